What follows belongs to an exercise in optimizing a design on an open flow for small area; a production flow would make more cautious choices. Function was checked by simulation only, so behaviour that the tests miss may differ from the original. Order is by start time. A run may have started before the one above it ended, and the first run may already hold edits. Some runs may be left out. An edit can pass the tests and still lose a function that they never use.

==> design/flow/run.sh <==
#!/bin/bash
# synth_recipe.tcl (not shown) runs the flow's synth.tcl, then flattens the netlist and writes it again
# the make line also repeats each setting of config.mk as NAME=value (left out here)
make -C /OpenROAD-flow-scripts/flow DESIGN_CONFIG=/design/flow/config.mk WORK_HOME=/design/flow/orfs CLKGATE_MAP_FILE= SYNTH_SCRIPT=/design/flow/synth_recipe.tcl finish
==> design/flow/config.mk <==
export PLATFORM = sky130hd
export DESIGN_NAME = usb_bridge_top
export DESIGN_NICKNAME = usb_bridge_top
export VERILOG_FILES = /design/flow/design.v
export SDC_FILE = /design/flow/constraint.sdc
export NUM_CORES = 4
export LEC_CHECK = 0
export CAP_MARGIN = 20
export CORE_MARGIN = 2
export CORE_UTILIZATION = 40
export SLEW_MARGIN = 20
==> design/flow/constraint.sdc <==
create_clock -name core_clock -period 10.0 [get_ports {PHY_CLKOUT}]
set_input_delay 2.0000 -clock core_clock [delete_from_list [all_inputs] [get_ports {PHY_CLKOUT}]]
set_output_delay 2.0000 -clock core_clock [all_outputs]
set_load 0.01 [all_outputs]
==> design/flow/design.v <==
`timescale 1ns/1ps
`default_nettype none
module byte_fifo #(
  parameter int FIFO_DEPTH = 16
) (
  input  logic                               PHY_CLKOUT,
  input  logic                               RESET_IN,
  input  logic                               push_i,
  input  logic [7:0]                         push_data_i,
  input  logic                               pop_i,
  output logic [7:0]                         pop_data_o,
  output logic                               full_o,
  output logic [$clog2(FIFO_DEPTH + 1)-1:0]  count_o
);
  localparam int AW = (FIFO_DEPTH > 1) ? $clog2(FIFO_DEPTH) : 1;
  localparam logic [AW-1:0] LAST_SLOT = AW'(FIFO_DEPTH - 1);
  logic [7:0]           mem [FIFO_DEPTH];
  logic [AW-1:0]        wr_ptr;
  logic [AW-1:0]        rd_ptr;
  logic                 push_ok;
  logic                 pop_ok;
  assign full_o     = (count_o == FIFO_DEPTH);
  assign push_ok    = push_i & ~full_o;
  assign pop_ok     = pop_i & (count_o != '0);
  assign pop_data_o = mem[rd_ptr];                  
  always_ff @(posedge PHY_CLKOUT) begin
    if (push_ok) begin
      mem[wr_ptr] <= push_data_i;
    end
  end
  always_ff @(posedge PHY_CLKOUT) begin
    if (RESET_IN) begin
      wr_ptr  <= '0;
      rd_ptr  <= '0;
      count_o <= '0;
    end else begin
      if (push_ok) begin
        wr_ptr <= (wr_ptr == LAST_SLOT) ? '0 : wr_ptr + 1'b1;
      end
      if (pop_ok) begin
        rd_ptr <= (rd_ptr == LAST_SLOT) ? '0 : rd_ptr + 1'b1;
      end
      case ({push_ok, pop_ok})
        2'b10:   count_o <= count_o + 1'b1;
        2'b01:   count_o <= count_o - 1'b1;
        default: count_o <= count_o;                
      endcase
    end
  end
endmodule
`default_nettype wire
`timescale 1ns/1ps
`default_nettype none
module uart_channel #(
  parameter int CLKS_PER_BIT = 520,
  parameter int FIFO_DEPTH   = 16
) (
  input  logic         PHY_CLKOUT,
  input  logic         RESET_IN,
  input  logic         port_rx_valid,               
  input  logic [7:0]   port_rx_data,
  output logic         port_rx_ready,               
  output logic [$clog2(FIFO_DEPTH + 1)-1:0] port_tx_count,  
  input  logic         port_tx_pop,
  output logic [7:0]   port_tx_data,                
  output logic         uart_txd_o,
  input  logic         uart_rxd_i
);
  localparam int DB = 8;                           
  localparam int FB = DB + 2;                      
  localparam int CW = $clog2(CLKS_PER_BIT);
  localparam int QW = $clog2(FIFO_DEPTH + 1);
  localparam logic [CW-1:0] BIT_LAST  = CW'(CLKS_PER_BIT - 1);
  localparam logic [CW-1:0] HALF_LAST = CW'(CLKS_PER_BIT / 2 - 1);
  localparam logic [3:0]    STOP_IDX  = 4'(FB - 1);
  logic                 down_full;
  logic                 down_pop;
  logic [7:0]           down_data;
  logic [QW-1:0]        down_count;
  logic                 up_full;
  logic                 up_push;
  logic                 tx_busy;
  logic [FB-1:0]        tx_shift;
  logic [CW-1:0]        tx_clk_cnt;
  logic [3:0]           tx_bits_left;
  logic                 rxd_meta;
  logic                 rxd_sync;
  logic                 rx_active;
  logic                 rx_done;                    
  logic [CW-1:0]        rx_clk_cnt;
  logic [3:0]           rx_bit_idx;                 
  logic [7:0]           rx_shift;
  assign port_rx_ready = ~down_full;
  byte_fifo #(.FIFO_DEPTH(FIFO_DEPTH)) down_fifo_inst (
    .PHY_CLKOUT  (PHY_CLKOUT),
    .RESET_IN    (RESET_IN),
    .push_i      (port_rx_valid & ~down_full),
    .push_data_i (port_rx_data),
    .pop_i       (down_pop),
    .pop_data_o  (down_data),
    .full_o      (down_full),
    .count_o     (down_count)
  );
  assign down_pop   = ~tx_busy & (down_count != '0);
  assign uart_txd_o = tx_shift[0];
  always_ff @(posedge PHY_CLKOUT) begin
    if (RESET_IN) begin
      tx_busy      <= 1'b0;
      tx_shift     <= '1;                           
      tx_clk_cnt   <= '0;
      tx_bits_left <= '0;
    end else if (down_pop) begin
      tx_busy      <= 1'b1;
      tx_shift     <= {1'b1, down_data, 1'b0};
      tx_clk_cnt   <= BIT_LAST;
      tx_bits_left <= 4'(FB);
    end else if (tx_busy) begin
      if (tx_clk_cnt != '0) begin
        tx_clk_cnt <= tx_clk_cnt - 1'b1;
      end else begin
        tx_clk_cnt   <= BIT_LAST;
        tx_shift     <= {1'b1, tx_shift[FB-1:1]};
        tx_bits_left <= tx_bits_left - 1'b1;
        if (tx_bits_left == 4'd1) begin
          tx_busy <= 1'b0;                          
        end
      end
    end
  end
  always_ff @(posedge PHY_CLKOUT) begin
    if (RESET_IN) begin
      rxd_meta <= 1'b1;
      rxd_sync <= 1'b1;
    end else begin
      rxd_meta <= uart_rxd_i;
      rxd_sync <= rxd_meta;
    end
  end
  always_ff @(posedge PHY_CLKOUT) begin
    if (RESET_IN) begin
      rx_active  <= 1'b0;
      rx_done    <= 1'b0;
      rx_clk_cnt <= '0;
      rx_bit_idx <= '0;
    end else begin
      rx_done <= 1'b0;
      if (!rx_active) begin
        if (!rxd_sync) begin
          rx_active  <= 1'b1;
          rx_clk_cnt <= HALF_LAST;                  
          rx_bit_idx <= '0;
        end
      end else if (rx_clk_cnt != '0) begin
        rx_clk_cnt <= rx_clk_cnt - 1'b1;
      end else begin
        rx_clk_cnt <= BIT_LAST;
        rx_bit_idx <= rx_bit_idx + 1'b1;
        if (rx_bit_idx == '0 && rxd_sync) begin
          rx_active <= 1'b0;                        
        end else if (rx_bit_idx == STOP_IDX) begin
          rx_active <= 1'b0;
          rx_done   <= rxd_sync;                    
        end
      end
    end
  end
  always_ff @(posedge PHY_CLKOUT) begin
    if (rx_active && rx_clk_cnt == '0 && rx_bit_idx != '0 && rx_bit_idx != STOP_IDX) begin
      rx_shift <= {rxd_sync, rx_shift[DB-1:1]};     
    end
  end
  assign up_push = rx_done & ~up_full;              
  byte_fifo #(.FIFO_DEPTH(FIFO_DEPTH)) up_fifo_inst (
    .PHY_CLKOUT  (PHY_CLKOUT),
    .RESET_IN    (RESET_IN),
    .push_i      (up_push),
    .push_data_i (rx_shift),
    .pop_i       (port_tx_pop),
    .pop_data_o  (port_tx_data),
    .full_o      (up_full),
    .count_o     (port_tx_count)
  );
endmodule
`default_nettype wire
`timescale 1ns/1ps
`default_nettype none
module gpio_endpoint (
  input  logic                 PHY_CLKOUT,
  input  logic                 RESET_IN,
  input  logic                 byte_valid_i,
  input  logic [7:0]           byte_data_i,
  input  logic                 byte_last_i,
  output logic [9:0]           parallel_o
);
  logic [7:0] prev_byte;                            
  always_ff @(posedge PHY_CLKOUT) begin
    if (RESET_IN) begin
      prev_byte  <= '0;
      parallel_o <= '0;
    end else if (byte_valid_i) begin
      if (byte_last_i) begin
        parallel_o <= {byte_data_i[1:0], prev_byte};
        prev_byte  <= '0;                           
      end else begin
        prev_byte <= byte_data_i;
      end
    end
  end
endmodule
`default_nettype wire
`timescale 1ns/1ps
`default_nettype none
module usb_ep_arbiter #(
  parameter int MAX_PKT_BYTES = 8,
  parameter int CNT_W         = 5                   
) (
  input  logic                 PHY_CLKOUT,
  input  logic                 RESET_IN,
  input  logic                 usb_rx_valid_i,
  input  logic [7:0]           usb_rx_data_i,
  input  logic [3:0]           usb_rx_endpt_i,
  input  logic                 usb_rx_last_i,
  output logic                 usb_rx_ready_o,
  output logic                 usb_tx_valid_o,
  output logic [7:0]           usb_tx_data_o,
  output logic [3:0]           usb_tx_endpt_o,
  output logic                 usb_tx_last_o,
  input  logic                 usb_tx_pop_i,
  output logic [2:0]           uart_rx_valid_o,
  output logic [7:0]           uart_rx_data_o,
  input  logic [2:0]           uart_rx_ready_i,
  input  logic [3*CNT_W-1:0]   uart_tx_count_i,
  output logic [2:0]           uart_tx_pop_o,
  input  logic [23:0]          uart_tx_data_i,
  output logic                 gpio_valid_o,
  output logic [7:0]           gpio_data_o,
  output logic                 gpio_last_o
);
  localparam logic [3:0] EP_UART1    = 4'h5;
  localparam logic [3:0] EP_UART2    = 4'h6;
  localparam logic [3:0] EP_UART3    = 4'h7;
  localparam logic [3:0] EP_PARALLEL = 4'h8;
  localparam int N     = 3;
  localparam int IDX_W = $clog2(N);
  localparam logic [11:0] MAX_LEN = 12'(MAX_PKT_BYTES);
  logic [3:0]            uart_endpt [N];            
  logic [N-1:0]          uart_hit;
  logic [N-1:0]          uart_ready;
  logic [11:0]           chan_count [N];            
  logic [7:0]            chan_data [N];
  logic                  tx_active;
  logic [IDX_W-1:0]      grant_idx;
  logic [IDX_W-1:0]      rr_ptr;                    
  logic [11:0]           remaining;
  logic                  pick_found;
  logic [IDX_W-1:0]      pick_idx;
  logic [11:0]           pick_len;
  assign uart_endpt[0] = EP_UART1;
  assign uart_endpt[1] = EP_UART2;
  assign uart_endpt[2] = EP_UART3;
  assign uart_rx_data_o = usb_rx_data_i;
  for (genvar g = 0; g < N; g++) begin : g_port
    assign uart_hit[g]        = (usb_rx_endpt_i == uart_endpt[g]);
    assign uart_rx_valid_o[g] = usb_rx_valid_i & uart_hit[g];
    assign uart_ready[g]      = uart_rx_ready_i[g];
    assign chan_count[g]      = 12'(uart_tx_count_i[g*CNT_W +: CNT_W]);
    assign chan_data[g]       = uart_tx_data_i[g*8 +: 8];
    assign uart_tx_pop_o[g]   = usb_tx_pop_i & tx_active & (grant_idx == IDX_W'(g));
  end
  assign usb_rx_ready_o = ~|(uart_hit & ~uart_ready);
  assign gpio_valid_o = usb_rx_valid_i & (usb_rx_endpt_i == EP_PARALLEL);
  assign gpio_data_o  = usb_rx_data_i;
  assign gpio_last_o  = usb_rx_last_i;
  always_comb begin
    int cand;
    pick_found = 1'b0;
    pick_idx   = '0;
    for (int k = 0; k < N; k++) begin
      cand = (int'(rr_ptr) + k) % N;
      if (!pick_found && chan_count[cand] != '0) begin
        pick_found = 1'b1;
        pick_idx   = IDX_W'(cand);
      end
    end
    pick_len = (chan_count[pick_idx] > MAX_LEN) ? MAX_LEN : chan_count[pick_idx];
  end
  always_ff @(posedge PHY_CLKOUT) begin
    if (RESET_IN) begin
      tx_active <= 1'b0;
      grant_idx <= '0;
      rr_ptr    <= '0;
      remaining <= '0;
    end else if (!tx_active) begin
      if (pick_found) begin
        tx_active <= 1'b1;
        grant_idx <= pick_idx;
        remaining <= pick_len;                      
        rr_ptr    <= (pick_idx == IDX_W'(N - 1)) ? '0 : pick_idx + 1'b1;
      end
    end else if (usb_tx_pop_i) begin
      remaining <= remaining - 1'b1;
      if (remaining == 12'd1) begin
        tx_active <= 1'b0;                          
      end
    end
  end
  assign usb_tx_valid_o = tx_active;
  assign usb_tx_data_o  = chan_data[grant_idx];
  assign usb_tx_endpt_o = uart_endpt[grant_idx];
  assign usb_tx_last_o  = tx_active & (remaining == 12'd1);
endmodule
`default_nettype wire
`timescale 1ns/1ps
`default_nettype none
module usb_bridge_top #(
  parameter int CLKS_PER_BIT  = 520,                
  parameter int FIFO_DEPTH    = 16,
  parameter int MAX_PKT_BYTES = 8
) (
  input  logic                                PHY_CLKOUT,
  input  logic                                RESET_IN,
  input  logic                                usb_rx_valid_i,
  input  logic [7:0]                          usb_rx_data_i,
  input  logic [3:0]                          usb_rx_endpt_i,
  input  logic                                usb_rx_last_i,
  output logic                                usb_rx_ready_o,
  output logic                                usb_tx_valid_o,
  output logic [7:0]                          usb_tx_data_o,
  output logic [3:0]                          usb_tx_endpt_o,
  output logic                                usb_tx_last_o,
  input  logic                                usb_tx_pop_i,
  output logic [2:0]                          usb_uart_txd_o,
  input  logic [2:0]                          usb_uart_rxd_i,
  output logic [9:0]                          usb_parallel_o
);
  localparam int NUM_UART = 3;
  localparam int CNT_W    = $clog2(FIFO_DEPTH + 1);
  logic                 gpio_valid;
  logic [7:0]           gpio_data;
  logic                 gpio_last;
  logic [NUM_UART-1:0]       port_rx_valid;
  logic [7:0]                port_rx_data;
  logic [NUM_UART-1:0]       port_rx_ready;
  logic [NUM_UART*CNT_W-1:0] port_tx_count;
  logic [NUM_UART-1:0]       port_tx_pop;
  logic [NUM_UART*8-1:0]     port_tx_data;
  usb_ep_arbiter #(
    .MAX_PKT_BYTES (MAX_PKT_BYTES),
    .CNT_W         (CNT_W)
  ) usb_ep_arbiter_inst (
    .PHY_CLKOUT      (PHY_CLKOUT),
    .RESET_IN        (RESET_IN),
    .usb_rx_valid_i  (usb_rx_valid_i),
    .usb_rx_data_i   (usb_rx_data_i),
    .usb_rx_endpt_i  (usb_rx_endpt_i),
    .usb_rx_last_i   (usb_rx_last_i),
    .usb_rx_ready_o  (usb_rx_ready_o),
    .usb_tx_valid_o  (usb_tx_valid_o),
    .usb_tx_data_o   (usb_tx_data_o),
    .usb_tx_endpt_o  (usb_tx_endpt_o),
    .usb_tx_last_o   (usb_tx_last_o),
    .usb_tx_pop_i    (usb_tx_pop_i),
    .uart_rx_valid_o (port_rx_valid),
    .uart_rx_data_o  (port_rx_data),
    .uart_rx_ready_i (port_rx_ready),
    .uart_tx_count_i (port_tx_count),
    .uart_tx_pop_o   (port_tx_pop),
    .uart_tx_data_i  (port_tx_data),
    .gpio_valid_o    (gpio_valid),
    .gpio_data_o     (gpio_data),
    .gpio_last_o     (gpio_last)
  );
  gpio_endpoint gpio_endpoint_inst (
    .PHY_CLKOUT   (PHY_CLKOUT),
    .RESET_IN     (RESET_IN),
    .byte_valid_i (gpio_valid),
    .byte_data_i  (gpio_data),
    .byte_last_i  (gpio_last),
    .parallel_o   (usb_parallel_o)
  );
  for (genvar g = 0; g < NUM_UART; g++) begin : g_uart
    uart_channel #(
      .CLKS_PER_BIT (CLKS_PER_BIT),
      .FIFO_DEPTH   (FIFO_DEPTH)
    ) uart_channel_inst (
      .PHY_CLKOUT    (PHY_CLKOUT),
      .RESET_IN      (RESET_IN),
      .port_rx_valid (port_rx_valid[g]),
      .port_rx_data  (port_rx_data),
      .port_rx_ready (port_rx_ready[g]),
      .port_tx_count (port_tx_count[g*CNT_W +: CNT_W]),
      .port_tx_pop   (port_tx_pop[g]),
      .port_tx_data  (port_tx_data[g*8 +: 8]),
      .uart_txd_o    (usb_uart_txd_o[g]),
      .uart_rxd_i    (usb_uart_rxd_i[g])
    );
  end
endmodule
`default_nettype wire
==> notes.md, run 1 <==
fill count 9170; Nets ~3000; Slew Limit Fails 0; Sum Neg Setup Slack 0 ps; Post-Syn Area per Cell around 15 um^2; met2 usage 0.283; GRT Max-Usage Layer met2; RSZ-0062 raised after global routing false; Final min period about 5600 ps; worst reg2reg startpoint usb_ep_arbiter_inst.grant_idx[1]; diodes inserted 0; count leader, synth edfxtp_1; GRT Overall Usage 0.164; Synth Cell Area 0.0430 mm^2; Yosys warnings 7; Hold Crit Class reg2reg; fmax 178 MHz; Die Span Y around 330 um; hold endpoint g_uart[0].uart_channel_inst.rxd_sync; initial drt markers ~2000; Critical Path Sink Type output port; io pins 48; routing usage on met3 0.0270; clock skew 24.3 ps; Critical Path Most Common Cell mux4_2; R2R setup slack 6210 ps; CP max-delay cell mux4_2; routability cong. a little under 0.8; Final Setup Violations 0; CTS tree done; Final Hold Vio Count 0; Starting Density 0.402; via density per instance approximately 5.5; max cap viols 0; FF+latch count, synth ~1100; Net Count, Synth 2926; CP Max Fanout 32; Layout area overhead 13.0%; share of cells above drive strength 1 0.167; Num CTS Buffers 108; final core utilization 0.454; die area around 0.11 mm^2; multi-input logic area 0.0131 mm^2; biggest area consumer among synthesized cells edfxtp_1; CP required approximately 8000 ps; reg2reg path depth 13; routed length per instance roughly 21 um; top-area cell type share of the netlist area 0.553; outcome finished clean; detailed-placement wirelength estimate approximately 57 mm; Clock Tree Buf Depth 3; WP buf/inv 2; clock latency (worst-skew pair) ~680 ps; H-tree Lvls 3; chip width 332 um; sequential area share after synthesis 0.676; Hold Path Stages 1; Final ANT Viol Nets 0; Cell variety after synth between 80 and 90; met1 usage 0.215; cell row count 120; 1st-pass router iterations 5; postcts setup bufs 0; initial antenna violation count 2; overflow left after global routing 0; worst hold start g_uart[0].uart_channel_inst.rxd_meta; WS Path Type reg2out; root buffer selected by CTS clkbuf_16; CP Cell Sequence buf_4 > mux4_2 > mux4_2 > a22oi_1 > a21oi_1 > clkdlybuf4s50_1; via count between 20000 and 25000; Hold-fix buffers, CTS 0; # resized after CTS 0; FF/Latch Area 0.0291 mm^2; drt drc 0; Clock transition at path regs approximately 60 ps; Crit path max-delay family multiplexers; core area 0.107 mm^2; DRT Wirelength between 90 and 100 mm; clock sink count about 1100; number of global-route vias before repair 24329; CP peak stage delay 590 ps; Tcrit/Tclk final 0.561; largest net degree at the start of global routing 75; main area contributors after synthesis edfxtp_1 55%, dfxtp_1 12%, mux4_2 12%; Main synth FF type edfxtp_1; Cells after Synth roughly 2800; first-pass GRT wire length 142 mm; top cells by count, synth 792 x edfxtp_1, 280 x nor2_1, 263 x dfxtp_1; Slew headroom 0.254; Async SR Flop Fraction 0; nature of the critical path startpoint flip-flop; Worst Max-Slew Pin Slew 1120 ps; PortBufs 45; EDFF count, synth 792; WP data arrival around 3600 ps
-- final cells by class --
type	count	share of cell area
flip-flops and latches	1055	0.598
multi-input cells	1526	0.269
clock buffers	143	0.0624
well taps	1403	0.0361
repair buffers	84	0.0146
clock inverters	54	0.0121
inverters	91	0.00703
-- metal layers --
layer / wire, um / part of all wire / vias up
li1: - / - / 10867
met1: 38800 / 0.43 / 12210
met2: 45200 / 0.50 / 515
met3: 4010 / 0.044 / 147
met4: 2180 / 0.024 / 4
met5: 27 / 0.00030 / -
-- state kept, by name, summed over array words and instances (netlist names), 10 cells and up, named ones only --
register / cells
g_uart.uart_channel_inst.rx_bit_idx: 12
g_uart.uart_channel_inst.tx_clk_cnt: 30
g_uart.uart_channel_inst.up_fifo_inst.count_o: 15
usb_ep_arbiter_inst.remaining: 12
g_uart.uart_channel_inst.up_fifo_inst.mem: 384
g_uart.uart_channel_inst.tx_shift: 27
g_uart.uart_channel_inst.up_fifo_inst.wr_ptr: 12
g_uart.uart_channel_inst.down_fifo_inst.wr_ptr: 12
g_uart.uart_channel_inst.rx_clk_cnt: 30
g_uart.uart_channel_inst.rx_shift: 24
g_uart.uart_channel_inst.down_fifo_inst.mem: 384
g_uart.uart_channel_inst.down_fifo_inst.count_o: 15
g_uart.uart_channel_inst.up_fifo_inst.rd_ptr: 12
g_uart.uart_channel_inst.tx_bits_left: 12
gpio_endpoint_inst.parallel_o: 10
g_uart.uart_channel_inst.down_fifo_inst.rd_ptr: 12
-- worst register-to-register path, delay by kind of cell (launching register included) --
| family | cells | cell delay (ps) |
|---|---|---|
| adders and majority gates | 3 | 1200 |
| buffers and inverters | 3 | 440 |
| AOI/OAI and AO/OA | 1 | 130 |
| DFF | 1 | 320 |
| xor gates and xnor gates | 1 | 140 |
| and+or+nand+nor | 5 | 1410 |
-- placed cells by master, fill, tap and decap left out, types with 36 or more instances in the layout --
cell / n
a21oi_1: 147
buf_4: 38
clkbuf_16: 114
clkdlybuf4s50_1: 36
dfxtp_1: 253
edfxtp_1: 792
ha_1: 88
inv_1: 90
mux4_2: 225
nand2_1: 156
nand3_1: 36
nor2_1: 278
nor3_1: 73
o21ai_0: 65
xor2_1: 40
-- logic make-up (layout without fill, tap and decap cells) --
| kind of cell | count (synthesis) | in the layout | share of synthesized area |
|---|---|---|---|
| buf+inv | 231 | 372 | 0.0215 |
| flops | 1055 | 1055 | 0.676 |
| simple gates | 748 | 748 | 0.0829 |
| compound gates | 349 | 349 | 0.0501 |
| xor+xnor | 68 | 68 | 0.0139 |
| fa+ha+maj | 94 | 94 | 0.0284 |
| other cells | 2 | 2 | 0.000175 |
| mux | 265 | 265 | 0.127 |
-- metrics by stage --
stage | std cells | hold slack [ps] | worst slack (ps) | cell area [um^2]
2_1_floorplan | 2812 | 389 | 5540 | 43000
3_3_place_gp | 4155 | 396 | 4440 | 44900
3_5_place_dp | 4155 | 393 | 4480 | 44900
4_1_cts | 4352 | 408 | 4250 | 48500
5_1_grt | 4356 | 418 | 4150 | 48600
6_report | 4356 | 406 | 4390 | 48600
-- worst max path at each step --
stage | endpoint | startpoint | depth (start not counted) | slack [ps]
2_1_floorplan | usb_rx_ready_o | usb_rx_endpt_i[0] | 3 | 5540
3_3_place_gp | usb_rx_ready_o | usb_rx_endpt_i[0] | 6 | 4440
3_5_place_dp | usb_rx_ready_o | usb_rx_endpt_i[1] | 5 | 4480
4_1_cts | usb_tx_data_o[6] | flip-flop | 6 | 4250
5_1_grt | usb_tx_data_o[6] | flip-flop | 6 | 4150
6_report | usb_tx_data_o[6] | flip-flop | 6 | 4390
Power of run 1 is not shown: the default activity estimate is doubtful for this run.
==> run 2: changes to the inputs <==
==> design/flow/design.v (replaced) <==
`timescale 1ns/1ps
`default_nettype none
module byte_fifo #(
  parameter int FIFO_DEPTH = 16
) (
  input  logic                               PHY_CLKOUT,
  input  logic                               RESET_IN,
  input  logic                               push_i,       
  input  logic [7:0]                         push_data_i,
  input  logic                               pop_i,        
  output logic [7:0]                         pop_data_o,
  output logic                               full_o,
  output logic                               empty_o,
  output logic [$clog2(FIFO_DEPTH + 1)-1:0]  lvl_o
);
  localparam int AW = $clog2(FIFO_DEPTH);
  logic [7:0] mem [FIFO_DEPTH];
  assign empty_o    = lvl_o[AW];
  assign full_o     = (lvl_o == (AW+1)'(FIFO_DEPTH - 1));
  assign pop_data_o = mem[lvl_o[AW-1:0]];
  always_ff @(posedge PHY_CLKOUT) begin
    if (push_i) begin
      mem[0] <= push_data_i;
      for (int i = 1; i < FIFO_DEPTH; i++) mem[i] <= mem[i-1];
    end
  end
  always_ff @(posedge PHY_CLKOUT) begin
    if (RESET_IN) begin
      lvl_o <= '1;
    end else if (push_i & ~pop_i) begin
      lvl_o <= lvl_o + 1'b1;
    end else if (pop_i & ~push_i) begin
      lvl_o <= lvl_o - 1'b1;
    end
  end
endmodule
`default_nettype wire
`timescale 1ns/1ps
`default_nettype none
module uart_channel #(
  parameter int CLKS_PER_BIT = 520,
  parameter int FIFO_DEPTH   = 16
) (
  input  logic         PHY_CLKOUT,
  input  logic         RESET_IN,
  input  logic         port_rx_valid,               
  input  logic [7:0]   port_rx_data,
  output logic         port_full,                   
  output logic         port_up_empty,               
  output logic [$clog2(FIFO_DEPTH + 1)-1:0] port_up_lvl,  
  input  logic         port_tx_pop,                 
  output logic [7:0]   port_tx_data,                
  output logic         uart_txd_o,
  input  logic         uart_rxd_i
);
  localparam logic [9:0] LD_BIT  = 10'h24e;
  localparam logic [9:0] LD_HALF = 10'h1bc;
  function automatic logic [9:0] lfsr_step(input logic [9:0] s);
    lfsr_step = {s[8:0], s[9] ^ s[6]};
  endfunction
  logic         down_empty;
  logic         down_pop;
  logic [7:0]   down_data;
  logic [4:0]   down_lvl;
  logic         tx_busy;
  logic [9:0]   tx_shift;                           
  logic [9:0]   tx_tmr;
  logic         tx_tick;
  byte_fifo #(.FIFO_DEPTH(FIFO_DEPTH)) down_fifo_inst (
    .PHY_CLKOUT  (PHY_CLKOUT),
    .RESET_IN    (RESET_IN),
    .push_i      (port_rx_valid & ~port_full),
    .push_data_i (port_rx_data),
    .pop_i       (down_pop),
    .pop_data_o  (down_data),
    .full_o      (port_full),
    .empty_o     (down_empty),
    .lvl_o       (down_lvl)
  );
  assign down_pop   = ~tx_busy & ~down_empty;
  assign tx_tick    = tx_busy & (&tx_tmr);
  assign uart_txd_o = tx_shift[0];
  always_ff @(posedge PHY_CLKOUT) begin
    tx_tmr <= (down_pop | tx_tick) ? LD_BIT : lfsr_step(tx_tmr);
  end
  always_ff @(posedge PHY_CLKOUT) begin
    if (RESET_IN) begin
      tx_busy     <= 1'b0;
      tx_shift[0] <= 1'b1;
    end else if (down_pop) begin
      tx_busy     <= 1'b1;
      tx_shift[0] <= 1'b0;
    end else if (tx_tick) begin
      if (tx_shift[9:1] == '0) begin
        tx_busy   <= 1'b0;                          
      end else begin
        tx_shift[0] <= tx_shift[1];
      end
    end
  end
  always_ff @(posedge PHY_CLKOUT) begin
    if (down_pop) begin
      tx_shift[9:1] <= {1'b1, down_data};
    end else if (tx_tick) begin
      tx_shift[9:1] <= {1'b0, tx_shift[9:2]};
    end
  end
  logic         rxd_meta;
  logic         rxd_sync;
  logic         rx_active;
  logic         rx_start;                           
  logic         rx_done;                            
  logic [9:0]   rx_tmr;
  logic         rx_tick;
  logic [8:0]   rx_shift;                           
  logic         up_full;
  always_ff @(posedge PHY_CLKOUT) begin
    if (RESET_IN) begin
      rxd_meta <= 1'b1;
      rxd_sync <= 1'b1;
    end else begin
      rxd_meta <= uart_rxd_i;
      rxd_sync <= rxd_meta;
    end
  end
  assign rx_tick = rx_active & (&rx_tmr);
  always_ff @(posedge PHY_CLKOUT) begin
    if (!rx_active) rx_tmr <= LD_HALF;
    else if (rx_tick) rx_tmr <= LD_BIT;
    else rx_tmr <= lfsr_step(rx_tmr);
  end
  always_ff @(posedge PHY_CLKOUT) begin
    if (RESET_IN) begin
      rx_active <= 1'b0;
      rx_done   <= 1'b0;
    end else begin
      rx_done <= 1'b0;
      if (!rx_active) begin
        if (!rxd_sync) rx_active <= 1'b1;
      end else if (rx_tick) begin
        if (rx_start ? rxd_sync : rx_shift[0]) begin
          rx_active <= 1'b0;                        
          rx_done   <= ~rx_start & rxd_sync;        
        end
      end
    end
  end
  always_ff @(posedge PHY_CLKOUT) begin
    if (!rx_active) begin
      rx_start <= 1'b1;
    end else if (rx_tick) begin
      rx_start <= 1'b0;
    end
  end
  always_ff @(posedge PHY_CLKOUT) begin
    if (rx_active & rx_tick & rx_start) begin
      rx_shift <= 9'h100;
    end else if (rx_active & rx_tick & ~rx_shift[0]) begin
      rx_shift <= {rxd_sync, rx_shift[8:1]};        
    end
  end
  byte_fifo #(.FIFO_DEPTH(FIFO_DEPTH)) up_fifo_inst (
    .PHY_CLKOUT  (PHY_CLKOUT),
    .RESET_IN    (RESET_IN),
    .push_i      (rx_done & ~up_full),              
    .push_data_i (rx_shift[8:1]),
    .pop_i       (port_tx_pop),
    .pop_data_o  (port_tx_data),
    .full_o      (up_full),
    .empty_o     (port_up_empty),
    .lvl_o       (port_up_lvl)
  );
endmodule
`default_nettype wire
`timescale 1ns/1ps
`default_nettype none
module gpio_endpoint (
  input  logic                 PHY_CLKOUT,
  input  logic                 RESET_IN,
  input  logic                 byte_valid_i,
  input  logic [7:0]           byte_data_i,
  input  logic                 byte_last_i,
  output logic [9:0]           parallel_o
);
  logic [7:0] prev_byte;                            
  always_ff @(posedge PHY_CLKOUT) begin
    if (RESET_IN) begin
      prev_byte  <= '0;
      parallel_o <= '0;
    end else if (byte_valid_i) begin
      if (byte_last_i) begin
        parallel_o <= {byte_data_i[1:0], prev_byte};
        prev_byte  <= '0;                           
      end else begin
        prev_byte <= byte_data_i;
      end
    end
  end
endmodule
`default_nettype wire
`timescale 1ns/1ps
`default_nettype none
module usb_ep_arbiter #(
  parameter int MAX_PKT_BYTES = 8,
  parameter int CNT_W         = 5                   
) (
  input  logic                 PHY_CLKOUT,
  input  logic                 RESET_IN,
  input  logic                 usb_rx_valid_i,
  input  logic [7:0]           usb_rx_data_i,
  input  logic [3:0]           usb_rx_endpt_i,
  input  logic                 usb_rx_last_i,
  output logic                 usb_rx_ready_o,
  output logic                 usb_tx_valid_o,
  output logic [7:0]           usb_tx_data_o,
  output logic [3:0]           usb_tx_endpt_o,
  output logic                 usb_tx_last_o,
  input  logic                 usb_tx_pop_i,
  output logic [2:0]           uart_rx_valid_o,
  output logic [7:0]           uart_rx_data_o,
  input  logic [2:0]           uart_full_i,
  input  logic [2:0]           uart_up_empty_i,
  input  logic [3*CNT_W-1:0]   uart_up_lvl_i,       
  output logic [2:0]           uart_tx_pop_o,
  input  logic [23:0]          uart_tx_data_i,
  output logic                 gpio_valid_o,
  output logic [7:0]           gpio_data_o,
  output logic                 gpio_last_o
);
  localparam int LW = $clog2(MAX_PKT_BYTES);       
  logic [2:0]       uart_hit;
  logic             tx_active;
  logic [1:0]       grant_idx;                      
  logic [1:0]       rr_ptr;
  logic [LW-1:0]    remaining;                      
  logic             pick_found;
  logic [1:0]       pick_idx;
  logic [CNT_W-1:0] pick_lvl;
  logic [LW-1:0]    pick_len;
  assign uart_rx_data_o = usb_rx_data_i;
  for (genvar g = 0; g < 3; g++) begin : g_port
    assign uart_hit[g]        = (usb_rx_endpt_i == 4'(5 + g));
    assign uart_rx_valid_o[g] = usb_rx_valid_i & uart_hit[g];
    assign uart_tx_pop_o[g]   = usb_tx_pop_i & tx_active & (grant_idx == 2'(g));
  end
  assign usb_rx_ready_o = ~|(uart_hit & uart_full_i);
  assign gpio_valid_o = usb_rx_valid_i & (usb_rx_endpt_i == 4'h8);
  assign gpio_data_o  = usb_rx_data_i;
  assign gpio_last_o  = usb_rx_last_i;
  assign rr_ptr = (grant_idx == 2'd2) ? 2'd0 : grant_idx + 1'b1;
  always_comb begin
    logic [2:0] has;
    has = ~uart_up_empty_i;
    pick_found = |has;
    case (rr_ptr)
      2'd1:    pick_idx = has[1] ? 2'd1 : has[2] ? 2'd2 : 2'd0;
      2'd2:    pick_idx = has[2] ? 2'd2 : has[0] ? 2'd0 : 2'd1;
      default: pick_idx = has[0] ? 2'd0 : has[1] ? 2'd1 : 2'd2;
    endcase
    case (pick_idx)
      2'd1:    pick_lvl = uart_up_lvl_i[CNT_W +: CNT_W];
      2'd2:    pick_lvl = uart_up_lvl_i[2*CNT_W +: CNT_W];
      default: pick_lvl = uart_up_lvl_i[0 +: CNT_W];
    endcase
    pick_len = (pick_lvl >= CNT_W'(MAX_PKT_BYTES - 1)) ? LW'(MAX_PKT_BYTES - 1) : pick_lvl[LW-1:0];
  end
  always_ff @(posedge PHY_CLKOUT) begin
    if (RESET_IN) begin
      tx_active <= 1'b0;
      grant_idx <= 2'd2;
    end else if (!tx_active) begin
      if (pick_found) begin
        tx_active <= 1'b1;
        grant_idx <= pick_idx;
      end
    end else if (usb_tx_pop_i) begin
      if (remaining == '0) begin
        tx_active <= 1'b0;                          
      end
    end
  end
  always_ff @(posedge PHY_CLKOUT) begin
    if (!tx_active) begin
      remaining <= pick_len;                        
    end else if (usb_tx_pop_i) begin
      remaining <= remaining - 1'b1;
    end
  end
  assign usb_tx_valid_o = tx_active;
  assign usb_tx_data_o  = (grant_idx == 2'd0) ? uart_tx_data_i[7:0] :
                          (grant_idx == 2'd1) ? uart_tx_data_i[15:8] : uart_tx_data_i[23:16];
  assign usb_tx_endpt_o = {2'b01, grant_idx != 2'd0, grant_idx != 2'd1};
  assign usb_tx_last_o  = (remaining == '0);
endmodule
`default_nettype wire
`timescale 1ns/1ps
`default_nettype none
module usb_bridge_top #(
  parameter int CLKS_PER_BIT  = 520,                
  parameter int FIFO_DEPTH    = 16,
  parameter int MAX_PKT_BYTES = 8
) (
  input  logic                                PHY_CLKOUT,
  input  logic                                RESET_IN,
  input  logic                                usb_rx_valid_i,
  input  logic [7:0]                          usb_rx_data_i,
  input  logic [3:0]                          usb_rx_endpt_i,
  input  logic                                usb_rx_last_i,
  output logic                                usb_rx_ready_o,
  output logic                                usb_tx_valid_o,
  output logic [7:0]                          usb_tx_data_o,
  output logic [3:0]                          usb_tx_endpt_o,
  output logic                                usb_tx_last_o,
  input  logic                                usb_tx_pop_i,
  output logic [2:0]                          usb_uart_txd_o,
  input  logic [2:0]                          usb_uart_rxd_i,
  output logic [9:0]                          usb_parallel_o
);
  localparam int NUM_UART = 3;
  localparam int CNT_W    = $clog2(FIFO_DEPTH + 1);
  logic                 gpio_valid;
  logic [7:0]           gpio_data;
  logic                 gpio_last;
  logic [NUM_UART-1:0]       port_rx_valid;
  logic [7:0]                port_rx_data;
  logic [NUM_UART-1:0]       port_full;
  logic [NUM_UART-1:0]       port_up_empty;
  logic [NUM_UART*CNT_W-1:0] port_up_lvl;
  logic [NUM_UART-1:0]       port_tx_pop;
  logic [NUM_UART*8-1:0]     port_tx_data;
  usb_ep_arbiter #(
    .MAX_PKT_BYTES (MAX_PKT_BYTES),
    .CNT_W         (CNT_W)
  ) usb_ep_arbiter_inst (
    .PHY_CLKOUT      (PHY_CLKOUT),
    .RESET_IN        (RESET_IN),
    .usb_rx_valid_i  (usb_rx_valid_i),
    .usb_rx_data_i   (usb_rx_data_i),
    .usb_rx_endpt_i  (usb_rx_endpt_i),
    .usb_rx_last_i   (usb_rx_last_i),
    .usb_rx_ready_o  (usb_rx_ready_o),
    .usb_tx_valid_o  (usb_tx_valid_o),
    .usb_tx_data_o   (usb_tx_data_o),
    .usb_tx_endpt_o  (usb_tx_endpt_o),
    .usb_tx_last_o   (usb_tx_last_o),
    .usb_tx_pop_i    (usb_tx_pop_i),
    .uart_rx_valid_o (port_rx_valid),
    .uart_rx_data_o  (port_rx_data),
    .uart_full_i     (port_full),
    .uart_up_empty_i (port_up_empty),
    .uart_up_lvl_i   (port_up_lvl),
    .uart_tx_pop_o   (port_tx_pop),
    .uart_tx_data_i  (port_tx_data),
    .gpio_valid_o    (gpio_valid),
    .gpio_data_o     (gpio_data),
    .gpio_last_o     (gpio_last)
  );
  gpio_endpoint gpio_endpoint_inst (
    .PHY_CLKOUT   (PHY_CLKOUT),
    .RESET_IN     (RESET_IN),
    .byte_valid_i (gpio_valid),
    .byte_data_i  (gpio_data),
    .byte_last_i  (gpio_last),
    .parallel_o   (usb_parallel_o)
  );
  for (genvar g = 0; g < NUM_UART; g++) begin : g_uart
    uart_channel #(
      .CLKS_PER_BIT (CLKS_PER_BIT),
      .FIFO_DEPTH   (FIFO_DEPTH)
    ) uart_channel_inst (
      .PHY_CLKOUT    (PHY_CLKOUT),
      .RESET_IN      (RESET_IN),
      .port_rx_valid (port_rx_valid[g]),
      .port_rx_data  (port_rx_data),
      .port_full     (port_full[g]),
      .port_up_empty (port_up_empty[g]),
      .port_up_lvl   (port_up_lvl[g*CNT_W +: CNT_W]),
      .port_tx_pop   (port_tx_pop[g]),
      .port_tx_data  (port_tx_data[g*8 +: 8]),
      .uart_txd_o    (usb_uart_txd_o[g]),
      .uart_rxd_i    (usb_uart_rxd_i[g])
    );
  end
endmodule
`default_nettype wire
==> run 2 against run 1 <==
- highest routed layer is now met4
- count of clock-buffer cells in the layout decreased by 2
- clock skew increased by 9.5 ps
- core utilization about the same
- worst hold slack improved by 1.9 ps
- global-route usage increased by 0.64 points
- maximum frequency decreased by 4.9%
- final cell count decreased by 6.7%
- critical path depth unchanged
- register-to-register slack got worse by 380 ps
==> notes.md, run 2 <==
outcome finished clean; H-tree Lvls 3 (unchanged); Async SR Flop Fraction 0 (unchanged); die area 0.0985 mm^2 (-11%); RSZ-0062 raised after global routing false; 1st-pass router iterations 6 (+1); root buffer selected by CTS clkbuf_16; largest net degree at the start of global routing 94 (+25%); Net Count, Synth 2746 (-6.2%); Final Hold Vio Count 0 (unchanged); most frequent cells in the layout 795 x edfxtp_1, 172 x nand2_1, 159 x o21ai_0, 159 x dfxtp_1, 127 x a21oi_1; clock skew 33.7 ps (+9.47 ps); nature of the critical path startpoint flip-flop; count leader, synth edfxtp_1; Cell variety after synth 84 (+3.7%); WP data arrival 3900 ps (+290 ps); core area 0.0950 mm^2 (-11%); Slew Limit Fails 0 (unchanged); setup ws final 4100 ps (-287 ps); CP Cell Sequence buf_4 > nor2b_1 > a221oi_1 > a21oi_1 > a211o_1 > clkdlybuf4s50_1; routed length per instance 21.1 um (+2.0%); Slew headroom 0.315 (+0.0612); Hold Crit Class reg2reg; CTS tree done; via density per instance 5.63 (+3.3%); main area contributors after synthesis edfxtp_1 62%, dfxtp_1 8.4%, mux2i_1 2.3%; Worst Max-Slew Pin Slew 1030 ps (-87.7 ps); initial drt markers 2361 (+19%); Final ANT Viol Nets 0 (unchanged); Clock transition at path regs 60 ps (about the same); Clock Tree Buf Depth 3 (unchanged); CP max-delay cell nor2b_1; CP peak stage delay 750 ps (+160 ps); top-area cell type share of the netlist area 0.622 (+0.0688); drt drc 0 (unchanged); initial antenna violation count 2 (unchanged); Final min period 5900 ps (+287 ps); Sum Neg Setup Slack 0 ps (unchanged); fmax 170 MHz (-4.9%); Tcrit/Tclk final 0.590 (+0.0287); PortBufs 45 (unchanged); EDFF count, synth 795 (+0.38%); Nets 2770 (-7.0%); Final Setup Violations 0 (unchanged); Placement Setup Slack 4220 ps (-263 ps); io pins 48 (unchanged); first-pass GRT wire length 133 mm (-6.4%); DRT Wirelength 85.8 mm (-4.8%); commonest non-fill, non-tap cell in the layout edfxtp_1; number of global-route vias before repair 22522 (-7.4%); FF+latch count, synth 957 (-9.3%); postcts setup bufs 0 (unchanged); Cells after Synth 2692 (-4.3%); Top Registers g_uart.uart_channel_inst.down_fifo_inst.mem: 384 flops, g_uart.uart_channel_inst.up_fifo_inst.mem: 384 flops; Post-Syn Area per Cell 14.3 um^2 (-6.7%); share of cells above drive strength 1 0.101 (-0.0658); Starting Density 0.404 (+0.00184); Critical Path Sink Type output port; Die Span Y 314 um (-5.4%); # resized after CTS 0 (unchanged); max cap viols 0 (unchanged); Hold-fix buffers, CTS 0 (unchanged); via count 22896 (-3.6%); top cells by count, synth 795 x edfxtp_1, 172 x nand2_1, 162 x dfxtp_1; cell row count 113 (-5.8%); clock latency (worst-skew pair) 670 ps (about the same); fill count 8397 (-8.4%); biggest area consumer among synthesized cells edfxtp_1; CP Max Fanout 28 (-13%); chip width 314 um (-5.4%); Num CTS Buffers 101 (-6.5%); routability cong. 0.814 (+4.2%); Layout area overhead 12.4%; Main synth FF type edfxtp_1; Yosys warnings 5 (-2); detailed-placement wirelength estimate 53.9 mm (-4.9%); GRT Overall Usage 0.171 (+0.00635); sequential area share after synthesis 0.706 (+0.0308); WS Path Type reg2out; clock sink count 957 (-9.3%); overflow left after global routing 0 (unchanged); CP required 8000 ps (about the same); Synth Cell Area 0.0384 mm^2 (-11%)
run 2: changes by cell type in the layout (fill, tap and decap cells not counted), moves of 56 or more:
cell / delta
mux4_2: -206
nor2_1: -154
dfxtp_1: -94
o21ai_0: +94
ha_1: -60
mux2i_1: +56
run 2: worst max-delay path: cells and delay by family (launching register included):
kind,cells,cell delay (ps)
buffers and inverters,2,920
and+or+nand+nor,1,750
DFF,1,590
AOI/OAI and AO/OA,3,990
run 2: layer usage:
metal  wire (um)  vias to the layer above  GRT usage
met5           0                        -          0
met4        2070                        0     0.0527
met3        6050                      135     0.0301
met2       39400                      857      0.261
met1       38300                    11490      0.248
li1            -                    10414          -
run 2: cell type report:
cell class / instances / area, um^2 / area share
Tap cell: 1265 / 1580 / 0.0367
Sequential cell: 957 / 27100 / 0.629
Clock buffer: 141 / 2890 / 0.0669
Timing Repair Buffer: 80 / 714 / 0.0166
Inverter: 61 / 229 / 0.00531
Multi-Input combinational cell: 1515 / 10200 / 0.237
Antenna cell: 1 / 2.50 / 0.0000580
Clock inverter: 45 / 357 / 0.00827
run 2: stage by stage:
step           instances  utilization  instance area [um^2]  hold WS (ps)
3_3_place_gp        3878        0.420                 39900           394
6_report            4065        0.454                 43100           408
2_1_floorplan       2692            -                 38400           389
5_1_grt             4065        0.454                 43100           422
4_1_cts             4064        0.454                 43100           417
3_5_place_dp        3878        0.420                 39900           402
run 2: kinds of logic after synthesis:
family | count (synthesis) | share of synthesized area
other cells | 2 | 0.000196
compound gates | 649 | 0.113
simple gates | 653 | 0.0873
fa+ha+maj | 34 | 0.0123
flops | 957 | 0.706
xor+xnor | 31 | 0.00707
buf+inv | 220 | 0.0277
mux | 146 | 0.0456
run 2: final timing paths:
| path | cells past startpoint | to | slack (ps) | start |
|---|---|---|---|---|
| setup / recovery | 6 | usb_tx_data_o[7] | 4100 | flip-flop |
| hold / removal | 1 | g_uart[1].uart_channel_inst.rxd_sync | 410 | g_uart[1].uart_channel_inst.rxd_meta |
| setup reg to reg | 13 | flip-flop | 5830 | flip-flop |
| hold reg to reg | 1 | g_uart[1].uart_channel_inst.rxd_sync | 410 | g_uart[1].uart_channel_inst.rxd_meta |
Power of run 2 is not shown: the default activity estimate is doubtful for this run.
==> run 3: changes to the inputs <==
--- a/design/flow/config.mk
+++ b/design/flow/config.mk
@@ -5,6 +5,7 @@
 export SDC_FILE = /design/flow/constraint.sdc
 export NUM_CORES = 4
 export LEC_CHECK = 0
+export ABC_AREA = 1
 export CAP_MARGIN = 20
 export CORE_MARGIN = 2
 export CORE_UTILIZATION = 40
==> run 3 against run 2 <==
- still clean
- die area shrank 2.3%
- via count grew 3.7%
- routed wire length shrank 2.6%
- final cell count grew 17%
- global-route usage grew 0.46 points
- critical path depth grew 1
- critical path type is now in2out
- highest routed layer unchanged
==> notes.md, run 3 <==
root buffer selected by CTS clkbuf_16; drt drc 0 (unchanged); Nets 3460 (+25%); 1st-pass router iterations 6 (unchanged); Synth Cell Area 0.0375 mm^2 (-2.3%); CP Max Fanout 3 (-89%); Final min period 5630 ps (-270 ps); Slew headroom 0.198 (-0.117); outcome finished clean; CTS tree done; Clock Tree Buf Depth 3 (unchanged); Sum Neg Setup Slack 0 ps (unchanged); biggest area consumer among synthesized cells edfxtp_1; Yosys warnings 5 (unchanged); core area 0.0930 mm^2 (-2.1%); GRT Overall Usage 0.175 (+0.00461); R2R setup slack 5960 ps (+130 ps); Net Count, Synth 3343 (+22%); max cap viols 0 (unchanged); main area contributors after synthesis edfxtp_1 64%, nand2_1 11%, dfxtp_1 8.6%; clock latency (worst-skew pair) 670 ps (about the same); Critical Path Sink Type output port; io pins 48 (unchanged); Starting Density 0.403 (-0.00102); initial drt markers 2343 (-0.76%); Layout area overhead 14.2%; EDFF count, synth 795 (unchanged); Slew Limit Fails 0 (unchanged); FF+latch count, synth 957 (unchanged); top-area cell type share of the netlist area 0.637 (+0.0147); crit path to usb_rx_ready_o; share of cells above drive strength 1 0.0673 (-0.0341); CP required 8000 ps (about the same); Cell variety after synth 40 (-52%); via count 23735 (+3.7%); postcts setup bufs 0 (unchanged); Post-Syn Area per Cell 11.4 um^2 (-20%); die area 0.0962 mm^2 (-2.3%); first-pass GRT wire length 131 mm (-1.3%); chip width 310 um (-1.1%); CP Cell Sequence clkdlybuf4s50_1 > inv_1 > nor2_1 > nand3_1 > nor4_1 > nor3_1 > clkdlybuf4s50_1; DRT Wirelength 83.6 mm (-2.6%); Num CTS Buffers 100 (-0.99%); WP data arrival 3630 ps (-270 ps); Die Span Y 310 um (-1.1%); CP Launch Point usb_rx_endpt_i[2]; Async SR Flop Fraction 0 (unchanged); number of global-route vias before repair 22727 (+0.91%); Final ANT Viol Nets 0 (unchanged); cell row count 112 (-0.88%); fmax 178 MHz (+4.8%); Cells after Synth 3289 (+22%); top cells by count, synth 1058 x nand2_1, 795 x edfxtp_1, 333 x nor2_1; Main synth FF type edfxtp_1; commonest non-fill, non-tap cell in the layout nand2_1; Hold Crit Class reg2reg; # resized after CTS 0 (unchanged); via density per instance 5.00 (-11%); sequential area share after synthesis 0.723 (+0.0167); Hold-fix buffers, CTS 0 (unchanged); routed length per instance 17.6 um (-17%); RSZ-0062 raised after global routing false; Clock transition at path regs 60 ps (about the same); CP max-delay cell clkdlybuf4s50_1; count leader, synth nand2_1; overflow left after global routing 0 (unchanged); Final Hold Vio Count 0 (unchanged); CP peak stage delay 490 ps (-260 ps); reg2reg path depth 15 (+2); largest net degree at the start of global routing 95 (+1.1%); Tcrit/Tclk final 0.563 (-0.0270); initial antenna violation count 0 (-2); Top Registers g_uart.uart_channel_inst.down_fifo_inst.mem: 384 flops, g_uart.uart_channel_inst.up_fifo_inst.mem: 384 flops; Final Setup Violations 0 (unchanged); most frequent cells in the layout 1058 x nand2_1, 795 x edfxtp_1, 331 x nor2_1; clock skew 17.5 ps (-16.2 ps); PortBufs 45 (unchanged); nature of the critical path startpoint primary input; WS Path Type in2out; Critical Path Most Common Cell clkdlybuf4s50_1; detailed-placement wirelength estimate 52.7 mm (-2.1%); routability cong. 0.809 (-0.57%); clock sink count 957 (unchanged); diodes inserted 0 (-1); Worst Max-Slew Pin Slew 1200 ps (+171 ps); H-tree Lvls 3 (unchanged)
[run 3: changes by cell type after synthesis, moves of 65 or more]
cell / previous run / this run
nand2_1: 172 / 1058
nor2_1: 125 / 333
mux2i_1: 88 / 0
nand3_1: 61 / 217
inv_1: 61 / 186
a22oi_1: 65 / 0
[run 3: through the flow]
| stage | instances | setup WS, ps | cell area [um^2] | utilization | hold slack [ps] |
|---|---|---|---|---|---|
| floorplan | 3289 | 408 | 37500 | - | 389 |
| global placement | 4557 | 4380 | 39500 | 0.424 | 401 |
| detailed placement | 4558 | 4370 | 39500 | 0.425 | 407 |
| CTS | 4745 | 4360 | 42800 | 0.460 | 427 |
| global route | 4745 | 4230 | 42800 | 0.460 | 432 |
| finish | 4745 | 4370 | 42800 | 0.460 | 420 |
[run 3: worst max-delay path, delay by kind of cell]
family                 cells  cell delay [ps]
AND/OR/NAND/NOR            4              640
buffers and inverters      3              990
[run 3: logic make-up (layout without fill, tap and decap cells)]
logic type / Yosys count / count (layout) / share of synthesized area
AO/OA/AOI/OAI: 248 / 248 / 0.0374
XOR/XNOR: 11 / 11 / 0.00257
adder cells (fa/ha/maj): 34 / 34 / 0.0125
buffers and inverters: 251 / 453 / 0.0266
flip-flops: 957 / 957 / 0.723
other: 2 / 2 / 0.000200
AND/OR/NAND/NOR: 1786 / 1786 / 0.198
[run 3: area by class of cell]
| type | instances | area (um^2) |
|---|---|---|
| fill | 8537 | 50200 |
| sequential | 957 | 27100 |
| multi-input combinational | 2081 | 9460 |
| clock buffer | 127 | 2750 |
| tap | 1254 | 1570 |
| inverter | 201 | 754 |
| timing repair buffer | 65 | 619 |
| clock inverter | 60 | 552 |
[run 3: metal layers]
metal,vias to the layer above,GRT usage,wire [um]
li1,11558,-,-
met1,11326,0.256,39200
met2,707,0.268,37100
met3,144,0.0301,5200
met4,0,0.0522,2120
met5,-,0,0
[run 3: worst min path at each step]
| stage | from | end | slack (ps) | cells after the start |
|---|---|---|---|---|
| finish | g_uart[0].uart_channel_inst.rxd_meta | g_uart[0].uart_channel_inst.rxd_sync | 420 | 1 |
| global placement | g_uart[0].uart_channel_inst.rxd_meta | g_uart[0].uart_channel_inst.rxd_sync | 400 | 1 |
| CTS | g_uart[0].uart_channel_inst.rxd_meta | g_uart[0].uart_channel_inst.rxd_sync | 430 | 1 |
| global route | g_uart[0].uart_channel_inst.rxd_meta | g_uart[0].uart_channel_inst.rxd_sync | 430 | 1 |
| floorplan | g_uart[0].uart_channel_inst.rxd_meta | g_uart[0].uart_channel_inst.rxd_sync | 390 | 1 |
| detailed placement | g_uart[0].uart_channel_inst.rxd_meta | g_uart[0].uart_channel_inst.rxd_sync | 410 | 1 |
Power of run 3 is not shown: the default activity estimate is doubtful for this run.
==> run 4: changes to the inputs <==
--- a/design/flow/config.mk
+++ b/design/flow/config.mk
@@ -9,4 +9,7 @@
 export CAP_MARGIN = 20
 export CORE_MARGIN = 2
 export CORE_UTILIZATION = 40
+export CTS_BUF_LIST = sky130_fd_sc_hd__clkbuf_4 sky130_fd_sc_hd__clkbuf_8
+export CTS_CLUSTER_DIAMETER = 100
+export CTS_CLUSTER_SIZE = 16
 export SLEW_MARGIN = 20
==> run 4 against run 3 <==
- sequential cell count is the same
- global-route usage decreased by 0.23 points
- count of clock-buffer cells in the layout fell by 10
- final area is 4.5% lower
- critical path type unchanged
==> notes.md, run 4 <==
outcome finished clean; overflow left after global routing 0 (unchanged); Cells after Synth 3289 (unchanged); Hold Crit Class reg2reg; postcts setup bufs 0 (unchanged); routability cong. 0.809 (unchanged); sequential area share after synthesis 0.723 (unchanged); fmax 178 MHz (-0.12%); final core utilization 0.439 (-0.0208); count leader, synth nand2_1; top cells by count, synth 1058 x nand2_1, 795 x edfxtp_1, 333 x nor2_1; Slew Limit Fails 0 (unchanged); CP Cell Sequence clkdlybuf4s50_1 > inv_1 > nor2_1 > nand3_1 > nor4_1 > nor3_1 > clkdlybuf4s50_1; Final Setup Violations 0 (unchanged); Layout Cells excl Fill 4682 (-1.3%); Async SR Flop Fraction 0 (unchanged); biggest area consumer among synthesized cells edfxtp_1; largest net degree at the start of global routing 95 (unchanged); Top Registers g_uart.uart_channel_inst.down_fifo_inst.mem: 384 flops, g_uart.uart_channel_inst.up_fifo_inst.mem: 384 flops; cell row count 112 (unchanged); PortBufs 45 (unchanged); nature of the critical path startpoint primary input; top-area cell type share of the netlist area 0.637 (unchanged); clock latency (worst-skew pair) 730 ps (+60 ps); H-tree Lvls 3 (unchanged); CTS tree done; WS Path Type in2out; GRT Overall Usage 0.173 (-0.00231); Synth Cell Area 0.0375 mm^2 (unchanged); core area 0.0930 mm^2 (unchanged); FF+latch count, synth 957 (unchanged); detailed-placement wirelength estimate 52.7 mm (unchanged); Final min period 5630 ps (+6.69 ps); cell total after placement 4558 (unchanged); CP peak stage delay 490 ps (about the same); Layout area overhead 9.03%; clock sink count 957 (unchanged); main area contributors after synthesis edfxtp_1 64%, nand2_1 11%, dfxtp_1 8.6%; 1st-pass router iterations 8 (+2); initial antenna violation count 1 (+1); Critical Path Most Common Cell clkdlybuf4s50_1; share of cells above drive strength 1 0.0601 (-0.00721); number of global-route vias before repair 22350 (-1.7%); Num CTS Buffers 69 (-31%); Yosys warnings 5 (unchanged); Post-Syn Area per Cell 11.4 um^2 (unchanged); via count 23398 (-1.4%); Nets 3429 (-0.90%); WL met3 4.37 mm (-16%); Tcrit/Tclk final 0.563 (+0.000669); Slew headroom 0.230 (+0.0324); DR WL met2 37.0 mm (about the same); Net Count, Synth 3343 (unchanged); RSZ-0062 raised after global routing false; initial drt markers 2426 (+3.5%); WP data arrival 3630 ps (about the same); Sum Neg Setup Slack 0 ps (unchanged); FF/Latch Area 0.0271 mm^2 (unchanged); DRT Wirelength 82.8 mm (-0.93%); Die Span Y 310 um (unchanged); Worst Max-Slew Pin Slew 1150 ps (-48.5 ps); via density per instance 5.00 (about the same); EDFF count, synth 795 (unchanged); Main synth FF type edfxtp_1; io pins 48 (unchanged); clock skew 36.4 ps (+18.9 ps); Hold-fix buffers, CTS 0 (unchanged); WHS 428 ps (+8.11 ps); root buffer selected by CTS clkbuf_8; Starting Density 0.403 (unchanged); most frequent cells in the layout 1058 x nand2_1, 795 x edfxtp_1, 331 x nor2_1; Clock transition at path regs 90 ps (+30 ps); WP buf/inv 3 (unchanged); # resized after CTS 0 (unchanged); fill count 8719 (+2.1%); WL met1 39.4 mm (+0.34%); Top Layer Used met4; max cap viols 0 (unchanged); Crit path max-delay family buffers and inverters; chip width 310 um (unchanged); CP required 8000 ps (about the same); Final Hold Vio Count 0 (unchanged); multi-input logic area 0.00946 mm^2 (unchanged); die area 0.0962 mm^2 (unchanged); commonest non-fill, non-tap cell in the layout nand2_1; routed length per instance 17.7 um (+0.41%); drt drc 0 (unchanged); Cell variety after synth 40 (unchanged); Clock Tree Buf Depth 3 (unchanged); CP max-delay cell clkdlybuf4s50_1; Final ANT Viol Nets 0 (unchanged); first-pass GRT wire length 129 mm (-1.3%); CP Max Fanout 3 (unchanged); Critical Path Sink Type output port
==> run 4: cell counts after synthesis <==
Identical to the previous run, type by type.
==> run 4: per-layer routing <==
metal,track usage,vias to the layer above
li1,-,11420
met1,0.255,11222
met2,0.266,637
met3,0.0245,119
met4,0.0510,0
met5,0,-
==> run 4: final timing paths <==
check / endpoint / startpoint / slack, ps / cells after the start
worst max-delay path: usb_rx_ready_o / usb_rx_endpt_i[2] / 4370 / 7
worst min-delay path: g_uart[0].uart_channel_inst.rxd_sync / g_uart[0].uart_channel_inst.rxd_meta / 430 / 1
worst max register to register: flip-flop / flip-flop / 6020 / 15
worst min register to register: g_uart[0].uart_channel_inst.rxd_sync / g_uart[0].uart_channel_inst.rxd_meta / 430 / 1
==> run 4: final cells by class <==
| type | instances | area share |
|---|---|---|
| diodes | 1 | 0.0000612 |
| clock inverters | 6 | 0.00101 |
| inverters | 201 | 0.0185 |
| clock buffers | 117 | 0.0323 |
| well taps | 1254 | 0.0384 |
| flip-flops and latches | 957 | 0.663 |
| multi-input cells | 2081 | 0.231 |
| repair buffers | 65 | 0.0151 |
==> run 4: cells by family (layout without fill, tap and decap cells) <==
kind of cell,count (synthesis),count (layout),synth area share
flip-flops,957,957,0.723
AO/OA/AOI/OAI,248,248,0.0374
AND/OR/NAND/NOR,1786,1786,0.198
adder cells (fa/ha/maj),34,34,0.0125
other,2,3,0.000200
XOR/XNOR,11,11,0.00257
buffers and inverters,251,389,0.0266
==> run 4: through the flow <==
step	setup WS [ps]	area, um^2
3_3_place_gp	4380	39500
2_1_floorplan	408	37500
3_5_place_dp	4370	39500
6_report	4370	40900
5_1_grt	4150	40900
4_1_cts	4300	40900
Power of run 4 is not shown: the default activity estimate is doubtful for this run.
==> run 5: changes to the inputs <==
--- a/design/flow/config.mk
+++ b/design/flow/config.mk
@@ -9,7 +9,6 @@
 export CAP_MARGIN = 20
 export CORE_MARGIN = 2
 export CORE_UTILIZATION = 40
-export CTS_BUF_LIST = sky130_fd_sc_hd__clkbuf_4 sky130_fd_sc_hd__clkbuf_8
-export CTS_CLUSTER_DIAMETER = 100
-export CTS_CLUSTER_SIZE = 16
+export CTS_BUF_LIST = sky130_fd_sc_hd__clkbuf_8
+export CTS_CLUSTER_SIZE = 20
 export SLEW_MARGIN = 20
==> run 5 against run 4 <==
- worst hold slack worse by 11 ps
- core utilization up 2.0 points
- final area is 4.5% higher
==> notes.md, run 5 <==
fmax 176 MHz (-0.77%); R2R setup slack 6020 ps (about the same); cell row count 112 (unchanged); routed length per instance 17.4 um (-1.4%); Nets 3522 (+2.7%); largest net degree at the start of global routing 95 (unchanged); die area 0.0962 mm^2 (unchanged); most frequent cells in the layout 1058 x nand2_1, 795 x edfxtp_1, 331 x nor2_1; biggest area consumer among synthesized cells edfxtp_1; WS Path Type reg2out; Layout area overhead 13.9%; routability cong. 0.809 (unchanged); postcts setup bufs 0 (unchanged); CP Max Fanout 9 (+6); Top Registers g_uart.uart_channel_inst.down_fifo_inst.mem: 384 flops, g_uart.uart_channel_inst.up_fifo_inst.mem: 384 flops; share of cells above drive strength 1 0.0851 (+0.0250); Cells after Synth 3289 (unchanged); clock latency (worst-skew pair) 830 ps (+100 ps); sequential area share after synthesis 0.723 (unchanged); nature of the critical path startpoint flip-flop; commonest non-fill, non-tap cell in the layout nand2_1; Hold Crit Class reg2reg; CP required 8000 ps (about the same); EDFF count, synth 795 (unchanged); clock sink count 957 (unchanged); chip width 310 um (unchanged); Critical Path Sink Type output port; PortBufs 45 (unchanged); Slew headroom 0.188 (-0.0428); Clock transition at path regs 70 ps (-20 ps); Num CTS Buffers 162 (+130%); Hold-fix buffers, CTS 0 (unchanged); Cell variety after synth 40 (unchanged); Final ANT Viol Nets 0 (unchanged); via count 24138 (+3.2%); # resized after CTS 0 (unchanged); DRT Wirelength 84.8 mm (+2.4%); Post-Syn Area per Cell 11.4 um^2 (unchanged); hold endpoint g_uart[2].uart_channel_inst.up_fifo_inst.mem[3][5]; Async SR Flop Fraction 0 (unchanged); io pins 48 (unchanged); H-tree Lvls 4 (+1); post-route cell area 0.0427 mm^2 (+4.5%); Hold Path Stages 0 (-1); 1st-pass router iterations 6 (-2); Main synth FF type edfxtp_1; via density per instance 4.96 (-0.68%); overflow left after global routing 0 (unchanged); Clock Tree Buf Depth 3 (unchanged); initial drt markers 2330 (-4.0%); Sum Neg Setup Slack 0 ps (unchanged); WHS 417 ps (-10.6 ps); count leader, synth nand2_1; core area 0.0930 mm^2 (unchanged); Starting Density 0.403 (unchanged); detailed-placement wirelength estimate 52.7 mm (unchanged); drt drc 0 (unchanged); max cap viols 0 (unchanged); RSZ-0062 raised after global routing false; Slew Limit Fails 0 (unchanged); clock skew 39.9 ps (+3.47 ps); GRT Overall Usage 0.179 (+0.00585); Synth Cell Area 0.0375 mm^2 (unchanged); WP data arrival 3680 ps (+50 ps); placed instance area 0.0395 mm^2 (unchanged); first-pass GRT wire length 133 mm (+2.7%); top-area cell type share of the netlist area 0.637 (unchanged); Die Span Y 310 um (unchanged); outcome finished clean; reg2reg path depth 15 (unchanged); Yosys warnings 5 (unchanged); main area contributors after synthesis edfxtp_1 64%, nand2_1 11%, dfxtp_1 8.6%; initial antenna violation count 1 (unchanged); Tcrit/Tclk final 0.568 (+0.00439); Final Setup Violations 0 (unchanged); FF+latch count, synth 957 (unchanged); Worst Max-Slew Pin Slew 1210 ps (+64.0 ps); worst hold start g_uart[2].uart_channel_inst.up_fifo_inst.mem[2][5]; CTS tree done; Final min period 5680 ps (+43.9 ps); number of global-route vias before repair 23427 (+4.8%); root buffer selected by CTS clkbuf_8; Final Hold Vio Count 0 (unchanged); Net Count, Synth 3343 (unchanged); top cells by count, synth 1058 x nand2_1, 795 x edfxtp_1, 333 x nor2_1
==> run 5: cell types whose count changed in the layout (fill, tap and decap cells not counted) <==
cell       delta
inv_6         +6
clkinv_1     +28
bufinv_16     +5
inv_8         +2
clkbuf_8    +109
clkinv_2     +22
clkbuf_4     -46
inv_1        +52
clkinv_8      +3
==> run 5: final cells by class <==
class / count / area [um^2]
Fill cell: 8612 / 50300
Inverter: 201 / 754
Clock inverter: 124 / 726
Tap cell: 1254 / 1570
Multi-Input combinational cell: 2081 / 9460
Timing Repair Buffer: 65 / 619
Sequential cell: 957 / 27100
Clock buffer: 180 / 2480
Antenna cell: 1 / 2.50
==> run 5: worst max-delay path by stage <==
stage                     slack [ps]  depth (start not counted)                to               from
after detailed placement        4370                          7    usb_rx_ready_o  usb_rx_endpt_i[2]
final                           4320                          9  usb_tx_data_o[0]          flip-flop
after global placement          4380                          7    usb_rx_ready_o  usb_rx_endpt_i[2]
after CTS                       4180                         11  usb_tx_data_o[2]          flip-flop
after global routing            4050                         11  usb_tx_data_o[3]          flip-flop
after floorplan                  410                         13         flip-flop  usb_rx_endpt_i[2]
==> run 5: per-layer routing <==
metal | wire length (um) | GRT usage
met2 | 37900 | 0.272
met5 | 0 | 0
met1 | 39600 | 0.256
met3 | 5390 | 0.0338
met4 | 2030 | 0.0654
==> run 5: cell families (layout without fill, tap and decap cells) <==
family | Yosys count | count (layout) | synth area share
AO/OA/AOI/OAI | 248 | 248 | 0.0374
XOR/XNOR | 11 | 11 | 0.00257
adder cells (fa/ha/maj) | 34 | 34 | 0.0125
buffers and inverters | 251 | 570 | 0.0266
flip-flops | 957 | 957 | 0.723
other | 2 | 3 | 0.000200
AND/OR/NAND/NOR | 1786 | 1786 | 0.198
==> run 5: metrics by stage <==
step,util,std cells,setup slack [ps]
global route,0.459,4863,4050
floorplan,-,3289,408
CTS,0.459,4862,4180
detailed placement,0.425,4558,4370
finish,0.459,4863,4320
global placement,0.424,4557,4380
==> run 5: worst max-delay path, stage by stage (launching register included) <==
cell,delay (ps)
dfxtp_1,460
nand2_1,160
nor2_1,930
nand2_1,120
nand4_1,140
nor2_1,60
nand3_1,60
nand3_1,180
nand2_1,190
clkdlybuf4s50_1,550
Power of run 5 is not shown: the default activity estimate is doubtful for this run.
==> run 6: changes to the inputs <==
==> design/flow/flow/run.sh (new file) <==
#!/bin/bash
# Standard ORFS layout, with two changes: an area-oriented ABC mapping script for the
# combinational logic (flip-flop mapping is untouched), and buf_1 as the port buffer.
set -euo pipefail
work=$PWD
cp -r "$FLOW_HOME/scripts" "$work/myscripts"
cp "$work/flow/abc_area.script" "$work/myscripts/abc_area.script"
export BUFFER_PORTS_ARGS="-buffer_cell sky130_fd_sc_hd__buf_1"
bash standard.sh SCRIPTS_DIR="$work/myscripts" ABC_AREA=1 finish > "$work/standard.log" 2>&1
==> design/flow/flow/abc_area.script (new file) <==
strash
&get -n
&fraig -x
&put
dc2
strash
&get -n
&dch -f
&nf -R 1000
&put
==> design/flow/standard.sh (new file) <==
#!/bin/bash
# synth_recipe.tcl (not shown) runs the flow's synth.tcl, then flattens the netlist and writes it again
# the make line also repeats each setting of config.mk as NAME=value (left out here)
make -C /OpenROAD-flow-scripts/flow DESIGN_CONFIG=/design/flow/config.mk WORK_HOME=/design/flow/orfs CLKGATE_MAP_FILE= SYNTH_SCRIPT=/design/flow/synth_recipe.tcl "${@:-finish}"
--- a/design/flow/config.mk
+++ b/design/flow/config.mk
@@ -9,6 +9,7 @@
 export CAP_MARGIN = 20
 export CORE_MARGIN = 2
 export CORE_UTILIZATION = 40
-export CTS_BUF_LIST = sky130_fd_sc_hd__clkbuf_8
-export CTS_CLUSTER_SIZE = 20
+export CTS_BUF_LIST = sky130_fd_sc_hd__clkbuf_2 sky130_fd_sc_hd__clkbuf_4 sky130_fd_sc_hd__clkbuf_8
+export CTS_CLUSTER_DIAMETER = 60
+export CTS_CLUSTER_SIZE = 10
 export SLEW_MARGIN = 20
removed: design/flow/run.sh
==> run 6 against run 5 <==
- still clean
- final cell count shrank 27%
- non-clock buffer count grew 33
- worst hold slack worse by 7.6 ps
- final area shrank 8.7%
- routed wire length down 3.8%
- sequential share of layout area grew 6.0 points
- first-iteration DRC count is 35% higher
- largest cell class unchanged
==> notes.md, run 6 <==
outcome finished clean; met2 usage 0.275 (+0.00345); share of cells above drive strength 1 0.113 (+0.0278); GRT Max-Usage Layer met2; Die Span Y 298 um (-3.9%); CTS tree done; Cell variety after synth 43 (+7.5%); Worst Max-Slew Pin Slew 1100 ps (-119 ps); RSZ-0062 raised after global routing false; Final ANT Viol Nets 0 (unchanged); io pins 48 (unchanged); routing usage on met3 0.0393 (+0.00552); Top Registers g_uart.uart_channel_inst.down_fifo_inst.mem: 384 flops, g_uart.uart_channel_inst.up_fifo_inst.mem: 384 flops; H-tree Lvls 3 (-1); die area 0.0889 mm^2 (-7.6%); CP Cell Sequence nand2_1 > nor2_1 > a222oi_1 > nand4_1 > a221oi_1 > nand3_1 > o21ai_0 > a32oi_1 > buf_1; Critical Path Sink Type output port; number of global-route vias before repair 20647 (-12%); Post-Syn Area per Cell 16.2 um^2 (+42%); 1st-pass router iterations 8 (+2); Nets 2388 (-32%); most frequent cells in the layout 795 x edfxtp_1, 164 x nor2_1, 162 x dfxtp_1; count leader, synth edfxtp_1; Num CTS Buffers 107 (-34%); GRT Overall Usage 0.179 (+0.000192); clock skew 67.2 ps (+27.3 ps); clock latency (worst-skew pair) 760 ps (-70 ps); Cells after Synth 2132 (-35%); initial drt markers 3147 (+35%); Clock Tree Buf Depth 3 (unchanged); largest net degree at the start of global routing 99 (+4.2%); Slew headroom 0.266 (+0.0782); largest family of logic cells by synthesized area compound AO/OA/AOI/OAI gates; chip width 298 um (-3.9%); post-route cell area 0.0390 mm^2 (-8.7%); Starting Density 0.405 (+0.00232); fmax 178 MHz (+1.0%); Sum Neg Setup Slack 0 ps (unchanged); Final Setup Violations 0 (unchanged); PortBufs 45 (unchanged); biggest area consumer among synthesized cells edfxtp_1; Slew Limit Fails 0 (unchanged); # resized after CTS 0 (unchanged); main area contributors after synthesis edfxtp_1 69%, dfxtp_1 9.4%, a222oi_1 4.0%; cell row count 107 (-4.5%); WP data arrival 3620 ps (-60 ps); Yosys warnings 5 (unchanged); Main synth FF type edfxtp_1; max cap viols 0 (unchanged); DRT Wirelength 81.6 mm (-3.8%); post-synthesis mux area share 0.00213 (+0.00213); detailed-placement wirelength estimate 50.1 mm (-4.9%); WS Path Type reg2out; routability cong. 0.838 (+3.6%); Synth Cell Area 0.0346 mm^2 (-7.7%); commonest non-fill, non-tap cell in the layout edfxtp_1; CP max-delay cell nor2_1; Adder-Cell Fraction of Synth Area 0.0136 (+0.00104); Net Count, Synth 2186 (-35%); CP peak stage delay 770 ps (-160 ps); core area 0.0854 mm^2 (-8.2%); top cells by count, synth 795 x edfxtp_1, 165 x nor2_1, 162 x dfxtp_1; sequential area share after synthesis 0.783 (+0.0601); placed instance area 0.0367 mm^2 (-7.2%); post-synthesis compound-gate area fraction 0.117 (+0.0800); Clock transition at path regs 80 ps (about the same); via density per instance 5.86 (+18%); Final min period 5620 ps (-56.2 ps); clock sink count 957 (unchanged); Layout area overhead 12.7%; root buffer selected by CTS clkbuf_8; EDFF count, synth 795 (unchanged); Async SR Flop Fraction 0 (unchanged); postcts setup bufs 0 (unchanged); Tcrit/Tclk final 0.562 (-0.00562); fill count 7458 (-13%); Hold-fix buffers, CTS 0 (unchanged); overflow left after global routing 0 (unchanged); routed length per instance 22.8 um (+31%); top-area cell type share of the netlist area 0.690 (+0.0529); Hold Crit Class reg2reg; simple-gate area share of the yosys netlist 0.0749 (-0.123); CP Max Fanout 12 (+3); CP required 8000 ps (about the same); drt drc 0 (unchanged); post-synthesis xor/xnor area fraction 0.00354 (+0.000973); via count 20936 (-13%); initial antenna violation count 3 (+2); nature of the critical path startpoint flip-flop; FF+latch count, synth 957 (unchanged); first-pass GRT wire length 124 mm (-6.3%); met1 usage 0.252 (-0.00401); WHS 410 ps (-7.57 ps); Final Hold Vio Count 0 (unchanged)
[run 6: final timing paths]
kind,endpoint,from,slack [ps],depth (start not counted)
worst max register to register,flip-flop,flip-flop,5870,14
worst min register to register,g_uart[2].uart_channel_inst.rx_tmr[8],g_uart[2].uart_channel_inst.rx_tmr[7],410,2
worst min-delay path,g_uart[2].uart_channel_inst.rx_tmr[8],g_uart[2].uart_channel_inst.rx_tmr[7],410,2
worst max-delay path,usb_tx_data_o[2],flip-flop,4380,9
[run 6: metrics by stage]
| stage | util | worst slack [ps] | instances |
|---|---|---|---|
| finish | 0.457 | 4380 | 3574 |
| global route | 0.457 | 4200 | 3574 |
| CTS | 0.456 | 4420 | 3572 |
| detailed placement | 0.429 | 5030 | 3369 |
| global placement | 0.429 | 4990 | 3369 |
| floorplan | - | 200 | 2132 |
[run 6: metal layers]
metal  part of all wire  wire [um]
met1               0.43      34700
met2               0.46      37400
met3              0.090       7340
met4              0.027       2170
met5                  0          0
[run 6: final cells by class]
| class | instances | area, um^2 | share of cell area |
|---|---|---|---|
| inverter | 36 | 135 | 0.00346 |
| clock inverter | 11 | 211 | 0.00542 |
| tap | 1144 | 1430 | 0.0367 |
| sequential | 957 | 27100 | 0.695 |
| timing repair buffer | 98 | 576 | 0.0148 |
| multi-input combinational | 1134 | 7430 | 0.190 |
| clock buffer | 192 | 2110 | 0.0541 |
| antenna | 2 | 5.00 | 0.000128 |
[run 6: critical path, delay by kind of cell (launching register included)]
kind                   cells  cell delay [ps]
and+or+nand+nor            4             1420
AOI/OAI and AO/OA          4              720
DFF                        1              590
buffers and inverters      1              190
[run 6: logic make-up (layout without fill, tap and decap cells)]
kind of cell / after synthesis / after routing
buffers and inverters: 41 / 337
AOI/OAI and AO/OA: 537 / 537
DFF: 957 / 957
other: 2 / 4
muxes: 7 / 7
adders and majority gates: 34 / 34
xor gates and xnor gates: 14 / 14
and+or+nand+nor: 540 / 540
Power of run 6 is not shown: the default activity estimate is doubtful for this run.
==> run 7: changes to the inputs <==
--- a/design/flow/config.mk
+++ b/design/flow/config.mk
@@ -9,7 +9,7 @@
 export CAP_MARGIN = 20
 export CORE_MARGIN = 2
 export CORE_UTILIZATION = 40
-export CTS_BUF_LIST = sky130_fd_sc_hd__clkbuf_2 sky130_fd_sc_hd__clkbuf_4 sky130_fd_sc_hd__clkbuf_8
-export CTS_CLUSTER_DIAMETER = 60
-export CTS_CLUSTER_SIZE = 10
+export CTS_BUF_LIST = sky130_fd_sc_hd__clkbuf_4 sky130_fd_sc_hd__clkbuf_8
+export CTS_CLUSTER_DIAMETER = 80
+export CTS_CLUSTER_SIZE = 12
 export SLEW_MARGIN = 20
==> run 7 against run 6 <==
- global-route usage is 0.14 points lower
- maximum frequency fell by 1.1%
- critical endpoint unchanged
- first-iteration DRC count down 7.1%
- still clean
- critical path depth did not move
- sequential cell count unchanged
==> notes.md, run 7 <==
sequential area share after synthesis 0.783 (unchanged); clock skew 94.0 ps (+26.8 ps); biggest area consumer among synthesized cells edfxtp_1; PortBufs 45 (unchanged); share of cells above drive strength 1 0.0979 (-0.0149); routed length per instance 22.9 um (+0.31%); main area contributors after synthesis edfxtp_1 69%, dfxtp_1 9.4%, a222oi_1 4.0%; Net Count, Synth 2186 (unchanged); Cell variety after synth 43 (unchanged); die area 0.0889 mm^2 (unchanged); Hold-fix buffers, CTS 0 (unchanged); H-tree Lvls 3 (unchanged); drt drc 0 (unchanged); RSZ-0062 raised after global routing false; nature of the critical path startpoint flip-flop; CP Max Fanout 12 (unchanged); Clock transition at path regs 80 ps (about the same); postcts setup bufs 0 (unchanged); Final Setup Violations 0 (unchanged); chip width 298 um (unchanged); Layout area overhead 11.3%; Nets 2371 (-0.71%); Die Span Y 298 um (unchanged); Tcrit/Tclk final 0.568 (+0.00635); clock latency (worst-skew pair) 730 ps (-30 ps); CTS tree done; Yosys warnings 5 (unchanged); R2R setup slack 5860 ps (about the same); top cells by count, synth 795 x edfxtp_1, 165 x nor2_1, 162 x dfxtp_1; fill count 7469 (+0.15%); outcome finished clean; FF/Latch Area 0.0271 mm^2 (unchanged); Main synth FF type edfxtp_1; CP required 8000 ps (about the same); Final Hold Vio Count 0 (unchanged); EDFF count, synth 795 (unchanged); fmax 176 MHz (-1.1%); core area 0.0854 mm^2 (unchanged); first-pass GRT wire length 123 mm (-0.91%); clock sink count 957 (unchanged); via density per instance 5.88 (+0.41%); Hold Crit Class reg2reg; WP data arrival 3680 ps (+60 ps); Clock Tree Buf Depth 3 (unchanged); via count 20787 (-0.71%); overflow left after global routing 0 (unchanged); Synth Cell Area 0.0346 mm^2 (unchanged); detailed-placement wirelength estimate 50.1 mm (unchanged); number of global-route vias before repair 20510 (-0.66%); Slew headroom 0.243 (-0.0228); commonest non-fill, non-tap cell in the layout edfxtp_1; root buffer selected by CTS clkbuf_8; Sum Neg Setup Slack 0 ps (unchanged); routability cong. 0.838 (unchanged); Async SR Flop Fraction 0 (unchanged); max cap viols 0 (unchanged); Cells after Synth 2132 (unchanged); count leader, synth edfxtp_1; Post-Syn Area per Cell 16.2 um^2 (unchanged); # resized after CTS 0 (unchanged); Starting Density 0.405 (unchanged); Num CTS Buffers 90 (-16%); io pins 48 (unchanged); initial antenna violation count 3 (unchanged); multi-input logic area 0.00743 mm^2 (unchanged); Worst Max-Slew Pin Slew 1130 ps (+34.0 ps); top-area cell type share of the netlist area 0.690 (unchanged); Critical Path Sink Type output port; cell row count 107 (unchanged); FF+latch count, synth 957 (unchanged); Slew Limit Fails 0 (unchanged); most frequent cells in the layout 795 x edfxtp_1, 164 x nor2_1, 162 x dfxtp_1; Final ANT Viol Nets 0 (unchanged); WS Path Type reg2out; largest net degree at the start of global routing 99 (unchanged); GRT Overall Usage 0.177 (-0.00140); DRT Wirelength 81.0 mm (-0.81%); 1st-pass router iterations 9 (+1); Top Registers g_uart.uart_channel_inst.down_fifo_inst.mem: 384 flops, g_uart.uart_channel_inst.up_fifo_inst.mem: 384 flops; Final min period 5680 ps (+63.5 ps); initial drt markers 2925 (-7.1%)
## run 7: routing by layer
layer	global-route usage	part of all wire	routed length [um]	up-vias
met4	0.0626	0.026	2110	2
met1	0.249	0.42	34100	10336
met5	0	0.00016	13	-
met2	0.273	0.46	37200	1112
li1	-	-	-	9190
met3	0.0390	0.093	7530	147
## run 7: final cells by class
cell class                 instances  area share
antenna                            1   0.0000650
inverter                          36     0.00351
multi-input combinational       1134       0.193
timing repair buffer              98      0.0149
tap                             1144      0.0372
sequential                       957       0.704
clock inverter                     9     0.00260
clock buffer                     155      0.0450
## run 7: worst paths after layout
path | startpoint | endpoint | depth (start not counted)
worst max-delay path | flip-flop | usb_tx_data_o[2] | 9
worst min-delay path | g_uart[1].uart_channel_inst.up_fifo_inst.mem[4][1] | g_uart[1].uart_channel_inst.up_fifo_inst.mem[5][1] | 0
worst max register to register | flip-flop | flip-flop | 14
worst min register to register | g_uart[1].uart_channel_inst.up_fifo_inst.mem[4][1] | g_uart[1].uart_channel_inst.up_fifo_inst.mem[5][1] | 0
## run 7: through the flow
stage               cells  utilization  hold slack, ps  worst slack [ps]  area [um^2]
floorplan            2132            -             391               200        34600
global placement     3369        0.429             403              4990        36700
detailed placement   3369        0.429             402              5030        36700
CTS                  3533        0.451             414              4400        38500
global route         3534        0.451             429              4160        38500
finish               3534        0.451             421              4320        38500
## run 7: kinds of logic (layout without fill, tap and decap cells)
| group | count (synthesis) | after routing | share of synthesized area |
|---|---|---|---|
| flops | 957 | 957 | 0.783 |
| simple gates | 540 | 540 | 0.0749 |
| compound gates | 537 | 537 | 0.117 |
| buf+inv | 41 | 298 | 0.00499 |
| fa+ha+maj | 34 | 34 | 0.0136 |
| xor+xnor | 14 | 14 | 0.00354 |
| mux | 7 | 7 | 0.00213 |
| other cells | 2 | 3 | 0.000217 |
## run 7: worst max-delay path, stage by stage, from the launching register on
cell and delay (ps):
dfxtp_1 590, nand2_1 230, nor2_1 720, a222oi_1 250, nand4_1 150, a221oi_1 70, nand3_1 250, o21ai_0 230
a32oi_1 290, buf_1 190
Power of run 7 is not shown: the default activity estimate is doubtful for this run.
==> run 8: changes to the inputs <==
--- a/design/flow/design.v
+++ b/design/flow/design.v
@@ -11,13 +11,17 @@
   output logic [7:0]                         pop_data_o,
   output logic                               full_o,
   output logic                               empty_o,
-  output logic [$clog2(FIFO_DEPTH + 1)-1:0]  lvl_o
+  output logic [$clog2(FIFO_DEPTH + 1)-1:0]  lvl_o,
+  output logic [8*FIFO_DEPTH-1:0]            mem_o         
 );
   localparam int AW = $clog2(FIFO_DEPTH);
   logic [7:0] mem [FIFO_DEPTH];
   assign empty_o    = lvl_o[AW];
   assign full_o     = (lvl_o == (AW+1)'(FIFO_DEPTH - 1));
   assign pop_data_o = mem[lvl_o[AW-1:0]];
+  for (genvar i = 0; i < FIFO_DEPTH; i++) begin : g_mem_o
+    assign mem_o[8*i +: 8] = mem[i];
+  end
   always_ff @(posedge PHY_CLKOUT) begin
     if (push_i) begin
       mem[0] <= push_data_i;
@@ -49,7 +53,7 @@
   output logic         port_up_empty,               
   output logic [$clog2(FIFO_DEPTH + 1)-1:0] port_up_lvl,  
   input  logic         port_tx_pop,                 
-  output logic [7:0]   port_tx_data,                
+  output logic [8*FIFO_DEPTH-1:0] port_up_mem,      
   output logic         uart_txd_o,
   input  logic         uart_rxd_i
 );
@@ -75,7 +79,8 @@
     .pop_data_o  (down_data),
     .full_o      (port_full),
     .empty_o     (down_empty),
-    .lvl_o       (down_lvl)
+    .lvl_o       (down_lvl),
+    .mem_o       ()
   );
   assign down_pop   = ~tx_busy & ~down_empty;
   assign tx_tick    = tx_busy & (&tx_tmr);
@@ -165,10 +170,11 @@
     .push_i      (rx_done & ~up_full),              
     .push_data_i (rx_shift[8:1]),
     .pop_i       (port_tx_pop),
-    .pop_data_o  (port_tx_data),
+    .pop_data_o  (),
     .full_o      (up_full),
     .empty_o     (port_up_empty),
-    .lvl_o       (port_up_lvl)
+    .lvl_o       (port_up_lvl),
+    .mem_o       (port_up_mem)
   );
 endmodule
 `default_nettype wire
@@ -222,7 +228,7 @@
   input  logic [2:0]           uart_up_empty_i,
   input  logic [3*CNT_W-1:0]   uart_up_lvl_i,       
   output logic [2:0]           uart_tx_pop_o,
-  input  logic [23:0]          uart_tx_data_i,
+  input  logic [3*128-1:0]     uart_up_mem_i,       
   output logic                 gpio_valid_o,
   output logic [7:0]           gpio_data_o,
   output logic                 gpio_last_o
@@ -287,8 +293,13 @@
     end
   end
   assign usb_tx_valid_o = tx_active;
-  assign usb_tx_data_o  = (grant_idx == 2'd0) ? uart_tx_data_i[7:0] :
-                          (grant_idx == 2'd1) ? uart_tx_data_i[15:8] : uart_tx_data_i[23:16];
+  always_comb begin
+    usb_tx_data_o = '0;
+    for (int k = 0; k < 3; k++)
+      for (int i = 0; i < 16; i++)
+        if (grant_idx == 2'(k) && uart_up_lvl_i[k*CNT_W +: 4] == 4'(i))
+          usb_tx_data_o = usb_tx_data_o | uart_up_mem_i[k*128 + 8*i +: 8];
+  end
   assign usb_tx_endpt_o = {2'b01, grant_idx != 2'd0, grant_idx != 2'd1};
   assign usb_tx_last_o  = (remaining == '0);
 endmodule
@@ -327,7 +338,7 @@
   logic [NUM_UART-1:0]       port_up_empty;
   logic [NUM_UART*CNT_W-1:0] port_up_lvl;
   logic [NUM_UART-1:0]       port_tx_pop;
-  logic [NUM_UART*8-1:0]     port_tx_data;
+  logic [NUM_UART*128-1:0]   port_up_mem;
   usb_ep_arbiter #(
     .MAX_PKT_BYTES (MAX_PKT_BYTES),
     .CNT_W         (CNT_W)
@@ -350,7 +361,7 @@
     .uart_up_empty_i (port_up_empty),
     .uart_up_lvl_i   (port_up_lvl),
     .uart_tx_pop_o   (port_tx_pop),
-    .uart_tx_data_i  (port_tx_data),
+    .uart_up_mem_i   (port_up_mem),
     .gpio_valid_o    (gpio_valid),
     .gpio_data_o     (gpio_data),
     .gpio_last_o     (gpio_last)
@@ -376,7 +387,7 @@
       .port_up_empty (port_up_empty[g]),
       .port_up_lvl   (port_up_lvl[g*CNT_W +: CNT_W]),
       .port_tx_pop   (port_tx_pop[g]),
-      .port_tx_data  (port_tx_data[g*8 +: 8]),
+      .port_up_mem   (port_up_mem[g*128 +: 128]),
       .uart_txd_o    (usb_uart_txd_o[g]),
       .uart_rxd_i    (usb_uart_rxd_i[g])
     );
==> run 8 against run 7 <==
- still clean on timing, DRC and antenna
- maximum frequency decreased by 5.9%
- critical path depth increased by 3
- critical endpoint is now usb_tx_data_o[5]
- register-to-register slack got worse by 220 ps
- setup slack got worse by 350 ps
- sequential cell count unchanged
==> notes.md, run 8 <==
Final Setup Violations 0 (unchanged); reg2reg path depth 14 (unchanged); Die Span Y 298 um (about the same); clock skew 45.0 ps (-48.9 ps); Async SR Flop Fraction 0 (unchanged); Final ANT Viol Nets 0 (unchanged); io pins 48 (unchanged); H-tree Lvls 3 (unchanged); clock latency (worst-skew pair) 740 ps (about the same); CP Cell Sequence nor2b_1 > clkinv_1 > or3_1 > nor2_1 > a22o_1 > a21oi_1 > nand4_1 > a221oi_1 > nand4_1 > a211oi_1 > nand4_1 > buf_1; detailed-placement wirelength estimate 55.9 mm (+12%); RSZ-0062 raised after global routing false; cell row count 107 (unchanged); WP buf/inv 2 (+1); routability cong. 0.926 (+10%); Cells after Synth 2126 (-0.28%); R2R setup slack 5640 ps (-220 ps); Hold Path Stages 1 (+1); Critical Path Most Common Cell nand4_1; worst hold start g_uart[0].uart_channel_inst.rxd_meta; Final Hold Vio Count 0 (unchanged); via density per instance 6.00 (+1.9%); routed length per instance 24.7 um (+7.8%); Crit path max-delay family simple AND/OR/NAND/NOR gates; Clock transition at path regs 90 ps (about the same); CP Max Fanout 8 (-4); DRT Wirelength 86.7 mm (+7.1%); WS Path Type reg2out; max cap viols 0 (unchanged); Layout area overhead 11.0%; Cell variety after synth 43 (unchanged); WP data arrival 4040 ps (+360 ps); FF+latch count, synth 957 (unchanged); overflow left after global routing 0 (unchanged); Slew headroom 0.225 (-0.0176); root buffer selected by CTS clkbuf_8; clock sink count 957 (unchanged); drt drc 0 (unchanged); Placement Setup Slack 4830 ps (-205 ps); CP Launch Point usb_ep_arbiter_inst.grant_idx[0]; largest net degree at the start of global routing 91 (-8.1%); Yosys warnings 5 (unchanged); Num CTS Buffers 90 (unchanged); Tcrit/Tclk final 0.604 (+0.0354); outcome finished clean; chip width 298 um (about the same); share of cells above drive strength 1 0.0930 (-0.00493); most frequent cells in the layout 795 x edfxtp_1, 171 x nor2_1, 162 x dfxtp_1; core area 0.0854 mm^2 (unchanged); top-area cell type share of the netlist area 0.691 (+0.000973); Starting Density 0.405 (-0.000571); top cells by count, synth 795 x edfxtp_1, 172 x nor2_1, 162 x dfxtp_1; CP peak stage delay 670 ps (-50 ps); setup ws final 3960 ps (-354 ps); fmax 166 MHz (-5.9%); main area contributors after synthesis edfxtp_1 69%, dfxtp_1 9.4%, a222oi_1 4.3%; Critical Path Sink Type output port; Worst Max-Slew Pin Slew 1160 ps (+28.3 ps); Clock Tree Buf Depth 3 (unchanged); GRT Overall Usage 0.191 (+0.0132); Net Count, Synth 2180 (-0.27%); hold endpoint g_uart[0].uart_channel_inst.rxd_sync; CTS tree done; Hold-fix buffers, CTS 0 (unchanged); initial drt markers 3369 (+15%); biggest area consumer among synthesized cells edfxtp_1; 1st-pass router iterations 10 (+1); Main synth FF type edfxtp_1; CP max-delay cell nor2_1; initial antenna violation count 4 (+1); WHS 423 ps (+1.40 ps); Sum Neg Setup Slack 0 ps (unchanged); Hold Crit Class reg2reg; Top Registers g_uart.uart_channel_inst.down_fifo_inst.mem: 384 flops, g_uart.uart_channel_inst.up_fifo_inst.mem: 384 flops; Nets 2358 (-0.55%); PortBufs 45 (unchanged); EDFF count, synth 795 (unchanged); Slew Limit Fails 0 (unchanged); count leader, synth edfxtp_1; number of global-route vias before repair 20370 (-0.68%); Post-Syn Area per Cell 16.3 um^2 (+0.14%); first-pass GRT wire length 129 mm (+4.9%); via count 21054 (+1.3%); final core utilization 0.449 (-0.00177); CP required 8000 ps (about the same); sequential area share after synthesis 0.784 (+0.00111); nature of the critical path startpoint flip-flop; postcts setup bufs 0 (unchanged); Synth Cell Area 0.0346 mm^2 (-0.14%); die area 0.0888 mm^2 (-0.14%); Final min period 6040 ps (+354 ps); # resized after CTS 0 (unchanged); commonest non-fill, non-tap cell in the layout edfxtp_1
run 8: changes by cell type after synthesis, sizes merged, moves of 6 or more:
cell | previous run | this run
nand3 | 41 | 32
a222oi | 138 | 149
nand4 | 48 | 62
nand2 | 115 | 124
nor3 | 49 | 43
nor2 | 165 | 172
a22oi | 105 | 79
o21ai | 67 | 54
run 8: worst reg2reg max path, cell delays in order (launching register included):
cell and delay (ps):
dfxtp_1 640, nand2_1 240, nor2_1 880, clkinv_1 230, o21ai_0 340, nor3_4 50
buf_4 350, ha_1 380, clkinv_1 110, ha_1 270, a21o_1 190, a21oi_1 180
o21ai_0 130, a21oi_1 150, o21ai_0 100
run 8: kinds of logic after synthesis:
| logic type | after synthesis | share of synthesized area |
|---|---|---|
| AO/OA/AOI/OAI | 509 | 0.113 |
| XOR/XNOR | 11 | 0.00279 |
| adder cells (fa/ha/maj) | 34 | 0.0136 |
| buffers and inverters | 45 | 0.00543 |
| flip-flops | 957 | 0.784 |
| multiplexers | 5 | 0.00156 |
| other | 2 | 0.000217 |
| AND/OR/NAND/NOR | 563 | 0.0786 |
run 8: per-layer routing:
layer | share of wire | track usage
met2 | 0.45 | 0.292
met1 | 0.41 | 0.270
met3 | 0.11 | 0.0454
met4 | 0.029 | 0.0589
met5 | 0.00028 | 0
run 8: stage by stage:
step	instances	area, um^2
after detailed placement	3356	36600
after floorplan	2126	34600
after CTS	3509	38400
final	3511	38400
after global routing	3511	38400
after global placement	3356	36600
run 8: final cells by class:
class | instances | area (um^2)
fillers | 7554 | 47000
flip-flops and latches | 957 | 27100
multi-input cells | 1124 | 7390
clock buffers | 144 | 1650
well taps | 1144 | 1430
repair buffers | 91 | 519
inverters | 40 | 150
clock inverters | 9 | 116
diodes | 2 | 5.00
run 8: how the worst max path moves through the flow:
stage | endpoint | slack, ps | cells after the start
after floorplan | flip-flop | 200 | 11
after global placement | usb_tx_data_o[5] | 4990 | 12
after detailed placement | usb_tx_data_o[5] | 4830 | 12
after CTS | usb_tx_data_o[5] | 4010 | 12
after global routing | usb_tx_data_o[5] | 3760 | 12
final | usb_tx_data_o[5] | 3960 | 12
Power of run 8 is not shown: the default activity estimate is doubtful for this run.
==> run 9: changes to the inputs <==
--- a/design/flow/config.mk
+++ b/design/flow/config.mk
@@ -8,7 +8,7 @@
 export ABC_AREA = 1
 export CAP_MARGIN = 20
 export CORE_MARGIN = 2
-export CORE_UTILIZATION = 40
+export CORE_UTILIZATION = 60
 export CTS_BUF_LIST = sky130_fd_sc_hd__clkbuf_4 sky130_fd_sc_hd__clkbuf_8
 export CTS_CLUSTER_DIAMETER = 80
 export CTS_CLUSTER_SIZE = 12
==> run 9 against run 8 <==
- still clean
- register-to-register slack better by 640 ps
- synthesized cell count stayed put
- synthesized area unchanged
- sequential cell count stayed put
- first-iteration DRC count rose by 4.5%
- setup slack better by 300 ps
- final area shrank 1.1%
==> notes.md, run 9 <==
Yosys warnings 5 (unchanged); sequential area share after synthesis 0.784 (unchanged); Main synth FF type edfxtp_1; fill count 3958 (-48%); top-area cell type share of the netlist area 0.691 (unchanged); Async SR Flop Fraction 0 (unchanged); Final Hold Vio Count 0 (unchanged); drt drc 0 (unchanged); Top Registers g_uart.uart_channel_inst.down_fifo_inst.mem: 384 flops, g_uart.uart_channel_inst.up_fifo_inst.mem: 384 flops; die area 0.0596 mm^2 (-33%); postcts setup bufs 0 (unchanged); Post-Syn Area per Cell 16.3 um^2 (unchanged); Clock transition at path regs 90 ps (about the same); H-tree Lvls 3 (unchanged); Nets 2360 (+0.085%); Starting Density 0.610 (+0.205); biggest area consumer among synthesized cells edfxtp_1; via count 20953 (-0.48%); clock latency (worst-skew pair) 710 ps (-30 ps); share of cells above drive strength 1 0.0983 (+0.00530); Synth Cell Area 0.0346 mm^2 (unchanged); Sum Neg Setup Slack 0 ps (unchanged); 1st-pass router iterations 7 (-3); first-pass GRT wire length 125 mm (-3.3%); commonest non-fill, non-tap cell in the layout edfxtp_1; root buffer selected by CTS clkbuf_8; EDFF count, synth 795 (unchanged); CP peak stage delay 530 ps (-140 ps); clock skew 35.2 ps (-9.85 ps); initial drt markers 3520 (+4.5%); # resized after CTS 0 (unchanged); CTS tree done; max cap viols 0 (unchanged); Crit path max-delay family compound AO/OA/AOI/OAI gates; number of global-route vias before repair 20016 (-1.7%); Net Count, Synth 2180 (unchanged); largest net degree at the start of global routing 86 (-5.5%); PortBufs 45 (unchanged); Num CTS Buffers 89 (-1.1%); Final Setup Violations 0 (unchanged); top cells by count, synth 795 x edfxtp_1, 172 x nor2_1, 162 x dfxtp_1; Hold-fix buffers, CTS 0 (unchanged); routability cong. 0.915 (-1.2%); WS Path Type reg2out; RSZ-0062 raised after global routing false; Slew headroom 0.242 (+0.0165); Slew Limit Fails 0 (unchanged); largest family of logic cells by synthesized area compound AO/OA/AOI/OAI gates; nature of the critical path startpoint flip-flop; most frequent cells in the layout 795 x edfxtp_1, 171 x nor2_1, 162 x dfxtp_1; clock sink count 957 (unchanged); DRT Wirelength 84.0 mm (-3.1%); Tcrit/Tclk final 0.574 (-0.0295); simple-gate area share of the yosys netlist 0.0786 (unchanged); chip width 244 um (-18%); CP Max Fanout 9 (+1); WP buf/inv 2 (unchanged); CP max-delay cell a222oi_1; main area contributors after synthesis edfxtp_1 69%, dfxtp_1 9.4%, a222oi_1 4.3%; Cells after Synth 2126 (unchanged); FF+latch count, synth 957 (unchanged); Critical Path Sink Type output port; overflow left after global routing 0 (unchanged); Critical Path Most Common Cell nand4_1; CP Cell Sequence nand3b_1 > nor3_1 > buf_4 > a222oi_1 > nand4_1 > a221oi_1 > nand4_1 > a211oi_1 > nand4_1 > buf_1; WP data arrival 3740 ps (-300 ps); post-synthesis mux area share 0.00156 (unchanged); fmax 174 MHz (+5.1%); diodes inserted 0 (-2); Clock Tree Buf Depth 3 (unchanged); core area 0.0567 mm^2 (-34%); cell row count 87 (-19%); Final min period 5740 ps (-295 ps); initial antenna violation count 1 (-3); Cell variety after synth 43 (unchanged); Hold Crit Class reg2reg; count leader, synth edfxtp_1; routed length per instance 26.8 um (+8.5%); Worst Max-Slew Pin Slew 1130 ps (-24.7 ps); Final ANT Viol Nets 0 (unchanged); Adder-Cell Fraction of Synth Area 0.0136 (unchanged); post-synthesis xor/xnor area fraction 0.00279 (unchanged); Layout area overhead 9.74%; Die Span Y 244 um (-18%); outcome finished clean; CP required 8000 ps (about the same); io pins 48 (unchanged); GRT Overall Usage 0.281 (+0.0903); post-synthesis compound-gate area fraction 0.113 (unchanged); detailed-placement wirelength estimate 54.1 mm (-3.1%); via density per instance 6.68 (+11%)
==> run 9: kinds of logic after synthesis <==
logic type / after synthesis
AND/OR/NAND/NOR: 563
XOR/XNOR: 11
AO/OA/AOI/OAI: 509
adder cells (fa/ha/maj): 34
multiplexers: 5
other: 2
buffers and inverters: 45
flip-flops: 957
==> run 9: final cells by class <==
class,instances,area [um^2],share of cell area
Clock buffer,162,1790,0.0472
Clock inverter,3,21.3,0.000561
Inverter,40,150,0.00396
Multi-Input combinational cell,1124,7370,0.194
Sequential cell,957,27100,0.715
Tap cell,756,946,0.0249
Timing Repair Buffer,94,542,0.0143
==> run 9: routing by layer <==
metal	vias up	share of wire	routed length, um	track usage
li1	9125	-	-	-
met4	0	0.044	3690	0.122
met3	197	0.10	8470	0.0590
met1	10369	0.39	32800	0.393
met5	-	0	0	0
met2	1262	0.46	39000	0.432
==> run 9: metrics by stage <==
stage	hold slack (ps)	util	instances	instance area, um^2	setup slack (ps)
final	388	0.669	3136	37900	4260
after floorplan	391	-	2126	34600	200
after global routing	425	0.669	3136	37900	4080
after CTS	402	0.669	3135	37900	4160
after global placement	393	0.637	2970	36100	5010
after detailed placement	401	0.637	2970	36100	4930
==> run 9: final timing paths <==
check / startpoint / to / slack, ps / depth (start not counted)
worst max-delay path: flip-flop / usb_tx_data_o[5] / 4260 / 10
worst min-delay path: g_uart[0].uart_channel_inst.rxd_meta / g_uart[0].uart_channel_inst.rxd_sync / 390 / 1
worst max register to register: flip-flop / flip-flop / 6280 / 14
worst min register to register: g_uart[0].uart_channel_inst.rxd_meta / g_uart[0].uart_channel_inst.rxd_sync / 390 / 1
Power of run 9 is not shown: the default activity estimate is doubtful for this run.
==> run 10: changes to the inputs <==
==> design/flow/flow/run.sh (replaced) <==
#!/bin/bash
# Standard ORFS layout, with three changes: an area-oriented ABC mapping script for the
# combinational logic (flip-flop mapping is untouched), buf_1 as the port buffer, and
# clock tree synthesis arguments from flow/cts_args.txt (small clock buffers, no dummy loads).
set -euo pipefail
work=$PWD
cp -r "$FLOW_HOME/scripts" "$work/myscripts"
cp "$work/flow/abc_area.script" "$work/myscripts/abc_area.script"
export BUFFER_PORTS_ARGS="-buffer_cell sky130_fd_sc_hd__buf_1"
export CTS_ARGS="$(cat "$work/flow/cts_args.txt")"
bash standard.sh SCRIPTS_DIR="$work/myscripts" ABC_AREA=1 finish > "$work/standard.log" 2>&1
==> design/flow/flow/cts_args.txt (new file) <==
-sink_clustering_enable -repair_clock_nets -sink_clustering_size 12 -sink_clustering_max_diameter 80 -buf_list {sky130_fd_sc_hd__clkbuf_4 sky130_fd_sc_hd__clkbuf_8} -dont_use_dummy_load
==> design/flow/config.mk (replaced) <==
export PLATFORM = sky130hd
export DESIGN_NAME = usb_bridge_top
export DESIGN_NICKNAME = usb_bridge_top
export VERILOG_FILES = /design/flow/design.v
export SDC_FILE = /design/flow/constraint.sdc
export NUM_CORES = 4
export LEC_CHECK = 0
export ABC_AREA = 1
export CAP_MARGIN = 20
export CORE_MARGIN = 2
export CORE_UTILIZATION = 40
export SLEW_MARGIN = 20
==> run 10 against run 9 <==
- still clean
- count of clock-buffer cells in the layout decreased by 72
- maximum frequency decreased by 3.5%
- setup slack worse by 210 ps
- worst hold slack improved by 19 ps
- critical endpoint unchanged
==> notes.md, run 10 <==
Async SR Flop Fraction 0 (unchanged); Layout area overhead 9.47%; Clock Tree Buf Depth 3 (unchanged); Crit path max-delay family simple AND/OR/NAND/NOR gates; CP required 8000 ps (about the same); CP peak stage delay 670 ps (+140 ps); drt drc 0 (unchanged); H-tree Lvls 3 (unchanged); largest net degree at the start of global routing 91 (+5.8%); initial antenna violation count 4 (+3); Yosys warnings 5 (unchanged); WS Path Type reg2out; Slew headroom 0.230 (-0.0120); nature of the critical path startpoint flip-flop; root buffer selected by CTS clkbuf_8; main area contributors after synthesis edfxtp_1 69%, dfxtp_1 9.4%, a222oi_1 4.3%; PortBufs 45 (unchanged); GRT Overall Usage 0.190 (-0.0914); routed length per instance 25.0 um (-6.6%); Num CTS Buffers 90 (+1.1%); Nets 2358 (-0.085%); Hold Crit Class reg2reg; count leader, synth edfxtp_1; detailed-placement wirelength estimate 55.9 mm (+3.2%); sequential area share after synthesis 0.784 (unchanged); Critical Path Stages 12 (+2); Die Span Y 298 um (+22%); core area 0.0854 mm^2 (+51%); Top Registers g_uart.uart_channel_inst.down_fifo_inst.mem: 384 flops, g_uart.uart_channel_inst.up_fifo_inst.mem: 384 flops; Sum Neg Setup Slack 0 ps (unchanged); postcts setup bufs 0 (unchanged); Cell variety after synth 43 (unchanged); CP Cell Sequence nor2b_1 > clkinv_1 > or3_1 > nor2_1 > a22o_1 > a21oi_1 > nand4_1 > a221oi_1 > nand4_1 > a211oi_1 > nand4_1 > buf_1; Hold-fix buffers, CTS 0 (unchanged); 1st-pass router iterations 6 (-1); Final Setup Violations 0 (unchanged); Hold Path Stages 0 (-1); Clock transition at path regs 90 ps (about the same); post-route cell area 0.0378 mm^2 (-0.24%); chip width 298 um (+22%); CTS tree done; Main synth FF type edfxtp_1; outcome finished clean; Post-Syn Area per Cell 16.3 um^2 (unchanged); top cells by count, synth 795 x edfxtp_1, 172 x nor2_1, 162 x dfxtp_1; Final min period 5950 ps (+206 ps); first-pass GRT wire length 128 mm (+2.8%); EDFF count, synth 795 (unchanged); Starting Density 0.405 (-0.205); via count 20909 (-0.21%); WP buf/inv 2 (unchanged); most frequent cells in the layout 795 x edfxtp_1, 171 x nor2_1, 162 x dfxtp_1; Tcrit/Tclk final 0.595 (+0.0206); Cells after Synth 2126 (unchanged); cell row count 107 (+23%); clock sink count 957 (unchanged); overflow left after global routing 0 (unchanged); Critical Path Sink Type output port; CP Launch Point usb_ep_arbiter_inst.grant_idx[0]; via density per instance 6.06 (-9.2%); commonest non-fill, non-tap cell in the layout edfxtp_1; WP data arrival 3950 ps (+210 ps); fill count 7564 (+91%); Worst Max-Slew Pin Slew 1150 ps (+17.9 ps); RSZ-0062 raised after global routing false; clock latency (worst-skew pair) 730 ps (+20 ps); # resized after CTS 0 (unchanged); reg2reg path depth 14 (unchanged); max cap viols 0 (unchanged); share of cells above drive strength 1 0.0682 (-0.0301); top-area cell type share of the netlist area 0.691 (unchanged); CP Max Fanout 8 (-1); FF+latch count, synth 957 (unchanged); biggest area consumer among synthesized cells edfxtp_1; Final Hold Vio Count 0 (unchanged); Critical Path Most Common Cell nand4_1; initial drt markers 3541 (+0.60%); number of global-route vias before repair 20316 (+1.5%); Slew Limit Fails 0 (unchanged); DRT Wirelength 86.2 mm (+2.7%); Net Count, Synth 2180 (unchanged); io pins 48 (unchanged); Synth Cell Area 0.0346 mm^2 (unchanged); clock skew 73.8 ps (+38.6 ps); routability cong. 0.926 (+1.2%); placed instance area 0.0366 mm^2 (+1.4%); fmax 168 MHz (-3.5%); CP max-delay cell nor2_1; Final ANT Viol Nets 0 (unchanged); die area 0.0888 mm^2 (+49%)
[run 10: cell count changes in the layout (fill, tap and decap cells not counted), sizes merged]
cell / previous run / this run
buf: 93 / 91
clkbuf: 163 / 90
clkinv: 41 / 40
clkinvlp: 1 / 0
diode: 0 / 2
inv: 1 / 0
[run 10: layer usage]
metal / track usage / vias up / share of wire
li1: - / 9059 / -
met1: 0.269 / 10478 / 0.41
met2: 0.289 / 1190 / 0.45
met3: 0.0451 / 178 / 0.11
met4: 0.0604 / 4 / 0.028
met5: 0 / - / 0.00028
[run 10: logic make-up (layout without fill, tap and decap cells)]
kind of cell	count (synthesis)	count (layout)	synth area share
buffers and inverters	45	221	0.00543
AO/OA/AOI/OAI	509	509	0.113
multiplexers	5	5	0.00156
AND/OR/NAND/NOR	563	563	0.0786
adder cells (fa/ha/maj)	34	34	0.0136
flip-flops	957	957	0.784
other	2	4	0.000217
XOR/XNOR	11	11	0.00279
[run 10: path summary, 6_finish.rpt]
| path | endpoint | slack, ps |
|---|---|---|
| worst min register to register | flip-flop | 410 |
| worst max register to register | flip-flop | 5680 |
| worst max-delay path | usb_tx_data_o[5] | 4050 |
| worst min-delay path | flip-flop | 410 |
[run 10: metrics by stage]
| step | setup WS (ps) | utilization | hold slack [ps] | std cells |
|---|---|---|---|---|
| finish | 4050 | 0.443 | 408 | 3448 |
| global route | 3800 | 0.443 | 418 | 3448 |
| CTS | 4050 | 0.443 | 406 | 3446 |
| detailed placement | 4830 | 0.428 | 411 | 3356 |
| global placement | 4990 | 0.428 | 403 | 3356 |
| floorplan | 200 | - | 391 | 2126 |
[run 10: final cells by class]
cell class	instances	area [um^2]	share of cell area
Timing Repair Buffer	91	519	0.0137
Sequential cell	957	27100	0.716
Clock buffer	90	1240	0.0327
Inverter	40	150	0.00397
Multi-Input combinational cell	1124	7390	0.195
Antenna cell	2	5.00	0.000132
Tap cell	1144	1430	0.0378
[run 10: worst reg2reg max path: stages, from the launching register on]
cell	delay, ps
dfxtp_1	630
nand2_1	240
nor2_1	860
clkinv_1	230
o21ai_0	340
nor3_4	50
buf_4	360
ha_1	380
clkinv_1	110
ha_1	270
a21o_1	190
a21oi_1	180
o21ai_0	130
a21oi_1	150
o21ai_0	100
Power of run 10 is not shown: the default activity estimate is doubtful for this run.
==> run 11: changes to the inputs <==
--- a/design/flow/config.mk
+++ b/design/flow/config.mk
@@ -6,7 +6,7 @@
 export NUM_CORES = 4
 export LEC_CHECK = 0
 export ABC_AREA = 1
-export CAP_MARGIN = 20
+export CAP_MARGIN = 0
 export CORE_MARGIN = 2
 export CORE_UTILIZATION = 40
-export SLEW_MARGIN = 20
+export SLEW_MARGIN = 0
==> run 11 against run 10 <==
- die area did not move
- sequential cell count is the same
- register-to-register slack improved by 40 ps
- maximum frequency down 1.5%
- synthesized area unchanged
- setup slack worse by 88 ps
- final area barely moved
- critical path depth unchanged
- global-route usage fell by 0.12 points
- largest cell class unchanged
==> notes.md, run 11 <==
number of global-route vias before repair 20336 (+0.098%); Tcrit/Tclk final 0.604 (+0.00877); max cap viols 0 (unchanged); share of cells above drive strength 1 0.0673 (-0.000869); detailed-placement wirelength estimate 55.7 mm (-0.25%); postcts setup bufs 0 (unchanged); clock latency (worst-skew pair) 750 ps (+20 ps); Critical Path Sink Type output port; chip width 298 um (unchanged); nature of the critical path startpoint flip-flop; PortBufs 45 (unchanged); WS Path Type reg2out; Main synth FF type edfxtp_1; Hold-fix buffers, CTS 0 (unchanged); core area 0.0854 mm^2 (unchanged); cell total after placement 3356 (unchanged); Layout area overhead 9.41% (about the same); Top Registers g_uart.uart_channel_inst.down_fifo_inst.mem: 384 flops, g_uart.uart_channel_inst.up_fifo_inst.mem: 384 flops; root buffer selected by CTS clkbuf_8; CTS tree done; Hold Crit Class reg2reg; Die Span Y 298 um (unchanged); Synth Cell Area 0.0346 mm^2 (unchanged); # resized after CTS 0 (unchanged); via count 20887 (-0.11%); CP required 8000 ps (about the same); overflow left after global routing 0 (unchanged); die area 0.0888 mm^2 (unchanged); Final ANT Viol Nets 0 (unchanged); EDFF count, synth 795 (unchanged); Nets 2358 (unchanged); Final Hold Vio Count 0 (unchanged); Final Setup Violations 0 (unchanged); routed length per instance 24.9 um (-0.34%); Cells after Synth 2126 (unchanged); Sum Neg Setup Slack 0 ps (unchanged); RSZ-0062 raised after global routing false; clock sink count 957 (unchanged); first-pass GRT wire length 128 mm (-0.17%); DRT Wirelength 86.0 mm (-0.31%); R2R setup slack 5720 ps (+40 ps); Final min period 6040 ps (+87.7 ps); top-area cell type share of the netlist area 0.691 (unchanged); H-tree Lvls 3 (unchanged); placed instance area 0.0366 mm^2 (about the same); reg2reg path depth 14 (unchanged); WP data arrival 4040 ps (+90 ps); GRT Overall Usage 0.188 (-0.00118); Net Count, Synth 2180 (unchanged); post-route cell area 0.0378 mm^2 (about the same); Cell variety after synth 43 (unchanged); main area contributors after synthesis edfxtp_1 69%, dfxtp_1 9.4%, a222oi_1 4.3%; Clock Tree Buf Depth 3 (unchanged); sequential area share after synthesis 0.784 (unchanged); Slew headroom 0.181 (-0.0490); count leader, synth edfxtp_1; Hold Path Stages 0 (unchanged); io pins 48 (unchanged); Yosys warnings 5 (unchanged); outcome finished clean; biggest area consumer among synthesized cells edfxtp_1; Placement Setup Slack 4800 ps (-28.6 ps); largest net degree at the start of global routing 91 (unchanged); 1st-pass router iterations 8 (+2); most frequent cells in the layout 795 x edfxtp_1, 171 x nor2_1, 162 x dfxtp_1; Starting Density 0.405 (unchanged); initial drt markers 3499 (-1.2%); Worst Max-Slew Pin Slew 1220 ps (+66.5 ps); FF+latch count, synth 957 (unchanged); Post-Syn Area per Cell 16.3 um^2 (unchanged); Async SR Flop Fraction 0 (unchanged); routability cong. 0.926 (unchanged); commonest non-fill, non-tap cell in the layout edfxtp_1; initial antenna violation count 5 (+1); Slew Limit Fails 0 (unchanged); CP Launch Point usb_ep_arbiter_inst.grant_idx[0]; Clock transition at path regs 80 ps (about the same); Num CTS Buffers 90 (unchanged); cell row count 107 (unchanged); Layout Cells excl Fill 3449 (+0.029%); via density per instance 6.06 (-0.13%); top cells by count, synth 795 x edfxtp_1, 172 x nor2_1, 162 x dfxtp_1; fmax 166 MHz (-1.5%); drt drc 0 (unchanged); setup ws final 3960 ps (-87.7 ps); CP Max Fanout 8 (unchanged); clock skew 114 ps (+40.6 ps)
-- run 11: layer usage --
metal  track usage  wire [um]  vias to the layer above
li1              -          -                     9070
met1         0.266      35100                    10472
met2         0.289      39000                     1174
met3        0.0441       9530                      167
met4        0.0577       2340                        4
met5             0         24                        -
-- run 11: cell type report --
cell class / count / area [um^2]
diodes: 3 / 7.51
clock buffers: 90 / 1240
fillers: 7525 / 47600
inverters: 40 / 150
multi-input cells: 1124 / 7360
flip-flops and latches: 957 / 27100
well taps: 1144 / 1430
repair buffers: 91 / 515
-- run 11: worst max-delay path by stage --
stage | end | slack [ps] | cells after the start
after global routing | usb_tx_data_o[5] | 3860 | 12
final | usb_tx_data_o[5] | 3960 | 12
after floorplan | flip-flop | 200 | 11
after global placement | usb_tx_data_o[5] | 4990 | 12
after detailed placement | usb_tx_data_o[5] | 4800 | 12
after CTS | usb_tx_data_o[5] | 4040 | 12
-- run 11: critical path, stage by stage, from the launching register on --
cell and delay [ps]:
dfxtp_1 380, nor2b_1 560, clkinv_1 210, or3_1 410, nor2_1 680, a22o_1 250, a21oi_1 50, nand4_1 200
a221oi_1 80, nand4_1 150, a211oi_1 60, nand4_1 160, buf_1 170
-- run 11: logic make-up (layout without fill, tap and decap cells) --
logic type | count (synthesis) | in the layout | share of synthesized area
adder cells (fa/ha/maj) | 34 | 34 | 0.0136
other | 2 | 5 | 0.000217
flip-flops | 957 | 957 | 0.784
AO/OA/AOI/OAI | 509 | 509 | 0.113
XOR/XNOR | 11 | 11 | 0.00279
buffers and inverters | 45 | 221 | 0.00543
AND/OR/NAND/NOR | 563 | 563 | 0.0786
multiplexers | 5 | 5 | 0.00156
-- run 11: through the flow --
stage               utilization  hold WS, ps
floorplan                     -          391
global placement          0.428          403
detailed placement        0.428          412
CTS                       0.443          346
global route              0.443          372
finish                    0.443          365
Power of run 11 is not shown: the default activity estimate is doubtful for this run.
==> run 12: changes to the inputs <==
--- a/design/flow/design.v
+++ b/design/flow/design.v
@@ -14,10 +14,16 @@
   output logic [$clog2(FIFO_DEPTH + 1)-1:0]  lvl_o,
   output logic [8*FIFO_DEPTH-1:0]            mem_o         
 );
-  localparam int AW = $clog2(FIFO_DEPTH);
+  localparam int AW   = (FIFO_DEPTH > 1) ? $clog2(FIFO_DEPTH) : 1;
+  localparam int QW   = $clog2(FIFO_DEPTH + 1);
+  localparam bit POW2 = ((1 << AW) == FIFO_DEPTH) && (QW == AW + 1);
   logic [7:0] mem [FIFO_DEPTH];
-  assign empty_o    = lvl_o[AW];
-  assign full_o     = (lvl_o == (AW+1)'(FIFO_DEPTH - 1));
+  if (POW2) begin : g_empty_pow2
+    assign empty_o = lvl_o[QW-1];
+  end else begin : g_empty_any
+    assign empty_o = &lvl_o;
+  end
+  assign full_o     = (lvl_o == QW'(FIFO_DEPTH - 1));
   assign pop_data_o = mem[lvl_o[AW-1:0]];
   for (genvar i = 0; i < FIFO_DEPTH; i++) begin : g_mem_o
     assign mem_o[8*i +: 8] = mem[i];
@@ -57,18 +63,31 @@
   output logic         uart_txd_o,
   input  logic         uart_rxd_i
 );
-  localparam logic [9:0] LD_BIT  = 10'h24e;
-  localparam logic [9:0] LD_HALF = 10'h1bc;
-  function automatic logic [9:0] lfsr_step(input logic [9:0] s);
-    lfsr_step = {s[8:0], s[9] ^ s[6]};
-  endfunction
+  localparam int QW = $clog2(FIFO_DEPTH + 1);
+  localparam bit USE_LFSR = (CLKS_PER_BIT == 520);
+  localparam int TW       = USE_LFSR ? 10 : $clog2(CLKS_PER_BIT);
+  localparam logic [TW-1:0] LD_BIT  = USE_LFSR ? TW'(10'h24e) : TW'(CLKS_PER_BIT - 1);
+  localparam logic [TW-1:0] LD_HALF = USE_LFSR ? TW'(10'h1bc) : TW'(CLKS_PER_BIT / 2 - 1);
+  if (USE_LFSR) begin : g_lfsr
+    assign tx_tmr_step = {tx_tmr[8:0], tx_tmr[9] ^ tx_tmr[6]};
+    assign rx_tmr_step = {rx_tmr[8:0], rx_tmr[9] ^ rx_tmr[6]};
+    assign tx_tmr_end  = &tx_tmr;
+    assign rx_tmr_end  = &rx_tmr;
+  end else begin : g_count
+    assign tx_tmr_step = tx_tmr - 1'b1;
+    assign rx_tmr_step = rx_tmr - 1'b1;
+    assign tx_tmr_end  = (tx_tmr == '0);
+    assign rx_tmr_end  = (rx_tmr == '0);
+  end
   logic         down_empty;
   logic         down_pop;
   logic [7:0]   down_data;
-  logic [4:0]   down_lvl;
+  logic [QW-1:0] down_lvl;
   logic         tx_busy;
   logic [9:0]   tx_shift;                           
-  logic [9:0]   tx_tmr;
+  logic [TW-1:0] tx_tmr;
+  logic [TW-1:0] tx_tmr_step;
+  logic          tx_tmr_end;
   logic         tx_tick;
   byte_fifo #(.FIFO_DEPTH(FIFO_DEPTH)) down_fifo_inst (
     .PHY_CLKOUT  (PHY_CLKOUT),
@@ -83,10 +102,10 @@
     .mem_o       ()
   );
   assign down_pop   = ~tx_busy & ~down_empty;
-  assign tx_tick    = tx_busy & (&tx_tmr);
+  assign tx_tick    = tx_busy & tx_tmr_end;
   assign uart_txd_o = tx_shift[0];
   always_ff @(posedge PHY_CLKOUT) begin
-    tx_tmr <= (down_pop | tx_tick) ? LD_BIT : lfsr_step(tx_tmr);
+    tx_tmr <= (down_pop | tx_tick) ? LD_BIT : tx_tmr_step;
   end
   always_ff @(posedge PHY_CLKOUT) begin
     if (RESET_IN) begin
@@ -115,7 +134,9 @@
   logic         rx_active;
   logic         rx_start;                           
   logic         rx_done;                            
-  logic [9:0]   rx_tmr;
+  logic [TW-1:0] rx_tmr;
+  logic [TW-1:0] rx_tmr_step;
+  logic          rx_tmr_end;
   logic         rx_tick;
   logic [8:0]   rx_shift;                           
   logic         up_full;
@@ -128,11 +149,11 @@
       rxd_sync <= rxd_meta;
     end
   end
-  assign rx_tick = rx_active & (&rx_tmr);
+  assign rx_tick = rx_active & rx_tmr_end;
   always_ff @(posedge PHY_CLKOUT) begin
     if (!rx_active) rx_tmr <= LD_HALF;
     else if (rx_tick) rx_tmr <= LD_BIT;
-    else rx_tmr <= lfsr_step(rx_tmr);
+    else rx_tmr <= rx_tmr_step;
   end
   always_ff @(posedge PHY_CLKOUT) begin
     if (RESET_IN) begin
@@ -208,6 +229,7 @@
 `default_nettype none
 module usb_ep_arbiter #(
   parameter int MAX_PKT_BYTES = 8,
+  parameter int FIFO_DEPTH    = 16,
   parameter int CNT_W         = 5                   
 ) (
   input  logic                 PHY_CLKOUT,
@@ -228,12 +250,14 @@
   input  logic [2:0]           uart_up_empty_i,
   input  logic [3*CNT_W-1:0]   uart_up_lvl_i,       
   output logic [2:0]           uart_tx_pop_o,
-  input  logic [3*128-1:0]     uart_up_mem_i,       
+  input  logic [3*8*FIFO_DEPTH-1:0] uart_up_mem_i,  
   output logic                 gpio_valid_o,
   output logic [7:0]           gpio_data_o,
   output logic                 gpio_last_o
 );
-  localparam int LW = $clog2(MAX_PKT_BYTES);       
+  localparam int LW = (MAX_PKT_BYTES > 1) ? $clog2(MAX_PKT_BYTES) : 1;  
+  localparam int AW = (FIFO_DEPTH > 1) ? $clog2(FIFO_DEPTH) : 1;
+  localparam int MAX_LVL = (MAX_PKT_BYTES - 1 < FIFO_DEPTH - 1) ? MAX_PKT_BYTES - 1 : FIFO_DEPTH - 1;
   logic [2:0]       uart_hit;
   logic             tx_active;
   logic [1:0]       grant_idx;                      
@@ -268,7 +292,7 @@
       2'd2:    pick_lvl = uart_up_lvl_i[2*CNT_W +: CNT_W];
       default: pick_lvl = uart_up_lvl_i[0 +: CNT_W];
     endcase
-    pick_len = (pick_lvl >= CNT_W'(MAX_PKT_BYTES - 1)) ? LW'(MAX_PKT_BYTES - 1) : pick_lvl[LW-1:0];
+    pick_len = (pick_lvl >= CNT_W'(MAX_LVL)) ? LW'(MAX_LVL) : LW'(pick_lvl);
   end
   always_ff @(posedge PHY_CLKOUT) begin
     if (RESET_IN) begin
@@ -296,9 +320,9 @@
   always_comb begin
     usb_tx_data_o = '0;
     for (int k = 0; k < 3; k++)
-      for (int i = 0; i < 16; i++)
-        if (grant_idx == 2'(k) && uart_up_lvl_i[k*CNT_W +: 4] == 4'(i))
-          usb_tx_data_o = usb_tx_data_o | uart_up_mem_i[k*128 + 8*i +: 8];
+      for (int i = 0; i < FIFO_DEPTH; i++)
+        if (grant_idx == 2'(k) && uart_up_lvl_i[k*CNT_W +: AW] == AW'(i))
+          usb_tx_data_o = usb_tx_data_o | uart_up_mem_i[(k*FIFO_DEPTH + i)*8 +: 8];
   end
   assign usb_tx_endpt_o = {2'b01, grant_idx != 2'd0, grant_idx != 2'd1};
   assign usb_tx_last_o  = (remaining == '0);
@@ -338,9 +362,10 @@
   logic [NUM_UART-1:0]       port_up_empty;
   logic [NUM_UART*CNT_W-1:0] port_up_lvl;
   logic [NUM_UART-1:0]       port_tx_pop;
-  logic [NUM_UART*128-1:0]   port_up_mem;
+  logic [NUM_UART*8*FIFO_DEPTH-1:0] port_up_mem;
   usb_ep_arbiter #(
     .MAX_PKT_BYTES (MAX_PKT_BYTES),
+    .FIFO_DEPTH    (FIFO_DEPTH),
     .CNT_W         (CNT_W)
   ) usb_ep_arbiter_inst (
     .PHY_CLKOUT      (PHY_CLKOUT),
@@ -387,7 +412,7 @@
       .port_up_empty (port_up_empty[g]),
       .port_up_lvl   (port_up_lvl[g*CNT_W +: CNT_W]),
       .port_tx_pop   (port_tx_pop[g]),
-      .port_up_mem   (port_up_mem[g*128 +: 128]),
+      .port_up_mem   (port_up_mem[g*8*FIFO_DEPTH +: 8*FIFO_DEPTH]),
       .uart_txd_o    (usb_uart_txd_o[g]),
       .uart_rxd_i    (usb_uart_rxd_i[g])
     );
==> design/flow/flow/cts_args.txt (replaced) <==
-sink_clustering_enable -repair_clock_nets -sink_clustering_size 16 -sink_clustering_max_diameter 80 -buf_list {sky130_fd_sc_hd__clkbuf_4 sky130_fd_sc_hd__clkbuf_8} -dont_use_dummy_load
--- a/design/flow/config.mk
+++ b/design/flow/config.mk
@@ -6,7 +6,7 @@
 export NUM_CORES = 4
 export LEC_CHECK = 0
 export ABC_AREA = 1
-export CAP_MARGIN = 0
+export CAP_MARGIN = 20
 export CORE_MARGIN = 2
 export CORE_UTILIZATION = 40
-export SLEW_MARGIN = 0
+export SLEW_MARGIN = 20
==> run 12 against run 11 <==
- critical path type unchanged
- global-route usage shrank 0.15 points
- routed wire length shrank 0.87%
- still clean on timing, DRC and antenna
- sequential share of layout area grew 0.39 points
==> notes.md, run 12 <==
CP Cell Sequence nor2b_1 > clkinv_1 > or3_1 > nor2_1 > a221o_1 > a221oi_1 > nand4_1 > nor3_1 > nand4_1 > buf_1; met2 usage 0.287 (-0.00227); Slew Limit Fails 0 (unchanged); Hold Crit Class reg2reg; share of cells above drive strength 1 0.0625 (-0.00481); Sum Neg Setup Slack 0 ps (unchanged); count leader, synth edfxtp_1; 1st-pass router iterations 9 (+1); Main synth FF type edfxtp_1; Layout area overhead 8.70%; Clock Tree Buf Depth 3 (unchanged); WP buf/inv 2 (unchanged); initial drt markers 3278 (-6.3%); number of global-route vias before repair 20121 (-1.1%); Tcrit/Tclk final 0.600 (-0.00380); Critical Path Most Common Cell nand4_1; top-area cell type share of the netlist area 0.690 (-0.000699); clock skew 99.5 ps (-14.9 ps); H-tree Lvls 3 (unchanged); most frequent cells in the layout 795 x edfxtp_1, 173 x nor2_1, 162 x dfxtp_1; CP required 8000 ps (about the same); main area contributors after synthesis edfxtp_1 69%, dfxtp_1 9.4%, a222oi_1 4.3%; Cell variety after synth 46 (+7.0%); Net Count, Synth 2191 (+0.50%); Crit path max-delay family simple AND/OR/NAND/NOR gates; max cap viols 0 (unchanged); overflow left after global routing 0 (unchanged); largest net degree at the start of global routing 97 (+6.6%); fmax 167 MHz (+0.63%); clock latency (worst-skew pair) 700 ps (-50 ps); GRT Overall Usage 0.187 (-0.00152); CP max-delay cell nor2_1; FF+latch count, synth 957 (unchanged); io pins 48 (unchanged); Final Setup Violations 0 (unchanged); initial antenna violation count 5 (unchanged); root buffer selected by CTS clkbuf_8; Num CTS Buffers 70 (-22%); GRT Max-Usage Layer met2; WS Path Type reg2out; Final min period 6000 ps (-38.0 ps); outcome finished clean; Hold-fix buffers, CTS 0 (unchanged); Nets 2343 (-0.64%); core area 0.0854 mm^2 (unchanged); chip width 298 um (about the same); Clock transition at path regs 110 ps (+30 ps); CTS tree done; WP data arrival 4000 ps (-40 ps); Yosys warnings 5 (unchanged); Slew headroom 0.193 (+0.0123); drt drc 0 (unchanged); CP peak stage delay 920 ps (+240 ps); via density per instance 6.03 (-0.42%); first-pass GRT wire length 127 mm (-0.82%); die area 0.0889 mm^2 (+0.10%); CP Max Fanout 8 (unchanged); Critical Path Sink Type output port; routed length per instance 24.8 um (-0.38%); Cells after Synth 2137 (+0.52%); biggest area consumer among synthesized cells edfxtp_1; Synth Cell Area 0.0346 mm^2 (+0.10%); Die Span Y 298 um (about the same); fill count 7588 (+0.84%); DRT Wirelength 85.2 mm (-0.87%); Async SR Flop Fraction 0 (unchanged); Worst Max-Slew Pin Slew 1210 ps (-11.6 ps); via count 20696 (-0.91%); Post-Syn Area per Cell 16.2 um^2 (-0.41%); Starting Density 0.405 (+0.000410); Final Hold Vio Count 0 (unchanged); Top Registers g_uart.uart_channel_inst.down_fifo_inst.mem: 384 flops, g_uart.uart_channel_inst.up_fifo_inst.mem: 384 flops; RSZ-0062 raised after global routing false; met1 usage 0.260 (-0.00659); Final ANT Viol Nets 0 (unchanged); postcts setup bufs 0 (unchanged); nature of the critical path startpoint flip-flop; # resized after CTS 0 (unchanged); EDFF count, synth 795 (unchanged); cell row count 107 (unchanged); detailed-placement wirelength estimate 54.0 mm (-3.2%); routability cong. 0.857 (-7.4%); commonest non-fill, non-tap cell in the layout edfxtp_1; routing usage on met3 0.0462 (+0.00204); top cells by count, synth 795 x edfxtp_1, 182 x nor2_1, 162 x dfxtp_1; PortBufs 45 (unchanged); clock sink count 957 (unchanged); sequential area share after synthesis 0.784 (-0.000794)
[run 12: cell count changes after synthesis, moves of 4 or more]
| cell | before | now |
|---|---|---|
| a2111oi_0 | 2 | 6 |
| a21oi_1 | 99 | 106 |
| a22o_1 | 22 | 18 |
| a22oi_1 | 79 | 89 |
| nand3_1 | 32 | 39 |
| nand4_1 | 62 | 52 |
| nor2_1 | 172 | 182 |
| o21ai_0 | 54 | 48 |
| o22a_1 | 13 | 6 |
[run 12: logic make-up (layout without fill, tap and decap cells)]
| group | count (synthesis) | count (layout) | share of synthesized area |
|---|---|---|---|
| AO/OA/AOI/OAI | 513 | 513 | 0.114 |
| XOR/XNOR | 11 | 11 | 0.00278 |
| adder cells (fa/ha/maj) | 34 | 34 | 0.0136 |
| flip-flops | 957 | 957 | 0.784 |
| multiplexers | 7 | 7 | 0.00213 |
| other | 2 | 3 | 0.000217 |
| AND/OR/NAND/NOR | 569 | 569 | 0.0787 |
| buffers and inverters | 44 | 194 | 0.00531 |
[run 12: worst reg2reg max path, cell delays in order (launching register included)]
cell	delay, ps
dfxtp_1	440
nand2_1	240
nor3_1	160
nor3_4	190
buf_4	780
ha_1	380
clkinv_1	180
fa_1	460
a21o_1	190
a21oi_1	160
o21ai_0	120
a21oi_1	140
o21ai_0	100
[run 12: area by class of cell]
class	count	area [um^2]	area share
multi-input combinational	1136	7460	0.198
timing repair buffer	85	498	0.0132
sequential	957	27100	0.721
clock buffer	70	963	0.0256
inverter	39	146	0.00389
tap	1144	1430	0.0381
antenna	1	2.50	0.0000665
[run 12: path summary, 6_finish.rpt]
check	slack [ps]	endpoint	startpoint	depth (start not counted)
min reg2reg	410	flip-flop	g_uart[2].uart_channel_inst.up_fifo_inst.mem[9][1]	0
max	4000	usb_tx_data_o[3]	usb_ep_arbiter_inst.grant_idx[0]	10
max reg2reg	6350	flip-flop	flip-flop	12
min	410	flip-flop	g_uart[2].uart_channel_inst.up_fifo_inst.mem[9][1]	0
[run 12: metrics by stage]
step / hold slack, ps / cell area, um^2 / util / worst slack (ps) / std cells
2_1_floorplan: 391 / 34600 / - / 72.5 / 2137
3_3_place_gp: 414 / 36600 / 0.428 / 4650 / 3359
3_5_place_dp: 411 / 36600 / 0.428 / 4560 / 3359
4_1_cts: 403 / 37500 / 0.440 / 4060 / 3429
5_1_grt: 418 / 37600 / 0.440 / 3800 / 3432
6_report: 407 / 37600 / 0.440 / 4000 / 3432
[run 12: layer usage]
metal | routed length (um) | vias to the layer above
met5 | 10 | -
met4 | 2750 | 2
met3 | 9160 | 169
met2 | 38500 | 1121
met1 | 34800 | 10380
li1 | - | 9024
Power of run 12 is not shown: the default activity estimate is doubtful for this run.
==> run 13: changes to the inputs <==
==> design/flow/flow/cts_args.txt (replaced) <==
-sink_clustering_enable -repair_clock_nets -sink_clustering_size 20 -sink_clustering_max_diameter 50 -buf_list {sky130_fd_sc_hd__clkbuf_4 sky130_fd_sc_hd__clkbuf_8} -dont_use_dummy_load
==> run 13 against run 12 <==
- still clean on timing, DRC and antenna
- largest cell class unchanged
- non-clock buffer count up 2
- sequential cell count unchanged
- via count up 0.90%
- worst hold slack got worse by 76 ps
- sequential share of layout area shrank 0.60 points
- synthesized area is the same
- critical path depth stayed put
- synthesized cell count did not move
- maximum frequency increased by 0.78%
==> notes.md, run 13 <==
outcome finished clean; drt drc 0 (unchanged); root buffer selected by CTS clkbuf_8; Nets 2367 (+1.0%); Hold-fix buffers, CTS 0 (unchanged); DRT Wirelength 85.4 mm (+0.17%); fill count 7565 (-0.30%); WP data arrival 3950 ps (-50 ps); setup ws final 4050 ps (+46.4 ps); cell row count 107 (unchanged); Top Registers g_uart.uart_channel_inst.down_fifo_inst.mem: 384 flops, g_uart.uart_channel_inst.up_fifo_inst.mem: 384 flops; multi-input logic area 0.00746 mm^2 (unchanged); count leader, synth edfxtp_1; Async SR Flop Fraction 0 (unchanged); nature of the critical path startpoint flip-flop; Cell variety after synth 46 (unchanged); io pins 48 (unchanged); die area 0.0889 mm^2 (unchanged); max cap viols 0 (unchanged); via density per instance 6.04 (+0.20%); core area 0.0854 mm^2 (unchanged); hold endpoint g_uart[1].uart_channel_inst.up_fifo_inst.mem[9][3]; biggest area consumer among synthesized cells edfxtp_1; Slew headroom 0.187 (-0.00612); EDFF count, synth 795 (unchanged); commonest non-fill, non-tap cell in the layout edfxtp_1; Final Setup Violations 0 (unchanged); Synth Cell Area 0.0346 mm^2 (unchanged); FF+latch count, synth 957 (unchanged); WHS 331 ps (-75.8 ps); Slew Limit Fails 0 (unchanged); final core utilization 0.444 (+0.00372); detailed-placement wirelength estimate 54.0 mm (unchanged); Clock transition at path regs 120 ps (about the same); H-tree Lvls 3 (unchanged); R2R setup slack 6330 ps (-20 ps); initial drt markers 3252 (-0.79%); Sum Neg Setup Slack 0 ps (unchanged); main area contributors after synthesis edfxtp_1 69%, dfxtp_1 9.4%, a222oi_1 4.3%; Main synth FF type edfxtp_1; RSZ-0062 raised after global routing false; number of global-route vias before repair 20350 (+1.1%); Die Span Y 298 um (unchanged); clock sink count 957 (unchanged); most frequent cells in the layout 795 x edfxtp_1, 173 x nor2_1, 162 x dfxtp_1; Post-Syn Area per Cell 16.2 um^2 (unchanged); FF/Latch Area 0.0271 mm^2 (unchanged); top-area cell type share of the netlist area 0.690 (unchanged); Net Count, Synth 2191 (unchanged); Final min period 5950 ps (-46.4 ps); Num CTS Buffers 92 (+31%); Critical Path Sink Type output port; Cells after Synth 2137 (unchanged); via count 20882 (+0.90%); 1st-pass router iterations 8 (-1); CTS tree done; first-pass GRT wire length 127 mm (+0.20%); # resized after CTS 0 (unchanged); Clock Tree Buf Depth 3 (unchanged); GRT Overall Usage 0.187 (+0.000295); CP Max Fanout 8 (unchanged); sequential area share after synthesis 0.784 (unchanged); initial antenna violation count 3 (-2); routed length per instance 24.7 um (-0.53%); top cells by count, synth 795 x edfxtp_1, 182 x nor2_1, 162 x dfxtp_1; WS Path Type reg2out; worst hold start g_uart[1].uart_channel_inst.up_fifo_inst.mem[8][3]; Tcrit/Tclk final 0.595 (-0.00464); largest net degree at the start of global routing 97 (unchanged); Worst Max-Slew Pin Slew 1210 ps (+9.15 ps); postcts setup bufs 0 (unchanged); clock latency (worst-skew pair) 780 ps (+80 ps); clock skew 166 ps (+66.4 ps); chip width 298 um (unchanged); reg2reg path depth 12 (unchanged); Final Hold Vio Count 0 (unchanged); overflow left after global routing 0 (unchanged); Placement Setup Slack 4560 ps (unchanged); fmax 168 MHz (+0.78%); Starting Density 0.405 (unchanged); Layout area overhead 9.62%; Final ANT Viol Nets 0 (unchanged); Yosys warnings 5 (unchanged); Hold Crit Class reg2reg; CP required 8000 ps (about the same); PortBufs 45 (unchanged); share of cells above drive strength 1 0.0723 (+0.00974); routability cong. 0.857 (unchanged); Hold Path Stages 0 (unchanged)
run 13: changes by cell type in the layout (fill, tap and decap cells not counted):
| cell | before | now |
|---|---|---|
| buf_4 | 35 | 37 |
| clkbuf_8 | 70 | 92 |
run 13: layout make-up:
class / count / share of cell area
Clock buffer: 92 / 0.0334
Multi-Input combinational cell: 1136 / 0.197
Inverter: 39 / 0.00386
Antenna cell: 1 / 0.0000660
Timing Repair Buffer: 87 / 0.0135
Tap cell: 1144 / 0.0377
Sequential cell: 957 / 0.715
run 13: how the worst max path moves through the flow:
stage                                                 from          endpoint  slack [ps]  depth (start not counted)
after floorplan                          usb_rx_endpt_i[2]         flip-flop          70                         13
after global placement                   usb_rx_endpt_i[2]         flip-flop        4650                         14
after detailed placement                 usb_rx_endpt_i[2]         flip-flop        4560                         14
after CTS                 usb_ep_arbiter_inst.grant_idx[0]  usb_tx_data_o[3]        4130                         10
after global routing      usb_ep_arbiter_inst.grant_idx[0]  usb_tx_data_o[3]        3870                         10
final                     usb_ep_arbiter_inst.grant_idx[0]  usb_tx_data_o[3]        4050                         10
run 13: per-layer routing:
metal	vias up	track usage	share of wire	wire [um]
li1	9073	-	-	-
met1	10470	0.260	0.41	35200
met2	1164	0.288	0.45	38500
met3	173	0.0459	0.10	8900
met4	2	0.0644	0.032	2700
met5	-	0	0.00012	10
run 13: logic make-up after synthesis:
kind of cell,synth area share
and+or+nand+nor,0.0787
other,0.000217
AOI/OAI and AO/OA,0.114
adders and majority gates,0.0136
buffers and inverters,0.00531
muxes,0.00213
xor gates and xnor gates,0.00278
DFF,0.784
run 13: metrics by stage:
stage / instances / area (um^2)
4_1_cts: 3451 / 37900
2_1_floorplan: 2137 / 34600
6_report: 3456 / 37900
3_5_place_dp: 3359 / 36600
5_1_grt: 3456 / 37900
3_3_place_gp: 3359 / 36600
run 13: critical path, stage by stage, from the launching register on:
cell	delay [ps]
dfxtp_1	380
nor2b_1	390
clkinv_1	150
or3_1	410
nor2_1	940
a221o_1	290
a221oi_1	80
nand4_1	290
nor3_1	90
nand4_1	120
buf_1	170
Power of run 13 is not shown: the default activity estimate is doubtful for this run.
==> run 14: changes to the inputs <==
==> design/flow/flow/cts_args.txt (replaced) <==
-sink_clustering_enable -repair_clock_nets -sink_clustering_size 12 -sink_clustering_max_diameter 80 -buf_list {sky130_fd_sc_hd__clkbuf_4 sky130_fd_sc_hd__clkbuf_8} -dont_use_dummy_load
==> run 14 against run 13 <==
- synthesized area stayed put
- synthesized cell count stayed put
- non-clock buffer count is 3 lower
- register-to-register slack worse by 50 ps
- sequential cell count stayed put
- via count hardly changed
- maximum frequency is 0.21% lower
- core utilization is 0.060 points lower
- worst hold slack better by 33 ps
- largest cell class unchanged
==> notes.md, run 14 <==
Yosys warnings 5 (unchanged); die area 0.0889 mm^2 (unchanged); largest net degree at the start of global routing 97 (unchanged); Final min period 5970 ps (+12.7 ps); Sum Neg Setup Slack 0 ps (unchanged); WP buf/inv 2 (unchanged); core area 0.0854 mm^2 (unchanged); clock sink count 957 (unchanged); top cells by count, synth 795 x edfxtp_1, 182 x nor2_1, 162 x dfxtp_1; EDFF count, synth 795 (unchanged); Main synth FF type edfxtp_1; fmax 168 MHz (-0.21%); Critical Path Most Common Cell nand4_1; R2R setup slack 6280 ps (-50 ps); WHS 364 ps (+32.9 ps); PortBufs 45 (unchanged); main area contributors after synthesis edfxtp_1 69%, dfxtp_1 9.4%, a222oi_1 4.3%; Post-Syn Area per Cell 16.2 um^2 (unchanged); chip width 298 um (unchanged); Final Setup Violations 0 (unchanged); Synth Cell Area 0.0346 mm^2 (unchanged); io pins 48 (unchanged); clock skew 123 ps (-42.9 ps); Critical Path Sink Type output port; initial antenna violation count 4 (+1); final core utilization 0.444 (-0.000600); Crit path max-delay family simple AND/OR/NAND/NOR gates; Num CTS Buffers 90 (-2.2%); Starting Density 0.405 (unchanged); Top Layer Used met5; routed length per instance 24.8 um (+0.36%); detailed-placement wirelength estimate 54.0 mm (unchanged); max cap viols 0 (unchanged); clock latency (worst-skew pair) 720 ps (-60 ps); WS Path Type reg2out; outcome finished clean; CP Max Fanout 8 (unchanged); cell row count 107 (unchanged); Top Registers g_uart.uart_channel_inst.down_fifo_inst.mem: 384 flops, g_uart.uart_channel_inst.up_fifo_inst.mem: 384 flops; via density per instance 6.05 (about the same); Clock Tree Buf Depth 3 (unchanged); Cells after Synth 2137 (unchanged); count leader, synth edfxtp_1; CP peak stage delay 930 ps (about the same); 1st-pass router iterations 7 (-1); CTS tree done; reg2reg path depth 12 (unchanged); drt drc 0 (unchanged); Cell variety after synth 46 (unchanged); Nets 2362 (-0.21%); via count 20869 (-0.062%); Layout area overhead 9.47%; H-tree Lvls 3 (unchanged); CP required 8000 ps (about the same); number of global-route vias before repair 20319 (-0.15%); Tcrit/Tclk final 0.597 (+0.00127); DRT Wirelength 85.6 mm (+0.25%); Worst Max-Slew Pin Slew 1230 ps (+11.9 ps); nature of the critical path startpoint flip-flop; Hold-fix buffers, CTS 0 (unchanged); FF+latch count, synth 957 (unchanged); Hold Path Stages 0 (unchanged); CP Cell Sequence nor2b_1 > clkinv_1 > or3_1 > nor2_1 > a221o_1 > a221oi_1 > nand4_1 > nor3_1 > nand4_1 > buf_1; Final Hold Vio Count 0 (unchanged); biggest area consumer among synthesized cells edfxtp_1; Slew headroom 0.179 (-0.00794); WP data arrival 3970 ps (+20 ps); most frequent cells in the layout 795 x edfxtp_1, 173 x nor2_1, 162 x dfxtp_1; routability cong. 0.857 (unchanged); root buffer selected by CTS clkbuf_8; RSZ-0062 raised after global routing false; CP max-delay cell nor2_1; Hold Crit Class reg2reg; postcts setup bufs 0 (unchanged); Die Span Y 298 um (unchanged); sequential area share after synthesis 0.784 (unchanged); Async SR Flop Fraction 0 (unchanged); initial drt markers 3421 (+5.2%); WL met1 35.5 mm (+0.65%); top-area cell type share of the netlist area 0.690 (unchanged); WL met3 8.77 mm (-1.5%); Final ANT Viol Nets 0 (unchanged); overflow left after global routing 0 (unchanged); Net Count, Synth 2191 (unchanged); share of cells above drive strength 1 0.0703 (-0.00201); commonest non-fill, non-tap cell in the layout edfxtp_1; first-pass GRT wire length 128 mm (+0.38%); DR WL met2 38.7 mm (+0.31%); # resized after CTS 0 (unchanged); GRT Overall Usage 0.188 (+0.000627); Slew Limit Fails 0 (unchanged); Clock transition at path regs 80 ps (-40 ps)
-- run 14: worst max path at each step --
stage / depth (start not counted) / slack, ps / from / to
after detailed placement: 14 / 4560 / usb_rx_endpt_i[2] / flip-flop
after floorplan: 13 / 70 / usb_rx_endpt_i[2] / flip-flop
final: 10 / 4030 / usb_ep_arbiter_inst.grant_idx[0] / usb_tx_data_o[3]
after CTS: 10 / 4070 / usb_ep_arbiter_inst.grant_idx[0] / usb_tx_data_o[3]
after global routing: 10 / 3810 / usb_ep_arbiter_inst.grant_idx[0] / usb_tx_data_o[3]
after global placement: 14 / 4650 / usb_rx_endpt_i[2] / flip-flop
-- run 14: cells by family (layout without fill, tap and decap cells) --
family                     Yosys count  count (layout)  synth area share
AOI/OAI and AO/OA                  513             513             0.114
xor gates and xnor gates            11              11           0.00278
adders and majority gates           34              34            0.0136
buffers and inverters               44             213           0.00531
DFF                                957             957             0.784
muxes                                7               7           0.00213
other                                2               4          0.000217
and+or+nand+nor                    569             569            0.0787
-- run 14: final cells by class --
class	count	area (um^2)
well taps	1144	1430
flip-flops and latches	957	27100
repair buffers	84	487
fillers	7582	47500
clock buffers	90	1240
multi-input cells	1136	7460
inverters	39	146
diodes	2	5.00
-- run 14: routing by layer --
metal,vias up,GRT usage
li1,9060,-
met1,10489,0.263
met2,1153,0.288
met3,165,0.0448
met4,2,0.0635
met5,-,0
-- run 14: through the flow --
step,worst slack [ps],area [um^2],cells
after floorplan,72.5,34600,2137
after global placement,4650,36600,3359
after detailed placement,4560,36600,3359
after CTS,4070,37800,3449
after global routing,3810,37900,3452
final,4030,37900,3452
Power of run 14 is not shown: the default activity estimate is doubtful for this run.
==> run 15: changes to the inputs <==
==> design/flow/flow/run.sh (replaced) <==
#!/bin/bash
# Standard ORFS layout (standard.sh), with these changes:
#  - synthesis: no adder extraction (ADDER_MAP_FILE empty) and an area-oriented ABC
#    script (flow/abc_area.script) for the combinational logic; flip-flop mapping,
#    flattening and renaming are the standard ones, so the registers are the same;
#  - port buffers are buf_1;
#  - clock tree synthesis arguments from flow/cts_args.txt (small clock buffers,
#    no dummy loads).
# Each tool's output stays in orfs/logs/; make's own output goes to standard.log.
set -euo pipefail
work=$PWD
cp -r "$FLOW_HOME/scripts" "$work/myscripts"
cp "$work/flow/abc_area.script" "$work/myscripts/abc_area.script"
export BUFFER_PORTS_ARGS="-buffer_cell sky130_fd_sc_hd__buf_1"
export CTS_ARGS="$(cat "$work/flow/cts_args.txt")"
bash standard.sh SCRIPTS_DIR="$work/myscripts" ABC_AREA=1 ADDER_MAP_FILE= finish > "$work/standard.log" 2>&1
==> design/flow/flow/abc_area.script (replaced) <==
strash
&get -n
&fraig -x
&put
dc2
strash
&get -n
&dch -f
&nf -R 1000
&put
strash
&get -n
&dch -f
&nf -R 1000
&put
==> design/flow/flow/cts_args.txt (replaced) <==
-sink_clustering_enable -repair_clock_nets -sink_clustering_size 16 -sink_clustering_max_diameter 80 -buf_list {sky130_fd_sc_hd__clkbuf_4 sky130_fd_sc_hd__clkbuf_8} -dont_use_dummy_load
==> run 15 against run 14 <==
- synthesized area decreased by 1.3%
- critical endpoint is now usb_tx_data_o[0]
- first-iteration DRC count decreased by 3.6%
- setup slack improved by 190 ps
- routed wire length decreased by 1.4%
- highest routed layer unchanged
- synthesized cell count decreased by 1.5%
- via count decreased by 1.6%
==> notes.md, run 15 <==
top cells by count, synth 795 x edfxtp_1, 183 x nor2_1, 162 x dfxtp_1; chip width 296 um (-0.62%); WL met3 8.38 mm (-4.4%); Nets 2279 (-3.5%); CP max-delay cell nor4_1; Tcrit/Tclk final 0.577 (-0.0194); Final Hold Vio Count 0 (unchanged); detailed-placement wirelength estimate 54.1 mm (+0.16%); Crit path max-delay family simple AND/OR/NAND/NOR gates; WL met1 35.2 mm (-0.62%); Synth Cell Area 0.0342 mm^2 (-1.3%); CP peak stage delay 860 ps (-70 ps); CP Cell Sequence nor2_1 > nand2_1 > nor2_1 > a222oi_1 > nand4_1 > nor4_1 > nand4_1 > buf_1; io pins 48 (unchanged); WS Path Type reg2out; Cell variety after synth 45 (-2.2%); DRT Wirelength 84.4 mm (-1.4%); CP required 8000 ps (about the same); CTS tree done; main area contributors after synthesis edfxtp_1 70%, dfxtp_1 9.5%, a222oi_1 4.6%; GRT Overall Usage 0.191 (+0.00279); clock skew 91.5 ps (-31.4 ps); RSZ-0062 raised after global routing false; drt drc 0 (unchanged); DR WL met2 38.4 mm (-0.66%); top-area cell type share of the netlist area 0.699 (+0.00874); root buffer selected by CTS clkbuf_8; Sum Neg Setup Slack 0 ps (unchanged); Slew headroom 0.207 (+0.0283); Worst Max-Slew Pin Slew 1180 ps (-42.3 ps); Yosys warnings 5 (unchanged); clock sink count 957 (unchanged); share of cells above drive strength 1 0.0576 (-0.0127); Async SR Flop Fraction 0 (unchanged); most frequent cells in the layout 795 x edfxtp_1, 180 x nor2_1, 162 x dfxtp_1; fmax 173 MHz (+3.4%); clock latency (worst-skew pair) 710 ps (about the same); core area 0.0849 mm^2 (-0.63%); Top Layer Used met5; Slew Limit Fails 0 (unchanged); via count 20528 (-1.6%); cell row count 107 (unchanged); max cap viols 0 (unchanged); largest net degree at the start of global routing 102 (+5.2%); count leader, synth edfxtp_1; Clock transition at path regs 100 ps (+20 ps); routed length per instance 24.8 um (about the same); Hold Crit Class reg2reg; Layout area overhead 8.61%; PortBufs 45 (unchanged); worst hold start g_uart[0].uart_channel_inst.tx_tmr[2]; Final Setup Violations 0 (unchanged); Critical Path Sink Type output port; # resized after CTS 0 (unchanged); Cells after Synth 2106 (-1.5%); initial drt markers 3298 (-3.6%); postcts setup bufs 0 (unchanged); Main synth FF type edfxtp_1; H-tree Lvls 3 (unchanged); Num CTS Buffers 71 (-21%); via density per instance 6.03 (-0.22%); routability cong. 0.859 (+0.22%); Hold-fix buffers, CTS 0 (unchanged); first-pass GRT wire length 126 mm (-1.2%); FF+latch count, synth 957 (unchanged); die area 0.0878 mm^2 (-1.2%); biggest area consumer among synthesized cells edfxtp_1; initial antenna violation count 2 (-2); overflow left after global routing 0 (unchanged); 1st-pass router iterations 7 (unchanged); WP data arrival 3770 ps (-200 ps); Net Count, Synth 2126 (-3.0%); Die Span Y 296 um (-0.62%); Top Registers g_uart.uart_channel_inst.down_fifo_inst.mem: 384 flops, g_uart.uart_channel_inst.up_fifo_inst.mem: 384 flops; Clock Tree Buf Depth 3 (unchanged); commonest non-fill, non-tap cell in the layout edfxtp_1; Final ANT Viol Nets 0 (unchanged); Final min period 5770 ps (-194 ps); fill count 7502 (-1.1%); number of global-route vias before repair 20313 (-0.030%); nature of the critical path startpoint flip-flop; outcome finished clean; Post-Syn Area per Cell 16.2 um^2 (+0.20%); CP Max Fanout 10 (+2); sequential area share after synthesis 0.793 (+0.00993); Starting Density 0.403 (-0.00254); WP buf/inv 1 (-1); EDFF count, synth 795 (unchanged)
==> run 15: metrics by stage <==
stage | util | hold WS [ps] | cells | setup WS [ps] | area, um^2
after global routing | 0.437 | 416 | 3402 | 4080 | 37100
after detailed placement | 0.426 | 398 | 3330 | 4990 | 36100
after floorplan | - | 391 | 2106 | 426 | 34200
after global placement | 0.425 | 397 | 3330 | 5010 | 36100
after CTS | 0.437 | 397 | 3401 | 4230 | 37100
final | 0.437 | 392 | 3403 | 4230 | 37100
==> run 15: per-layer routing <==
metal | GRT usage | vias up
li1 | - | 8920
met3 | 0.0430 | 151
met4 | 0.0661 | 2
met5 | 0 | -
met1 | 0.270 | 10386
met2 | 0.290 | 1069
==> run 15: kinds of logic after synthesis <==
kind of cell    after synthesis  share of synthesized area
buf+inv                      39                    0.00483
compound gates              498                      0.113
flops                       957                      0.793
mux                           7                    0.00220
simple gates                587                     0.0825
other cells                   2                   0.000220
xor+xnor                     16                    0.00410
==> run 15: layout make-up <==
type,instances,area (um^2),area share
inverter,34,138,0.00371
clock buffer,71,977,0.0263
sequential,957,27100,0.731
antenna,2,5.00,0.000135
multi-input combinational,1110,6970,0.188
tap,1144,1430,0.0386
timing repair buffer,85,480,0.0129
==> run 15: path summary, 6_finish.rpt <==
check | to | slack, ps | cells after the start
max reg2reg | flip-flop | 6580 | 11
max | usb_tx_data_o[0] | 4230 | 8
min reg2reg | g_uart[0].uart_channel_inst.tx_tmr[3] | 390 | 1
min | g_uart[0].uart_channel_inst.tx_tmr[3] | 390 | 1
Power of run 15 is not shown: the default activity estimate is doubtful for this run.
==> run 16: changes to the inputs <==
==> design/flow/flow/cts_args.txt (replaced) <==
-sink_clustering_enable -repair_clock_nets -sink_clustering_size 10 -sink_clustering_max_diameter 50 -buf_list {sky130_fd_sc_hd__clkbuf_4} -dont_use_dummy_load
==> run 16 against run 15 <==
- die area stayed put
- final area is 0.35% lower
- setup slack worse by 230 ps
- synthesized area stayed put
- routed wire length is 0.35% higher
- still clean on timing, DRC and antenna
==> notes.md, run 16 <==
outcome finished clean; Cells after Synth 2106 (unchanged); Die Span Y 296 um (unchanged); multi-input logic area 0.00697 mm^2 (unchanged); Clock transition at path regs 110 ps (about the same); Synth Cell Area 0.0342 mm^2 (unchanged); EDFF count, synth 795 (unchanged); 1st-pass router iterations 7 (unchanged); CTS tree done; PortBufs 45 (unchanged); Worst Max-Slew Pin Slew 1170 ps (-15.5 ps); chip width 296 um (unchanged); RSZ-0062 raised after global routing false; fmax 167 MHz (-3.8%); Num CTS Buffers 111 (+56%); Post-Syn Area per Cell 16.2 um^2 (unchanged); first-pass GRT wire length 127 mm (+0.62%); Critical Path Sink Type output port; Final min period 6000 ps (+226 ps); Yosys warnings 5 (unchanged); # resized after CTS 0 (unchanged); Final Hold Vio Count 0 (unchanged); clock skew 156 ps (+64.8 ps); CP Cell Sequence clkinv_1 > nor2_1 > nand3_1 > nor3_1 > buf_4 > a222oi_1 > nand4_1 > nor4_1 > nand4_1 > buf_1; die area 0.0878 mm^2 (unchanged); CP required 8000 ps (about the same); Top Registers g_uart.uart_channel_inst.down_fifo_inst.mem: 384 flops, g_uart.uart_channel_inst.up_fifo_inst.mem: 384 flops; Final Setup Violations 0 (unchanged); root buffer selected by CTS clkbuf_4; Sum Neg Setup Slack 0 ps (unchanged); top-area cell type share of the netlist area 0.699 (unchanged); Main synth FF type edfxtp_1; WP buf/inv 3 (+2); biggest area consumer among synthesized cells edfxtp_1; Final ANT Viol Nets 0 (unchanged); Nets 2320 (+1.8%); detailed-placement wirelength estimate 54.1 mm (unchanged); postcts setup bufs 0 (unchanged); via count 20724 (+0.95%); CP Max Fanout 8 (-2); Slew Limit Fails 0 (unchanged); number of global-route vias before repair 20651 (+1.7%); Tcrit/Tclk final 0.600 (+0.0226); routed length per instance 24.6 um (-0.90%); cell row count 107 (unchanged); Hold Path Stages 0 (-1); CP peak stage delay 890 ps (+30 ps); Slew headroom 0.216 (+0.00898); clock sink count 957 (unchanged); nature of the critical path startpoint flip-flop; initial drt markers 3354 (+1.7%); share of cells above drive strength 1 0.0744 (+0.0168); routability cong. 0.859 (unchanged); core area 0.0849 mm^2 (unchanged); overflow left after global routing 0 (unchanged); WS Path Type reg2out; Async SR Flop Fraction 0 (unchanged); largest net degree at the start of global routing 102 (unchanged); Hold-fix buffers, CTS 0 (unchanged); H-tree Lvls 3 (unchanged); Critical Path Most Common Cell nand4_1; initial antenna violation count 3 (+1); worst hold start g_uart[2].uart_channel_inst.up_fifo_inst.mem[9][0]; Net Count, Synth 2126 (unchanged); clock latency (worst-skew pair) 970 ps (+260 ps); io pins 48 (unchanged); Starting Density 0.403 (unchanged); Hold Crit Class reg2reg; DRT Wirelength 84.7 mm (+0.35%); CP max-delay cell nor4_1; R2R setup slack 6560 ps (-20 ps); Cell variety after synth 45 (unchanged); GRT Overall Usage 0.192 (+0.00120); via density per instance 6.01 (-0.30%); most frequent cells in the layout 795 x edfxtp_1, 180 x nor2_1, 162 x dfxtp_1; reg2reg path depth 11 (unchanged); Layout area overhead 8.22%; top cells by count, synth 795 x edfxtp_1, 183 x nor2_1, 162 x dfxtp_1; main area contributors after synthesis edfxtp_1 70%, dfxtp_1 9.5%, a222oi_1 4.6%; max cap viols 0 (unchanged); WP data arrival 4000 ps (+230 ps); commonest non-fill, non-tap cell in the layout edfxtp_1; Clock Tree Buf Depth 3 (unchanged); FF/Latch Area 0.0271 mm^2 (unchanged); sequential area share after synthesis 0.793 (unchanged); fill count 7531 (+0.39%); drt drc 0 (unchanged); FF+latch count, synth 957 (unchanged); Crit path max-delay family simple AND/OR/NAND/NOR gates; count leader, synth edfxtp_1
-- run 16: cell counts after synthesis --
No cell type changed its count.
-- run 16: worst reg2reg max path: stages (launching register included) --
cell and delay [ps]:
dfxtp_1 600, nand2_1 250, o31ai_1 610, inv_4 460, nand2_1 320, xor2_1 230
nand2_1 100, nand2_1 90, a21oi_1 40, or3_1 390, a21oi_1 130, o21ai_0 100
-- run 16: area by class of cell --
| type | instances | area share |
|---|---|---|
| Antenna cell | 4 | 0.000271 |
| Timing Repair Buffer | 86 | 0.0132 |
| Clock buffer | 111 | 0.0225 |
| Sequential cell | 957 | 0.733 |
| Tap cell | 1144 | 0.0387 |
| Inverter | 34 | 0.00372 |
| Multi-Input combinational cell | 1110 | 0.188 |
-- run 16: layer usage --
layer  wire length (um)  up-vias  share of wire  GRT usage
li1                   -     9043              -          -
met1              34700    10340           0.41      0.269
met2              38200     1162           0.45      0.292
met3               9130      177           0.11     0.0465
met4               2660        2          0.031     0.0692
met5                 11        -        0.00013          0
-- run 16: worst max path at each step --
stage | start | to | slack, ps | cells after the start
after floorplan | usb_rx_endpt_i[2] | flip-flop | 430 | 9
after global placement | usb_ep_arbiter_inst.grant_idx[0] | usb_tx_data_o[7] | 5010 | 10
after detailed placement | usb_ep_arbiter_inst.grant_idx[1] | usb_tx_data_o[7] | 4990 | 12
after CTS | usb_ep_arbiter_inst.grant_idx[1] | usb_tx_data_o[7] | 3960 | 12
after global routing | usb_ep_arbiter_inst.grant_idx[1] | usb_tx_data_o[7] | 3810 | 12
final | usb_ep_arbiter_inst.grant_idx[1] | usb_tx_data_o[0] | 4000 | 10
-- run 16: kinds of logic after synthesis --
logic type / count (synthesis) / synth area share
mux: 7 / 0.00220
other cells: 2 / 0.000220
xor+xnor: 16 / 0.00410
flops: 957 / 0.793
compound gates: 498 / 0.113
buf+inv: 39 / 0.00483
simple gates: 587 / 0.0825
-- run 16: stage by stage --
step | hold WS, ps | cell area [um^2] | cells | util | setup WS (ps)
final | 338 | 37000 | 3446 | 0.436 | 4000
after global routing | 353 | 37000 | 3445 | 0.436 | 3810
after CTS | 342 | 37000 | 3441 | 0.435 | 3960
after detailed placement | 398 | 36100 | 3330 | 0.426 | 4990
after global placement | 397 | 36100 | 3330 | 0.425 | 5010
after floorplan | 391 | 34200 | 2106 | - | 426
Power of run 16 is not shown: the default activity estimate is doubtful for this run.
==> run 17: changes to the inputs <==
==> design/flow/flow/cts_args.txt (replaced) <==
-sink_clustering_enable -repair_clock_nets -sink_clustering_size 16 -sink_clustering_max_diameter 80 -buf_list {sky130_fd_sc_hd__clkbuf_4 sky130_fd_sc_hd__clkbuf_8} -dont_use_dummy_load
--- a/design/flow/config.mk
+++ b/design/flow/config.mk
@@ -9,4 +9,6 @@
 export CAP_MARGIN = 20
 export CORE_MARGIN = 2
 export CORE_UTILIZATION = 40
+export GPL_ROUTABILITY_DRIVEN = 0
+export GPL_TIMING_DRIVEN = 0
 export SLEW_MARGIN = 20
==> run 17 against run 16 <==
- still clean
- setup slack lost 120 ps
- count of clock-buffer cells in the layout shrank 40
- sequential share of layout area decreased by 1.1 points
- die area unchanged
- critical path depth fell by 1
- register-to-register slack got worse by 440 ps
- synthesized area is the same
- global-route usage decreased by 0.62 points
- final cell count fell by 1.2%
- sequential cell count unchanged
- core utilization rose by 0.64 points
- via count is 1.4% lower
- largest cell class unchanged
- highest routed layer unchanged
==> notes.md, run 17 <==
outcome finished clean; Cell variety after synth 45 (unchanged); Clock transition at path regs 100 ps (about the same); count leader, synth edfxtp_1; Tcrit/Tclk final 0.611 (+0.0116); PortBufs 45 (unchanged); main area contributors after synthesis edfxtp_1 70%, dfxtp_1 9.5%, a222oi_1 4.6%; EDFF count, synth 795 (unchanged); chip width 296 um (unchanged); Net Count, Synth 2126 (unchanged); WHS 374 ps (+36.7 ps); simple-gate area share of the yosys netlist 0.0825 (unchanged); Post-Syn Area per Cell 16.2 um^2 (unchanged); post-synthesis compound-gate area fraction 0.113 (unchanged); Starting Density 0.403 (unchanged); core area 0.0849 mm^2 (unchanged); die area 0.0878 mm^2 (unchanged); top cells by count, synth 795 x edfxtp_1, 183 x nor2_1, 162 x dfxtp_1; drt drc 0 (unchanged); Final ANT Viol Nets 0 (unchanged); via density per instance 6.00 (-0.18%); Hold Crit Class reg2reg; post-synthesis xor/xnor area fraction 0.00410 (unchanged); GRT Overall Usage 0.186 (-0.00622); WS Path Type reg2out; Adder-Cell Fraction of Synth Area 0 (unchanged); top-area cell type share of the netlist area 0.699 (unchanged); DRT Wirelength 82.7 mm (-2.4%); root buffer selected by CTS clkbuf_8; Clock Tree Buf Depth 3 (unchanged); nature of the critical path startpoint flip-flop; initial antenna violation count 2 (-1); first-pass GRT wire length 123 mm (-3.0%); most frequent cells in the layout 795 x edfxtp_1, 173 x nor2_1, 162 x dfxtp_1; clock sink count 957 (unchanged); Synth Cell Area 0.0342 mm^2 (unchanged); 1st-pass router iterations 7 (unchanged); sequential area share after synthesis 0.793 (unchanged); io pins 48 (unchanged); Layout area overhead 9.80%; largest family of logic cells by synthesized area compound AO/OA/AOI/OAI gates; WP data arrival 4110 ps (+110 ps); clock skew 115 ps (-41.2 ps); Final min period 6110 ps (+116 ps); Async SR Flop Fraction 0 (unchanged); share of cells above drive strength 1 0.0664 (-0.00798); Die Span Y 296 um (unchanged); Final Setup Violations 0 (unchanged); biggest area consumer among synthesized cells edfxtp_1; CTS tree done; CP required 8000 ps (about the same); commonest non-fill, non-tap cell in the layout edfxtp_1; fill count 7484 (-0.62%); Worst Max-Slew Pin Slew 1150 ps (-18.4 ps); overflow left after global routing 0 (unchanged); fmax 164 MHz (-1.9%); max cap viols 0 (unchanged); Nets 2280 (-1.7%); CP Launch Point usb_ep_arbiter_inst.grant_idx[1]; number of global-route vias before repair 19822 (-4.0%); Num CTS Buffers 71 (-36%); Final Hold Vio Count 0 (unchanged); CP Max Fanout 8 (unchanged); Hold-fix buffers, CTS 0 (unchanged); postcts setup bufs 0 (unchanged); Cells after Synth 2106 (unchanged); Slew headroom 0.230 (+0.0137); largest net degree at the start of global routing 89 (-13%); Main synth FF type edfxtp_1; Top Registers g_uart.uart_channel_inst.down_fifo_inst.mem: 384 flops, g_uart.uart_channel_inst.up_fifo_inst.mem: 384 flops; routed length per instance 24.3 um (-1.1%); clock latency (worst-skew pair) 690 ps (-280 ps); H-tree Lvls 3 (unchanged); Yosys warnings 5 (unchanged); RSZ-0062 raised after global routing false; via count 20429 (-1.4%); detailed-placement wirelength estimate 53.6 mm (-0.82%); worst hold start g_uart[1].uart_channel_inst.rx_tmr[4]; cell row count 107 (unchanged); post-synthesis mux area share 0.00220 (unchanged); # resized after CTS 0 (unchanged); FF+latch count, synth 957 (unchanged); Critical Path Sink Type output port; initial drt markers 3340 (-0.42%); Slew Limit Fails 0 (unchanged)
==> run 17: cell families after synthesis <==
logic type | count (synthesis)
AND/OR/NAND/NOR | 587
multiplexers | 7
XOR/XNOR | 16
AO/OA/AOI/OAI | 498
flip-flops | 957
buffers and inverters | 39
other | 2
==> run 17: final timing paths <==
check	endpoint	slack, ps	depth (start not counted)
worst max-delay path	usb_tx_data_o[2]	3890	9
worst min-delay path	g_uart[1].uart_channel_inst.rx_tmr[5]	370	2
worst max register to register	flip-flop	6120	11
worst min register to register	g_uart[1].uart_channel_inst.rx_tmr[5]	370	2
==> run 17: critical path, stage by stage (launching register included) <==
cell and delay (ps):
dfxtp_1 340, nor2_1 400, clkinv_1 300, or3_1 450, nor2_1 890, a22o_1 330
a221oi_1 70, and4_1 310, nand4_1 130, buf_1 170
==> run 17: final cells by class <==
type                    count  area [um^2]  share of cell area
flip-flops and latches    957        27100               0.723
multi-input cells        1110         7050               0.188
well taps                1144         1430              0.0381
clock buffers              71          977              0.0260
repair buffers             81          763              0.0203
inverters                  34          148             0.00393
plain buffers               5         37.5             0.00100
diodes                      1         2.50           0.0000667
==> run 17: layer usage <==
metal	share of wire	global-route usage	routed length, um	up-vias
met5	0.00016	0	13	-
met4	0.025	0.0568	2100	2
met3	0.10	0.0399	8250	148
met2	0.45	0.282	37500	1060
met1	0.42	0.268	34800	10271
li1	-	-	-	8948
==> run 17: stage by stage <==
step                utilization  cell area [um^2]  TNS [ps]  cells  worst slack, ps
floorplan                     -             34200         0   2106              426
global placement          0.422             35800    -43770   3295            -2020
detailed placement        0.430             36500         0   3329             4730
CTS                       0.442             37500         0   3400             3940
global route              0.442             37500         0   3403             3790
finish                    0.442             37500         0   3403             3890
Power of run 17 is not shown: the default activity estimate is doubtful for this run.
==> run 18: changes to the inputs <==
--- a/design/flow/design.v
+++ b/design/flow/design.v
@@ -158,19 +158,17 @@
   always_ff @(posedge PHY_CLKOUT) begin
     if (RESET_IN) begin
       rx_active <= 1'b0;
-      rx_done   <= 1'b0;
     end else begin
-      rx_done <= 1'b0;
       if (!rx_active) begin
         if (!rxd_sync) rx_active <= 1'b1;
       end else if (rx_tick) begin
         if (rx_start ? rxd_sync : rx_shift[0]) begin
           rx_active <= 1'b0;                        
-          rx_done   <= ~rx_start & rxd_sync;        
         end
       end
     end
   end
+  assign rx_done = ~rx_active & rx_shift[0];
   always_ff @(posedge PHY_CLKOUT) begin
     if (!rx_active) begin
       rx_start <= 1'b1;
@@ -180,9 +178,16 @@
   end
   always_ff @(posedge PHY_CLKOUT) begin
     if (rx_active & rx_tick & rx_start) begin
-      rx_shift <= 9'h100;
+      rx_shift[8:1] <= 8'h80;
     end else if (rx_active & rx_tick & ~rx_shift[0]) begin
-      rx_shift <= {rxd_sync, rx_shift[8:1]};        
+      rx_shift[8:1] <= {rxd_sync, rx_shift[8:2]};   
+    end
+  end
+  always_ff @(posedge PHY_CLKOUT) begin
+    if (RESET_IN | ~rx_active) begin
+      rx_shift[0] <= 1'b0;
+    end else if (rx_tick) begin
+      rx_shift[0] <= rx_start ? 1'b0 : rx_shift[0] ? rxd_sync : rx_shift[1];
     end
   end
   byte_fifo #(.FIFO_DEPTH(FIFO_DEPTH)) up_fifo_inst (
--- a/design/flow/config.mk
+++ b/design/flow/config.mk
@@ -9,6 +9,4 @@
 export CAP_MARGIN = 20
 export CORE_MARGIN = 2
 export CORE_UTILIZATION = 40
-export GPL_ROUTABILITY_DRIVEN = 0
-export GPL_TIMING_DRIVEN = 0
 export SLEW_MARGIN = 20
==> run 18 against run 17 <==
- critical endpoint is now usb_tx_data_o[7]
- clock skew fell by 13 ps
- non-clock buffer count fell by 1
- still clean on timing, DRC and antenna
- final cell count fell by 0.26%
- sequential share of layout area rose by 0.84 points
- first-iteration DRC count fell by 5.1%
- count of clock-buffer cells in the layout fell by 1
- synthesized cell count fell by 0.33%
- synthesized area fell by 0.20%
- setup slack improved by 270 ps
- critical path depth rose by 1
- critical path type unchanged
- register-to-register slack improved by 610 ps
==> notes.md, run 18 <==
outcome finished clean; # resized after CTS 0 (unchanged); Main synth FF type edfxtp_1; Layout area overhead 8.53%; top cells by count, synth 795 x edfxtp_1, 180 x nor2_1, 172 x a222oi_1; sequential area share after synthesis 0.793 (about the same); Hold-fix buffers, CTS 0 (unchanged); commonest non-fill, non-tap cell in the layout edfxtp_1; Critical Path Sink Type output port; Hold Crit Class reg2reg; R2R setup slack 6730 ps (+610 ps); Starting Density 0.402 (-0.000811); initial antenna violation count 1 (-1); Post-Syn Area per Cell 16.2 um^2 (+0.13%); PortBufs 45 (unchanged); Sum Neg Setup Slack 0 ps (unchanged); Tcrit/Tclk final 0.585 (-0.0267); Die Span Y 296 um (about the same); GRT Overall Usage 0.186 (+0.000285); WP buf/inv 2 (unchanged); H-tree Lvls 3 (unchanged); FF+latch count, synth 954 (-0.31%); Synth Cell Area 0.0341 mm^2 (-0.20%); overflow left after global routing 0 (unchanged); CP Launch Point usb_ep_arbiter_inst.grant_idx[0]; Clock Tree Buf Depth 3 (unchanged); core area 0.0849 mm^2 (unchanged); cell row count 107 (unchanged); main area contributors after synthesis edfxtp_1 70%, dfxtp_1 9.3%, a222oi_1 5.0%; Net Count, Synth 2119 (-0.33%); biggest area consumer among synthesized cells edfxtp_1; routability cong. ~0.91; Final Hold Vio Count 0 (unchanged); CP Cell Sequence nor2b_1 > clkinv_1 > or3_1 > nor2_1 > a22oi_1 > nand4_1 > a2111oi_0 > and3_1 > nand4_1 > buf_1; count leader, synth edfxtp_1; Yosys warnings 5 (unchanged); DRT Wirelength 82.9 mm (+0.16%); fmax 171 MHz (+4.6%); clock latency (worst-skew pair) 700 ps (about the same); share of cells above drive strength 1 0.0551 (-0.0113); Final min period 5850 ps (-267 ps); number of global-route vias before repair 19848 (+0.13%); Final ANT Viol Nets 0 (unchanged); CTS tree done; nature of the critical path startpoint flip-flop; Cell variety after synth 50 (+11%); largest net degree at the start of global routing 93 (+4.5%); top-area cell type share of the netlist area 0.700 (+0.00141); Critical Path Stages 10 (+1); Slew Limit Fails 0 (unchanged); RSZ-0062 raised after global routing false; chip width 296 um (about the same); clock sink count 954 (-0.31%); Worst Max-Slew Pin Slew 1190 ps (+39.2 ps); WP data arrival 3850 ps (-260 ps); via density per instance 6.03 (+0.37%); first-pass GRT wire length 124 mm (+0.29%); Slew headroom 0.204 (-0.0262); drt drc 0 (unchanged); Nets 2271 (-0.39%); Async SR Flop Fraction 0 (unchanged); routed length per instance 24.4 um (+0.43%); WS Path Type reg2out; Num CTS Buffers 70 (-1.4%); detailed-placement wirelength estimate 54.1 mm (+0.87%); via count 20450 (+0.10%); reg2reg path depth 9 (-2); max cap viols 0 (unchanged); Cells after Synth 2099 (-0.33%); crit path to usb_tx_data_o[7]; io pins 48 (unchanged); CP Max Fanout 8 (unchanged); Crit path max-delay family simple AND/OR/NAND/NOR gates; clock skew 102 ps (-12.9 ps); 1st-pass router iterations 9 (+2); CP peak stage delay 640 ps (-250 ps); initial drt markers 3168 (-5.1%); Top Registers g_uart.uart_channel_inst.down_fifo_inst.mem: 384 flops, g_uart.uart_channel_inst.up_fifo_inst.mem: 384 flops; root buffer selected by CTS clkbuf_8; CP required 8000 ps (about the same); Final Setup Violations 0 (unchanged); CP max-delay cell nor2_1; Critical Path Most Common Cell nand4_1; die area 0.0876 mm^2 (-0.20%); EDFF count, synth 795 (unchanged); Clock transition at path regs 90 ps (about the same); postcts setup bufs 0 (unchanged); Hold Path Stages 0 (-2); most frequent cells in the layout 795 x edfxtp_1, 178 x nor2_1, 172 x a222oi_1; final core utilization 0.436 (-0.00603)
-- run 18: layout make-up --
cell class | count | area, um^2
Tap cell | 1144 | 1430
Sequential cell | 954 | 27100
Timing Repair Buffer | 85 | 478
Inverter | 20 | 80.1
Clock buffer | 70 | 963
Fill cell | 7534 | 47900
Multi-Input combinational cell | 1120 | 7000
Antenna cell | 1 | 2.50
-- run 18: cell families after synthesis --
logic type / synth area share
multiplexers: 0.00117
buffers and inverters: 0.00330
other: 0.000220
adder cells (fa/ha/maj): 0.000294
XOR/XNOR: 0.00462
AND/OR/NAND/NOR: 0.0850
AO/OA/AOI/OAI: 0.112
flip-flops: 0.793
-- run 18: metrics by stage --
stage	cells	setup WS, ps	instance area (um^2)	hold WS [ps]
final	3394	4150	37000	377
after global routing	3394	3950	37000	396
after CTS	3393	3970	37000	374
after detailed placement	3323	4720	36000	404
after global placement	3323	4960	36000	392
after floorplan	2099	696	34100	391
-- run 18: worst min-delay path by stage --
| stage | from | to | slack, ps |
|---|---|---|---|
| after global routing | flip-flop | flip-flop | 400 |
| after CTS | flip-flop | flip-flop | 370 |
| after global placement | g_uart[2].uart_channel_inst.rxd_meta | g_uart[2].uart_channel_inst.rxd_sync | 390 |
| after detailed placement | g_uart[2].uart_channel_inst.rxd_meta | g_uart[2].uart_channel_inst.rxd_sync | 400 |
| final | g_uart[0].uart_channel_inst.up_fifo_inst.mem[8][6] | g_uart[0].uart_channel_inst.up_fifo_inst.mem[9][6] | 380 |
| after floorplan | g_uart[0].uart_channel_inst.rxd_meta | g_uart[0].uart_channel_inst.rxd_sync | 390 |
-- run 18: routing by layer --
| metal | vias to the layer above | GRT usage | wire length, um |
|---|---|---|---|
| li1 | 8920 | - | - |
| met1 | 10253 | 0.259 | 33900 |
| met2 | 1096 | 0.290 | 38100 |
| met3 | 181 | 0.0407 | 8210 |
| met4 | 0 | 0.0616 | 2590 |
| met5 | - | 0 | 0 |
Power of run 18 is not shown: the default activity estimate is doubtful for this run.
==> run 19: changes to the inputs <==
==> design/flow/flow/abc_area.script (replaced) <==
strash
&get -n
&fraig -x
&put
dc2
strash
&get -n
&dch -f
&nf -R 1000
&put
strash
&get -n
&dch -f
&nf -R 1000
&put
strash
&get -n
&dch -f
&nf -R 1000
&put
strash
&get -n
&dch -f
&nf -R 1000
&put
strash
&get -n
&dch -f
&nf -R 1000
&put
--- a/design/flow/config.mk
+++ b/design/flow/config.mk
@@ -8,5 +8,6 @@
 export ABC_AREA = 1
 export CAP_MARGIN = 20
 export CORE_MARGIN = 2
-export CORE_UTILIZATION = 40
+export CORE_UTILIZATION = 55
+export PLACE_DENSITY = 0.7
 export SLEW_MARGIN = 20
==> run 19 against run 18 <==
- critical path type unchanged
- routed wire length down 3.0%
- register-to-register slack worse by 430 ps
- first-iteration DRC count up 21%
- still clean on timing, DRC and antenna
- count of clock-buffer cells in the layout down 1
- synthesized area down 0.40%
- global-route usage up 6.4 points
- via count up 0.39%
- sequential cell count unchanged
- non-clock buffer count up 4
- worst hold slack better by 12 ps
- critical path depth up 1
==> notes.md, run 19 <==
Cell variety after synth 46 (-8.0%); max cap viols 0 (unchanged); # resized after CTS 0 (unchanged); Clock Tree Buf Depth 3 (unchanged); most frequent cells in the layout 795 x edfxtp_1, 185 x nor2_1, 170 x a222oi_1; R2R setup slack 6300 ps (-430 ps); postcts setup bufs 0 (unchanged); sequential area share after synthesis 0.796 (+0.00316); Synth Cell Area 0.0340 mm^2 (-0.40%); chip width 253 um (-15%); largest net degree at the start of global routing 101 (+8.6%); RSZ-0062 raised after global routing false; Final Hold Vio Count 0 (unchanged); GRT Overall Usage 0.250 (+0.0639); root buffer selected by CTS clkbuf_8; Main synth FF type edfxtp_1; crit path to usb_tx_data_o[7]; core area 0.0614 mm^2 (-28%); fmax 174 MHz (+1.9%); Final min period 5740 ps (-109 ps); die area 0.0638 mm^2 (-27%); top cells by count, synth 795 x edfxtp_1, 191 x nor2_1, 170 x a222oi_1; worst hold start g_uart[0].uart_channel_inst.rx_tmr[1]; Yosys warnings 5 (unchanged); Post-Syn Area per Cell 16.3 um^2 (+0.51%); number of global-route vias before repair 19560 (-1.5%); WS Path Type reg2out; WP data arrival 3740 ps (-110 ps); Slew Limit Fails 0 (unchanged); Num CTS Buffers 69 (-1.4%); count leader, synth edfxtp_1; 1st-pass router iterations 12 (+3); met1 usage 0.358 (+0.0988); EDFF count, synth 795 (unchanged); Final ANT Viol Nets 0 (unchanged); Layout area overhead 7.34%; cell total after placement 2954 (-11%); Die Span Y 253 um (-15%); H-tree Lvls 3 (unchanged); initial drt markers 3837 (+21%); routing usage on met3 0.0584 (+0.0177); met2 usage 0.375 (+0.0853); initial antenna violation count 1 (unchanged); share of cells above drive strength 1 0.0560 (+0.000843); detailed-placement wirelength estimate 51.7 mm (-4.4%); DRT Wirelength 80.3 mm (-3.0%); Hold Crit Class reg2reg; clock sink count 954 (unchanged); Slew headroom 0.169 (-0.0347); nature of the critical path startpoint flip-flop; Sum Neg Setup Slack 0 ps (unchanged); Cells after Synth 2080 (-0.91%); Tcrit/Tclk final 0.574 (-0.0109); routed length per instance 26.6 um (+8.8%); Layout Cells excl Fill 3024 (-11%); routability cong. 0.914 (+0.69%); drt drc 0 (unchanged); Starting Density 0.554 (+0.152); WHS 390 ps (+12.3 ps); io pins 48 (unchanged); main area contributors after synthesis edfxtp_1 70%, dfxtp_1 9.4%, a222oi_1 5.0%; Final Setup Violations 0 (unchanged); Async SR Flop Fraction 0 (unchanged); first-pass GRT wire length 119 mm (-3.4%); FF+latch count, synth 954 (unchanged); top-area cell type share of the netlist area 0.703 (+0.00278); Nets 2255 (-0.70%); Clock transition at path regs 100 ps (about the same); clock skew 67.2 ps (-35.0 ps); Hold-fix buffers, CTS 0 (unchanged); via count 20530 (+0.39%); CTS tree done; commonest non-fill, non-tap cell in the layout edfxtp_1; PortBufs 45 (unchanged); Top Registers g_uart.uart_channel_inst.down_fifo_inst.mem: 384 flops, g_uart.uart_channel_inst.up_fifo_inst.mem: 384 flops; Worst Max-Slew Pin Slew 1240 ps (+51.9 ps); cell row count 91 (-15%); CP required 8000 ps (about the same); CP Max Fanout 13 (+5); GRT Max-Usage Layer met2; Critical Path Sink Type output port; overflow left after global routing 0 (unchanged); reg2reg path depth 9 (unchanged); Net Count, Synth 2100 (-0.90%); clock latency (worst-skew pair) 690 ps (about the same); via density per instance 6.79 (+13%); outcome finished clean; biggest area consumer among synthesized cells edfxtp_1
==> run 19: cell count changes in the layout (fill, tap and decap cells not counted), moves of 5 or more <==
cell      previous run  this run
nand2_1            150       124
nor2_1             178       185
nor3_2               7         1
nor3_1              33        41
nand3b_1            13         5
a21oi_1             82        77
nand4_1             55        45
a221oi_1            48        60
nand3_1             33        57
clkinv_1            18        25
==> run 19: worst min-delay path by stage <==
stage | to | cells after the start
finish | g_uart[0].uart_channel_inst.rx_tmr[2] | 1
global route | g_uart[0].uart_channel_inst.rx_tmr[2] | 1
CTS | g_uart[0].uart_channel_inst.rx_tmr[2] | 1
detailed placement | g_uart[2].uart_channel_inst.rxd_sync | 1
global placement | g_uart[2].uart_channel_inst.rxd_sync | 1
floorplan | g_uart[0].uart_channel_inst.rxd_sync | 1
==> run 19: metal layers <==
metal | part of all wire | vias up | wire, um
met3 | 0.12 | 204 | 9940
met5 | 0 | - | 0
met4 | 0.036 | 0 | 2920
met1 | 0.39 | 10088 | 31400
met2 | 0.45 | 1391 | 36100
li1 | - | 8847 | -
==> run 19: cells by family (layout without fill, tap and decap cells) <==
logic type                after synthesis  in the layout  share of synthesized area
DFF                                   954            954                      0.796
and+or+nand+nor                       582            582                     0.0806
AOI/OAI and AO/OA                     490            490                      0.113
buffers and inverters                  30            183                    0.00387
xor gates and xnor gates               20             20                    0.00516
other                                   2              3                   0.000221
muxes                                   2              2                   0.000589
==> run 19: cell type report <==
class,instances,area [um^2]
antenna,1,2.50
clock buffer,69,950
fill,4471,24900
inverter,25,93.8
multi-input combinational,1096,6860
sequential,954,27100
tap,790,988
timing repair buffer,89,512
==> run 19: per-stage QoR <==
| step | util | setup WS (ps) | cell area (um^2) |
|---|---|---|---|
| 5_1_grt | 0.594 | 4040 | 36500 |
| 4_1_cts | 0.594 | 4260 | 36400 |
| 6_report | 0.594 | 4260 | 36500 |
| 3_3_place_gp | 0.578 | 4840 | 35500 |
| 2_1_floorplan | - | 311 | 34000 |
| 3_5_place_dp | 0.578 | 4700 | 35500 |
==> run 19: worst max-delay path, cell delays in order, from the launching register on <==
cell	delay (ps)
dfxtp_1	560
nand2b_1	230
nor2_1	190
a222oi_1	390
nand3_1	130
a221oi_1	650
nand3_1	150
a21oi_1	160
nand4_1	90
a221oi_1	230
nand3_1	120
buf_1	150
Power of run 19 is not shown: the default activity estimate is doubtful for this run.
==> run 20: changes to the inputs <==
--- a/design/flow/config.mk
+++ b/design/flow/config.mk
@@ -8,6 +8,5 @@
 export ABC_AREA = 1
 export CAP_MARGIN = 20
 export CORE_MARGIN = 2
-export CORE_UTILIZATION = 55
-export PLACE_DENSITY = 0.7
+export CORE_UTILIZATION = 40
 export SLEW_MARGIN = 20
==> run 20 against run 19 <==
- register-to-register slack gained 680 ps
- clock skew grew 42 ps
- first-iteration DRC count down 11%
- worst hold slack worse by 38 ps
- synthesized area unchanged
- via count about the same
- largest cell class unchanged
==> notes.md, run 20 <==
outcome finished clean; EDFF count, synth 795 (unchanged); via count 20517 (-0.063%); GRT Overall Usage 0.194 (-0.0556); largest family of logic cells by synthesized area compound AO/OA/AOI/OAI gates; root buffer selected by CTS clkbuf_8; clock skew 109 ps (+42.0 ps); Layout area overhead 8.72%; RSZ-0062 raised after global routing false; Critical Path Sink Type output port; top-area cell type share of the netlist area 0.703 (unchanged); simple-gate area share of the yosys netlist 0.0806 (unchanged); Placement Setup Slack 4820 ps (+121 ps); Final min period 5980 ps (+246 ps); CP required 8000 ps (about the same); fmax 167 MHz (-4.1%); clock sink count 954 (unchanged); post-synthesis compound-gate area fraction 0.113 (unchanged); DRT Wirelength 85.4 mm (+6.3%); initial antenna violation count 3 (+2); Net Count, Synth 2100 (unchanged); post-synthesis xor/xnor area fraction 0.00516 (unchanged); CP Cell Sequence nor2b_1 > nand3_1 > nor2_1 > a222oi_1 > nand4_1 > nor3_1 > nand3_1 > a221oi_1 > nand3_1 > buf_1; nature of the critical path startpoint flip-flop; Crit path max-delay family simple AND/OR/NAND/NOR gates; PortBufs 45 (unchanged); Critical Path Most Common Cell nand3_1; top cells by count, synth 795 x edfxtp_1, 191 x nor2_1, 170 x a222oi_1; Hold Crit Class reg2reg; detailed-placement wirelength estimate 55.7 mm (+7.8%); CTS tree done; setup ws final 4020 ps (-246 ps); Hold-fix buffers, CTS 0 (unchanged); io pins 48 (unchanged); Die Span Y 295 um (+17%); postcts setup bufs 0 (unchanged); Worst Max-Slew Pin Slew 1250 ps (+10.1 ps); Async SR Flop Fraction 0 (unchanged); core area 0.0838 mm^2 (+37%); WP data arrival 3980 ps (+240 ps); drt drc 0 (unchanged); Sum Neg Setup Slack 0 ps (unchanged); post-synthesis mux area share 0.000589 (unchanged); met2 usage 0.299 (-0.0762); Synth Cell Area 0.0340 mm^2 (unchanged); Clock Tree Buf Depth 3 (unchanged); share of cells above drive strength 1 0.0581 (+0.00211); Slew headroom 0.162 (-0.00673); routability cong. 0.918 (+0.43%); # resized after CTS 0 (unchanged); max cap viols 0 (unchanged); main area contributors after synthesis edfxtp_1 70%, dfxtp_1 9.4%, a222oi_1 5.0%; clock latency (worst-skew pair) 700 ps (about the same); Clock transition at path regs 110 ps (about the same); commonest non-fill, non-tap cell in the layout edfxtp_1; Starting Density 0.405 (-0.148); most frequent cells in the layout 795 x edfxtp_1, 187 x nor2_1, 170 x a222oi_1; Final ANT Viol Nets 0 (unchanged); Cells after Synth 2080 (unchanged); GRT Max-Usage Layer met2; sequential area share after synthesis 0.796 (unchanged); Main synth FF type edfxtp_1; first-pass GRT wire length 128 mm (+6.9%); met1 usage 0.275 (-0.0831); CP Max Fanout 8 (-5); CP peak stage delay 910 ps (+260 ps); via density per instance 6.08 (-10%); biggest area consumer among synthesized cells edfxtp_1; Slew Limit Fails 0 (unchanged); Post-Syn Area per Cell 16.3 um^2 (unchanged); Num CTS Buffers 71 (+2.9%); H-tree Lvls 3 (unchanged); CP max-delay cell nor2_1; Final Hold Vio Count 0 (unchanged); Final Setup Violations 0 (unchanged); Yosys warnings 5 (unchanged); WS Path Type reg2out; Cell variety after synth 46 (unchanged); cell row count 106 (+16%); WP buf/inv 1 (unchanged); routed length per instance 25.3 um (-4.7%); 1st-pass router iterations 7 (-5); count leader, synth edfxtp_1; number of global-route vias before repair 20031 (+2.4%); largest net degree at the start of global routing 86 (-15%); Top Registers g_uart.uart_channel_inst.down_fifo_inst.mem: 384 flops, g_uart.uart_channel_inst.up_fifo_inst.mem: 384 flops; Tcrit/Tclk final 0.598 (+0.0246); routing usage on met3 0.0465 (-0.0119); die area 0.0873 mm^2 (+37%); overflow left after global routing 0 (unchanged); chip width 295 um (+17%); Adder-Cell Fraction of Synth Area 0 (unchanged); FF+latch count, synth 954 (unchanged); Nets 2260 (+0.22%); initial drt markers 3410 (-11%)
-- run 20: stage by stage --
stage               utilization  hold slack (ps)  instance area, um^2  instances
floorplan                     -              391                34000       2080
global placement          0.429              400                35900       3299
detailed placement        0.429              399                35900       3299
CTS                       0.440              354                36900       3370
global route              0.441              381                36900       3373
finish                    0.441              352                36900       3373
-- run 20: cells by family (layout without fill, tap and decap cells) --
| logic type | count (synthesis) | count (layout) |
|---|---|---|
| compound gates | 490 | 490 |
| xor+xnor | 20 | 20 |
| buf+inv | 30 | 188 |
| flops | 954 | 954 |
| mux | 2 | 2 |
| other cells | 2 | 3 |
| simple gates | 582 | 582 |
-- run 20: worst register-to-register path, cell delays in order, from the launching register on --
cell and delay [ps]:
dfxtp_1 390, nand2_1 290, nor3_1 140, nor3b_4 210, buf_4 650, buf_4 870
-- run 20: final timing paths --
check                                        start                               endpoint  slack [ps]  cells after the start
min          g_uart[2].uart_channel_inst.tx_tmr[2]  g_uart[2].uart_channel_inst.tx_tmr[3]         350                      1
max reg2reg                              flip-flop                              flip-flop        6980                      5
max               usb_ep_arbiter_inst.grant_idx[0]                       usb_tx_data_o[0]        4020                     10
min reg2reg  g_uart[2].uart_channel_inst.tx_tmr[2]  g_uart[2].uart_channel_inst.tx_tmr[3]         350                      1
-- run 20: layout make-up --
type | instances | area, um^2
Timing Repair Buffer | 92 | 523
Antenna cell | 1 | 2.50
Fill cell | 7424 | 46900
Inverter | 25 | 93.8
Tap cell | 1134 | 1420
Multi-Input combinational cell | 1096 | 6860
Clock buffer | 71 | 977
Sequential cell | 954 | 27100
-- run 20: metal layers --
| metal | wire, um | share of wire |
|---|---|---|
| met1 | 34900 | 0.41 |
| met2 | 38400 | 0.45 |
| met3 | 9890 | 0.12 |
| met4 | 2180 | 0.026 |
| met5 | 13 | 0.00015 |
Power of run 20 is not shown: the default activity estimate is doubtful for this run.
==> run 21: changes to the inputs <==
--- a/design/flow/config.mk
+++ b/design/flow/config.mk
@@ -6,7 +6,8 @@
 export NUM_CORES = 4
 export LEC_CHECK = 0
 export ABC_AREA = 1
-export CAP_MARGIN = 20
+export CAP_MARGIN = 0
 export CORE_MARGIN = 2
-export CORE_UTILIZATION = 40
-export SLEW_MARGIN = 20
+export CORE_UTILIZATION = 55
+export PLACE_DENSITY = 0.7
+export SLEW_MARGIN = 0
==> run 21 against run 20 <==
- critical path depth increased by 1
- critical endpoint is now usb_tx_data_o[1]
- sequential share of layout area is 1.0 points higher
- setup slack improved by 150 ps
- register-to-register slack worse by 660 ps
- final area shrank 1.3%
- critical path type unchanged
- final cell count is 10% lower
- routed wire length fell by 5.8%
- highest routed layer is now met4
- via count about the same
- count of clock-buffer cells in the layout is 2 lower
- core utilization grew 15 points
- synthesized area did not move
- synthesized cell count stayed put
==> notes.md, run 21 <==
Hold-fix buffers, CTS 0 (unchanged); Tcrit/Tclk final 0.584 (-0.0147); die area 0.0638 mm^2 (-27%); Cells after Synth 2080 (unchanged); first-pass GRT wire length 120 mm (-6.1%); drt drc 0 (unchanged); Main synth FF type edfxtp_1; WP data arrival 3840 ps (-140 ps); cell row count 91 (-14%); WS Path Type reg2out; root buffer selected by CTS clkbuf_8; RSZ-0062 raised after global routing false; Nets 2254 (-0.27%); Final min period 5840 ps (-147 ps); via density per instance 6.79 (+12%); Final ANT Viol Nets 0 (unchanged); GRT Max-Usage Layer met2; postcts setup bufs 0 (unchanged); initial drt markers 4027 (+18%); clock latency (worst-skew pair) 690 ps (about the same); Async SR Flop Fraction 0 (unchanged); routed length per instance 26.6 um (+5.1%); count leader, synth edfxtp_1; CP Cell Sequence clkinv_1 > nor2_1 > nand2_1 > nor2_1 > a222oi_1 > nand3_1 > a221oi_1 > nand3_1 > nor3_1 > nand3_1 > buf_1; Hold Crit Class reg2reg; Top Registers g_uart.uart_channel_inst.down_fifo_inst.mem: 384 flops, g_uart.uart_channel_inst.up_fifo_inst.mem: 384 flops; Layout area overhead 7.26%; Final Hold Vio Count 0 (unchanged); outcome finished clean; commonest non-fill, non-tap cell in the layout edfxtp_1; CP max-delay cell nor2_1; # resized after CTS 0 (unchanged); 1st-pass router iterations 10 (+3); biggest area consumer among synthesized cells edfxtp_1; largest net degree at the start of global routing 101 (+17%); FF+latch count, synth 954 (unchanged); top cells by count, synth 795 x edfxtp_1, 191 x nor2_1, 170 x a222oi_1; routing usage on met3 0.0561 (+0.00959); CP required 8000 ps (about the same); Post-Syn Area per Cell 16.3 um^2 (unchanged); Clock Tree Buf Depth 3 (unchanged); hold endpoint g_uart[0].uart_channel_inst.up_fifo_inst.mem[5][4]; core area 0.0614 mm^2 (-27%); GRT Overall Usage 0.250 (+0.0560); CTS tree done; Clock transition at path regs 100 ps (about the same); Cell variety after synth 46 (unchanged); Sum Neg Setup Slack 0 ps (unchanged); overflow left after global routing 0 (unchanged); Final Setup Violations 0 (unchanged); fill count 4504 (-39%); number of global-route vias before repair 19577 (-2.3%); Hold Path Stages 0 (-1); PortBufs 45 (unchanged); routability cong. 0.914 (-0.42%); max cap viols 0 (unchanged); detailed-placement wirelength estimate 51.6 mm (-7.4%); Yosys warnings 5 (unchanged); Starting Density 0.554 (+0.148); reg2reg path depth 11 (+6); nature of the critical path startpoint flip-flop; CP peak stage delay 1030 ps (+120 ps); Num CTS Buffers 69 (-2.8%); share of cells above drive strength 1 0.0547 (-0.00343); fmax 171 MHz (+2.5%); met1 usage 0.362 (+0.0871); chip width 253 um (-15%); most frequent cells in the layout 795 x edfxtp_1, 187 x nor2_1, 170 x a222oi_1; Slew Limit Fails 0 (unchanged); Slew headroom 0.0370 (-0.125); clock sink count 954 (unchanged); worst hold start g_uart[0].uart_channel_inst.up_fifo_inst.mem[4][4]; Crit path max-delay family simple AND/OR/NAND/NOR gates; Net Count, Synth 2100 (unchanged); WP buf/inv 2 (+1); DRT Wirelength 80.4 mm (-5.8%); clock skew 71.6 ps (-37.7 ps); sequential area share after synthesis 0.796 (unchanged); R2R setup slack 6320 ps (-660 ps); multi-input logic area 0.00685 mm^2 (-0.15%); io pins 48 (unchanged); FF/Latch Area 0.0271 mm^2 (unchanged); Worst Max-Slew Pin Slew 1440 ps (+187 ps); met2 usage 0.375 (+0.0759); Die Span Y 253 um (-15%); top-area cell type share of the netlist area 0.703 (unchanged); via count 20531 (+0.068%); H-tree Lvls 3 (unchanged); Critical Path Sink Type output port; CP Max Fanout 8 (unchanged); initial antenna violation count 1 (-2); main area contributors after synthesis edfxtp_1 70%, dfxtp_1 9.4%, a222oi_1 5.0%; EDFF count, synth 795 (unchanged); Synth Cell Area 0.0340 mm^2 (unchanged); Critical Path Most Common Cell nand3_1
run 21: cell counts after synthesis:
No cell type changed its count.
run 21: cell families after synthesis:
kind of cell,share of synthesized area
DFF,0.796
and+or+nand+nor,0.0806
xor gates and xnor gates,0.00516
muxes,0.000589
AOI/OAI and AO/OA,0.113
buffers and inverters,0.00387
other,0.000221
run 21: worst max-delay path by stage:
| stage | from | end | cells past startpoint |
|---|---|---|---|
| after detailed placement | usb_rx_endpt_i[2] | flip-flop | 12 |
| final | usb_ep_arbiter_inst.grant_idx[1] | usb_tx_data_o[1] | 11 |
| after global routing | usb_ep_arbiter_inst.grant_idx[1] | usb_tx_data_o[1] | 11 |
| after floorplan | usb_rx_endpt_i[2] | flip-flop | 8 |
| after CTS | usb_ep_arbiter_inst.grant_idx[0] | usb_tx_data_o[7] | 14 |
| after global placement | usb_rx_endpt_i[2] | flip-flop | 12 |
run 21: final cells by class:
| type | instances | area share |
|---|---|---|
| sequential | 954 | 0.743 |
| multi-input combinational | 1096 | 0.188 |
| tap | 790 | 0.0271 |
| clock buffer | 69 | 0.0261 |
| timing repair buffer | 88 | 0.0135 |
| inverter | 25 | 0.00258 |
| antenna | 1 | 0.0000687 |
run 21: stage by stage:
stage / cells / setup WS [ps] / util / hold WS [ps] / area [um^2]
after detailed placement: 2953 / 4700 / 0.578 / 402 / 35500
after global placement: 2953 / 4840 / 0.578 / 395 / 35500
after floorplan: 2080 / 311 / - / 391 / 34000
after global routing: 3023 / 3960 / 0.594 / 431 / 36400
after CTS: 3022 / 4270 / 0.594 / 416 / 36400
final: 3023 / 4160 / 0.594 / 415 / 36400
run 21: worst register-to-register path: cells and delay by family, from the launching register on:
family,cells,cell delay (ps)
AND/OR/NAND/NOR,6,1170
XOR/XNOR,1,210
AO/OA/AOI/OAI,2,300
buffers and inverters,2,1500
flip-flops,1,390
run 21: metal layers:
layer | wire (um) | up-vias
met5 | 0 | -
met4 | 2990 | 0
met2 | 36400 | 1389
met1 | 31500 | 10077
li1 | - | 8845
met3 | 9520 | 220
Power of run 21 is not shown: the default activity estimate is doubtful for this run.
==> run 22: changes to the inputs <==
--- a/design/flow/design.v
+++ b/design/flow/design.v
@@ -169,15 +169,11 @@
     end
   end
   assign rx_done = ~rx_active & rx_shift[0];
+  assign rx_start = ~|rx_shift;
   always_ff @(posedge PHY_CLKOUT) begin
     if (!rx_active) begin
-      rx_start <= 1'b1;
-    end else if (rx_tick) begin
-      rx_start <= 1'b0;
-    end
-  end
-  always_ff @(posedge PHY_CLKOUT) begin
-    if (rx_active & rx_tick & rx_start) begin
+      rx_shift[8:1] <= 8'h00;
+    end else if (rx_tick & rx_start) begin
       rx_shift[8:1] <= 8'h80;
     end else if (rx_active & rx_tick & ~rx_shift[0]) begin
       rx_shift[8:1] <= {rxd_sync, rx_shift[8:2]};   
--- a/design/flow/config.mk
+++ b/design/flow/config.mk
@@ -6,8 +6,8 @@
 export NUM_CORES = 4
 export LEC_CHECK = 0
 export ABC_AREA = 1
-export CAP_MARGIN = 0
+export CAP_MARGIN = 20
 export CORE_MARGIN = 2
 export CORE_UTILIZATION = 55
 export PLACE_DENSITY = 0.7
-export SLEW_MARGIN = 0
+export SLEW_MARGIN = 20
==> run 22 against run 21 <==
- still clean on timing, DRC and antenna
- non-clock buffer count is 11 lower
- synthesized cell count rose by 0.29%
- final cell count shrank 0.13%
- final area is 0.21% lower
- critical path type unchanged
==> notes.md, run 22 <==
Slew headroom 0.190 (+0.153); Hold Crit Class reg2reg; most frequent cells in the layout 795 x edfxtp_1, 166 x nor2_1, 159 x a222oi_1; Starting Density 0.553 (-0.000673); Main synth FF type edfxtp_1; WS Path Type reg2out; PortBufs 45 (unchanged); CP Max Fanout 8 (unchanged); WP data arrival 3930 ps (+90 ps); Cells after Synth 2086 (+0.29%); count leader, synth edfxtp_1; top-area cell type share of the netlist area 0.704 (+0.000855); overflow left after global routing 0 (unchanged); share of cells above drive strength 1 0.0552 (+0.000572); main area contributors after synthesis edfxtp_1 70%, dfxtp_1 9.2%, a222oi_1 4.7%; commonest non-fill, non-tap cell in the layout edfxtp_1; Critical Path Sink Type output port; FF+latch count, synth 951 (-0.31%); clock latency (worst-skew pair) 690 ps (about the same); CTS tree done; Net Count, Synth 2106 (+0.29%); RSZ-0062 raised after global routing false; detailed-placement wirelength estimate 52.8 mm (+2.4%); via count 20790 (+1.3%); max cap viols 0 (unchanged); DRT Wirelength 83.3 mm (+3.6%); first-pass GRT wire length 123 mm (+3.0%); chip width 252 um (about the same); CP required 8000 ps (about the same); top cells by count, synth 795 x edfxtp_1, 177 x nor2_1, 159 x a222oi_1; number of global-route vias before repair 20033 (+2.3%); clock skew 92.3 ps (+20.8 ps); drt drc 0 (unchanged); via density per instance 6.89 (+1.4%); initial drt markers 4108 (+2.0%); sequential area share after synthesis 0.796 (-0.000801); core area 0.0614 mm^2 (unchanged); fmax 169 MHz (-1.6%); fill count 4497 (-0.16%); initial antenna violation count 2 (+1); cell row count 91 (unchanged); postcts setup bufs 0 (unchanged); Worst Max-Slew Pin Slew 1210 ps (-228 ps); Top Registers g_uart.uart_channel_inst.down_fifo_inst.mem: 384 flops, g_uart.uart_channel_inst.up_fifo_inst.mem: 384 flops; Tcrit/Tclk final 0.593 (+0.00932); Clock Tree Buf Depth 3 (unchanged); routed length per instance 27.6 um (+3.7%); Nets 2249 (-0.22%); Clock transition at path regs 100 ps (about the same); # resized after CTS 0 (unchanged); Final min period 5930 ps (+93.2 ps); Final Setup Violations 0 (unchanged); EDFF count, synth 795 (unchanged); Layout area overhead 7.16% (about the same); outcome finished clean; Async SR Flop Fraction 0 (unchanged); Sum Neg Setup Slack 0 ps (unchanged); H-tree Lvls 3 (unchanged); Num CTS Buffers 69 (unchanged); routability cong. 0.965 (+5.5%); die area 0.0637 mm^2 (-0.12%); largest net degree at the start of global routing 96 (-5.0%); Final Hold Vio Count 0 (unchanged); Slew Limit Fails 0 (unchanged); Final ANT Viol Nets 0 (unchanged); 1st-pass router iterations 9 (-1); Cell variety after synth 47 (+2.2%); nature of the critical path startpoint flip-flop; biggest area consumer among synthesized cells edfxtp_1; GRT Overall Usage 0.260 (+0.0100); Die Span Y 252 um (about the same); clock sink count 951 (-0.31%); Hold-fix buffers, CTS 0 (unchanged); Post-Syn Area per Cell 16.3 um^2 (-0.41%); Synth Cell Area 0.0339 mm^2 (-0.12%); Yosys warnings 5 (unchanged); root buffer selected by CTS clkbuf_8; io pins 48 (unchanged)
run 22: cell types whose count changed after synthesis, moves of 5 or more:
cell | previous run | this run
nand4_1 | 45 | 55
xnor2_1 | 13 | 7
a221oi_1 | 60 | 75
a21oi_1 | 77 | 96
o21ai_0 | 61 | 45
nor2_1 | 191 | 177
nand2_1 | 124 | 140
a222oi_1 | 170 | 159
a31oi_1 | 23 | 18
clkinv_1 | 25 | 31
nand2b_1 | 46 | 41
run 22: final cells by class:
type	instances	area [um^2]	area share
repair buffers	77	412	0.0113
clock buffers	69	950	0.0261
flip-flops and latches	951	27000	0.743
diodes	2	5.00	0.000138
well taps	790	988	0.0272
multi-input cells	1099	6890	0.189
inverters	31	119	0.00327
run 22: kinds of logic after synthesis:
logic type,after synthesis,share of synthesized area
other,2,0.000221
xor gates and xnor gates,14,0.00361
buffers and inverters,36,0.00454
DFF,951,0.796
AOI/OAI and AO/OA,493,0.114
muxes,4,0.00118
and+or+nand+nor,586,0.0812
run 22: final timing paths:
path	from	to	slack (ps)	cells after the start
worst max-delay path	usb_ep_arbiter_inst.grant_idx[0]	usb_tx_data_o[3]	4070	12
worst min-delay path	flip-flop	flip-flop	400	0
worst max register to register	flip-flop	flip-flop	6490	5
worst min register to register	flip-flop	flip-flop	400	0
run 22: metal layers:
metal / up-vias / GRT usage / part of all wire
li1: 8841 / - / -
met1: 10221 / 0.365 / 0.38
met2: 1472 / 0.386 / 0.44
met3: 256 / 0.0778 / 0.13
met4: 0 / 0.103 / 0.044
met5: - / 0 / 0
run 22: worst max-delay path, stage by stage, from the launching register on:
cell	delay, ps
dfxtp_1	390
nor2b_1	420
clkinv_1	200
nor2_1	130
nand2_1	150
nor2_1	900
a222oi_1	220
nand4_1	200
a221oi_1	70
nand4_1	160
a2111oi_0	70
nand3_1	180
buf_1	170
run 22: through the flow:
stage                     utilization  instance area (um^2)  std cells  setup WS (ps)  hold slack [ps]
final                           0.592                 36400       3019           4070              400
after detailed placement        0.576                 35400       2948           4850              403
after global routing            0.592                 36400       3019           3830              408
after global placement          0.576                 35400       2947           5020              401
after CTS                       0.592                 36300       3017           4090              391
after floorplan                     -                 33900       2086           1040              391
Power of run 22 is not shown: the default activity estimate is doubtful for this run.

what the ideal ports hide:
The flow's constraints put no driver on any port. The routed layouts listed below were extracted and timed again, unchanged, in two steps.
Step 1: set_driving_cell puts a clkbuf_16 on PHY_CLKOUT and a buf_2 on each other input, an assumption about the parent block.
Step 2 adds t to the input delays and takes it off the output delays; t is the mean of the earliest and latest rising clock arrival at the registers after step 1. Input paths then give back, and output paths get back, about the clock's delay inside the block.
Three values: ideal ports, drivers, drivers and shift; two values: the first two.
run | shift t [ns] | slack for setup (ns) | hold WS [ns]
run 1 | 0.730 | 4.390 / 4.328 / 4.265 | 0.406 / 0.406 / 0.406
run 2 | 0.714 | 4.103 / 4.043 / 4.157 | 0.408 / 0.408 / 0.408
run 3 | 0.728 | 4.374 / 4.345 / 4.345 | 0.420 / 0.420 / 0.420
run 4 | 0.768 | 4.367 / 4.339 / 4.339 | 0.428 / 0.428 / 0.428
run 5 | 0.877 | 4.323 / 4.257 / 4.338 | 0.417 / 0.417 / 0.417
run 6 | 0.789 | 4.379 / 4.319 / 5.003 | 0.410 / 0.410 / 0.410
run 7 | 0.746 | 4.316 / 4.257 / 5.003 | 0.421 / 0.421 / 0.421
run 8 | 0.772 | 3.962 / 3.900 / 4.672 | 0.423 / 0.423 / 0.423
run 9 | 0.750 | 4.257 / 4.200 / 4.900 | 0.388 / 0.388 / 0.388
run 10 | 0.741 | 4.051 / 3.989 / 4.730 | 0.408 / 0.408 / 0.408
run 11 | 0.751 | 3.963 / 3.903 / 4.654 | 0.365 / 0.365 / 0.365
run 12 | 0.708 | 4.001 / 3.942 / 4.650 | 0.407 / 0.407 / 0.407
run 13 | 0.755 | 4.047 / 3.989 / 4.724 | 0.331 / 0.331 / 0.331
run 14 | 0.726 | 4.035 / 3.974 / 4.700 | 0.364 / 0.364 / 0.364
run 15 | 0.726 | 4.228 / 4.168 / 4.894 | 0.392 / 0.392 / 0.392
run 16 | 0.964 | 4.003 / 3.942 / 4.906 | 0.338 / 0.338 / 0.338
run 17 | 0.701 | 3.887 / 3.829 / 4.530 | 0.374 / 0.374 / 0.374
run 18 | 0.721 | 4.154 / 4.095 / 4.816 | 0.377 / 0.377 / 0.377
run 19 | 0.725 | 4.263 / 4.205 / 4.662 | 0.390 / 0.390 / 0.390
run 20 | 0.697 | 4.017 / 3.961 / 4.658 | 0.352 / 0.352 / 0.352
run 21 | 0.711 | 4.164 / 4.108 / 4.675 | 0.415 / 0.415 / 0.415
run 22 | 0.715 | 4.071 / 4.013 / 4.728 | 0.400 / 0.400 / 0.400
After both steps setup and hold are still met in every run listed. For run 1, which loses most, drivers alone change the setup slack by -0.062 ns; drivers and shift together by -0.125 ns.
